This is an optimization exercise on Yosys and OpenROAD, whose aim is small area, a short achievable clock period and few clock cycles, not a production implementation. Where RTL was checked, it was by simulation tests only, not by an equivalence proof against the original. Order is by start time. A run may have started before the one above it ended, and the first run may already hold edits. Not every run is shown, and edits may drop behaviour that the tests do not exercise. The RTL of runs 2 to 6, 13, 14, 19 and 22 was laid out without a check of its function. Power and IR drop assume default switching activity.

File: config.mk
export PLATFORM = sky130hd
export DESIGN_NAME = huffmanTree
export DESIGN_NICKNAME = huffmanTree
export VERILOG_FILES = /design/flow/design.v
export SDC_FILE = /design/flow/constraint.sdc
export NUM_CORES = 4
export LEC_CHECK = 0
export CAP_MARGIN = 20
export CORE_MARGIN = 2
export CORE_UTILIZATION = 40
export SLEW_MARGIN = 20
File: constraint.sdc
create_clock -name core_clock -period 36.0 [get_ports {Clk_in}]
set_input_delay 7.2000 -clock core_clock [delete_from_list [all_inputs] [get_ports {Clk_in}]]
set_output_delay 7.2000 -clock core_clock [all_outputs]
set_load 0.01 [all_outputs]
File: design.v
package huff_pkg;
    typedef logic [8-1:0] weight_t;
    typedef logic [12-1:0]    nodeWeight_t;
    typedef logic [5-1:0]     nodeId_t;
    typedef struct packed {
        weight_t [10-1:0] leaf;
    } leafWeights_t;
    typedef struct packed {
        nodeId_t parent;
        nodeId_t left;
        nodeId_t right;
    } treeEntry_t;
    typedef logic [(9-1)*3*5-1:0] treeTable_t;
    typedef struct packed {
        nodeId_t     id;
        nodeWeight_t weight;
        logic        valid;  
    } pick_t;
    typedef enum logic [1:0] {
        IDLE,
        PICK_RIGHT,
        PICK_LEFT,
        MERGE
    } ctrlState_t;
endpackage
module huffTreeCtrl (
    input  logic Clk_in,
    input  logic n_Rst,
    input  logic Start,
    input  logic LastMerge,
    output logic LoadPool,
    output logic MarkUsed,
    output logic TakeRight,
    output logic TakeLeft,
    output logic WriteNode,
    output logic CountClr,
    output logic CountStep,
    output logic Busy,
    output logic Done
);
    huff_pkg::ctrlState_t state;
    huff_pkg::ctrlState_t nextState;
    logic                 startOk;
    assign startOk = (state == huff_pkg::IDLE) && Start && !Busy;
    always_comb
    begin
        nextState = state;
        case (state)
            huff_pkg::IDLE:
            begin
                if (startOk)
                    nextState = huff_pkg::PICK_RIGHT;
            end
            huff_pkg::PICK_RIGHT: nextState = huff_pkg::PICK_LEFT;
            huff_pkg::PICK_LEFT:  nextState = huff_pkg::MERGE;
            huff_pkg::MERGE:
            begin
                if (LastMerge)
                    nextState = huff_pkg::IDLE;  
                else
                    nextState = huff_pkg::PICK_RIGHT;
            end
            default: nextState = huff_pkg::IDLE;
        endcase
    end
    always_ff @(posedge Clk_in or negedge n_Rst)
    begin
        if (!n_Rst)
        begin
            state <= huff_pkg::IDLE;
            Busy  <= 1'b0;
            Done  <= 1'b0;
        end
        else
        begin
            state <= nextState;
            Busy  <= (state != huff_pkg::IDLE);
            Done  <= Busy && (state == huff_pkg::IDLE);  
        end
    end
    assign LoadPool  = startOk;
    assign CountClr  = startOk;
    assign TakeRight = (state == huff_pkg::PICK_RIGHT);
    assign TakeLeft  = (state == huff_pkg::PICK_LEFT);
    assign MarkUsed  = TakeRight || TakeLeft;  
    assign WriteNode = (state == huff_pkg::MERGE);
    assign CountStep = (state == huff_pkg::MERGE);
endmodule
module mergeCounter (
    input  logic              Clk_in,
    input  logic              n_Rst,
    input  logic              CountClr,
    input  logic              CountStep,
    output huff_pkg::nodeId_t NewId,
    output logic              LastMerge
);
    logic [3:0] mergeCount;  
    always_ff @(posedge Clk_in or negedge n_Rst)
    begin
        if (!n_Rst)
            mergeCount <= 4'd0;
        else if (CountClr)
            mergeCount <= 4'd0;
        else if (CountStep && !LastMerge)
            mergeCount <= mergeCount + 4'd1;
    end
    assign NewId = huff_pkg::nodeId_t'(10) + {1'b0, mergeCount};
    assign LastMerge = (mergeCount == 4'(9 - 1));
endmodule
module weightPool (
    input  logic                                          Clk_in,
    input  logic                                          n_Rst,
    input  logic                                          LoadPool,
    input  logic                                          MarkUsed,
    input  logic                                          WriteNode,
    input  huff_pkg::leafWeights_t                        Weights,
    input  huff_pkg::pick_t                               Pick,
    input  huff_pkg::nodeId_t                             NewId,
    input  huff_pkg::nodeWeight_t                         PickedSum,
    output huff_pkg::nodeWeight_t [18-1:0]   NodeWeights,
    output logic [18-1:0]                    Used
);
    logic storeNode;
    assign storeNode = WriteNode && (NewId < huff_pkg::nodeId_t'(18));
    always_ff @(posedge Clk_in)
    begin
        if (LoadPool)
        begin
            for (int i = 0; i < 10; i++)
            begin
                NodeWeights[i] <= huff_pkg::nodeWeight_t'(Weights.leaf[i]);
            end
        end
        else if (storeNode)
        begin
            NodeWeights[NewId] <= PickedSum;
        end
    end
    always_ff @(posedge Clk_in or negedge n_Rst)
    begin
        if (!n_Rst)
        begin
            Used <= '1;  
        end
        else if (LoadPool)
        begin
            for (int i = 0; i < 18; i++)
            begin
                Used[i] <= (i >= 10);  
            end
        end
        else if (MarkUsed && Pick.valid)
        begin
            Used[Pick.id] <= 1'b1;
        end
        else if (storeNode)
        begin
            Used[NewId] <= 1'b0;  
        end
    end
endmodule
module minFinder (
    input  huff_pkg::nodeWeight_t [18-1:0] Weights,
    input  logic [18-1:0]                  Used,
    output huff_pkg::pick_t                             Pick
);
    huff_pkg::pick_t best;
    always_comb
    begin
        best.id     = '0;
        best.weight = '0;
        best.valid  = 1'b0;
        for (int i = 0; i < 18; i++)
        begin
            if (!Used[i] && (!best.valid || (Weights[i] < best.weight)))
            begin
                best.id     = huff_pkg::nodeId_t'(i);
                best.weight = Weights[i];
                best.valid  = 1'b1;
            end
        end
    end
    assign Pick = best;
endmodule
module treeTable (
    input  logic                  Clk_in,
    input  logic                  n_Rst,
    input  logic                  LoadPool,
    input  logic                  TakeRight,
    input  logic                  TakeLeft,
    input  logic                  WriteNode,
    input  huff_pkg::pick_t       Pick,
    input  huff_pkg::nodeId_t     NewId,
    input  logic                  LastMerge,
    output huff_pkg::nodeWeight_t PickedSum,
    output huff_pkg::treeTable_t  Tree,
    output huff_pkg::nodeId_t     RootRight,
    output huff_pkg::nodeId_t     RootLeft
);
    huff_pkg::nodeId_t     rightId;
    huff_pkg::nodeId_t     leftId;
    huff_pkg::nodeWeight_t rightWeight;
    huff_pkg::nodeWeight_t leftWeight;
    huff_pkg::nodeId_t     entryId;
    always_ff @(posedge Clk_in)
    begin
        if (TakeRight)
        begin
            rightId     <= Pick.id;
            rightWeight <= Pick.weight;
        end
        if (TakeLeft)
        begin
            leftId     <= Pick.id;
            leftWeight <= Pick.weight;
        end
    end
    assign PickedSum = rightWeight + leftWeight;
    assign entryId   = NewId - huff_pkg::nodeId_t'(10);  
    always_ff @(posedge Clk_in or negedge n_Rst)
    begin
        if (!n_Rst)
        begin
            Tree      <= '0;
            RootRight <= '0;
            RootLeft  <= '0;
        end
        else if (LoadPool)
        begin
            Tree      <= '0;
            RootRight <= '0;
            RootLeft  <= '0;
        end
        else if (WriteNode)
        begin
            if (LastMerge)
            begin
                RootRight <= rightId;
                RootLeft  <= leftId;
            end
            else
            begin
                for (int e = 0; e < 9 - 1; e++)
                begin
                    if (entryId[2:0] == 3'(e))
                        Tree[3*5*e +: 3*5] <= {NewId, leftId, rightId};  
                end
            end
        end
    end
endmodule
module huffmanTree (
    input  logic                   Clk_in,
    input  logic                   n_Rst,
    input  logic                   Start,
    input  logic [79:0]            Weights,    
    output logic                   Busy,
    output logic                   Done,
    output logic [119:0]           Tree,       
    output logic [4:0]             RootRight,
    output logic [4:0]             RootLeft
);
    huff_pkg::leafWeights_t weightsIn;
    huff_pkg::treeTable_t   treeOut;
    assign weightsIn = huff_pkg::leafWeights_t'(Weights);
    assign Tree      = treeOut;
    logic loadPool;
    logic markUsed;
    logic writeNode;
    logic takeRight;
    logic takeLeft;
    logic countClr;
    logic countStep;
    logic lastMerge;
    huff_pkg::nodeId_t                                newId;
    huff_pkg::pick_t                                  pick;
    huff_pkg::nodeWeight_t                            pickedSum;
    huff_pkg::nodeWeight_t [18-1:0]      nodeWeights;
    logic [18-1:0]                       used;
    huffTreeCtrl ctrl (
        .Clk_in    (Clk_in),
        .n_Rst     (n_Rst),
        .Start     (Start),
        .LastMerge (lastMerge),
        .LoadPool  (loadPool),
        .MarkUsed  (markUsed),
        .TakeRight (takeRight),
        .TakeLeft  (takeLeft),
        .WriteNode (writeNode),
        .CountClr  (countClr),
        .CountStep (countStep),
        .Busy      (Busy),
        .Done      (Done)
    );
    mergeCounter counter (
        .Clk_in    (Clk_in),
        .n_Rst     (n_Rst),
        .CountClr  (countClr),
        .CountStep (countStep),
        .NewId     (newId),
        .LastMerge (lastMerge)
    );
    weightPool pool (
        .Clk_in      (Clk_in),
        .n_Rst       (n_Rst),
        .LoadPool    (loadPool),
        .MarkUsed    (markUsed),
        .WriteNode   (writeNode),
        .Weights     (weightsIn),
        .Pick        (pick),
        .NewId       (newId),
        .PickedSum   (pickedSum),
        .NodeWeights (nodeWeights),
        .Used        (used)
    );
    minFinder finder (
        .Weights (nodeWeights),
        .Used    (used),
        .Pick    (pick)
    );
    treeTable table0 (
        .Clk_in    (Clk_in),
        .n_Rst     (n_Rst),
        .LoadPool  (loadPool),
        .TakeRight (takeRight),
        .TakeLeft  (takeLeft),
        .WriteNode (writeNode),
        .Pick      (pick),
        .NewId     (newId),
        .LastMerge (lastMerge),
        .PickedSum (pickedSum),
        .Tree      (treeOut),
        .RootRight (RootRight),
        .RootLeft  (RootLeft)
    );
endmodule
File: run.sh
#!/bin/bash
# synth_recipe.tcl (not shown) runs the flow's synth.tcl, then flattens the netlist and writes it again
# the make line also repeats each setting of config.mk as NAME=value (left out here)
make -C /OpenROAD-flow-scripts/flow DESIGN_CONFIG=/design/flow/config.mk WORK_HOME=/design/flow/orfs CLKGATE_MAP_FILE= SYNTH_SCRIPT=/design/flow/synth_recipe.tcl finish
==> qor.csv, run 1 <==
stage,metric,value,unit
finish,share of layout cells above drive strength 1,17.0,%
cts,clock-pin slew on the worst setup and hold paths,60,ps
routing,Via-to-Cell Ratio,5.96,
routing,initial drt markers,3155,
finish,Final Net Count,3784,
grt,gr ovfl total,0,
cts,TritonCTS Buffers,49,
sta,Fin. Hold Viols,0,
die,Rows,97,
grt,initial antenna violation count,1,
worst_hold_path,hold path startpoint,pool.NodeWeights[20],
worst_hold_path,Hold WC Path Type,reg -> reg,
placement,Port-buffer cells,214,
setup_path,Crit path top cell by count,ha_1,
setup_path,Worst setup EP type,register,
sta,Rel. slew slack,19.2,%
finish,area of the multi-input gates,17200,um2
sta,Peak Freq,28.7,MHz
setup_path,crit path max fanout,12,
routing,WL final,109,mm
die,Starting Density,40.2,%
setup_path,critical path class,reg -> reg,
synth,asr flop ratio synth,38.4,%
die,top-level port count,215,
flow_run,Max-Cap Viols,0,
sta,fin crit share,96.7,%
cts,CTS H-tree depth,2,
grt,largest net degree at the start of global routing,89,
routing,Final ANT Viol Nets,0,
finish,"commonest non-fill, non-tap cell in the layout",nand2_1,
setup_path,R2R cell count,200,
finish,Antenna Cells,0,
sta,Final min period,34810,ps
grt,global-route wire length before repair,157,mm
sta,Layout Skew,33.7,ps
worst_hold_path,Hold Path Cell Cnt,2,
grt,global-route usage over all layers,28.9,%
cts,CTS Buffer Depth,3,
finish,register area,11000,um2
synth,Post-Syn Area,28100,um2
setup_path,Critical Path RT,36540,ps
routing,post-detailed-route wirelength per cell,24.4,um
routing,via count,26599,
finish,# fillers,6447,
cts,Clock Sink Count,406,
die,Horiz. Die Dim,269,um
cts,Clock Latency Late Sink,630,ps
placement,DP HPWL,78.2,mm
synth,sequential-to-total area share from yosys stat,39.3,%
routing,drt first pass iters,6,
sta,Tightest Pin Transition,1210,ps
synth,Mean Syn Cell Area,8.78,um2
synth,number of enable flip-flop cells after synthesis,210,
setup_path,startpoint types,register,
setup_path,Critical R2R Capture,pool.Used[0],
setup_path,Worst path slowest cell,dfstp_2,
run_status,status,"complete, no violations",
finish,most frequent cells in the layout,"nand2_1, nor2_1, a21oi_1",
placement,DP Worst Slack,-409,ps
setup_path,CP max stage delay,590,ps
worst_hold_path,Hold Path Sink,pool.NodeWeights[20],
synth,Yosys reg bits,406,
synth,Yosys warnings,5,
synth,Main synth FF type,edfxtp_1,
cts,CTS tree,done,
setup_path,WP data arrival,35350,ps
die,Die Ht,269,um
sta,WHS,504,ps
setup_path,Reg2Reg Launch Point,pool.Used[0],
routing,# DRC,0,
grt,vias in the first global route,24644,
synth,Synth Instances,3199,
placement,routability-driven placement congestion ratio,0.992,
setup_path,R2R Setup Slk,1190,ps
die,core box area,69800,um2
sta,worst setup margin,1190,ps
die,Die Area,72300,um2
finish,area delta synth->final,26.8,%
synth,"Distinct cells, synth",107,
sta,Max Slew Vio Count,0,
cts,Root Buffer,clkbuf_16,
sta,endpoints failing setup,0,
## state kept, by name (all words and copies together) (netlist names), 4 cells and up
name / count
counter.mergeCount: 4
pool.NodeWeights: 216
pool.Used: 18
table0.RootLeft: 5
table0.RootRight: 5
table0.Tree: 120
table0.leftId: 5
table0.leftWeight: 12
table0.rightId: 5
table0.rightWeight: 12
## worst max path at each step
stage	end	slack, ps	startpoint
after floorplan	pool.Used[17]	2	pool.Used[0]
after global placement	pool.Used[17]	10	pool.Used[0]
after detailed placement	pool.Used[11]	-410	pool.Used[0]
after CTS	pool.Used[4]	6	pool.Used[0]
after global routing	pool.Used[14]	-560	pool.Used[0]
final	pool.Used[0]	1190	pool.Used[0]
## cells by family after synthesis
| kind of cell | synth area share [%] |
|---|---|
| simple gates | 16.6 |
| compound gates | 23.5 |
| flops | 39.3 |
| buf+inv | 4.93 |
| fa+ha+maj | 9.69 |
| mux | 4.81 |
| xor+xnor | 1.18 |
## metal layers
metal	global-route usage, %	vias up	routed length [um]
li1	-	12233	-
met1	39.3	12865	45500
met2	44.8	1251	48100
met3	6.78	250	10500
met4	10.5	0	4810
met5	0	-	0
## metrics by stage
stage	TNS [ps]	cell area (um2)	std cells	utilization (%)
final	0	35600	4465	51.0
after floorplan	0	28100	3199	-
after detailed placement	-5320	31700	4304	45.5
after global routing	-7870	35600	4465	51.0
after global placement	0	31700	4303	45.5
after CTS	0	33600	4396	48.1
## critical path, delay by kind of cell, from the launching register on
family	cells	cell delay, ps
DFF	1	590
adders and majority gates	18	4480
buffers and inverters	34	4200
muxes	12	3310
AOI/OAI and AO/OA	81	14280
and+or+nand+nor	55	7850
## Yosys cell counts, types with 11 or more instances
cell type	instances	share of area, %
dfrtp_1	138	12
a31oi_1	30	0.67
nor3_1	36	0.64
o21bai_1	13	0.35
a2111oi_0	17	0.53
nor2_1	244	3.3
nor2b_1	29	0.65
dfstp_2	18	1.7
clkbuf_1	133	1.8
o31ai_1	19	0.51
o21ai_0	249	4.4
o211ai_1	20	0.53
a22oi_1	72	1.9
buf_1	11	0.15
nand4_1	34	0.76
mux2i_1	37	1.3
and2_1	24	0.53
a21oi_1	260	4.6
inv_1	214	2.9
edfxtp_1	210	22
xnor2_1	25	0.78
a32o_1	16	0.57
a21o_1	37	0.99
ha_1	216	9.6
a22o_1	70	2.2
nand2_1	505	6.7
mux2_2	86	3.4
dfxtp_1	40	2.9
a211oi_1	23	0.61
nand3_1	50	0.89
o21a_1	22	0.59
nand2b_1	47	1.0
o22ai_1	21	0.47
and3_1	16	0.36
## area by class of cell
type | instances | area share, %
sequential | 406 | 31.0
multi-input combinational | 2427 | 48.2
inverter | 216 | 2.28
clock buffer | 67 | 4.01
clock inverter | 25 | 0.970
timing repair buffer | 384 | 10.2
tap | 940 | 3.30
## repair_timing
action,in CTS,in global routing
hold endpoints to repair,0,0
setup buffers,0,61
hold buffers,0,0
pin swaps,2,96
endpoints found under the setup margin,18,52
gates cloned,0,8
resized for setup,14,313
Testbench counts, summed over its fixed seeds: cycles 14,848.
Power of run 1 is not shown: default switching activity piles up to over one toggle a cycle in this logic, so the estimate is an artifact.
==> inputs of run 2 (changes only) <==
==> design.v (replaced) <==
package huff_pkg;
    typedef logic [8-1:0] weight_t;
    typedef logic [12-1:0]    nodeWeight_t;
    typedef logic [5-1:0]     nodeId_t;
    typedef struct packed {
        weight_t [10-1:0] leaf;
    } leafWeights_t;
    typedef struct packed {
        nodeId_t parent;
        nodeId_t left;
        nodeId_t right;
    } treeEntry_t;
    typedef logic [(9-1)*3*5-1:0] treeTable_t;
    typedef struct packed {
        nodeId_t     id;
        nodeWeight_t weight;
        logic        valid;  
    } pick_t;
    typedef enum logic [1:0] {
        IDLE,
        PICK_RIGHT,
        PICK_LEFT,
        MERGE
    } ctrlState_t;
endpackage
module huffmanTree (
    input  logic                   Clk_in,
    input  logic                   n_Rst,
    input  logic                   Start,
    input  logic [79:0]            Weights,    
    output logic                   Busy,
    output logic                   Done,
    output logic [119:0]           Tree,       
    output logic [4:0]             RootRight,
    output logic [4:0]             RootLeft
);
    localparam int NL = 10;
    localparam int QD = 5;    
    logic       busy;
    logic       done;
    logic       haveResult;
    logic [3:0] mergeCnt;
    logic       lastMerge;
    assign lastMerge = (mergeCnt == 4'd8);
    always_ff @(posedge Clk_in or negedge n_Rst)
    begin
        if (!n_Rst)
        begin
            busy       <= 1'b0;
            done       <= 1'b0;
            haveResult <= 1'b0;
        end
        else
        begin
            busy       <= busy ? !lastMerge : Start;
            done       <= busy && lastMerge;
            haveResult <= haveResult || busy;
        end
    end
    assign Busy = busy;
    assign Done = done;
    logic [7:0]    w [NL];
    logic [NL-1:0] used;
    always_ff @(posedge Clk_in)
    begin
        if (!busy)
        begin
            for (int i = 0; i < NL; i++)
                w[i] <= Weights[8*i +: 8];
        end
    end
    logic [NL-1:0] prec [NL];
    always_comb
    begin
        for (int i = 0; i < NL; i++)
        begin
            prec[i][i] = 1'b0;
            for (int j = i + 1; j < NL; j++)
            begin
                prec[i][j] = (w[i] <= w[j]);
                prec[j][i] = !prec[i][j];
            end
        end
    end
    logic [NL-1:0] pick0;    
    logic [NL-1:0] pick1;    
    always_comb
    begin
        for (int i = 0; i < NL; i++)
        begin
            pick0[i] = !used[i];
            for (int j = 0; j < NL; j++)
                if (j != i)
                    pick0[i] = pick0[i] && (used[j] || prec[i][j]);
        end
        for (int i = 0; i < NL; i++)
        begin
            pick1[i] = !used[i] && !pick0[i];
            for (int j = 0; j < NL; j++)
                if (j != i)
                    pick1[i] = pick1[i] && (used[j] || pick0[j] || prec[i][j]);
        end
    end
    logic       leafOk0;
    logic       leafOk1;
    logic [7:0] leafW0;
    logic [7:0] leafW1;
    logic [4:0] leafId0;
    logic [4:0] leafId1;
    always_comb
    begin
        leafW0  = '0;
        leafW1  = '0;
        leafId0 = '0;
        leafId1 = '0;
        for (int i = 0; i < NL; i++)
        begin
            leafW0  = leafW0  | ({8{pick0[i]}} & w[i]);
            leafW1  = leafW1  | ({8{pick1[i]}} & w[i]);
            leafId0 = leafId0 | ({5{pick0[i]}} & 5'(i));
            leafId1 = leafId1 | ({5{pick1[i]}} & 5'(i));
        end
    end
    assign leafOk0 = |pick0;
    assign leafOk1 = |pick1;
    logic [11:0]   q [QD];
    logic [QD-1:0] head;      
    logic [QD-1:0] tail;      
    logic [QD-1:0] pending;   
    logic [4:0]    headId;    
    logic [QD-1:0] head1;
    assign head1 = {head[QD-2:0], head[QD-1]};
    logic [11:0] qW0;
    logic [11:0] qW1;
    always_comb
    begin
        qW0 = '0;
        qW1 = '0;
        for (int k = 0; k < QD; k++)
        begin
            qW0 = qW0 | ({12{head[k]}}  & q[k]);
            qW1 = qW1 | ({12{head1[k]}} & q[k]);
        end
    end
    logic        takeLeafR;
    logic        takeLeafL;
    logic        twoLeaves;
    logic        twoNodes;
    logic [11:0] sum;
    logic [4:0]  rightId;
    logic [4:0]  leftId;
    always_comb
    begin
        takeLeafR = leafOk0 && (!pending[0] || ({4'd0, leafW0} <= qW0));
        if (takeLeafR)
            takeLeafL = leafOk1 && (!pending[0] || ({4'd0, leafW1} <= qW0));
        else
            takeLeafL = leafOk0 && (!pending[1] || ({4'd0, leafW0} <= qW1));
        twoLeaves = takeLeafR && takeLeafL;
        twoNodes  = !takeLeafR && !takeLeafL;
        sum = (twoNodes ? qW1 : {4'd0, leafW0}) + (twoLeaves ? {4'd0, leafW1} : qW0);
        rightId = takeLeafR ? leafId0 : headId;
        if (twoLeaves)
            leftId = leafId1;
        else if (takeLeafR)
            leftId = headId;
        else if (takeLeafL)
            leftId = leafId0;
        else
            leftId = headId + 5'd1;
    end
    always_ff @(posedge Clk_in)
    begin
        if (!busy)
        begin
            used     <= '0;
            mergeCnt <= '0;
            head     <= QD'(1);
            tail     <= QD'(1);
            pending  <= '0;
            headId   <= 5'd10;
        end
        else
        begin
            mergeCnt <= mergeCnt + 4'd1;
            if (takeLeafR || takeLeafL)
                used <= used | pick0 | (twoLeaves ? pick1 : '0);
            for (int k = 0; k < QD; k++)
                if (tail[k])
                    q[k] <= sum;
            tail <= {tail[QD-2:0], tail[QD-1]};
            if (twoNodes)
            begin
                head    <= {head[QD-3:0], head[QD-1:QD-2]};
                headId  <= headId + 5'd2;
                pending <= {1'b0, pending[QD-1:1]};
            end
            else if (!twoLeaves)
            begin
                head    <= head1;
                headId  <= headId + 5'd1;
            end
            else
            begin
                pending <= {pending[QD-2:0], 1'b1};
            end
        end
    end
    logic [9:0] entry [8];
    logic [4:0] rootR;
    logic [4:0] rootL;
    always_ff @(posedge Clk_in or negedge n_Rst)
    begin
        if (!n_Rst)
        begin
            for (int e = 0; e < 8; e++)
                entry[e] <= '0;
            rootR <= '0;
            rootL <= '0;
        end
        else if (busy)
        begin
            for (int e = 0; e < 8; e++)
                if (mergeCnt == 4'(e))
                    entry[e] <= {leftId, rightId};
            if (lastMerge)
            begin
                rootR <= rightId;
                rootL <= leftId;
            end
        end
    end
    always_comb
    begin
        for (int e = 0; e < 8; e++)
            Tree[15*e +: 15] = {(haveResult ? 5'(10 + e) : 5'd0), entry[e]};
    end
    assign RootRight = rootR;
    assign RootLeft  = rootL;
endmodule
==> qor.csv, run 2 <==
stage,metric,value,unit,change
run_status,status,"complete, no violations",,unchanged
synth,"count leader, synth",ha_1,,was nand2_1
grt,gr ovfl total,0,,unchanged
grt,initial antenna violation count,4,,was 1
cts,CTS tree,done,,unchanged
grt,global-route wire length before repair,154,mm,was 157 mm
setup_path,CP max stage delay,1030,ps,was 590 ps
cts,TritonCTS Buffers,31,,was 49
routing,Via-to-Cell Ratio,6.59,,was 5.96
sta,Fin. Hold Viols,0,,unchanged
placement,DP HPWL,82.6,mm,was 78.2 mm
power_and_ir_drop,combinational share of power,60.3,%,
sta,Final min period,11280,ps,"was 34,810 ps"
sta,Peak Freq,88.6,MHz,was 28.7 MHz
synth,xor and xnor area share after synthesis,0.617,%,was 1.18%
die,Starting Density,40.4,%,was 40.2%
power_and_ir_drop,Int Pwr,1.24,mW,
cts,setup bufs post-CTS,0,,unchanged
routing,Final ANT Viol Nets,0,,unchanged
routing,drt first pass iters,8,,was 6
die,top-level port count,215,,unchanged
setup_path,Worst setup EP type,register,,unchanged
synth,Synth area leader,ha_1,,was edfxtp_1
power_and_ir_drop,sw frac,49.3,%,
synth,sequential-to-total area share from yosys stat,31.8,%,was 39.3%
power_and_ir_drop,sequential share of power,26.8,%,
power_and_ir_drop,Clock power frac,12.9,%,
routing,WL final,108,mm,was 109 mm
synth,Post-Syn Area,22700,um2,"was 28,100 um2"
synth,post-synthesis compound-gate area fraction,23.6,%,was 23.5%
grt,vias in the first global route,21630,,"was 24,644"
setup_path,Worst path slowest cell,a2111oi_0,,was dfstp_2
power_and_ir_drop,power per cell area,92.9,nW/um2,
sta,endpoints failing setup,0,,unchanged
finish,"commonest non-fill, non-tap cell in the layout",ha_1,,was nand2_1
cts,CTS Buffer Depth,3,,unchanged
sta,RSZ-0062 raised after global routing,false,,
placement,Port-buffer cells,194,,was 214
power_and_ir_drop,Peak VDD IR,74.2,uV,
power_and_ir_drop,Leakage Power,11.2,nW,
synth,largest family of logic cells by synthesized area,compound AO/OA/AOI/OAI gates,,unchanged
sta,Layout Skew,45.1,ps,was 33.7 ps
cts,# resized after CTS,0,,was 14
die,Die Ht,242,um,was 269 um
synth,Yosys warnings,5,,unchanged
synth,top post-synthesis cells by area,"ha_1, edfxtp_1, dfrtp_1, a21oi_1, nand2_1",,"was edfxtp_1, dfrtp_1, ha_1, nand2_1, a21oi_1"
finish,most frequent cells in the layout,"ha_1, nand2_1, a21oi_1",,"was nand2_1, nor2_1, a21oi_1"
synth,post-synthesis mux area share,0.358,%,was 4.81%
setup_path,critical path class,reg -> reg,,unchanged
routing,via count,22487,,"was 26,599"
synth,"Distinct cells, synth",103,,was 107
die,Horiz. Die Dim,242,um,was 269 um
routing,# DRC,0,,unchanged
synth,Synth top area share,22.1,%,was 22.5%
finish,area delta synth->final,16.5,%,was 26.8%
sta,Rel. slew slack,14.2,%,was 19.2%
worst_hold_path,Hold WC Path Type,reg -> reg,,unchanged
setup_path,Crit path top cell by count,a21oi_1,,was ha_1
finish,Final Net Count,3114,,"was 3,784"
synth,"top cells by count, synth","ha_1, nand2_1, a21oi_1",,"was nand2_1, a21oi_1, o21ai_0"
finish,post-layout util,47.0,%,was 51.0%
cts,Clock Latency Late Sink,640,ps,was 630 ps
synth,asr flop ratio synth,34.8,%,was 38.4%
setup_path,startpoint types,register,,unchanged
synth,Yosys reg bits,267,,was 406
sta,fin crit share,31.3,%,was 96.7%
sta,Max Slew Vio Count,0,,unchanged
setup_path,WP data arrival,11680,ps,"was 35,350 ps"
finish,share of layout cells above drive strength 1,6.22,%,was 17.0%
placement,routability-driven placement congestion ratio,1.09,,was 0.992
power_and_ir_drop,switching power,1.21,mW,
synth,number of enable flip-flop cells after synthesis,140,,was 210
finish,Non-Filler Instances,3411,,"was 4,465"
synth,Main synth FF type,edfxtp_1,,unchanged
grt,largest net degree at the start of global routing,62,,was 89
cts,Clock Sink Count,267,,was 406
sta,setup TNS,0,ps,unchanged
cts,CTS H-tree depth,1,,was 2
finish,Regs by FF count,"entry (80), w (80), q (60)",,"was pool.NodeWeights (216), table0.Tree (120), pool.Used (18)"
routing,post-detailed-route wirelength per cell,31.5,um,was 24.4 um
cts,hold buffers post-CTS,0,,unchanged
die,Rows,87,,was 97
sta,WHS,439,ps,was 504 ps
die,core box area,56300,um2,"was 69,800 um2"
synth,synthesized-area fraction occupied by adder cells,22.2,%,was 9.69%
placement,Inst Count DP,3352,,"was 4,304"
die,Die Area,58700,um2,"was 72,300 um2"
flow_run,Max-Cap Viols,0,,unchanged
routing,initial drt markers,2857,,"was 3,155"
synth,simple-gate portion of the synthesized area,16.8,%,was 16.6%
setup_path,Critical Path RT,36400,ps,"was 36,540 ps"
grt,global-route usage over all layers,35.8,%,was 28.9%
synth,Mean Syn Cell Area,9.26,um2,was 8.78 um2
cts,Root Buffer,clkbuf_16,,unchanged
setup_path,crit path max fanout,17,,was 12
sta,Tightest Pin Transition,1270,ps,was 1210 ps
cts,clock-pin slew on the worst setup and hold paths,60,ps,about the same
synth,Synth Instances,2453,,"was 3,199"
[run 2: path summary, 6_finish.rpt]
path | startpoint | end | slack [ps] | cells after the start
setup / recovery | w[7][5] | q[1][11] | 24720 | 39
max in group asynchronous | n_Rst | rootL[0] | 28380 | 2
min in group asynchronous | n_Rst | entry[0][1] | 6580 | 1
setup reg to reg | w[7][5] | q[1][11] | 24720 | 39
hold reg to reg | tail[4] | tail[0] | 440 | 1
hold / removal | tail[4] | tail[0] | 440 | 1
[run 2: kinds of logic after synthesis]
logic type / count (synthesis)
AOI/OAI and AO/OA: 797
xor gates and xnor gates: 16
adders and majority gates: 402
buffers and inverters: 236
DFF: 267
muxes: 8
other: 1
and+or+nand+nor: 726
[run 2: power groups by stage]
stage / clock network [mW] / logic [mW] / registers [mW]
6_report: 0.317 / 1.48 / 0.659
3_3_place_gp: 0 / 1.42 / 0.655
3_5_place_dp: 0 / 1.44 / 0.659
5_1_grt: 0.336 / 1.61 / 0.670
4_1_cts: 0.325 / 1.45 / 0.653
2_1_floorplan: 0 / 0.866 / 0.639
[run 2: worst max-delay path: cells and delay by family, from the launching register on]
family                     cells  cell delay, ps
and+or+nand+nor               10            2080
AOI/OAI and AO/OA             20            5760
adders and majority gates      3             930
buffers and inverters          4            1270
xor gates and xnor gates       2             470
DFF                            1             520
[run 2: layer usage]
layer | track usage [%] | vias up | wire, um
li1 | - | 9803 | -
met1 | 48.3 | 10910 | 44500
met2 | 53.7 | 1426 | 45200
met3 | 7.99 | 344 | 11400
met4 | 18.4 | 4 | 6480
met5 | 0 | - | 26
[run 2: layout make-up]
class / count / area, um2
Fill cell: 5386 / 29800
Tap cell: 756 / 946
Antenna cell: 3 / 7.51
Clock buffer: 42 / 892
Inverter: 110 / 415
Multi-Input combinational cell: 1969 / 14500
Sequential cell: 267 / 7210
Clock inverter: 14 / 125
Timing Repair Buffer: 250 / 2360
[run 2: per-stage QoR]
stage	total power [mW]	cell area [um2]	worst slack [ps]
2_1_floorplan	1.51	22800	28000
3_3_place_gp	2.08	25400	25100
3_5_place_dp	2.10	25400	25200
4_1_cts	2.43	26400	25150
5_1_grt	2.61	26400	24380
6_report	2.46	26500	24720
==> inputs of run 3 (changes only) <==
--- a/design.v
+++ b/design.v
@@ -36,12 +36,29 @@
 );
     localparam int NL = 10;
     localparam int QD = 5;    
+    function automatic logic le8(input logic [7:0] a, input logic [7:0] b);
+        logic r;
+        r = 1'b1;
+        for (int k = 0; k < 8; k++)
+            r = (a[k] ^ b[k]) ? b[k] : r;
+        le8 = r;
+    endfunction
+    function automatic logic le12(input logic [11:0] a, input logic [11:0] b);
+        logic r;
+        r = 1'b1;
+        for (int k = 0; k < 12; k++)
+            r = (a[k] ^ b[k]) ? b[k] : r;
+        le12 = r;
+    endfunction
+    function automatic logic leafLe(input logic [7:0] a, input logic [11:0] b);
+        leafLe = (|b[11:8]) || le8(a, b[7:0]);
+    endfunction
     logic       busy;
     logic       done;
     logic       haveResult;
     logic [3:0] mergeCnt;
     logic       lastMerge;
-    assign lastMerge = (mergeCnt == 4'd8);
+    assign lastMerge = (mergeCnt == 4'd7);  
     always_ff @(posedge Clk_in or negedge n_Rst)
     begin
         if (!n_Rst)
@@ -77,7 +94,7 @@
             prec[i][i] = 1'b0;
             for (int j = i + 1; j < NL; j++)
             begin
-                prec[i][j] = (w[i] <= w[j]);
+                prec[i][j] = le8(w[i], w[j]);
                 prec[j][i] = !prec[i][j];
             end
         end
@@ -129,36 +146,52 @@
     logic [QD-1:0] pending;   
     logic [4:0]    headId;    
     logic [QD-1:0] head1;
+    logic [QD-1:0] head2;
     assign head1 = {head[QD-2:0], head[QD-1]};
+    assign head2 = {head[QD-3:0], head[QD-1:QD-2]};
     logic [11:0] qW0;
     logic [11:0] qW1;
+    logic [11:0] qW2;
     always_comb
     begin
         qW0 = '0;
         qW1 = '0;
+        qW2 = '0;
         for (int k = 0; k < QD; k++)
         begin
             qW0 = qW0 | ({12{head[k]}}  & q[k]);
             qW1 = qW1 | ({12{head1[k]}} & q[k]);
+            qW2 = qW2 | ({12{head2[k]}} & q[k]);
         end
     end
     logic        takeLeafR;
     logic        takeLeafL;
     logic        twoLeaves;
     logic        twoNodes;
+    logic [11:0] sumLL;
+    logic [11:0] sumLN;
+    logic [11:0] sumNN;
     logic [11:0] sum;
     logic [4:0]  rightId;
     logic [4:0]  leftId;
-    always_comb
-    begin
-        takeLeafR = leafOk0 && (!pending[0] || ({4'd0, leafW0} <= qW0));
+    assign sumLL = {4'd0, leafW0} + {4'd0, leafW1};
+    assign sumLN = {4'd0, leafW0} + qW0;
+    assign sumNN = qW0 + qW1;
+    always_comb
+    begin
+        takeLeafR = leafOk0 && (!pending[0] || leafLe(leafW0, qW0));
         if (takeLeafR)
-            takeLeafL = leafOk1 && (!pending[0] || ({4'd0, leafW1} <= qW0));
-        else
-            takeLeafL = leafOk0 && (!pending[1] || ({4'd0, leafW0} <= qW1));
+            takeLeafL = leafOk1 && (!pending[0] || leafLe(leafW1, qW0));
+        else
+            takeLeafL = leafOk0 && (!pending[1] || leafLe(leafW0, qW1));
         twoLeaves = takeLeafR && takeLeafL;
         twoNodes  = !takeLeafR && !takeLeafL;
-        sum = (twoNodes ? qW1 : {4'd0, leafW0}) + (twoLeaves ? {4'd0, leafW1} : qW0);
+        if (twoLeaves)
+            sum = sumLL;
+        else if (twoNodes)
+            sum = sumNN;
+        else
+            sum = sumLN;
         rightId = takeLeafR ? leafId0 : headId;
         if (twoLeaves)
             leftId = leafId1;
@@ -168,6 +201,42 @@
             leftId = leafId0;
         else
             leftId = headId + 5'd1;
+    end
+    logic       xRight;
+    logic [4:0] xId;
+    always_comb
+    begin
+        if (twoLeaves)
+        begin
+            xRight = le12(qW0, sumLL);
+            xId    = headId;
+        end
+        else if (!twoNodes)
+        begin
+            if (pending[1])
+            begin
+                xRight = le12(qW1, sumLN);
+                xId    = headId + 5'd1;
+            end
+            else
+            begin
+                xRight = le12({4'd0, leafW1}, sumLN);
+                xId    = leafId1;
+            end
+        end
+        else
+        begin
+            if (pending[2])
+            begin
+                xRight = le12(qW2, sumNN);
+                xId    = headId + 5'd2;
+            end
+            else
+            begin
+                xRight = le12({4'd0, leafW0}, sumNN);
+                xId    = leafId0;
+            end
+        end
     end
     always_ff @(posedge Clk_in)
     begin
@@ -225,8 +294,8 @@
                     entry[e] <= {leftId, rightId};
             if (lastMerge)
             begin
-                rootR <= rightId;
-                rootL <= leftId;
+                rootR <= xRight ? xId : 5'd17;
+                rootL <= xRight ? 5'd17 : xId;
             end
         end
     end
==> qor.csv, run 3 <==
stage,metric,value,unit,change
cts,TritonCTS Buffers,29,,was 31
synth,"top cells by count, synth","nand2_1, nor2_1, edfxtp_1",,"was ha_1, nand2_1, a21oi_1"
routing,Final ANT Viol Nets,0,,unchanged
setup_path,"delay-heaviest family, CP",compound AO/OA/AOI/OAI gates,,unchanged
routing,# DRC,0,,unchanged
cts,Clock Sink Count,267,,unchanged
synth,Main synth FF type,edfxtp_1,,unchanged
placement,Inst Count DP,3228,,"was 3,352"
sta,Fin. Hold Viols,0,,unchanged
synth,Synth area leader,edfxtp_1,,was ha_1
sta,Max Slew Vio Count,0,,unchanged
synth,largest family of logic cells by synthesized area,compound AO/OA/AOI/OAI gates,,unchanged
synth,synthesized-area fraction occupied by adder cells,4.90,%,was 22.2%
sta,RSZ-0062 raised after global routing,false,,unchanged
cts,hold buffers post-CTS,0,,unchanged
grt,vias in the first global route,21162,,"was 21,630"
grt,largest net degree at the start of global routing,76,,was 62
synth,Synth top area share,19.6,%,was 22.1%
finish,share of layout cells above drive strength 1,7.75,%,was 6.22%
synth,Yosys reg bits,267,,unchanged
synth,Post-Syn Area,21500,um2,"was 22,700 um2"
grt,Global Route met1 Usage,48.2,%,was 48.3%
flow_run,Max-Cap Viols,0,,unchanged
cts,CTS Buffer Depth,3,,unchanged
grt,initial antenna violation count,1,,was 4
synth,Mean Syn Cell Area,8.54,um2,was 9.26 um2
routing,via count,22541,,"was 22,487"
cts,clock-pin slew on the worst setup and hold paths,70,ps,was 60 ps
power_and_ir_drop,Leakage Power,9.04,nW,was 11.2 nW
placement,Port-buffer cells,194,,unchanged
synth,post-synthesis mux area share,1.16,%,was 0.358%
sta,Rel. slew slack,17.9,%,was 14.2%
setup_path,Crit path top cell by count,maj3_1,,was a21oi_1
die,Die Area,55500,um2,"was 58,700 um2"
sta,Final min period,10030,ps,"was 11,280 ps"
finish,area delta synth->final,14.2,%,was 16.5%
cts,setup bufs post-CTS,0,,unchanged
synth,"count leader, synth",nand2_1,,was ha_1
finish,most frequent cells in the layout,"nand2_1, clkdlybuf4s50_1, nor2_1",,"was ha_1, nand2_1, a21oi_1"
setup_path,Worst path slowest cell,edfxtp_1,,was a2111oi_0
setup_path,CP max stage delay,900,ps,was 1030 ps
setup_path,critical path class,reg -> reg,,unchanged
synth,asr flop ratio synth,34.8,%,unchanged
routing,initial drt markers,3325,,"was 2,857"
routing,post-detailed-route wirelength per cell,32.3,um,was 31.5 um
sta,Tightest Pin Transition,1230,ps,was 1270 ps
synth,top post-synthesis cells by area,"edfxtp_1, dfrtp_1, nand2_1, a22oi_1, o21ai_0",,"was ha_1, edfxtp_1, dfrtp_1, a21oi_1, nand2_1"
setup_path,crit path max fanout,17,,unchanged
cts,Clock Latency Late Sink,610,ps,was 640 ps
synth,Yosys warnings,5,,unchanged
power_and_ir_drop,power per cell area,105,nW/um2,was 92.9 nW/um2
grt,GRT Max-Usage Layer,met2,,unchanged
routing,drt first pass iters,13,,was 8
sta,endpoints failing setup,0,,unchanged
routing,Via-to-Cell Ratio,6.87,,was 6.59
cts,# resized after CTS,0,,unchanged
sta,setup TNS,0,ps,unchanged
worst_hold_path,Hold WC Path Type,reg -> reg,,unchanged
die,Horiz. Die Dim,236,um,was 242 um
die,Starting Density,40.7,%,was 40.4%
finish,Final Net Count,2691,,"was 3,114"
grt,met2 usage,56.3,%,was 53.7%
sta,Layout Skew,26.6,ps,was 45.1 ps
cts,CTS H-tree depth,1,,unchanged
power_and_ir_drop,Peak VDD IR,51.2,uV,was 74.2 uV
synth,number of enable flip-flop cells after synthesis,140,,unchanged
setup_path,startpoint types,register,,unchanged
finish,Regs by FF count,"entry (80), w (80), q (60)",,unchanged
synth,"Distinct cells, synth",113,,was 103
grt,global-route wire length before repair,151,mm,was 154 mm
cts,Root Buffer,clkbuf_16,,unchanged
die,top-level port count,215,,unchanged
finish,Non-Filler Instances,3282,,"was 3,411"
grt,gr ovfl total,0,,unchanged
synth,sequential-to-total area share from yosys stat,33.6,%,was 31.8%
synth,post-synthesis compound-gate area fraction,31.9,%,was 23.6%
sta,fin crit share,27.9,%,was 31.3%
placement,routability-driven placement congestion ratio,1.05,,was 1.09
routing,WL final,106,mm,was 108 mm
setup_path,Buf/Inv on CP,1,,was 4
finish,"commonest non-fill, non-tap cell in the layout",nand2_1,,was ha_1
setup_path,WP data arrival,10560,ps,"was 11,680 ps"
grt,met3 Usage GRT,7.92,%,was 7.99%
placement,DP HPWL,78.2,mm,was 82.6 mm
setup_path,Critical Path RT,36520,ps,"was 36,400 ps"
synth,xor and xnor area share after synthesis,1.47,%,was 0.617%
grt,global-route usage over all layers,36.8,%,was 35.8%
sta,Peak Freq,99.7,MHz,was 88.6 MHz
synth,Synth Instances,2513,,"was 2,453"
die,core box area,52800,um2,"was 56,300 um2"
cts,CTS tree,done,,unchanged
synth,simple-gate portion of the synthesized area,18.7,%,was 16.8%
die,Rows,84,,was 87
setup_path,Worst setup EP type,register,,unchanged
run_status,status,"complete, no violations",,unchanged
finish,Antenna Cells,0,,was 3
die,Die Ht,236,um,was 242 um
[run 3: cell types whose count changed after synthesis, sizes merged, moves of 32 or more]
cell / previous run / this run
o22ai: 16 / 67
nor2: 87 / 170
a31oi: 8 / 41
a21oi: 241 / 127
nand2b: 27 / 64
nand4: 92 / 7
buf: 64 / 154
maj3: 0 / 55
a22oi: 38 / 93
ha: 401 / 34
a222oi: 32 / 64
[run 3: power by group]
| part | switching, mW | total [mW] | internal [mW] |
|---|---|---|---|
| clock network | 0.132 | 0.320 | 0.188 |
| registers | 0.176 | 0.710 | 0.534 |
| logic | 0.995 | 1.55 | 0.551 |
| total | 1.30 | 2.58 | 1.27 |
[run 3: path summary, 6_finish.rpt]
| check | from | endpoint | slack, ps | cells after the start |
|---|---|---|---|---|
| min in group asynchronous | n_Rst | entry[5][7] | 6460 | 1 |
| hold reg to reg | tail[4] | tail[0] | 430 | 1 |
| max in group asynchronous | n_Rst | entry[2][1] | 28310 | 2 |
| setup reg to reg | w[9][3] | rootR[3] | 25970 | 27 |
| setup / recovery | w[9][3] | rootR[3] | 25970 | 27 |
| hold / removal | tail[4] | tail[0] | 430 | 1 |
[run 3: per-stage QoR]
step	power (mW)	cell area [um2]	hold WS, ps	utilization (%)	setup WS (ps)
floorplan	1.64	21500	402	-	28000
global placement	2.18	23500	410	44.5	26260
detailed placement	2.20	23500	417	44.5	26280
CTS	2.53	24500	432	46.4	26220
global route	2.72	24500	466	46.5	25770
finish	2.58	24500	427	46.5	25970
[run 3: final cells by class]
class | instances | area, um2
tap | 688 | 861
multi-input combinational | 1888 | 12600
clock inverter | 12 | 133
timing repair buffer | 243 | 2310
fill | 5131 | 28300
clock buffer | 42 | 896
inverter | 142 | 536
sequential | 267 | 7210
[run 3: kinds of logic after synthesis]
family | after synthesis
flops | 267
other cells | 1
fa+ha+maj | 92
buf+inv | 377
xor+xnor | 36
simple gates | 797
compound gates | 919
mux | 24
[run 3: per-layer routing]
metal | up-vias | part of all wire, %
met5 | - | 0.012
met4 | 2 | 6.8
met3 | 348 | 9.8
met2 | 1477 | 43
met1 | 11037 | 40
li1 | 9677 | -
==> inputs of run 4 (changes only) <==
--- a/design.v
+++ b/design.v
@@ -34,7 +34,7 @@
     output logic [4:0]             RootRight,
     output logic [4:0]             RootLeft
 );
-    localparam int NL = 10;
+    localparam int NH = 5;    
     localparam int QD = 5;    
     function automatic logic le8(input logic [7:0] a, input logic [7:0] b);
         logic r;
@@ -56,9 +56,9 @@
     logic       busy;
     logic       done;
     logic       haveResult;
-    logic [3:0] mergeCnt;
+    logic [2:0] mergeCnt;     
     logic       lastMerge;
-    assign lastMerge = (mergeCnt == 4'd7);  
+    assign lastMerge = (mergeCnt == 3'd7);
     always_ff @(posedge Clk_in or negedge n_Rst)
     begin
         if (!n_Rst)
@@ -76,48 +76,89 @@
     end
     assign Busy = busy;
     assign Done = done;
-    logic [7:0]    w [NL];
-    logic [NL-1:0] used;
+    logic [7:0]    wA [NH];
+    logic [7:0]    wB [NH];
+    logic [NH-1:0] usedA;
+    logic [NH-1:0] usedB;
     always_ff @(posedge Clk_in)
     begin
         if (!busy)
         begin
-            for (int i = 0; i < NL; i++)
-                w[i] <= Weights[8*i +: 8];
+            for (int i = 0; i < NH; i++)
+            begin
+                wA[i] <= Weights[8*i +: 8];
+                wB[i] <= Weights[8*(i+NH) +: 8];
+            end
         end
     end
-    logic [NL-1:0] prec [NL];
-    always_comb
-    begin
-        for (int i = 0; i < NL; i++)
+    function automatic logic [2*NH-1:0] pickTwo(input logic [8*NH-1:0] w,
+                                                input logic [NH-1:0]   used);
+        logic [NH-1:0] prec [NH];   
+        logic [NH-1:0] p0;
+        logic [NH-1:0] p1;
+        for (int i = 0; i < NH; i++)
         begin
             prec[i][i] = 1'b0;
-            for (int j = i + 1; j < NL; j++)
+            for (int j = i + 1; j < NH; j++)
             begin
-                prec[i][j] = le8(w[i], w[j]);
+                prec[i][j] = le8(w[8*i +: 8], w[8*j +: 8]);
                 prec[j][i] = !prec[i][j];
             end
         end
-    end
-    logic [NL-1:0] pick0;    
-    logic [NL-1:0] pick1;    
-    always_comb
-    begin
-        for (int i = 0; i < NL; i++)
+        for (int i = 0; i < NH; i++)
         begin
-            pick0[i] = !used[i];
-            for (int j = 0; j < NL; j++)
+            p0[i] = !used[i];
+            for (int j = 0; j < NH; j++)
                 if (j != i)
-                    pick0[i] = pick0[i] && (used[j] || prec[i][j]);
+                    p0[i] = p0[i] && (used[j] || prec[i][j]);
         end
-        for (int i = 0; i < NL; i++)
+        for (int i = 0; i < NH; i++)
         begin
-            pick1[i] = !used[i] && !pick0[i];
-            for (int j = 0; j < NL; j++)
+            p1[i] = !used[i] && !p0[i];
+            for (int j = 0; j < NH; j++)
                 if (j != i)
-                    pick1[i] = pick1[i] && (used[j] || pick0[j] || prec[i][j]);
+                    p1[i] = p1[i] && (used[j] || p0[j] || prec[i][j]);
+        end
+        pickTwo = {p1, p0};
+    endfunction
+    logic [8*NH-1:0] wAflat;
+    logic [8*NH-1:0] wBflat;
+    logic [NH-1:0]   pA0, pA1, pB0, pB1;
+    always_comb
+    begin
+        for (int i = 0; i < NH; i++)
+        begin
+            wAflat[8*i +: 8] = wA[i];
+            wBflat[8*i +: 8] = wB[i];
+        end
+    end
+    assign {pA1, pA0} = pickTwo(wAflat, usedA);
+    assign {pB1, pB0} = pickTwo(wBflat, usedB);
+    logic [7:0] wA0, wA1, wB0, wB1;
+    logic [2:0] iA0, iA1, iB0, iB1;
+    always_comb
+    begin
+        wA0 = '0; wA1 = '0; wB0 = '0; wB1 = '0;
+        iA0 = '0; iA1 = '0; iB0 = '0; iB1 = '0;
+        for (int i = 0; i < NH; i++)
+        begin
+            wA0 = wA0 | ({8{pA0[i]}} & wA[i]);
+            wA1 = wA1 | ({8{pA1[i]}} & wA[i]);
+            wB0 = wB0 | ({8{pB0[i]}} & wB[i]);
+            wB1 = wB1 | ({8{pB1[i]}} & wB[i]);
+            iA0 = iA0 | ({3{pA0[i]}} & 3'(i));
+            iA1 = iA1 | ({3{pA1[i]}} & 3'(i));
+            iB0 = iB0 | ({3{pB0[i]}} & 3'(i));
+            iB1 = iB1 | ({3{pB1[i]}} & 3'(i));
         end
     end
+    logic okA0, okA1, okB0, okB1;
+    assign okA0 = |pA0;
+    assign okA1 = |pA1;
+    assign okB0 = |pB0;
+    assign okB1 = |pB1;
+    logic       firstA;     
+    logic       secondA;    
     logic       leafOk0;
     logic       leafOk1;
     logic [7:0] leafW0;
@@ -126,25 +167,35 @@
     logic [4:0] leafId1;
     always_comb
     begin
-        leafW0  = '0;
-        leafW1  = '0;
-        leafId0 = '0;
-        leafId1 = '0;
-        for (int i = 0; i < NL; i++)
-        begin
-            leafW0  = leafW0  | ({8{pick0[i]}} & w[i]);
-            leafW1  = leafW1  | ({8{pick1[i]}} & w[i]);
-            leafId0 = leafId0 | ({5{pick0[i]}} & 5'(i));
-            leafId1 = leafId1 | ({5{pick1[i]}} & 5'(i));
+        firstA = okA0 && (!okB0 || le8(wA0, wB0));
+        if (firstA)
+            secondA = okA1 && (!okB0 || le8(wA1, wB0));
+        else
+            secondA = okA0 && (!okB1 || le8(wA0, wB1));
+        leafOk0 = okA0 || okB0;
+        leafOk1 = firstA ? (okA1 || okB0) : (okA0 || okB1);
+        leafW0  = firstA ? wA0 : wB0;
+        leafId0 = firstA ? {2'd0, iA0} : 5'd5 + {2'd0, iB0};
+        if (firstA)
+        begin
+            leafW1  = secondA ? wA1 : wB0;
+            leafId1 = secondA ? {2'd0, iA1} : 5'd5 + {2'd0, iB0};
+        end
+        else
+        begin
+            leafW1  = secondA ? wA0 : wB1;
+            leafId1 = secondA ? {2'd0, iA0} : 5'd5 + {2'd0, iB1};
         end
     end
-    assign leafOk0 = |pick0;
-    assign leafOk1 = |pick1;
     logic [11:0]   q [QD];
     logic [QD-1:0] head;      
     logic [QD-1:0] tail;      
     logic [QD-1:0] pending;   
     logic [4:0]    headId;    
+    logic [11:0]   opA;       
+    logic [11:0]   opB;
+    logic [11:0]   newSum;
+    assign newSum = opA + opB;
     logic [QD-1:0] head1;
     logic [QD-1:0] head2;
     assign head1 = {head[QD-2:0], head[QD-1]};
@@ -163,20 +214,21 @@
             qW1 = qW1 | ({12{head1[k]}} & q[k]);
             qW2 = qW2 | ({12{head2[k]}} & q[k]);
         end
+        if (pending[0] && !pending[1])
+            qW0 = newSum;
+        if (pending[1] && !pending[2])
+            qW1 = newSum;
+        if (pending[2] && !pending[3])
+            qW2 = newSum;
     end
     logic        takeLeafR;
     logic        takeLeafL;
     logic        twoLeaves;
     logic        twoNodes;
-    logic [11:0] sumLL;
-    logic [11:0] sumLN;
-    logic [11:0] sumNN;
-    logic [11:0] sum;
+    logic [11:0] nextA;
+    logic [11:0] nextB;
     logic [4:0]  rightId;
     logic [4:0]  leftId;
-    assign sumLL = {4'd0, leafW0} + {4'd0, leafW1};
-    assign sumLN = {4'd0, leafW0} + qW0;
-    assign sumNN = qW0 + qW1;
     always_comb
     begin
         takeLeafR = leafOk0 && (!pending[0] || leafLe(leafW0, qW0));
@@ -186,12 +238,8 @@
             takeLeafL = leafOk0 && (!pending[1] || leafLe(leafW0, qW1));
         twoLeaves = takeLeafR && takeLeafL;
         twoNodes  = !takeLeafR && !takeLeafL;
-        if (twoLeaves)
-            sum = sumLL;
-        else if (twoNodes)
-            sum = sumNN;
-        else
-            sum = sumLN;
+        nextA = twoNodes ? qW1 : {4'd0, leafW0};
+        nextB = twoLeaves ? {4'd0, leafW1} : qW0;
         rightId = takeLeafR ? leafId0 : headId;
         if (twoLeaves)
             leftId = leafId1;
@@ -202,25 +250,42 @@
         else
             leftId = headId + 5'd1;
     end
-    logic       xRight;
-    logic [4:0] xId;
+    logic [11:0] total;
+    logic [7:0]  pairA;
+    logic [7:0]  pairB;
+    always_comb
+    begin
+        pairA = wA[0];
+        pairB = wA[1];
+        case (mergeCnt)
+            3'd1:    begin pairA = wA[2]; pairB = wA[3]; end
+            3'd2:    begin pairA = wA[4]; pairB = wB[0]; end
+            3'd3:    begin pairA = wB[1]; pairB = wB[2]; end
+            3'd4:    begin pairA = wB[3]; pairB = wB[4]; end
+            default: ;
+        endcase
+    end
+    logic [11:0] half;
+    logic        xRight;
+    logic [4:0]  xId;
+    assign half = {1'b0, total[11:1]};
     always_comb
     begin
         if (twoLeaves)
         begin
-            xRight = le12(qW0, sumLL);
+            xRight = le12(qW0, half);
             xId    = headId;
         end
         else if (!twoNodes)
         begin
             if (pending[1])
             begin
-                xRight = le12(qW1, sumLN);
+                xRight = le12(qW1, half);
                 xId    = headId + 5'd1;
             end
             else
             begin
-                xRight = le12({4'd0, leafW1}, sumLN);
+                xRight = le12({4'd0, leafW1}, half);
                 xId    = leafId1;
             end
         end
@@ -228,12 +293,12 @@
         begin
             if (pending[2])
             begin
-                xRight = le12(qW2, sumNN);
+                xRight = le12(qW2, half);
                 xId    = headId + 5'd2;
             end
             else
             begin
-                xRight = le12({4'd0, leafW0}, sumNN);
+                xRight = le12({4'd0, leafW0}, half);
                 xId    = leafId0;
             end
         end
@@ -242,25 +307,40 @@
     begin
         if (!busy)
         begin
-            used     <= '0;
+            usedA    <= '0;
+            usedB    <= '0;
             mergeCnt <= '0;
             head     <= QD'(1);
-            tail     <= QD'(1);
+            tail     <= {1'b1, (QD-1)'(0)};
             pending  <= '0;
             headId   <= 5'd10;
+            total    <= '0;
         end
         else
         begin
-            mergeCnt <= mergeCnt + 4'd1;
+            mergeCnt <= mergeCnt + 3'd1;
+            if (mergeCnt <= 3'd4)
+                total <= total + {4'd0, pairA} + {4'd0, pairB};
             if (takeLeafR || takeLeafL)
-                used <= used | pick0 | (twoLeaves ? pick1 : '0);
+            begin
+                if (firstA)
+                    usedA <= usedA | pA0 | ((twoLeaves && secondA) ? pA1 : '0);
+                else
+                    usedA <= usedA | ((twoLeaves && secondA) ? pA0 : '0);
+                if (!firstA)
+                    usedB <= usedB | pB0 | ((twoLeaves && !secondA) ? pB1 : '0);
+                else
+                    usedB <= usedB | ((twoLeaves && !secondA) ? pB0 : '0);
+            end
+            opA <= nextA;
+            opB <= nextB;
             for (int k = 0; k < QD; k++)
                 if (tail[k])
-                    q[k] <= sum;
+                    q[k] <= newSum;
             tail <= {tail[QD-2:0], tail[QD-1]};
             if (twoNodes)
             begin
-                head    <= {head[QD-3:0], head[QD-1:QD-2]};
+                head    <= head2;
                 headId  <= headId + 5'd2;
                 pending <= {1'b0, pending[QD-1:1]};
             end
@@ -290,7 +370,7 @@
         else if (busy)
         begin
             for (int e = 0; e < 8; e++)
-                if (mergeCnt == 4'(e))
+                if (mergeCnt == 3'(e))
                     entry[e] <= {leftId, rightId};
             if (lastMerge)
             begin
==> qor.csv, run 4 <==
stage,metric,value,unit,change
synth,post-synthesis mux area share,2.93,%,was 1.16%
finish,Regs by FF count,"entry (80), q (60)",,"was entry (80), w (80), q (60)"
cts,TritonCTS Buffers,36,,was 29
synth,largest family of logic cells by synthesized area,compound AO/OA/AOI/OAI gates,,unchanged
routing,drt first pass iters,9,,was 13
synth,"count leader, synth",nand2_1,,unchanged
finish,"commonest non-fill, non-tap cell in the layout",nand2_1,,unchanged
synth,Yosys reg bits,302,,was 267
finish,number of flip-flops under the largest register name,80,,
flow_run,Max-Cap Viols,0,,unchanged
synth,top post-synthesis cells by area,"edfxtp_1, dfrtp_1, dfxtp_1, o21ai_0, nand2_1",,"was edfxtp_1, dfrtp_1, nand2_1, a22oi_1, o21ai_0"
synth,asr flop ratio synth,30.8,%,was 34.8%
setup_path,Critical Path RT,28800,ps,"was 36,520 ps"
sta,Tightest Pin Transition,1120,ps,was 1230 ps
worst_hold_path,Hold Path Cell Cnt,1,,unchanged
finish,area delta synth->final,16.2,%,was 14.2%
synth,"top cells by count, synth","nand2_1, o21ai_0, edfxtp_1",,"was nand2_1, nor2_1, edfxtp_1"
placement,DP HPWL,57.0,mm,was 78.2 mm
setup_path,Worst setup EP type,output port,,was register
finish,largest reg by FF count,entry,,
sta,Peak Freq,110,MHz,was 99.7 MHz
finish,Final Net Count,2538,,"was 2,691"
sta,Final min period,9070,ps,"was 10,030 ps"
sta,fin crit share,25.2,%,was 27.9%
cts,Clock Sink Count,302,,was 267
cts,Root Buffer,clkbuf_16,,unchanged
setup_path,CP cell instances,clkdlybuf4s50_1,,
finish,most frequent cells in the layout,"nand2_1, clkdlybuf4s50_1, o21ai_0",,"was nand2_1, clkdlybuf4s50_1, nor2_1"
sta,Rel. slew slack,23.0,%,was 17.9%
cts,# resized after CTS,0,,unchanged
finish,post-layout util,46.7,%,was 46.5%
routing,via count,19739,,"was 22,541"
routing,# DRC,0,,unchanged
cts,hold buffers post-CTS,0,,unchanged
routing,Final ANT Viol Nets,0,,unchanged
synth,sequential-to-total area share from yosys stat,38.8,%,was 33.6%
synth,synthesized-area fraction occupied by adder cells,5.23,%,was 4.90%
grt,largest net degree at the start of global routing,80,,was 76
setup_path,Levels on crit path,1,,was 27
synth,Main synth FF type,edfxtp_1,,unchanged
die,core box area,52200,um2,"was 52,800 um2"
routing,WL final,77.2,mm,was 106 mm
cts,clock-pin slew on the worst setup and hold paths,60,ps,was 70 ps
synth,number of enable flip-flop cells after synthesis,164,,was 140
die,Die Ht,233,um,was 236 um
finish,design area,24400,um2,"was 24,500 um2"
setup_path,CP max stage delay,660,ps,was 900 ps
placement,Port-buffer cells,194,,unchanged
setup_path,CP endpoint,Tree[71],,was rootR[3]
synth,Post-Syn Area,21000,um2,"was 21,500 um2"
routing,Via-to-Cell Ratio,6.30,,was 6.87
finish,Antenna Cells,0,,unchanged
setup_path,Worst path slowest cell,dfrtp_1,,was edfxtp_1
grt,global-route usage over all layers,27.9,%,was 36.8%
setup_path,"delay-heaviest family, CP",flip-flops,,was compound AO/OA/AOI/OAI gates
routing,post-detailed-route wirelength per cell,24.7,um,was 32.3 um
setup_path,Critical R2R Capture,usedA[4],,was rootR[3]
grt,gr ovfl total,0,,unchanged
die,Horiz. Die Dim,233,um,was 236 um
finish,share of layout cells above drive strength 1,7.20,%,was 7.75%
worst_hold_path,Hold WC Path Type,reg -> reg,,unchanged
synth,post-synthesis compound-gate area fraction,24.9,%,was 31.9%
die,Rows,84,,unchanged
routing,initial drt markers,2201,,"was 3,325"
synth,Synth top area share,23.4,%,was 19.6%
finish,# fillers,4928,,"was 5,131"
setup_path,crit path max fanout,21,,was 17
die,Starting Density,40.2,%,was 40.7%
grt,initial antenna violation count,0,,was 1
sta,RSZ-0062 raised after global routing,false,,unchanged
synth,xor and xnor area share after synthesis,1.17,%,was 1.47%
synth,simple-gate portion of the synthesized area,19.9,%,was 18.7%
placement,Area after DPL,23100,um2,"was 23,500 um2"
cts,CTS H-tree depth,2,,was 1
die,top-level port count,215,,unchanged
setup_path,R2R Setup Slk,27070,ps,"was 25,970 ps"
synth,"Distinct cells, synth",108,,was 113
setup_path,Reg2Reg Launch Point,wB[1][3],,was w[9][3]
grt,global-route wire length before repair,117,mm,was 151 mm
grt,vias in the first global route,18871,,"was 21,162"
cts,CTS tree,done,,unchanged
die,Die Area,54400,um2,"was 55,500 um2"
synth,Mean Syn Cell Area,8.99,um2,was 8.54 um2
synth,Synth area leader,edfxtp_1,,unchanged
cts,setup bufs post-CTS,0,,unchanged
setup_path,Buf/Inv on CP,1,,unchanged
placement,routability-driven placement congestion ratio,1.01,,was 1.05
sta,Fin. Hold Viols,0,,unchanged
sta,setup TNS,0,ps,unchanged
synth,Yosys warnings,7,,was 5
setup_path,critical path class,reg -> out,,was reg -> reg
run_status,status,"complete, no violations",,unchanged
setup_path,critical path startpoint,haveResult,,was w[9][3]
setup_path,WP data arrival,1870,ps,"was 10,560 ps"
synth,Synth Instances,2339,,"was 2,513"
sta,endpoints failing setup,0,,unchanged
setup_path,R2R cell count,25,,was 27
cts,Clock Latency Late Sink,580,ps,was 610 ps
cts,CTS Buffer Depth,3,,unchanged
setup_path,startpoint types,register,,unchanged
sta,Layout Skew,34.3,ps,was 26.6 ps
sta,Max Slew Vio Count,0,,unchanged
run 4: cell count changes after synthesis, moves of 39 or more:
cell	change
nand3_1	+57
nor2_1	-55
buf_2	-49
nand2_1	-44
a21oi_1	-43
o22ai_1	-39
run 4: logic make-up (layout without fill, tap and decap cells):
logic type                 count (synthesis)  in the layout
and+or+nand+nor                          793            793
AOI/OAI and AO/OA                        731            731
buffers and inverters                    333            419
DFF                                      302            302
adders and majority gates                 92             92
muxes                                     59             59
xor gates and xnor gates                  28             28
other                                      1             20
run 4: cell type report:
cell class                      instances  area [um2]  share of cell area [%]
Tap cell                              688         861                    3.53
Multi-Input combinational cell       1723       11500                    46.9
Sequential cell                       302        8150                    33.4
Inverter                              126         475                    1.95
Clock buffer                           45        1020                    4.18
Timing Repair Buffer                  227        2190                    8.97
Clock inverter                         21         254                    1.04
run 4: worst min path at each step:
stage | slack [ps] | startpoint | to
6_report | 450 | tail[1] | tail[2]
3_3_place_gp | 430 | tail[3] | tail[4]
5_1_grt | 470 | tail[1] | tail[2]
2_1_floorplan | 400 | tail[3] | tail[4]
3_5_place_dp | 420 | tail[3] | tail[4]
4_1_cts | 450 | tail[3] | tail[4]
run 4: stage by stage:
step	worst slack [ps]	hold slack, ps	std cells
4_1_cts	26890	452	3132
3_3_place_gp	27440	429	3066
2_1_floorplan	27950	402	2358
6_report	26930	450	3132
5_1_grt	26800	467	3132
3_5_place_dp	27420	419	3066
run 4: layer usage:
metal | vias up | part of all wire [%] | track usage (%)
met5 | - | 0 | 0
met4 | 0 | 3.7 | 10.6
met3 | 182 | 8.5 | 5.63
met2 | 1041 | 44 | 42.3
met1 | 9564 | 44 | 39.1
li1 | 8952 | - | -
Power of run 4 is left out: the tool's default activity adds up to more than one toggle a clock period on the data nets, which glitch-free logic cannot reach.
==> inputs of run 5 (changes only) <==
--- a/design.v
+++ b/design.v
@@ -199,27 +199,22 @@
     logic [QD-1:0] head1;
     logic [QD-1:0] head2;
     assign head1 = {head[QD-2:0], head[QD-1]};
-    assign head2 = {head[QD-3:0], head[QD-1:QD-2]};
+    assign head2 = {head1[QD-2:0], head1[QD-1]};
     logic [11:0] qW0;
     logic [11:0] qW1;
-    logic [11:0] qW2;
     always_comb
     begin
         qW0 = '0;
         qW1 = '0;
-        qW2 = '0;
         for (int k = 0; k < QD; k++)
         begin
             qW0 = qW0 | ({12{head[k]}}  & q[k]);
             qW1 = qW1 | ({12{head1[k]}} & q[k]);
-            qW2 = qW2 | ({12{head2[k]}} & q[k]);
         end
         if (pending[0] && !pending[1])
             qW0 = newSum;
         if (pending[1] && !pending[2])
             qW1 = newSum;
-        if (pending[2] && !pending[3])
-            qW2 = newSum;
     end
     logic        takeLeafR;
     logic        takeLeafL;
@@ -266,42 +261,21 @@
         endcase
     end
     logic [11:0] half;
+    logic [7:0]  lastLeafW;
+    logic [4:0]  lastLeafId;
+    logic        xIsLeaf;
     logic        xRight;
     logic [4:0]  xId;
-    assign half = {1'b0, total[11:1]};
-    always_comb
+    assign half       = {1'b0, total[11:1]};
+    assign lastLeafW  = pending[1] ? leafW0 : leafW1;
+    assign lastLeafId = pending[1] ? leafId0 : leafId1;
+    assign xIsLeaf    = !pending[2] && !leafLe(lastLeafW, newSum);
+    assign xRight     = le12(newSum, half) && (pending[2] || le12({4'd0, lastLeafW}, half));
+    assign xId        = xIsLeaf ? lastLeafId : 5'd16;
+    always_ff @(posedge Clk_in)
     begin
-        if (twoLeaves)
-        begin
-            xRight = le12(qW0, half);
-            xId    = headId;
-        end
-        else if (!twoNodes)
-        begin
-            if (pending[1])
-            begin
-                xRight = le12(qW1, half);
-                xId    = headId + 5'd1;
-            end
-            else
-            begin
-                xRight = le12({4'd0, leafW1}, half);
-                xId    = leafId1;
-            end
-        end
-        else
-        begin
-            if (pending[2])
-            begin
-                xRight = le12(qW2, half);
-                xId    = headId + 5'd2;
-            end
-            else
-            begin
-                xRight = le12({4'd0, leafW0}, half);
-                xId    = leafId0;
-            end
-        end
+        opA <= nextA;
+        opB <= nextB;
     end
     always_ff @(posedge Clk_in)
     begin
@@ -332,8 +306,6 @@
                 else
                     usedB <= usedB | ((twoLeaves && !secondA) ? pB0 : '0);
             end
-            opA <= nextA;
-            opB <= nextB;
             for (int k = 0; k < QD; k++)
                 if (tail[k])
                     q[k] <= newSum;
@@ -369,9 +341,9 @@
         end
         else if (busy)
         begin
-            for (int e = 0; e < 8; e++)
-                if (mergeCnt == 3'(e))
-                    entry[e] <= {leftId, rightId};
+            for (int e = 0; e < 7; e++)
+                entry[e] <= entry[e+1];
+            entry[7] <= {leftId, rightId};
             if (lastMerge)
             begin
                 rootR <= xRight ? xId : 5'd17;
==> qor.csv, run 5 <==
stage,metric,value,unit,change
sta,setup TNS,0,ps,unchanged
flow_run,Max-Cap Viols,0,,unchanged
grt,initial antenna violation count,0,,unchanged
routing,post-detailed-route wirelength per cell,23.4,um,was 24.7 um
sta,Layout Skew,33.2,ps,was 34.3 ps
synth,sequential-to-total area share from yosys stat,39.0,%,was 38.8%
die,Starting Density,40.5,%,was 40.2%
synth,Yosys reg bits,302,,unchanged
cts,# resized after CTS,0,,unchanged
cts,TritonCTS Buffers,34,,was 36
grt,met2 usage,40.4,%,was 42.3%
synth,Synth top area share,20.7,%,was 23.4%
routing,Final ANT Viol Nets,0,,unchanged
setup_path,Worst setup EP type,output port,,unchanged
finish,most frequent cells in the layout,"clkdlybuf4s50_1, nand2_1, edfxtp_1",,"was nand2_1, clkdlybuf4s50_1, o21ai_0"
cts,hold buffers post-CTS,0,,unchanged
setup_path,CP cell instances,clkdlybuf4s50_1,,unchanged
synth,Yosys warnings,7,,unchanged
sta,endpoints failing setup,0,,unchanged
run_status,status,"complete, no violations",,unchanged
sta,fin crit share,25.7,%,was 25.2%
routing,via count,18568,,"was 19,739"
routing,# DRC,0,,unchanged
finish,Antenna Cells,0,,unchanged
placement,Port-buffer cells,194,,unchanged
synth,"Distinct cells, synth",119,,was 108
synth,Synth area leader,edfxtp_1,,unchanged
synth,asr flop ratio synth,30.8,%,unchanged
grt,gr ovfl total,0,,unchanged
setup_path,critical path class,reg -> out,,unchanged
setup_path,WP data arrival,2050,ps,was 1870 ps
synth,"count leader, synth",nand2_1,,unchanged
sta,RSZ-0062 raised after global routing,false,,unchanged
finish,share of layout cells above drive strength 1,10.5,%,was 7.20%
setup_path,"delay-heaviest family, CP",flip-flops,,unchanged
sta,Final min period,9250,ps,was 9070 ps
synth,Post-Syn Area,20300,um2,"was 21,000 um2"
setup_path,Critical Path RT,28800,ps,about the same
sta,Tightest Pin Transition,1110,ps,was 1120 ps
placement,routability-driven placement congestion ratio,1.01,,about the same
finish,Final Net Count,2384,,"was 2,538"
placement,DP HPWL,50.9,mm,was 57.0 mm
setup_path,Buf/Inv on CP,1,,unchanged
finish,# fillers,4836,,"was 4,928"
setup_path,CP max stage delay,830,ps,was 660 ps
grt,global-route usage over all layers,25.6,%,was 27.9%
setup_path,crit path max fanout,51,,was 21
die,core box area,50100,um2,"was 52,200 um2"
routing,drt first pass iters,9,,unchanged
sta,WHS,448,ps,was 450 ps
routing,initial drt markers,2340,,"was 2,201"
synth,number of enable flip-flop cells after synthesis,140,,was 164
synth,Mean Syn Cell Area,9.29,um2,was 8.99 um2
grt,Global Route met1 Usage,35.1,%,was 39.1%
finish,Regs by FF count,"entry (80), q (60)",,unchanged
sta,Max Slew Vio Count,0,,unchanged
finish,largest reg by FF count,entry,,unchanged
sta,Peak Freq,108,MHz,was 110 MHz
cts,Clock Sink Count,302,,unchanged
setup_path,Worst path slowest cell,dfrtp_4,,was dfrtp_1
cts,Root Buffer,clkbuf_16,,unchanged
grt,global-route wire length before repair,106,mm,was 117 mm
synth,Synth Instances,2183,,"was 2,339"
synth,Main synth FF type,edfxtp_1,,unchanged
cts,setup bufs post-CTS,0,,unchanged
cts,CTS Buffer Depth,3,,unchanged
cts,Clock Latency Late Sink,570,ps,was 580 ps
die,Die Ht,229,um,was 233 um
grt,largest net degree at the start of global routing,86,,was 80
finish,"commonest non-fill, non-tap cell in the layout",clkdlybuf4s50_1,,was nand2_1
finish,area delta synth->final,16.1,%,was 16.2%
die,Horiz. Die Dim,229,um,was 233 um
finish,number of flip-flops under the largest register name,80,,unchanged
die,Rows,82,,was 84
synth,"top cells by count, synth","nand2_1, edfxtp_1, o21ai_0",,"was nand2_1, o21ai_0, edfxtp_1"
worst_hold_path,Hold WC Path Type,reg -> reg,,unchanged
die,top-level port count,215,,unchanged
cts,clock-pin slew on the worst setup and hold paths,60,ps,about the same
grt,met3 Usage GRT,4.47,%,was 5.63%
sta,Fin. Hold Viols,0,,unchanged
setup_path,startpoint types,register,,unchanged
routing,WL final,69.0,mm,was 77.2 mm
die,Die Area,52500,um2,"was 54,400 um2"
cts,CTS tree,done,,unchanged
synth,top post-synthesis cells by area,"edfxtp_1, dfrtp_1, dfxtp_1, mux2_2, o21ai_0",,"was edfxtp_1, dfrtp_1, dfxtp_1, o21ai_0, nand2_1"
grt,vias in the first global route,17649,,"was 18,871"
cts,CTS H-tree depth,2,,unchanged
grt,GRT Max-Usage Layer,met2,,unchanged
routing,Via-to-Cell Ratio,6.28,,was 6.30
sta,Rel. slew slack,25.1,%,was 23.0%
## run 5: cell count changes after synthesis, moves of 13 or more
cell	change
nand3_1	-16
buf_2	+14
mux2_2	+60
nor4_1	-15
a32oi_1	+14
a22oi_1	-13
edfxtp_1	-24
nand2_1	-65
clkbuf_1	-22
a21oi_1	-19
o21ai_0	-35
o221ai_1	+16
mux2i_1	-20
dfxtp_1	+24
## run 5: kinds of logic after synthesis
group | share of synthesized area [%]
adders and majority gates | 4.83
buffers and inverters | 7.25
xor gates and xnor gates | 1.04
AOI/OAI and AO/OA | 25.5
and+or+nand+nor | 17.0
muxes | 5.38
other | 0.0185
DFF | 39.0
## run 5: layout make-up
cell class | count | area, um2 | area share (%)
Multi-Input combinational cell | 1574 | 11000 | 46.8
Clock inverter | 13 | 190 | 0.808
Clock buffer | 46 | 956 | 4.06
Inverter | 130 | 490 | 2.08
Tap cell | 672 | 841 | 3.57
Timing Repair Buffer | 220 | 2140 | 9.08
Sequential cell | 302 | 7920 | 33.6
## run 5: routing by layer
layer,up-vias,share of wire [%]
li1,8362,-
met1,9004,42
met2,1016,45
met3,186,8.8
met4,0,3.9
met5,-,0
## run 5: path summary, 6_finish.rpt
kind	start	to	slack (ps)	cells after the start
max	busy	Busy	26750	1
min	tail[0]	tail[1]	450	1
max reg2reg	wA[0][4]	headId[4]	27670	22
min reg2reg	tail[0]	tail[1]	450	1
max in group asynchronous	n_Rst	busy	28520	2
min in group asynchronous	n_Rst	entry[2][5]	6460	1
## run 5: through the flow
stage | instances | cell area (um2) | utilization, % | setup slack (ps)
2_1_floorplan | 2202 | 20300 | - | 28000
6_report | 2957 | 23500 | 47.0 | 26750
4_1_cts | 2956 | 23500 | 47.0 | 26720
3_3_place_gp | 2897 | 22400 | 44.7 | 27330
5_1_grt | 2957 | 23500 | 47.0 | 26650
3_5_place_dp | 2897 | 22400 | 44.7 | 27320
## run 5: worst reg2reg max path, stage by stage, from the launching register on
cell and delay, ps:
edfxtp_1 710, inv_1 240, a222oi_1 750, o211ai_1 340
and4bb_1 350, and2_1 330, nand2_1 130, and3_1 520
a211oi_1 180, o31ai_2 430, o2bb2ai_2 300, nor2_2 840
nand2_1 160, a21boi_0 260, maj3_1 430, o211ai_1 180
a2bb2oi_1 220, nand2_1 120, a41oi_4 620, buf_4 430
mux2i_1 160, or4_1 400, a21oi_1 150
Power of run 5 is left out for the same reason.
==> inputs of run 6 (changes only) <==
--- a/design.v
+++ b/design.v
@@ -35,7 +35,8 @@
     output logic [4:0]             RootLeft
 );
     localparam int NH = 5;    
-    localparam int QD = 5;    
+    localparam int QD = 4;    
+    localparam int PD = 5;    
     function automatic logic le8(input logic [7:0] a, input logic [7:0] b);
         logic r;
         r = 1'b1;
@@ -190,7 +191,7 @@
     logic [11:0]   q [QD];
     logic [QD-1:0] head;      
     logic [QD-1:0] tail;      
-    logic [QD-1:0] pending;   
+    logic [PD-1:0] pending;   
     logic [4:0]    headId;    
     logic [11:0]   opA;       
     logic [11:0]   opB;
@@ -314,7 +315,7 @@
             begin
                 head    <= head2;
                 headId  <= headId + 5'd2;
-                pending <= {1'b0, pending[QD-1:1]};
+                pending <= {1'b0, pending[PD-1:1]};
             end
             else if (!twoLeaves)
             begin
@@ -323,7 +324,7 @@
             end
             else
             begin
-                pending <= {pending[QD-2:0], 1'b1};
+                pending <= {pending[PD-2:0], 1'b1};
             end
         end
     end
==> flow/run.sh (new file) <==
#!/bin/bash
# The standard layout, except that the port buffers are plain buf_1
# cells instead of the delay buffers buffer_ports picks by default.
set -euo pipefail
export BUFFER_PORTS_ARGS="-buffer_cell sky130_fd_sc_hd__buf_1"
bash standard.sh finish > standard_flow.log 2>&1
==> standard.sh (new file) <==
#!/bin/bash
# synth_recipe.tcl (not shown) runs the flow's synth.tcl, then flattens the netlist and writes it again
# the make line also repeats each setting of config.mk as NAME=value (left out here)
make -C /OpenROAD-flow-scripts/flow DESIGN_CONFIG=/design/flow/config.mk WORK_HOME=/design/flow/orfs CLKGATE_MAP_FILE= SYNTH_SCRIPT=/design/flow/synth_recipe.tcl "${@:-finish}"
removed: run.sh
==> qor.csv, run 6 <==
stage,metric,value,unit,change
placement,DP Worst Slack,27570,ps,"was 27,320 ps"
cts,setup bufs post-CTS,0,,unchanged
placement,Port-buffer cells,194,,unchanged
die,Starting Density,40.2,%,was 40.5%
synth,Synth top area share,19.6,%,was 20.7%
worst_hold_path,Hold Path Cell Cnt,1,,unchanged
finish,area delta synth->final,10.0,%,was 16.1%
die,core box area,48600,um2,"was 50,100 um2"
routing,WL final,66.2,mm,was 69.0 mm
routing,Final ANT Viol Nets,0,,unchanged
synth,top post-synthesis cells by area,"edfxtp_1, dfrtp_1, dfxtp_1, mux2_2, a22oi_1",,"was edfxtp_1, dfrtp_1, dfxtp_1, mux2_2, o21ai_0"
grt,initial antenna violation count,0,,unchanged
sta,setup TNS,0,ps,unchanged
cts,hold buffers post-CTS,0,,unchanged
cts,# resized after CTS,0,,unchanged
finish,Regs by FF count,"entry (80), q (48)",,"was entry (80), q (60)"
cts,CTS H-tree depth,1,,was 2
cts,Clock Latency Late Sink,600,ps,was 570 ps
setup_path,critical path startpoint,busy,,unchanged
die,Rows,81,,was 82
synth,Yosys warnings,7,,unchanged
routing,initial drt markers,1839,,"was 2,340"
grt,global-route usage over all layers,25.4,%,was 25.6%
worst_hold_path,Hold WC Path Type,reg -> reg,,unchanged
setup_path,WP data arrival,1440,ps,was 2050 ps
routing,post-detailed-route wirelength per cell,23.1,um,was 23.4 um
flow_run,Max-Cap Viols,0,,unchanged
die,top-level port count,215,,unchanged
die,Horiz. Die Dim,225,um,was 229 um
finish,number of flip-flops under the largest register name,80,,unchanged
sta,Peak Freq,116,MHz,was 108 MHz
setup_path,Worst setup EP type,output port,,unchanged
finish,Final Net Count,2337,,"was 2,384"
setup_path,Reg2Reg Launch Point,wB[2][2],,was wA[0][4]
die,Die Area,50700,um2,"was 52,500 um2"
setup_path,startpoint types,register,,unchanged
sta,Max Slew Vio Count,0,,unchanged
synth,Mean Syn Cell Area,9.19,um2,was 9.29 um2
finish,"commonest non-fill, non-tap cell in the layout",buf_1,,was clkdlybuf4s50_1
placement,DP HPWL,48.8,mm,was 50.9 mm
synth,number of enable flip-flop cells after synthesis,128,,was 140
finish,Antenna Cells,0,,unchanged
sta,Final min period,8640,ps,was 9250 ps
setup_path,critical path class,reg -> out,,unchanged
sta,endpoints failing setup,0,,unchanged
cts,Clock Sink Count,288,,was 302
synth,"count leader, synth",nand2_1,,unchanged
synth,"top cells by count, synth","nand2_1, edfxtp_1, inv_1",,"was nand2_1, edfxtp_1, o21ai_0"
synth,Yosys reg bits,288,,was 302
synth,Synth area leader,edfxtp_1,,unchanged
synth,"Distinct cells, synth",115,,was 119
sta,Fin. Hold Viols,0,,unchanged
setup_path,crit path max fanout,22,,was 51
synth,sequential-to-total area share from yosys stat,38.4,%,was 39.0%
finish,Non-Filler Instances,2861,,"was 2,957"
placement,Inst Count DP,2803,,"was 2,897"
grt,global-route wire length before repair,101,mm,was 106 mm
routing,drt first pass iters,6,,was 9
worst_hold_path,hold path startpoint,tail[2],,was tail[0]
placement,routability-driven placement congestion ratio,0.992,,was 1.01
grt,largest net degree at the start of global routing,81,,was 86
die,Die Ht,225,um,was 229 um
finish,share of layout cells above drive strength 1,11.6,%,was 10.5%
sta,Rel. slew slack,20.1,%,was 25.1%
run_status,status,"complete, no violations",,unchanged
routing,# DRC,0,,unchanged
cts,CTS tree,done,,unchanged
sta,Tightest Pin Transition,1190,ps,was 1110 ps
sta,WHS,451,ps,was 448 ps
setup_path,CP max stage delay,610,ps,was 830 ps
setup_path,R2R cell count,23,,was 22
finish,most frequent cells in the layout,"buf_1, nand2_1, edfxtp_1",,"was clkdlybuf4s50_1, nand2_1, edfxtp_1"
routing,Via-to-Cell Ratio,6.23,,was 6.28
setup_path,Buf/Inv on CP,1,,unchanged
setup_path,R2R Setup Slk,28050,ps,"was 27,670 ps"
synth,Synth Instances,2130,,"was 2,183"
finish,largest reg by FF count,entry,,unchanged
synth,Main synth FF type,edfxtp_1,,unchanged
setup_path,Critical Path RT,28800,ps,about the same
routing,via count,17830,,"was 18,568"
synth,asr flop ratio synth,32.3,%,was 30.8%
sta,Layout Skew,16.1,ps,was 33.2 ps
sta,fin crit share,24.0,%,was 25.7%
cts,TritonCTS Buffers,31,,was 34
setup_path,"delay-heaviest family, CP",flip-flops,,unchanged
cts,Root Buffer,clkbuf_16,,unchanged
grt,gr ovfl total,0,,unchanged
setup_path,CP cell instances,buf_1,,was clkdlybuf4s50_1
cts,clock-pin slew on the worst setup and hold paths,60,ps,about the same
worst_hold_path,Hold Path Sink,tail[3],,was tail[1]
cts,CTS Buffer Depth,3,,unchanged
grt,vias in the first global route,16932,,"was 17,649"
synth,Post-Syn Area,19600,um2,"was 20,300 um2"
sta,worst setup margin,27360,ps,"was 26,750 ps"
sta,RSZ-0062 raised after global routing,false,,unchanged
setup_path,Worst path slowest cell,dfrtp_4,,unchanged
setup_path,Critical R2R Capture,headId[0],,was headId[4]
-- run 6: cell count changes in the layout (fill, tap and decap cells not counted), moves of 14 or more --
cell             previous run  this run
o21ai_0                   137       108
o21ai_1                     7        21
a222oi_1                   38        17
a21oi_1                    64       106
nand3_1                    82        53
clkdlybuf4s50_1           193         0
nor2_1                    124       105
buf_1                       0       193
nand2_1                   154       184
a22oi_1                    83       116
nor2b_1                    58        32
a32oi_1                    29         2
-- run 6: area by class of cell --
class,instances,area [um2]
clock buffers,46,953
clock inverters,11,209
fillers,4793,27100
inverters,136,513
multi-input cells,1539,10700
flip-flops and latches,288,7520
well taps,622,778
repair buffers,219,920
-- run 6: metal layers --
layer  track usage [%]  share of wire [%]  up-vias
met5                 0                  0        -
met4              9.10                3.5        0
met3              3.65                7.9      166
met2              41.4                 46      906
met1              34.5                 43     8632
li1                  -                  -     8126
-- run 6: per-stage QoR --
stage,utilization (%),cell area [um2]
after floorplan,-,19700
after global placement,41.9,20400
after detailed placement,41.9,20400
after CTS,44.3,21500
after global routing,44.3,21500
final,44.3,21500
-- run 6: worst max path at each step --
stage                 to  slack, ps  cells past startpoint
2_1_floorplan  Tree[104]      28000                      1
3_3_place_gp        busy      27630                      2
3_5_place_dp        busy      27570                      2
4_1_cts             Busy      27300                      1
6_report            Busy      27360                      1
5_1_grt         Tree[58]      27200                      1
-- run 6: cell families after synthesis --
| group | Yosys count | share of synthesized area, % |
|---|---|---|
| AOI/OAI and AO/OA | 724 | 26.9 |
| xor gates and xnor gates | 25 | 1.12 |
| adders and majority gates | 73 | 4.67 |
| buffers and inverters | 322 | 7.62 |
| DFF | 288 | 38.4 |
| muxes | 98 | 5.53 |
| other | 1 | 0.0192 |
| and+or+nand+nor | 599 | 15.8 |
Power of run 6 is left out for the same reason.
==> inputs of run 7 (changes only) <==
--- a/design.v
+++ b/design.v
@@ -55,8 +55,9 @@
         leafLe = (|b[11:8]) || le8(a, b[7:0]);
     endfunction
     logic       busy;
+    logic       busyOut;    
     logic       done;
-    logic       haveResult;
+    logic [3:0] haveResult;   
     logic [2:0] mergeCnt;     
     logic       lastMerge;
     assign lastMerge = (mergeCnt == 3'd7);
@@ -65,17 +66,20 @@
         if (!n_Rst)
         begin
             busy       <= 1'b0;
+            busyOut    <= 1'b0;
             done       <= 1'b0;
-            haveResult <= 1'b0;
+            haveResult <= '0;
         end
         else
         begin
             busy       <= busy ? !lastMerge : Start;
+            busyOut    <= busy && !lastMerge;
             done       <= busy && lastMerge;
-            haveResult <= haveResult || busy;
+            for (int g = 0; g < 4; g++)
+                haveResult[g] <= haveResult[g] || (busy && mergeCnt == 3'(2*g));
         end
     end
-    assign Busy = busy;
+    assign Busy = busyOut;
     assign Done = done;
     logic [7:0]    wA [NH];
     logic [7:0]    wB [NH];
@@ -197,6 +201,11 @@
     logic [11:0]   opB;
     logic [11:0]   newSum;
     assign newSum = opA + opB;
+    logic [1:0] tailSlot;
+    assign tailSlot = mergeCnt[1:0] - 2'd1;
+    always_comb
+        for (int k = 0; k < QD; k++)
+            tail[k] = (tailSlot == 2'(k));
     logic [QD-1:0] head1;
     logic [QD-1:0] head2;
     assign head1 = {head[QD-2:0], head[QD-1]};
@@ -286,7 +295,6 @@
             usedB    <= '0;
             mergeCnt <= '0;
             head     <= QD'(1);
-            tail     <= {1'b1, (QD-1)'(0)};
             pending  <= '0;
             headId   <= 5'd10;
             total    <= '0;
@@ -310,7 +318,6 @@
             for (int k = 0; k < QD; k++)
                 if (tail[k])
                     q[k] <= newSum;
-            tail <= {tail[QD-2:0], tail[QD-1]};
             if (twoNodes)
             begin
                 head    <= head2;
@@ -355,7 +362,7 @@
     always_comb
     begin
         for (int e = 0; e < 8; e++)
-            Tree[15*e +: 15] = {(haveResult ? 5'(10 + e) : 5'd0), entry[e]};
+            Tree[15*e +: 15] = {(haveResult[e/2] ? 5'(10 + e) : 5'd0), entry[e]};
     end
     assign RootRight = rootR;
     assign RootLeft  = rootL;
==> flow/run.sh (replaced) <==
#!/bin/bash
# The standard layout, except that the port buffers are plain buf_1
# cells instead of the delay buffers buffer_ports picks by default, and
# timing repair works to a setup margin: it treats any path longer than
# 8.5 ns as failing. The clock and constraints are the design's.
set -euo pipefail
export BUFFER_PORTS_ARGS="-buffer_cell sky130_fd_sc_hd__buf_1"
export SETUP_SLACK_MARGIN=27.5
bash standard.sh finish > standard_flow.log 2>&1
==> qor.csv, run 7 <==
stage,metric,value,unit,change
die,Horiz. Die Dim,226,um,was 225 um
synth,Yosys warnings,7,,unchanged
synth,Post-Syn Area,19700,um2,"was 19,600 um2"
synth,Synth area leader,edfxtp_1,,unchanged
grt,global-route usage over all layers,25.3,%,was 25.4%
synth,"Distinct cells, synth",116,,was 115
grt,gr ovfl total,0,,unchanged
sta,RSZ-0062 raised after global routing,false,,unchanged
cts,CTS tree,done,,unchanged
sta,endpoints failing setup,0,,unchanged
cts,clock-pin slew on the worst setup and hold paths,60,ps,about the same
setup_path,WP data arrival,1170,ps,was 1440 ps
cts,Root Buffer,clkbuf_16,,unchanged
setup_path,Worst path slowest cell,dfrtp_1,,was dfrtp_4
setup_path,startpoint types,register,,unchanged
die,Die Area,51000,um2,"was 50,700 um2"
placement,Port-buffer cells,194,,unchanged
setup_path,Critical Path RT,28800,ps,about the same
setup_path,CP max stage delay,450,ps,was 610 ps
placement,routability-driven placement congestion ratio,0.989,,was 0.992
cts,hold buffers post-CTS,0,,unchanged
finish,Regs by FF count,"entry (80), q (48)",,unchanged
worst_hold_path,Hold WC Path Type,reg -> reg,,unchanged
synth,Yosys reg bits,288,,unchanged
synth,asr flop ratio synth,33.7,%,was 32.3%
sta,Final min period,8370,ps,was 8640 ps
setup_path,CP cell instances,buf_1,,unchanged
setup_path,Worst setup EP type,output port,,unchanged
setup_path,crit path max fanout,8,,was 22
finish,area delta synth->final,10.3,%,was 10.0%
setup_path,Buf/Inv on CP,1,,unchanged
finish,Antenna Cells,0,,unchanged
sta,Tightest Pin Transition,1050,ps,was 1190 ps
flow_run,Max-Cap Viols,0,,unchanged
finish,share of layout cells above drive strength 1,10.5,%,was 11.6%
die,Rows,81,,unchanged
routing,WL final,65.9,mm,was 66.2 mm
sta,Rel. slew slack,29.1,%,was 20.1%
sta,setup TNS,0,ps,unchanged
cts,Clock Sink Count,288,,unchanged
routing,post-detailed-route wirelength per cell,22.6,um,was 23.1 um
synth,Synth Instances,2139,,"was 2,130"
sta,Max Slew Vio Count,0,,unchanged
finish,number of flip-flops under the largest register name,80,,unchanged
cts,Clock Latency Late Sink,560,ps,was 600 ps
routing,Final ANT Viol Nets,0,,unchanged
finish,largest reg by FF count,entry,,unchanged
cts,TritonCTS Buffers,34,,was 31
finish,Final Net Count,2343,,"was 2,337"
synth,Mean Syn Cell Area,9.20,um2,was 9.19 um2
grt,initial antenna violation count,0,,unchanged
sta,Layout Skew,21.2,ps,was 16.1 ps
synth,number of enable flip-flop cells after synthesis,128,,unchanged
grt,global-route wire length before repair,100,mm,was 101 mm
setup_path,"delay-heaviest family, CP",flip-flops,,unchanged
die,Starting Density,40.4,%,was 40.2%
grt,vias in the first global route,16840,,"was 16,932"
routing,initial drt markers,2335,,"was 1,839"
routing,# DRC,0,,unchanged
run_status,status,"complete, no violations",,unchanged
sta,Fin. Hold Viols,0,,unchanged
routing,drt first pass iters,6,,unchanged
cts,CTS Buffer Depth,3,,unchanged
die,core box area,48700,um2,"was 48,600 um2"
setup_path,critical path class,reg -> out,,unchanged
die,top-level port count,215,,unchanged
synth,"top cells by count, synth","nand2_1, edfxtp_1, nor2_1",,"was nand2_1, edfxtp_1, inv_1"
routing,via count,18079,,"was 17,830"
finish,# fillers,4737,,"was 4,793"
cts,CTS H-tree depth,2,,was 1
synth,Main synth FF type,edfxtp_1,,unchanged
cts,# resized after CTS,0,,unchanged
grt,largest net degree at the start of global routing,72,,was 81
synth,top post-synthesis cells by area,"edfxtp_1, dfrtp_1, dfxtp_1, mux2_2, a22oi_1",,unchanged
finish,most frequent cells in the layout,"buf_1, nand2_1, edfxtp_1",,unchanged
cts,setup bufs post-CTS,0,,unchanged
sta,Peak Freq,119,MHz,was 116 MHz
synth,Synth top area share,19.5,%,was 19.6%
die,Die Ht,226,um,was 225 um
routing,Via-to-Cell Ratio,6.21,,was 6.23
finish,"commonest non-fill, non-tap cell in the layout",buf_1,,unchanged
sta,fin crit share,23.3,%,was 24.0%
placement,DP HPWL,48.1,mm,was 48.8 mm
synth,sequential-to-total area share from yosys stat,38.3,%,was 38.4%
synth,"count leader, synth",nand2_1,,unchanged
==> run 7: cell types whose count changed after synthesis, moves of 11 or more <==
cell	change
nand2b_1	-13
maj3_1	+13
buf_2	-15
nor2_1	+19
a222oi_1	+11
nand4_1	-17
clkbuf_1	+22
nand3_1	+28
mux2i_1	+19
a31oi_1	-13
nand2_1	-18
==> run 7: final timing paths <==
kind,endpoint,slack (ps),startpoint,cells after the start
min,total[4],450,total[4],2
max in group asynchronous,busy,28170,n_Rst,2
max,Tree[73],27630,haveResult[2],1
min in group asynchronous,entry[0][5],6660,n_Rst,1
min reg2reg,total[4],450,total[4],2
max reg2reg,usedB[3],27940,wA[3][2],23
==> run 7: area by class of cell <==
class                           instances  area [um2]  share of cell area, %
Tap cell                              664         831                   3.83
Timing Repair Buffer                  212         867                   3.99
Inverter                              131         494                   2.28
Clock inverter                         18         262                   1.20
Multi-Input combinational cell       1553       10800                   49.7
Sequential cell                       288        7540                   34.7
Clock buffer                           44         920                   4.24
==> run 7: stage by stage <==
step / utilization (%) / cells / setup WS [ps] / area [um2] / hold slack (ps)
6_report: 44.5 / 2910 / 27630 / 21700 / 453
5_1_grt: 44.5 / 2910 / 27520 / 21700 / 477
4_1_cts: 44.5 / 2910 / 27570 / 21700 / 454
3_5_place_dp: 42.1 / 2848 / 27510 / 20500 / 445
3_3_place_gp: 42.1 / 2848 / 27560 / 20500 / 441
2_1_floorplan: - / 2158 / 28180 / 19700 / 432
==> run 7: cells by family after synthesis <==
logic type | Yosys count | share of synthesized area (%)
adders and majority gates | 83 | 5.15
muxes | 118 | 6.58
other | 1 | 0.0191
xor gates and xnor gates | 26 | 1.16
DFF | 288 | 38.3
buffers and inverters | 317 | 7.26
and+or+nand+nor | 615 | 15.9
AOI/OAI and AO/OA | 691 | 25.6
==> run 7: layer usage <==
metal | vias to the layer above | wire length, um | GRT usage, %
li1 | 8144 | - | -
met1 | 8854 | 28400 | 35.1
met2 | 936 | 30000 | 40.1
met3 | 145 | 5340 | 3.73
met4 | 0 | 2160 | 8.72
met5 | - | 0 | 0
Testbench counts for the RTL of run 7, summed over its fixed seeds: cycles 4,608.
Power of run 7 is left out for the same reason.
==> inputs of run 8 (changes only) <==
==> flow/run.sh (replaced) <==
#!/bin/bash
# The standard layout, except that the port buffers are plain buf_1
# cells instead of the delay buffers buffer_ports picks by default.
set -euo pipefail
export BUFFER_PORTS_ARGS="-buffer_cell sky130_fd_sc_hd__buf_1"
bash standard.sh finish > standard_flow.log 2>&1
==> qor.csv, run 8 <==
stage,metric,value,unit,change
run_status,status,"complete, no violations",,unchanged
placement,DP HPWL,48.1,mm,unchanged
worst_hold_path,Hold Path Sink,total[4],,unchanged
cts,clock-pin slew on the worst setup and hold paths,60,ps,about the same
routing,via count,18061,,"was 18,079"
synth,Yosys reg bits,288,,unchanged
cts,hold buffers post-CTS,0,,unchanged
setup_path,WP data arrival,1170,ps,about the same
synth,Mean Syn Cell Area,9.20,um2,unchanged
synth,Synth area leader,edfxtp_1,,unchanged
routing,initial drt markers,2327,,"was 2,335"
setup_path,R2R Setup Slk,27840,ps,"was 27,940 ps"
grt,vias in the first global route,16840,,unchanged
synth,top post-synthesis cells by area,"edfxtp_1, dfrtp_1, dfxtp_1, mux2_2, a22oi_1",,unchanged
setup_path,Reg2Reg Launch Point,wB[0][5],,was wA[3][2]
synth,asr flop ratio synth,33.7,%,unchanged
synth,"top cells by count, synth","nand2_1, edfxtp_1, nor2_1",,unchanged
cts,CTS tree,done,,unchanged
die,Starting Density,40.4,%,unchanged
setup_path,CP cell instances,buf_1,,unchanged
die,Die Ht,226,um,unchanged
sta,Peak Freq,119,MHz,about the same
setup_path,startpoint types,register,,unchanged
setup_path,Critical R2R Capture,usedB[3],,unchanged
cts,Clock Latency Late Sink,550,ps,was 560 ps
routing,Final ANT Viol Nets,0,,unchanged
finish,share of layout cells above drive strength 1,10.5,%,about the same
synth,number of enable flip-flop cells after synthesis,128,,unchanged
synth,Post-Syn Area,19700,um2,unchanged
cts,TritonCTS Buffers,34,,unchanged
finish,# fillers,4737,,unchanged
sta,Final min period,8370,ps,about the same
sta,Layout Skew,20.4,ps,was 21.2 ps
die,Rows,81,,unchanged
placement,Port-buffer cells,194,,unchanged
cts,CTS Buffer Depth,3,,unchanged
sta,endpoints failing setup,0,,unchanged
synth,Synth Instances,2139,,unchanged
sta,Max Slew Vio Count,0,,unchanged
cts,# resized after CTS,0,,unchanged
setup_path,"delay-heaviest family, CP",flip-flops,,unchanged
grt,global-route wire length before repair,100,mm,unchanged
flow_run,Max-Cap Viols,0,,unchanged
routing,post-detailed-route wirelength per cell,22.6,um,about the same
sta,setup TNS,0,ps,unchanged
finish,number of flip-flops under the largest register name,80,,unchanged
routing,Via-to-Cell Ratio,6.21,,about the same
finish,Final Net Count,2343,,unchanged
finish,"commonest non-fill, non-tap cell in the layout",buf_1,,unchanged
finish,register area,7540,um2,unchanged
setup_path,Worst path slowest cell,dfrtp_1,,unchanged
setup_path,critical path startpoint,haveResult[2],,unchanged
routing,WL final,65.9,mm,about the same
grt,initial antenna violation count,0,,unchanged
cts,Root Buffer,clkbuf_16,,unchanged
finish,area of the multi-input gates,10800,um2,about the same
sta,Tightest Pin Transition,1020,ps,was 1050 ps
worst_hold_path,hold path startpoint,total[4],,unchanged
cts,setup bufs post-CTS,0,,unchanged
setup_path,R2R cell count,23,,unchanged
finish,most frequent cells in the layout,"buf_1, nand2_1, edfxtp_1",,unchanged
finish,area delta synth->final,10.3,%,about the same
cts,CTS H-tree depth,2,,unchanged
worst_hold_path,Hold Path Cell Cnt,2,,unchanged
setup_path,critical path class,reg -> out,,unchanged
sta,Rel. slew slack,31.8,%,was 29.1%
synth,"Distinct cells, synth",116,,unchanged
sta,Fin. Hold Viols,0,,unchanged
setup_path,Buf/Inv on CP,1,,unchanged
grt,gr ovfl total,0,,unchanged
setup_path,Worst setup EP type,output port,,unchanged
synth,sequential-to-total area share from yosys stat,38.3,%,unchanged
worst_hold_path,Hold WC Path Type,reg -> reg,,unchanged
grt,largest net degree at the start of global routing,72,,unchanged
finish,Antenna Cells,0,,unchanged
die,top-level port count,215,,unchanged
routing,# DRC,0,,unchanged
placement,routability-driven placement congestion ratio,0.989,,unchanged
finish,Regs by FF count,"entry (80), q (48)",,unchanged
die,Die Area,51000,um2,unchanged
setup_path,crit path max fanout,8,,unchanged
grt,global-route usage over all layers,25.3,%,unchanged
die,Horiz. Die Dim,226,um,unchanged
cts,Clock Sink Count,288,,unchanged
synth,Yosys warnings,7,,unchanged
die,core box area,48700,um2,unchanged
synth,"count leader, synth",nand2_1,,unchanged
routing,drt first pass iters,10,,was 6
finish,largest reg by FF count,entry,,unchanged
synth,Main synth FF type,edfxtp_1,,unchanged
setup_path,Critical Path RT,28800,ps,about the same
sta,RSZ-0062 raised after global routing,false,,unchanged
sta,fin crit share,23.3,%,about the same
setup_path,CP max stage delay,450,ps,about the same
synth,Synth top area share,19.5,%,unchanged
-- run 8: cell counts after synthesis --
Identical to the previous run, type by type.
-- run 8: area by class of cell --
class	instances	share of cell area, %
clock buffer	44	4.24
clock inverter	18	1.21
inverter	131	2.28
multi-input combinational	1553	49.7
sequential	288	34.7
tap	664	3.83
timing repair buffer	212	4.00
-- run 8: cell families after synthesis --
logic type,share of synthesized area [%]
adders and majority gates,5.15
muxes,6.58
buffers and inverters,7.26
other,0.0191
xor gates and xnor gates,1.16
DFF,38.3
and+or+nand+nor,15.9
AOI/OAI and AO/OA,25.6
-- run 8: tightest hold or removal path, stage by stage, from the launching register on --
cell and delay, ps:
dfxtp_1 310, nand2_1 50, a21oi_1 50
-- run 8: worst max path at each step --
stage          slack [ps]  endpoint  cells past startpoint
4_1_cts             27570  Tree[86]                      1
5_1_grt             27440  usedB[3]                     23
3_3_place_gp        27560      busy                      2
6_report            27630  Tree[73]                      1
3_5_place_dp        27510      busy                      2
2_1_floorplan       28180  Tree[72]                      1
-- run 8: per-layer routing --
metal | global-route usage (%) | vias up | routed length, um
met1 | 35.1 | 8795 | 28200
met5 | 0 | - | 0
li1 | - | 8149 | -
met3 | 3.73 | 161 | 5520
met4 | 8.72 | 0 | 2170
met2 | 40.1 | 956 | 29900
-- run 8: per-stage QoR --
stage               setup WS (ps)  hold WS [ps]  instances  cell area, um2  utilization [%]
floorplan                   28180           432       2158           19700                -
global route                27440           477       2910           21700             44.5
finish                      27630           453       2910           21700             44.5
detailed placement          27510           445       2848           20500             42.1
CTS                         27570           454       2910           21700             44.5
global placement            27560           441       2848           20500             42.1
Power of run 8 is left out for the same reason.
==> inputs of run 9 (changes only) <==
--- a/config.mk
+++ b/config.mk
@@ -8,4 +8,6 @@
 export CAP_MARGIN = 20
 export CORE_MARGIN = 2
 export CORE_UTILIZATION = 40
+export CTS_BUF_LIST = sky130_fd_sc_hd__clkbuf_8
+export CTS_CLUSTER_SIZE = 30
 export SLEW_MARGIN = 20
==> qor.csv, run 9 <==
stage,metric,value,unit,change
sta,Layout Skew,14.2,ps,was 20.4 ps
cts,CTS H-tree depth,2,,unchanged
die,Horiz. Die Dim,226,um,unchanged
setup_path,Critical Path RT,28800,ps,about the same
grt,vias in the first global route,16972,,"was 16,840"
routing,Final ANT Viol Nets,0,,unchanged
synth,Yosys warnings,7,,unchanged
grt,global-route wire length before repair,101,mm,was 100 mm
cts,Root Buffer,clkbuf_8,,was clkbuf_16
placement,DP HPWL,48.1,mm,unchanged
finish,Non-Filler Instances,2940,,"was 2,910"
finish,most frequent cells in the layout,"buf_1, nand2_1, inv_1",,"was buf_1, nand2_1, edfxtp_1"
setup_path,WP data arrival,1270,ps,was 1170 ps
synth,asr flop ratio synth,33.7,%,unchanged
die,Die Ht,226,um,unchanged
routing,Via-to-Cell Ratio,6.12,,was 6.21
worst_hold_path,Hold WC Path Type,reg -> reg,,unchanged
grt,largest net degree at the start of global routing,72,,unchanged
finish,register area,7540,um2,unchanged
setup_path,Worst path slowest cell,dfrtp_1,,unchanged
routing,post-detailed-route wirelength per cell,22.5,um,was 22.6 um
routing,WL final,66.0,mm,was 65.9 mm
finish,# fillers,4784,,"was 4,737"
placement,Port-buffer cells,194,,unchanged
finish,largest reg by FF count,entry,,unchanged
die,Starting Density,40.4,%,unchanged
finish,number of flip-flops under the largest register name,80,,unchanged
die,Rows,81,,unchanged
finish,area of the multi-input gates,10800,um2,unchanged
synth,number of enable flip-flop cells after synthesis,128,,unchanged
die,top-level port count,215,,unchanged
finish,area delta synth->final,9.19,%,was 10.3%
synth,Synth Instances,2139,,unchanged
cts,hold buffers post-CTS,0,,unchanged
grt,initial antenna violation count,1,,was 0
synth,"count leader, synth",nand2_1,,unchanged
grt,global-route usage over all layers,25.4,%,was 25.3%
sta,fin crit share,23.5,%,was 23.3%
sta,Max Slew Vio Count,0,,unchanged
cts,CTS tree,done,,unchanged
sta,Final min period,8470,ps,was 8370 ps
routing,# DRC,0,,unchanged
synth,"Distinct cells, synth",116,,unchanged
synth,Synth area leader,edfxtp_1,,unchanged
setup_path,CP cell instances,buf_1,,unchanged
finish,share of layout cells above drive strength 1,11.1,%,was 10.5%
placement,Inst Count DP,2848,,unchanged
placement,routability-driven placement congestion ratio,0.989,,unchanged
synth,top post-synthesis cells by area,"edfxtp_1, dfrtp_1, dfxtp_1, mux2_2, a22oi_1",,unchanged
setup_path,critical path class,reg -> out,,unchanged
sta,RSZ-0062 raised after global routing,false,,unchanged
synth,Post-Syn Area,19700,um2,unchanged
cts,Clock Latency Late Sink,640,ps,was 550 ps
routing,via count,17979,,"was 18,061"
sta,Fin. Hold Viols,0,,unchanged
routing,initial drt markers,2084,,"was 2,327"
finish,Regs by FF count,"entry (80), q (48)",,unchanged
sta,Peak Freq,118,MHz,was 119 MHz
sta,Tightest Pin Transition,1030,ps,was 1020 ps
setup_path,crit path max fanout,8,,unchanged
cts,# resized after CTS,0,,unchanged
cts,Clock Sink Count,288,,unchanged
sta,setup TNS,0,ps,unchanged
synth,Main synth FF type,edfxtp_1,,unchanged
setup_path,startpoint types,register,,unchanged
synth,Mean Syn Cell Area,9.20,um2,unchanged
cts,TritonCTS Buffers,49,,was 34
die,core box area,48700,um2,unchanged
setup_path,Worst setup EP type,output port,,unchanged
setup_path,CP max stage delay,450,ps,about the same
cts,setup bufs post-CTS,0,,unchanged
synth,"top cells by count, synth","nand2_1, edfxtp_1, nor2_1",,unchanged
run_status,status,"complete, no violations",,unchanged
die,Die Area,51000,um2,unchanged
sta,endpoints failing setup,0,,unchanged
cts,clock-pin slew on the worst setup and hold paths,60,ps,about the same
setup_path,"delay-heaviest family, CP",flip-flops,,unchanged
grt,gr ovfl total,0,,unchanged
synth,Yosys reg bits,288,,unchanged
setup_path,Buf/Inv on CP,1,,unchanged
finish,Final Net Count,2358,,"was 2,343"
finish,"commonest non-fill, non-tap cell in the layout",buf_1,,unchanged
cts,CTS Buffer Depth,3,,unchanged
flow_run,Max-Cap Viols,0,,unchanged
routing,drt first pass iters,8,,was 10
sta,Rel. slew slack,30.6,%,was 31.8%
synth,Synth top area share,19.5,%,unchanged
synth,sequential-to-total area share from yosys stat,38.3,%,unchanged
==> run 9: cell count changes in the layout (fill, tap and decap cells not counted), moves of 3 or more <==
cell | before | now
inv_1 | 121 | 134
clkbuf_8 | 1 | 57
clkbuf_1 | 8 | 0
clkbuf_16 | 35 | 0
clkinv_1 | 4 | 10
clkinv_2 | 4 | 7
bufinv_16 | 5 | 0
==> run 9: final cells by class <==
type | count | area share, %
clock inverters | 34 | 0.804
diodes | 1 | 0.0117
well taps | 664 | 3.87
repair buffers | 212 | 4.04
flip-flops and latches | 288 | 35.1
clock buffers | 57 | 3.65
inverters | 131 | 2.30
multi-input cells | 1553 | 50.2
==> run 9: worst paths after layout <==
| path | startpoint | to | slack [ps] | depth (start not counted) |
|---|---|---|---|---|
| worst min register to register | total[4] | total[4] | 460 | 2 |
| max in group asynchronous | n_Rst | busy | 28250 | 2 |
| worst max-delay path | haveResult[2] | Tree[86] | 27530 | 1 |
| worst min-delay path | total[4] | total[4] | 460 | 2 |
| worst max register to register | wB[0][5] | usedB[3] | 27780 | 23 |
| min in group asynchronous | n_Rst | entry[0][5] | 6570 | 1 |
==> run 9: cells by family after synthesis <==
group	count (synthesis)	synth area share, %
AOI/OAI and AO/OA	691	25.6
xor gates and xnor gates	26	1.16
adders and majority gates	83	5.15
buffers and inverters	317	7.26
DFF	288	38.3
muxes	118	6.58
other	1	0.0191
and+or+nand+nor	615	15.9
==> run 9: layer usage <==
metal	routed length (um)	global-route usage (%)	vias up
met5	0	0	-
met4	2160	9.27	0
met3	5090	4.06	148
met2	30100	40.1	886
met1	28700	35.0	8770
li1	-	-	8175
==> run 9: metrics by stage <==
step	setup WS, ps	hold WS (ps)	instance area, um2	utilization (%)
after floorplan	28180	432	19700	-
after global placement	27560	441	20500	42.1
after detailed placement	27510	445	20500	42.1
after CTS	27460	454	21500	44.0
after global routing	27420	478	21500	44.1
final	27530	458	21500	44.1
Power of run 9 is left out for the same reason.
==> inputs of run 10 (changes only) <==
--- a/config.mk
+++ b/config.mk
@@ -5,9 +5,8 @@
 export SDC_FILE = /design/flow/constraint.sdc
 export NUM_CORES = 4
 export LEC_CHECK = 0
+export ABC_AREA = 1
 export CAP_MARGIN = 20
 export CORE_MARGIN = 2
 export CORE_UTILIZATION = 40
-export CTS_BUF_LIST = sky130_fd_sc_hd__clkbuf_8
-export CTS_CLUSTER_SIZE = 30
 export SLEW_MARGIN = 20
==> qor.csv, run 10 <==
stage,metric,value,unit,change
routing,drt first pass iters,6,,was 8
cts,# resized after CTS,0,,unchanged
finish,share of layout cells above drive strength 1,7.54,%,was 11.1%
synth,Yosys warnings,7,,unchanged
sta,Tightest Pin Transition,1090,ps,was 1030 ps
setup_path,Buf/Inv on CP,1,,unchanged
grt,global-route usage over all layers,24.5,%,was 25.4%
cts,clock-pin slew on the worst setup and hold paths,50,ps,was 60 ps
sta,Final min period,8390,ps,was 8470 ps
cts,Clock Latency Late Sink,580,ps,was 640 ps
setup_path,"delay-heaviest family, CP",flip-flops,,unchanged
finish,Antenna Cells,0,,was 1
cts,CTS tree,done,,unchanged
die,Die Area,50400,um2,"was 51,000 um2"
synth,asr flop ratio synth,33.7,%,unchanged
routing,post-detailed-route wirelength per cell,17.6,um,was 22.5 um
cts,hold buffers post-CTS,0,,unchanged
finish,post-layout util,44.9,%,was 44.1%
cts,TritonCTS Buffers,34,,was 49
grt,gr ovfl total,0,,unchanged
placement,Port-buffer cells,194,,unchanged
finish,Final Net Count,3030,,"was 2,358"
synth,sequential-to-total area share from yosys stat,38.7,%,was 38.3%
sta,Layout Skew,38.1,ps,was 14.2 ps
synth,"Distinct cells, synth",64,,was 116
finish,largest reg by FF count,entry,,unchanged
die,top-level port count,215,,unchanged
finish,Regs by FF count,"entry (80), q (48)",,unchanged
synth,Mean Syn Cell Area,7.01,um2,was 9.20 um2
grt,initial antenna violation count,0,,was 1
die,Horiz. Die Dim,225,um,was 226 um
sta,Peak Freq,119,MHz,was 118 MHz
routing,Via-to-Cell Ratio,5.25,,was 6.12
sta,endpoints failing setup,0,,unchanged
die,Rows,80,,was 81
setup_path,Critical Path RT,28800,ps,about the same
placement,routability-driven placement congestion ratio,0.999,,was 0.989
synth,"top cells by count, synth","nand2_1, inv_1, o22ai_1",,"was nand2_1, edfxtp_1, nor2_1"
sta,Fin. Hold Viols,0,,unchanged
sta,setup TNS,0,ps,unchanged
worst_hold_path,Hold WC Path Type,reg -> reg,,unchanged
routing,# DRC,0,,unchanged
sta,fin crit share,23.3,%,was 23.5%
setup_path,CP cell instances,buf_1,,unchanged
synth,Synth Instances,2776,,"was 2,139"
synth,Post-Syn Area,19500,um2,"was 19,700 um2"
finish,most frequent cells in the layout,"nand2_1, inv_1, buf_1",,"was buf_1, nand2_1, inv_1"
routing,initial drt markers,1878,,"was 2,084"
cts,Root Buffer,clkbuf_16,,was clkbuf_8
setup_path,critical path class,reg -> out,,unchanged
setup_path,CP max stage delay,440,ps,was 450 ps
synth,Main synth FF type,edfxtp_1,,unchanged
sta,Max Slew Vio Count,0,,unchanged
setup_path,crit path max fanout,8,,unchanged
cts,CTS H-tree depth,2,,unchanged
grt,largest net degree at the start of global routing,97,,was 72
routing,Final ANT Viol Nets,0,,unchanged
routing,WL final,62.4,mm,was 66.0 mm
placement,DP HPWL,47.1,mm,was 48.1 mm
run_status,status,"complete, no violations",,unchanged
synth,number of enable flip-flop cells after synthesis,128,,unchanged
synth,Yosys reg bits,288,,unchanged
synth,Synth top area share,19.8,%,was 19.5%
synth,"count leader, synth",nand2_1,,unchanged
grt,global-route wire length before repair,97.5,mm,was 101 mm
cts,CTS Buffer Depth,3,,unchanged
cts,Clock Sink Count,288,,unchanged
die,Starting Density,40.7,%,was 40.4%
setup_path,Worst setup EP type,output port,,unchanged
synth,Synth area leader,edfxtp_1,,unchanged
finish,"commonest non-fill, non-tap cell in the layout",nand2_1,,was buf_1
die,core box area,47800,um2,"was 48,700 um2"
sta,RSZ-0062 raised after global routing,false,,unchanged
sta,WHS,468,ps,was 458 ps
synth,top post-synthesis cells by area,"edfxtp_1, nand2_1, dfrtp_1, inv_1, dfxtp_1",,"was edfxtp_1, dfrtp_1, dfxtp_1, mux2_2, a22oi_1"
setup_path,startpoint types,register,,unchanged
flow_run,Max-Cap Viols,0,,unchanged
routing,via count,18626,,"was 17,979"
cts,setup bufs post-CTS,0,,unchanged
finish,area delta synth->final,10.5,%,was 9.19%
finish,number of flip-flops under the largest register name,80,,unchanged
sta,Rel. slew slack,27.2,%,was 30.6%
setup_path,WP data arrival,1190,ps,was 1270 ps
grt,vias in the first global route,17515,,"was 16,972"
setup_path,Worst path slowest cell,dfrtp_1,,unchanged
die,Die Ht,225,um,was 226 um
run 10: cell count changes after synthesis, moves of 58 or more:
cell     delta
nand2_1   +739
a22oi_1   -106
o22ai_1   +133
o21ai_1    +58
inv_2      +61
mux2_2     -78
inv_1     +281
run 10: per-stage QoR:
step	cells	worst slack (ps)	area [um2]
3_3_place_gp	3486	27470	20300
6_report	3547	27610	21500
5_1_grt	3547	27530	21500
4_1_cts	3547	27570	21500
2_1_floorplan	2795	28180	19500
3_5_place_dp	3486	27450	20300
run 10: tightest hold or removal path, cell delays in order, from the launching register on:
cell and delay, ps:
dfrtp_1 340, nand2_1 50, nand2_1 50
run 10: kinds of logic after synthesis:
family | after synthesis | synth area share, %
compound gates | 541 | 16.7
flops | 288 | 38.7
buf+inv | 613 | 13.2
other cells | 1 | 0.0193
fa+ha+maj | 41 | 3.01
xor+xnor | 17 | 0.765
simple gates | 1274 | 27.5
mux | 1 | 0.0514
run 10: path summary, 6_finish.rpt:
check / start / slack [ps] / to / cells after the start
min in group asynchronous: n_Rst / 6520 / haveResult[3] / 1
hold / removal: entry[0][0] / 470 / entry[0][0] / 2
setup reg to reg: wA[4][1] / 29110 / usedA[3] / 43
setup / recovery: haveResult[2] / 27610 / Tree[87] / 1
max in group asynchronous: n_Rst / 28470 / busy / 2
hold reg to reg: entry[0][0] / 470 / entry[0][0] / 2
run 10: layout make-up:
cell class              count  area, um2
clock buffers              48        953
repair buffers            199        773
inverters                 490       1850
fillers                  4944      26400
well taps                 615        769
clock inverters            13        190
multi-input cells        1894       9430
flip-flops and latches    288       7540
run 10: routing by layer:
metal  part of all wire (%)  GRT usage [%]  up-vias
met1                     43           32.2     8593
met5                      0              0        -
met2                     46           39.9      706
met4                    3.8           10.3        0
met3                    6.9           4.05      135
li1                       -              -     9192
Power of run 10 is left out for the same reason.
==> inputs of run 11 (changes only) <==
--- a/config.mk
+++ b/config.mk
@@ -5,8 +5,8 @@
 export SDC_FILE = /design/flow/constraint.sdc
 export NUM_CORES = 4
 export LEC_CHECK = 0
-export ABC_AREA = 1
 export CAP_MARGIN = 20
 export CORE_MARGIN = 2
-export CORE_UTILIZATION = 40
+export CORE_UTILIZATION = 60
+export PLACE_DENSITY = 0.7
 export SLEW_MARGIN = 20
==> qor.csv, run 11 <==
stage,metric,value,unit,change
run_status,status,"complete, no violations",,unchanged
routing,via count,18047,,"was 18,626"
setup_path,CP cell instances,buf_1,,unchanged
routing,WL final,61.2,mm,was 62.4 mm
finish,Regs by FF count,"entry (80), q (48)",,unchanged
cts,CTS tree,done,,unchanged
cts,# resized after CTS,0,,unchanged
finish,register area,7540,um2,unchanged
routing,post-detailed-route wirelength per cell,22.8,um,was 17.6 um
grt,global-route usage over all layers,35.4,%,was 24.5%
flow_run,Max-Cap Viols,0,,unchanged
routing,Via-to-Cell Ratio,6.73,,was 5.25
cts,clock-pin slew on the worst setup and hold paths,60,ps,was 50 ps
synth,Post-Syn Area,19700,um2,"was 19,500 um2"
sta,RSZ-0062 raised after global routing,false,,unchanged
finish,number of flip-flops under the largest register name,80,,unchanged
sta,Tightest Pin Transition,1110,ps,was 1090 ps
placement,Port-buffer cells,194,,unchanged
sta,fin crit share,23.4,%,was 23.3%
synth,Yosys reg bits,288,,unchanged
die,top-level port count,215,,unchanged
finish,Final Net Count,2338,,"was 3,030"
die,Rows,66,,was 80
die,Starting Density,60.8,%,was 40.7%
setup_path,WP data arrival,1230,ps,was 1190 ps
die,Die Ht,185,um,was 225 um
setup_path,CP max stage delay,460,ps,was 440 ps
sta,endpoints failing setup,0,,unchanged
synth,top post-synthesis cells by area,"edfxtp_1, dfrtp_1, dfxtp_1, mux2_2, a22oi_1",,"was edfxtp_1, nand2_1, dfrtp_1, inv_1, dfxtp_1"
synth,Yosys warnings,7,,unchanged
setup_path,Critical Path RT,28800,ps,about the same
cts,Clock Sink Count,288,,unchanged
setup_path,Worst setup EP type,output port,,unchanged
finish,largest reg by FF count,entry,,unchanged
sta,setup TNS,0,ps,unchanged
finish,Antenna Cells,0,,unchanged
grt,largest net degree at the start of global routing,91,,was 97
sta,Final min period,8430,ps,was 8390 ps
setup_path,critical path class,reg -> out,,unchanged
cts,Root Buffer,clkbuf_16,,unchanged
synth,number of enable flip-flop cells after synthesis,128,,unchanged
routing,# DRC,0,,unchanged
sta,Peak Freq,119,MHz,about the same
routing,drt first pass iters,9,,was 6
grt,initial antenna violation count,0,,unchanged
grt,global-route wire length before repair,94.9,mm,was 97.5 mm
synth,Main synth FF type,edfxtp_1,,unchanged
synth,"top cells by count, synth","nand2_1, edfxtp_1, nor2_1",,"was nand2_1, inv_1, o22ai_1"
routing,initial drt markers,2396,,"was 1,878"
synth,"count leader, synth",nand2_1,,unchanged
setup_path,startpoint types,register,,unchanged
cts,hold buffers post-CTS,0,,unchanged
setup_path,Worst path slowest cell,dfrtp_1,,unchanged
die,core box area,32400,um2,"was 47,800 um2"
grt,gr ovfl total,0,,unchanged
die,Die Area,34200,um2,"was 50,400 um2"
synth,asr flop ratio synth,33.7,%,unchanged
synth,Synth top area share,19.5,%,was 19.8%
setup_path,"delay-heaviest family, CP",flip-flops,,unchanged
cts,CTS Buffer Depth,3,,unchanged
cts,TritonCTS Buffers,30,,was 34
die,Horiz. Die Dim,185,um,was 225 um
synth,"Distinct cells, synth",116,,was 64
setup_path,crit path max fanout,8,,unchanged
sta,Layout Skew,22.3,ps,was 38.1 ps
synth,sequential-to-total area share from yosys stat,38.3,%,was 38.7%
sta,Max Slew Vio Count,0,,unchanged
placement,DP HPWL,44.1,mm,was 47.1 mm
setup_path,Buf/Inv on CP,1,,unchanged
grt,vias in the first global route,16789,,"was 17,515"
placement,routability-driven placement congestion ratio,1.01,,was 0.999
synth,Synth Instances,2139,,"was 2,776"
routing,Final ANT Viol Nets,0,,unchanged
finish,# fillers,2703,,"was 4,944"
cts,CTS H-tree depth,1,,was 2
sta,Fin. Hold Viols,0,,unchanged
finish,area delta synth->final,7.89,%,was 10.5%
sta,Rel. slew slack,25.8,%,was 27.2%
finish,post-layout util,65.6,%,was 44.9%
finish,area of the multi-input gates,10800,um2,was 9430 um2
cts,Clock Latency Late Sink,600,ps,was 580 ps
finish,share of layout cells above drive strength 1,10.2,%,was 7.54%
worst_hold_path,Hold WC Path Type,reg -> reg,,unchanged
finish,most frequent cells in the layout,"buf_1, nand2_1, edfxtp_1",,"was nand2_1, inv_1, buf_1"
cts,setup bufs post-CTS,0,,unchanged
synth,Mean Syn Cell Area,9.20,um2,was 7.01 um2
finish,"commonest non-fill, non-tap cell in the layout",buf_1,,was nand2_1
sta,WHS,463,ps,was 468 ps
synth,Synth area leader,edfxtp_1,,unchanged
run 11: per-layer routing:
layer,routed length (um),GRT usage (%),vias to the layer above
li1,-,-,8145
met1,24600,47.8,8643
met2,27600,56.3,1057
met3,6260,6.65,202
met4,2770,14.4,0
met5,0,0,-
run 11: through the flow:
step / setup WS, ps / std cells / area (um2)
3_3_place_gp: 27550 / 2625 / 20200
4_1_cts: 27550 / 2681 / 21200
3_5_place_dp: 27520 / 2625 / 20200
5_1_grt: 27230 / 2681 / 21200
6_report: 27570 / 2681 / 21200
2_1_floorplan: 28180 / 2158 / 19700
run 11: worst paths after layout:
path / end / slack, ps / cells after the start / start
min in group asynchronous: rootR[0] / 6570 / 1 / n_Rst
setup / recovery: Tree[73] / 27570 / 1 / haveResult[2]
hold / removal: total[4] / 460 / 2 / total[4]
hold reg to reg: total[4] / 460 / 2 / total[4]
setup reg to reg: usedA[3] / 27850 / 23 / wA[3][5]
max in group asynchronous: busy / 28190 / 2 / n_Rst
run 11: logic make-up (layout without fill, tap and decap cells):
group / count (synthesis) / in the layout / share of synthesized area (%)
flops: 288 / 288 / 38.3
buf+inv: 317 / 398 / 7.26
simple gates: 615 / 615 / 15.9
mux: 118 / 118 / 6.58
xor+xnor: 26 / 26 / 1.16
fa+ha+maj: 83 / 83 / 5.15
compound gates: 691 / 691 / 25.6
other cells: 1 / 20 / 0.0191
run 11: layout make-up:
cell class / count / share of cell area, %
multi-input cells: 1553 / 50.8
flip-flops and latches: 288 / 35.5
repair buffers: 211 / 4.05
clock buffers: 38 / 3.73
well taps: 442 / 2.61
inverters: 131 / 2.33
clock inverters: 18 / 0.937
run 11: worst register-to-register path, stage by stage, from the launching register on:
cell and delay, ps:
edfxtp_1 720, nor2b_1 260, o211ai_1 140, and4b_1 250, a2bb2oi_1 460, o21ai_0 240
nor3b_2 710, a221o_1 280, a211o_1 320, a2bb2oi_1 120, a221oi_1 290, o211ai_2 170
o211ai_4 620, buf_4 380, mux2i_1 130, maj3_2 310, maj3_2 310, maj3_2 330
o31ai_2 200, and2_2 380, o21a_2 810, a21o_1 270, a21oi_1 70, a311oi_1 280
Power of run 11 is left out for the same reason.
==> inputs of run 12 (changes only) <==
==> flow/run.sh (replaced) <==
#!/bin/bash
# The standard layout, except that the port buffers are plain buf_1
# cells instead of the delay buffers buffer_ports picks by default, and
# timing repair works to a setup margin: it treats any path longer than
# 8 ns as failing. The clock and constraints are the design's.
set -euo pipefail
export BUFFER_PORTS_ARGS="-buffer_cell sky130_fd_sc_hd__buf_1"
export SETUP_SLACK_MARGIN=28
bash standard.sh finish > standard_flow.log 2>&1
--- a/config.mk
+++ b/config.mk
@@ -5,8 +5,8 @@
 export SDC_FILE = /design/flow/constraint.sdc
 export NUM_CORES = 4
 export LEC_CHECK = 0
+export ABC_AREA = 1
 export CAP_MARGIN = 20
 export CORE_MARGIN = 2
-export CORE_UTILIZATION = 60
-export PLACE_DENSITY = 0.7
+export CORE_UTILIZATION = 40
 export SLEW_MARGIN = 20
==> qor.csv, run 12 <==
stage,metric,value,unit,change
finish,Non-Filler Instances,3632,,"was 2,681"
setup_path,CP max stage delay,440,ps,was 460 ps
finish,Antenna Cells,0,,unchanged
finish,largest reg by FF count,entry,,unchanged
synth,Synth area leader,edfxtp_1,,unchanged
finish,# fillers,4811,,"was 2,703"
cts,Clock Sink Count,288,,unchanged
synth,number of enable flip-flop cells after synthesis,128,,unchanged
cts,TritonCTS Buffers,34,,was 30
setup_path,startpoint types,register,,unchanged
die,core box area,47800,um2,"was 32,400 um2"
sta,Max Slew Vio Count,0,,unchanged
synth,"top cells by count, synth","nand2_1, inv_1, o22ai_1",,"was nand2_1, edfxtp_1, nor2_1"
placement,Inst Count DP,3486,,"was 2,625"
sta,Final min period,8350,ps,was 8430 ps
synth,top post-synthesis cells by area,"edfxtp_1, nand2_1, dfrtp_1, inv_1, dfxtp_1",,"was edfxtp_1, dfrtp_1, dfxtp_1, mux2_2, a22oi_1"
routing,Via-to-Cell Ratio,5.20,,was 6.73
die,Die Ht,225,um,was 185 um
synth,Synth Instances,2776,,"was 2,139"
cts,CTS H-tree depth,2,,was 1
routing,# DRC,0,,unchanged
die,top-level port count,215,,unchanged
run_status,status,"complete, no violations",,unchanged
finish,Final Net Count,3115,,"was 2,338"
setup_path,CP cell instances,clkbuf_2,,was buf_1
sta,Layout Skew,34.3,ps,was 22.3 ps
sta,fin crit share,23.2,%,was 23.4%
finish,share of layout cells above drive strength 1,13.8,%,was 10.2%
placement,DP Worst Slack,27450,ps,"was 27,520 ps"
worst_hold_path,Hold WC Path Type,reg -> reg,,unchanged
cts,Root Buffer,clkbuf_16,,unchanged
setup_path,Buf/Inv on CP,1,,unchanged
grt,largest net degree at the start of global routing,97,,was 91
cts,Clock Latency Late Sink,570,ps,was 600 ps
die,Rows,80,,was 66
sta,worst setup margin,27650,ps,"was 27,570 ps"
cts,CTS tree,done,,unchanged
cts,clock-pin slew on the worst setup and hold paths,60,ps,about the same
finish,number of flip-flops under the largest register name,80,,unchanged
grt,gr ovfl total,0,,unchanged
synth,asr flop ratio synth,33.7,%,unchanged
synth,Main synth FF type,edfxtp_1,,unchanged
sta,WHS,470,ps,was 463 ps
setup_path,critical path class,reg -> out,,unchanged
placement,DP HPWL,47.1,mm,was 44.1 mm
finish,"commonest non-fill, non-tap cell in the layout",nand2_1,,was buf_1
placement,Port-buffer cells,194,,unchanged
setup_path,"delay-heaviest family, CP",flip-flops,,unchanged
setup_path,Worst setup EP type,output port,,unchanged
routing,initial drt markers,1867,,"was 2,396"
sta,setup TNS,0,ps,unchanged
setup_path,Critical Path RT,28800,ps,about the same
grt,global-route usage over all layers,24.8,%,was 35.4%
synth,sequential-to-total area share from yosys stat,38.7,%,was 38.3%
die,Starting Density,40.7,%,was 60.8%
routing,Final ANT Viol Nets,0,,unchanged
flow_run,Max-Cap Viols,0,,unchanged
die,Horiz. Die Dim,225,um,was 185 um
routing,drt first pass iters,6,,was 9
grt,global-route wire length before repair,98.7,mm,was 94.9 mm
finish,most frequent cells in the layout,"nand2_1, inv_1, o22ai_1",,"was buf_1, nand2_1, edfxtp_1"
routing,post-detailed-route wirelength per cell,17.5,um,was 22.8 um
sta,Peak Freq,120,MHz,was 119 MHz
finish,Regs by FF count,"entry (80), q (48)",,unchanged
synth,Post-Syn Area,19500,um2,"was 19,700 um2"
cts,hold buffers post-CTS,0,,unchanged
synth,Yosys reg bits,288,,unchanged
sta,Fin. Hold Viols,0,,unchanged
setup_path,crit path max fanout,8,,unchanged
die,Die Area,50400,um2,"was 34,200 um2"
grt,initial antenna violation count,0,,unchanged
cts,CTS Buffer Depth,3,,unchanged
grt,vias in the first global route,17863,,"was 16,789"
synth,Synth top area share,19.8,%,was 19.5%
synth,"Distinct cells, synth",64,,was 116
synth,Yosys warnings,7,,unchanged
sta,Tightest Pin Transition,1050,ps,was 1110 ps
synth,"count leader, synth",nand2_1,,unchanged
sta,Rel. slew slack,29.9,%,was 25.8%
sta,endpoints failing setup,0,,unchanged
sta,RSZ-0062 raised after global routing,true,,was false
synth,Mean Syn Cell Area,7.01,um2,was 9.20 um2
placement,routability-driven placement congestion ratio,0.999,,was 1.01
setup_path,WP data arrival,1150,ps,was 1230 ps
routing,WL final,63.7,mm,was 61.2 mm
routing,via count,18889,,"was 18,047"
finish,area delta synth->final,15.2,%,was 7.89%
setup_path,Worst path slowest cell,dfrtp_2,,was dfrtp_1
-- run 12: cell types whose count changed in the layout (fill, tap and decap cells not counted), moves of 60 or more --
cell / before / now
inv_2: 9 / 69
nand2_1: 166 / 905
inv_1: 121 / 403
o22ai_1: 24 / 158
mux2_2: 78 / 0
buf_4: 17 / 89
a22oi_1: 107 / 1
buf_1: 193 / 84
-- run 12: cells by family after synthesis --
group / count (synthesis) / share of synthesized area [%]
AOI/OAI and AO/OA: 541 / 16.7
muxes: 1 / 0.0514
other: 1 / 0.0193
and+or+nand+nor: 1274 / 27.5
DFF: 288 / 38.7
adders and majority gates: 41 / 3.01
buffers and inverters: 613 / 13.2
xor gates and xnor gates: 17 / 0.765
-- run 12: path summary, 6_finish.rpt --
| path | to | startpoint | slack (ps) | cells past startpoint |
|---|---|---|---|---|
| max in group asynchronous | haveResult[2] | n_Rst | 28480 | 2 |
| worst max register to register | headId[3] | wA[4][1] | 29020 | 42 |
| min in group asynchronous | haveResult[3] | n_Rst | 6520 | 1 |
| worst max-delay path | Tree[72] | haveResult[2] | 27650 | 1 |
| worst min-delay path | entry[0][6] | entry[0][6] | 470 | 2 |
| worst min register to register | entry[0][6] | entry[0][6] | 470 | 2 |
-- run 12: area by class of cell --
type / instances / area, um2 / share of cell area, %
Clock buffer: 48 / 953 / 4.25
Clock inverter: 13 / 190 / 0.848
Inverter: 490 / 1850 / 8.24
Multi-Input combinational cell: 1894 / 9430 / 42.1
Sequential cell: 288 / 7540 / 33.6
Tap cell: 615 / 769 / 3.43
Timing Repair Buffer: 284 / 1690 / 7.55
-- run 12: stage by stage --
stage / cell area, um2 / utilization, %
2_1_floorplan: 19500 / -
3_3_place_gp: 20300 / 42.5
3_5_place_dp: 20300 / 42.5
4_1_cts: 22100 / 46.3
5_1_grt: 22400 / 46.8
6_report: 22400 / 46.8
-- run 12: repair_timing --
| action | 4_1_cts | 5_1_grt |
|---|---|---|
| endpoints found under the setup margin | 112 | 112 |
| hold endpoints to repair | 0 | 0 |
| setup buffers | 59 | 26 |
| gates cloned | 0 | 0 |
| resized for setup | 97 | 44 |
-- run 12: metal layers --
| layer | part of all wire [%] | wire (um) | global-route usage [%] |
|---|---|---|---|
| met4 | 3.9 | 2470 | 10.4 |
| met2 | 46 | 29600 | 40.7 |
| met5 | 0 | 0 | 0 |
| met3 | 6.8 | 4320 | 4.04 |
| met1 | 43 | 27300 | 32.4 |
Power of run 12 is left out for the same reason.
==> inputs of run 13 (changes only) <==
--- a/design.v
+++ b/design.v
@@ -57,7 +57,7 @@
     logic       busy;
     logic       busyOut;    
     logic       done;
-    logic [3:0] haveResult;   
+    logic [7:0] haveResult;   
     logic [2:0] mergeCnt;     
     logic       lastMerge;
     assign lastMerge = (mergeCnt == 3'd7);
@@ -75,8 +75,8 @@
             busy       <= busy ? !lastMerge : Start;
             busyOut    <= busy && !lastMerge;
             done       <= busy && lastMerge;
-            for (int g = 0; g < 4; g++)
-                haveResult[g] <= haveResult[g] || (busy && mergeCnt == 3'(2*g));
+            for (int e = 0; e < 8; e++)
+                haveResult[e] <= haveResult[e] || (busy && mergeCnt == 3'(e));
         end
     end
     assign Busy = busyOut;
@@ -362,7 +362,7 @@
     always_comb
     begin
         for (int e = 0; e < 8; e++)
-            Tree[15*e +: 15] = {(haveResult[e/2] ? 5'(10 + e) : 5'd0), entry[e]};
+            Tree[15*e +: 15] = {(haveResult[e] ? 5'(10 + e) : 5'd0), entry[e]};
     end
     assign RootRight = rootR;
     assign RootLeft  = rootL;
==> flow/run.sh (replaced) <==
#!/bin/bash
# The standard layout, except that the port buffers are plain buf_1
# cells instead of the delay buffers buffer_ports picks by default.
set -euo pipefail
export BUFFER_PORTS_ARGS="-buffer_cell sky130_fd_sc_hd__buf_1"
bash standard.sh finish > standard_flow.log 2>&1
==> qor.csv, run 13 <==
stage,metric,value,unit,change
routing,Via-to-Cell Ratio,5.30,,was 5.20
synth,post-synthesis mux area share,0.0514,%,about the same
routing,WL final,62.7,mm,was 63.7 mm
setup_path,Critical Path RT,28800,ps,about the same
sta,Peak Freq,119,MHz,was 120 MHz
cts,CTS H-tree depth,2,,unchanged
worst_hold_path,hold path startpoint,pending[4],,was entry[0][6]
synth,simple-gate portion of the synthesized area,27.6,%,was 27.5%
setup_path,CP cell instances,buf_1,,was clkbuf_2
sta,Layout Skew,37.3,ps,was 34.3 ps
grt,gr ovfl total,0,,unchanged
setup_path,CP max stage delay,470,ps,was 440 ps
cts,setup bufs post-CTS,0,,was 59
synth,asr flop ratio synth,34.6,%,was 33.7%
sta,endpoints failing setup,0,,unchanged
finish,area of the multi-input gates,9490,um2,was 9430 um2
sta,RSZ-0062 raised after global routing,false,,was true
grt,met2 usage,41.1,%,was 40.7%
sta,Final min period,8430,ps,was 8350 ps
grt,global-route usage over all layers,24.7,%,was 24.8%
placement,Area after DPL,20400,um2,"was 20,300 um2"
setup_path,Reg2Reg Launch Point,wA[3][4],,was wA[4][1]
sta,setup TNS,0,ps,unchanged
finish,Final Net Count,3021,,"was 3,115"
die,Horiz. Die Dim,225,um,about the same
cts,Clock Sink Count,292,,was 288
cts,TritonCTS Buffers,35,,was 34
finish,share of layout cells above drive strength 1,7.25,%,was 13.8%
die,core box area,47900,um2,"was 47,800 um2"
synth,synthesized-area fraction occupied by adder cells,3.11,%,was 3.01%
finish,Antenna Cells,0,,unchanged
finish,area delta synth->final,11.3,%,was 15.2%
cts,# resized after CTS,0,,was 97
routing,post-detailed-route wirelength per cell,17.7,um,was 17.5 um
finish,register area,7640,um2,was 7540 um2
sta,Rel. slew slack,33.3,%,was 29.9%
run_status,status,"complete, no violations",,unchanged
worst_hold_path,Hold WC Path Type,reg -> reg,,unchanged
grt,largest net degree at the start of global routing,103,,was 97
setup_path,crit path max fanout,4,,was 8
cts,Clock Latency Late Sink,570,ps,about the same
synth,number of enable flip-flop cells after synthesis,128,,unchanged
synth,Yosys warnings,7,,unchanged
synth,Yosys reg bits,292,,was 288
setup_path,Worst path slowest cell,dfrtp_1,,was dfrtp_2
synth,"Distinct cells, synth",64,,unchanged
setup_path,Buf/Inv on CP,1,,unchanged
routing,initial drt markers,1647,,"was 1,867"
finish,Regs by FF count,"entry (80), q (48)",,unchanged
setup_path,critical path class,reg -> out,,unchanged
die,Rows,80,,unchanged
setup_path,critical path startpoint,haveResult[3],,was haveResult[2]
routing,Final ANT Viol Nets,0,,unchanged
routing,drt first pass iters,6,,unchanged
synth,"top cells by count, synth","nand2_1, inv_1, o21ai_0",,"was nand2_1, inv_1, o22ai_1"
die,top-level port count,215,,unchanged
die,Die Area,50500,um2,"was 50,400 um2"
setup_path,WP data arrival,1230,ps,was 1150 ps
synth,sequential-to-total area share from yosys stat,39.2,%,was 38.7%
finish,most frequent cells in the layout,"nand2_1, inv_1, buf_1",,"was nand2_1, inv_1, o22ai_1"
grt,global-route wire length before repair,98.2,mm,was 98.7 mm
synth,Mean Syn Cell Area,7.06,um2,was 7.01 um2
die,Starting Density,40.6,%,was 40.7%
synth,largest family of logic cells by synthesized area,simple AND/OR/NAND/NOR gates,,unchanged
placement,Port-buffer cells,194,,unchanged
finish,largest reg by FF count,entry,,unchanged
finish,design area,21700,um2,"was 22,400 um2"
sta,WHS,459,ps,was 470 ps
setup_path,Worst setup EP type,output port,,unchanged
cts,hold buffers post-CTS,0,,unchanged
setup_path,"delay-heaviest family, CP",flip-flops,,unchanged
sta,fin crit share,23.4,%,was 23.2%
synth,xor and xnor area share after synthesis,0.809,%,was 0.765%
finish,"commonest non-fill, non-tap cell in the layout",nand2_1,,unchanged
finish,# fillers,4973,,"was 4,811"
sta,Fin. Hold Viols,0,,unchanged
grt,met3 Usage GRT,3.44,%,was 4.04%
grt,GRT Max-Usage Layer,met2,,unchanged
flow_run,Max-Cap Viols,0,,unchanged
routing,via count,18749,,"was 18,889"
grt,vias in the first global route,17705,,"was 17,863"
synth,post-synthesis compound-gate area fraction,16.7,%,about the same
synth,Synth area leader,edfxtp_1,,unchanged
grt,initial antenna violation count,0,,unchanged
sta,Max Slew Vio Count,0,,unchanged
cts,CTS tree,done,,unchanged
finish,post-layout util,45.3,%,was 46.8%
setup_path,startpoint types,register,,unchanged
synth,Synth top area share,19.7,%,was 19.8%
synth,Post-Syn Area,19500,um2,about the same
cts,CTS Buffer Depth,3,,unchanged
synth,"count leader, synth",nand2_1,,unchanged
routing,# DRC,0,,unchanged
cts,Root Buffer,clkbuf_16,,unchanged
synth,top post-synthesis cells by area,"edfxtp_1, nand2_1, dfrtp_1, inv_1, dfxtp_1",,unchanged
placement,routability-driven placement congestion ratio,0.927,,was 0.999
placement,DP HPWL,47.0,mm,was 47.1 mm
finish,number of flip-flops under the largest register name,80,,unchanged
grt,Global Route met1 Usage,32.7,%,was 32.4%
synth,Main synth FF type,edfxtp_1,,unchanged
cts,clock-pin slew on the worst setup and hold paths,60,ps,about the same
synth,Synth Instances,2760,,"was 2,776"
sta,Tightest Pin Transition,1000,ps,was 1050 ps
die,Die Ht,225,um,about the same
==> run 13: cell count changes after synthesis, moves of 8 or more <==
cell / change
nand3_1: +18
nor2_1: -22
a221oi_1: -8
o21ai_0: +24
nand4_1: +10
clkinv_1: -9
o21ai_1: -19
o22ai_1: -13
inv_2: -13
==> run 13: cell families after synthesis <==
logic type / count (synthesis)
adders and majority gates: 43
other: 1
muxes: 1
xor gates and xnor gates: 18
buffers and inverters: 588
DFF: 292
and+or+nand+nor: 1274
AOI/OAI and AO/OA: 543
==> run 13: metrics by stage <==
stage / instances / setup WS (ps)
2_1_floorplan: 2779 / 28220
3_3_place_gp: 3476 / 27490
3_5_place_dp: 3476 / 27450
4_1_cts: 3540 / 27540
5_1_grt: 3540 / 27530
6_report: 3540 / 27570
==> run 13: final cells by class <==
class / count / share of cell area (%)
Clock buffer: 39 / 4.20
Clock inverter: 25 / 1.62
Inverter: 470 / 8.15
Multi-Input combinational cell: 1899 / 43.7
Sequential cell: 292 / 35.2
Tap cell: 615 / 3.55
Timing Repair Buffer: 200 / 3.58
==> run 13: final timing paths <==
path | to | cells after the start | slack [ps]
max | Tree[57] | 1 | 27570
min | pending[4] | 2 | 460
max reg2reg | headId[3] | 39 | 29110
min reg2reg | pending[4] | 2 | 460
max in group asynchronous | entry[6][2] | 2 | 28120
min in group asynchronous | entry[0][1] | 1 | 6620
==> run 13: layer usage <==
layer,share of wire [%],up-vias,wire [um]
met4,3.6,0,2270
li1,-,9195,-
met1,43,8774,27200
met3,6.2,131,3890
met5,0,-,0
met2,47,649,29300
Power of run 13 is left out for the same reason.
==> inputs of run 14 (changes only) <==
--- a/config.mk
+++ b/config.mk
@@ -9,4 +9,6 @@
 export CAP_MARGIN = 20
 export CORE_MARGIN = 2
 export CORE_UTILIZATION = 40
+export CTS_CLUSTER_DIAMETER = 80
+export CTS_CLUSTER_SIZE = 24
 export SLEW_MARGIN = 20
==> qor.csv, run 14 <==
stage,metric,value,unit,change
run_status,status,"complete, no violations",,unchanged
finish,# fillers,5023,,"was 4,973"
setup_path,CP max stage delay,480,ps,was 470 ps
synth,Post-Syn Area,19500,um2,unchanged
grt,gr ovfl total,0,,unchanged
grt,vias in the first global route,17565,,"was 17,705"
finish,Final Net Count,3008,,"was 3,021"
finish,"commonest non-fill, non-tap cell in the layout",nand2_1,,unchanged
synth,Synth top area share,19.7,%,unchanged
die,Horiz. Die Dim,225,um,unchanged
synth,sequential-to-total area share from yosys stat,39.2,%,unchanged
finish,Antenna Cells,0,,unchanged
sta,RSZ-0062 raised after global routing,false,,unchanged
cts,clock-pin slew on the worst setup and hold paths,70,ps,was 60 ps
cts,Root Buffer,clkbuf_16,,unchanged
setup_path,Worst setup EP type,output port,,unchanged
setup_path,Levels on crit path,1,,unchanged
die,Starting Density,40.6,%,unchanged
placement,DP Worst Slack,27450,ps,unchanged
synth,Mean Syn Cell Area,7.06,um2,unchanged
routing,met2 WL post-DR,29.2,mm,was 29.3 mm
synth,top post-synthesis cells by area,"edfxtp_1, nand2_1, dfrtp_1, inv_1, dfxtp_1",,unchanged
placement,Port-buffer cells,194,,unchanged
finish,most frequent cells in the layout,"nand2_1, inv_1, buf_1",,unchanged
routing,drt first pass iters,7,,was 6
synth,number of enable flip-flop cells after synthesis,128,,unchanged
routing,# DRC,0,,unchanged
grt,largest net degree at the start of global routing,103,,unchanged
sta,worst setup margin,27580,ps,"was 27,570 ps"
setup_path,Worst path slowest cell,dfrtp_1,,unchanged
cts,CTS tree,done,,unchanged
worst_hold_path,Hold WC Path Type,reg -> reg,,unchanged
routing,met3 WL,3.42,mm,was 3.89 mm
cts,CTS Buffer Depth,3,,unchanged
placement,routability-driven placement congestion ratio,0.927,,unchanged
routing,M1 wire length,27.6,mm,was 27.2 mm
routing,post-detailed-route wirelength per cell,17.7,um,about the same
finish,area of the multi-input gates,9490,um2,unchanged
placement,DP HPWL,47.0,mm,unchanged
finish,area delta synth->final,8.74,%,was 11.3%
routing,via count,18633,,"was 18,749"
setup_path,critical path startpoint,haveResult[3],,unchanged
routing,Top Layer Used,met4,,unchanged
routing,WL final,62.4,mm,was 62.7 mm
die,Rows,80,,unchanged
setup_path,Buf/Inv on CP,1,,unchanged
sta,Tightest Pin Transition,995,ps,was 1000 ps
synth,Synth Instances,2760,,unchanged
cts,hold buffers post-CTS,0,,unchanged
grt,global-route wire length before repair,97.7,mm,was 98.2 mm
setup_path,CP endpoint,Tree[57],,unchanged
cts,Clock Sink Count,292,,unchanged
routing,Final ANT Viol Nets,0,,unchanged
cts,TritonCTS Buffers,22,,was 35
grt,global-route usage over all layers,24.4,%,was 24.7%
synth,Yosys warnings,7,,unchanged
cts,CTS H-tree depth,1,,was 2
synth,Synth area leader,edfxtp_1,,unchanged
setup_path,crit path max fanout,4,,unchanged
sta,fin crit share,23.4,%,about the same
setup_path,Reg2Reg Launch Point,wA[3][4],,unchanged
finish,post-layout util,44.2,%,was 45.3%
finish,largest reg by FF count,entry,,unchanged
die,top-level port count,215,,unchanged
finish,Regs by FF count,"entry (80), q (48)",,unchanged
setup_path,R2R Setup Slk,29070,ps,"was 29,110 ps"
cts,setup bufs post-CTS,0,,unchanged
routing,initial drt markers,1705,,"was 1,647"
finish,share of layout cells above drive strength 1,6.58,%,was 7.25%
setup_path,Critical R2R Capture,headId[3],,unchanged
sta,setup TNS,0,ps,unchanged
setup_path,Critical Path RT,28800,ps,about the same
setup_path,startpoint types,register,,unchanged
cts,Clock Latency Late Sink,570,ps,about the same
setup_path,R2R cell count,39,,unchanged
setup_path,CP cell instances,buf_1,,unchanged
synth,"top cells by count, synth","nand2_1, inv_1, o21ai_0",,unchanged
sta,WHS,461,ps,was 459 ps
synth,asr flop ratio synth,34.6,%,unchanged
synth,Main synth FF type,edfxtp_1,,unchanged
sta,Rel. slew slack,33.6,%,was 33.3%
synth,"Distinct cells, synth",64,,unchanged
setup_path,WP data arrival,1220,ps,was 1230 ps
grt,initial antenna violation count,0,,unchanged
die,Die Area,50500,um2,unchanged
routing,Via-to-Cell Ratio,5.30,,about the same
die,core box area,47900,um2,unchanged
cts,# resized after CTS,0,,unchanged
sta,Max Slew Vio Count,0,,unchanged
synth,"count leader, synth",nand2_1,,unchanged
sta,endpoints failing setup,0,,unchanged
sta,Peak Freq,119,MHz,about the same
sta,Fin. Hold Viols,0,,unchanged
flow_run,Max-Cap Viols,0,,unchanged
sta,Layout Skew,33.6,ps,was 37.3 ps
die,Die Ht,225,um,unchanged
worst_hold_path,hold path startpoint,pending[4],,unchanged
setup_path,critical path class,reg -> out,,unchanged
finish,number of flip-flops under the largest register name,80,,unchanged
setup_path,"delay-heaviest family, CP",flip-flops,,unchanged
synth,Yosys reg bits,292,,unchanged
finish,register area,7640,um2,unchanged
sta,Final min period,8420,ps,was 8430 ps
## run 14: cell counts after synthesis
No cell type changed its count.
## run 14: cell families (layout without fill, tap and decap cells)
kind of cell	Yosys count	count (layout)	share of synthesized area, %
AO/OA/AOI/OAI	543	543	16.7
XOR/XNOR	18	18	0.809
adder cells (fa/ha/maj)	43	43	3.11
buffers and inverters	588	710	12.5
flip-flops	292	292	39.2
multiplexers	1	1	0.0514
other	1	20	0.0192
AND/OR/NAND/NOR	1274	1274	27.6
## run 14: final cells by class
cell class              count  share of cell area (%)
repair buffers            200                    3.67
multi-input cells        1899                    44.8
inverters                 470                    8.35
clock buffers              25                    2.66
clock inverters            15                   0.909
flip-flops and latches    292                    36.0
well taps                 615                    3.63
## run 14: worst register-to-register path: cells and delay by family (launching register included)
kind	cells	cell delay, ps
compound gates	7	1770
buf+inv	5	850
flops	1	610
simple gates	27	3580
## run 14: worst min-delay path by stage
stage / end / slack, ps / cells after the start
2_1_floorplan: pending[4] / 430 / 2
3_3_place_gp: pending[4] / 440 / 2
3_5_place_dp: pending[4] / 450 / 2
4_1_cts: pending[4] / 460 / 2
5_1_grt: entry[0][0] / 500 / 2
6_report: pending[4] / 460 / 2
## run 14: per-stage QoR
stage / cells / area [um2]
global placement: 3476 / 20400
global route: 3516 / 21200
CTS: 3516 / 21200
detailed placement: 3476 / 20400
finish: 3516 / 21200
floorplan: 2779 / 19600
## run 14: metal layers
layer,global-route usage (%),up-vias
met1,32.9,8712
met3,2.25,123
met2,40.9,623
met4,8.93,0
met5,0,-
li1,-,9175
Power of run 14 is left out for the same reason.
==> inputs of run 15 (changes only) <==
--- a/design.v
+++ b/design.v
@@ -57,7 +57,7 @@
     logic       busy;
     logic       busyOut;    
     logic       done;
-    logic [7:0] haveResult;   
+    logic [3:0] haveResult;   
     logic [2:0] mergeCnt;     
     logic       lastMerge;
     assign lastMerge = (mergeCnt == 3'd7);
@@ -75,8 +75,8 @@
             busy       <= busy ? !lastMerge : Start;
             busyOut    <= busy && !lastMerge;
             done       <= busy && lastMerge;
-            for (int e = 0; e < 8; e++)
-                haveResult[e] <= haveResult[e] || (busy && mergeCnt == 3'(e));
+            for (int g = 0; g < 4; g++)
+                haveResult[g] <= haveResult[g] || (busy && mergeCnt == 3'(2*g));
         end
     end
     assign Busy = busyOut;
@@ -362,7 +362,7 @@
     always_comb
     begin
         for (int e = 0; e < 8; e++)
-            Tree[15*e +: 15] = {(haveResult[e] ? 5'(10 + e) : 5'd0), entry[e]};
+            Tree[15*e +: 15] = {(haveResult[e/2] ? 5'(10 + e) : 5'd0), entry[e]};
     end
     assign RootRight = rootR;
     assign RootLeft  = rootL;
--- a/config.mk
+++ b/config.mk
@@ -9,6 +9,6 @@
 export CAP_MARGIN = 20
 export CORE_MARGIN = 2
 export CORE_UTILIZATION = 40
-export CTS_CLUSTER_DIAMETER = 80
-export CTS_CLUSTER_SIZE = 24
+export CTS_CLUSTER_DIAMETER = 120
+export CTS_CLUSTER_SIZE = 30
 export SLEW_MARGIN = 20
==> qor.csv, run 15 <==
stage,metric,value,unit,change
cts,CTS tree,done,,unchanged
synth,Yosys warnings,7,,unchanged
die,Die Ht,225,um,about the same
setup_path,Buf/Inv on CP,1,,unchanged
synth,largest family of logic cells by synthesized area,simple AND/OR/NAND/NOR gates,,unchanged
placement,routability-driven placement congestion ratio,0.999,,was 0.927
setup_path,Critical Path RT,28800,ps,about the same
grt,initial antenna violation count,0,,unchanged
placement,Port-buffer cells,194,,unchanged
grt,vias in the first global route,17330,,"was 17,565"
setup_path,R2R cell count,43,,was 39
synth,number of enable flip-flop cells after synthesis,128,,unchanged
setup_path,Critical R2R Capture,usedA[4],,was headId[3]
synth,asr flop ratio synth,33.7,%,was 34.6%
sta,Max Slew Vio Count,0,,unchanged
sta,Rel. slew slack,28.2,%,was 33.6%
sta,fin crit share,23.3,%,was 23.4%
synth,sequential-to-total area share from yosys stat,38.7,%,was 39.2%
routing,WL final,61.9,mm,was 62.4 mm
cts,setup bufs post-CTS,0,,unchanged
cts,CTS Buffer Depth,3,,unchanged
synth,Synth area leader,edfxtp_1,,unchanged
setup_path,Reg2Reg Launch Point,wA[4][1],,was wA[3][4]
setup_path,Worst path slowest cell,dfrtp_1,,unchanged
cts,Root Buffer,clkbuf_16,,unchanged
synth,post-synthesis compound-gate area fraction,16.7,%,about the same
finish,share of layout cells above drive strength 1,6.53,%,was 6.58%
synth,top post-synthesis cells by area,"edfxtp_1, nand2_1, dfrtp_1, inv_1, dfxtp_1",,unchanged
synth,synthesized-area fraction occupied by adder cells,3.01,%,was 3.11%
cts,TritonCTS Buffers,14,,was 22
cts,Clock Sink Count,288,,was 292
die,Die Area,50400,um2,"was 50,500 um2"
routing,via count,18557,,"was 18,633"
worst_hold_path,hold path startpoint,pending[4],,unchanged
die,Starting Density,40.7,%,was 40.6%
setup_path,CP max stage delay,470,ps,was 480 ps
synth,"Distinct cells, synth",64,,unchanged
run_status,status,"complete, no violations",,unchanged
setup_path,CP cell instances,buf_1,,unchanged
die,top-level port count,215,,unchanged
setup_path,critical path class,reg -> out,,unchanged
worst_hold_path,Hold Path Sink,pending[4],,unchanged
placement,DP HPWL,47.1,mm,was 47.0 mm
flow_run,Max-Cap Viols,0,,unchanged
sta,Peak Freq,119,MHz,about the same
grt,largest net degree at the start of global routing,97,,was 103
finish,Regs by FF count,"entry (80), q (48)",,unchanged
finish,largest reg by FF count,entry,,unchanged
sta,Fin. Hold Viols,0,,unchanged
sta,endpoints failing setup,0,,unchanged
setup_path,Worst setup EP type,output port,,unchanged
finish,most frequent cells in the layout,"nand2_1, inv_1, buf_1",,unchanged
cts,hold buffers post-CTS,0,,unchanged
routing,# DRC,0,,unchanged
synth,Yosys reg bits,288,,was 292
cts,clock-pin slew on the worst setup and hold paths,120,ps,was 70 ps
cts,CTS H-tree depth,1,,unchanged
synth,xor and xnor area share after synthesis,0.765,%,was 0.809%
setup_path,startpoint types,register,,unchanged
routing,post-detailed-route wirelength per cell,17.6,um,was 17.7 um
grt,gr ovfl total,0,,unchanged
routing,drt first pass iters,6,,was 7
setup_path,crit path max fanout,8,,was 4
setup_path,WP data arrival,1180,ps,was 1220 ps
synth,Main synth FF type,edfxtp_1,,unchanged
finish,Final Net Count,3010,,"was 3,008"
die,core box area,47800,um2,"was 47,900 um2"
sta,Tightest Pin Transition,1080,ps,was 995 ps
sta,RSZ-0062 raised after global routing,false,,unchanged
synth,simple-gate portion of the synthesized area,27.5,%,was 27.6%
sta,Final min period,8380,ps,was 8420 ps
routing,initial drt markers,1765,,"was 1,705"
synth,"top cells by count, synth","nand2_1, inv_1, o22ai_1",,"was nand2_1, inv_1, o21ai_0"
sta,Layout Skew,20.2,ps,was 33.6 ps
routing,Final ANT Viol Nets,0,,unchanged
synth,Post-Syn Area,19500,um2,about the same
finish,"commonest non-fill, non-tap cell in the layout",nand2_1,,unchanged
finish,Antenna Cells,0,,unchanged
finish,area delta synth->final,6.87,%,was 8.74%
grt,global-route usage over all layers,24.1,%,was 24.4%
grt,global-route wire length before repair,96.8,mm,was 97.7 mm
setup_path,"delay-heaviest family, CP",flip-flops,,unchanged
synth,post-synthesis mux area share,0.0514,%,about the same
synth,Mean Syn Cell Area,7.01,um2,was 7.06 um2
synth,Synth Instances,2776,,"was 2,760"
cts,Clock Latency Late Sink,540,ps,was 570 ps
finish,number of flip-flops under the largest register name,80,,unchanged
synth,"count leader, synth",nand2_1,,unchanged
die,Rows,80,,unchanged
synth,Synth top area share,19.8,%,was 19.7%
routing,Via-to-Cell Ratio,5.29,,was 5.30
worst_hold_path,Hold Path Cell Cnt,2,,unchanged
cts,# resized after CTS,0,,unchanged
setup_path,R2R Setup Slk,29100,ps,"was 29,070 ps"
sta,setup TNS,0,ps,unchanged
worst_hold_path,Hold WC Path Type,reg -> reg,,unchanged
die,Horiz. Die Dim,225,um,about the same
==> run 15: cell types whose count changed after synthesis, moves of 7 or more <==
cell	previous run	this run
a21oi_1	81	74
a221oi_1	12	20
a22oi_1	8	1
clkinv_1	7	16
inv_2	57	70
nand3_1	126	108
nand4_1	16	6
nor2_1	135	157
o21ai_0	155	131
o21ai_1	50	69
o21ai_2	7	14
o22ai_1	145	158
==> run 15: cell families after synthesis <==
kind of cell | Yosys count
AO/OA/AOI/OAI | 541
XOR/XNOR | 17
adder cells (fa/ha/maj) | 41
buffers and inverters | 613
flip-flops | 288
multiplexers | 1
other | 1
AND/OR/NAND/NOR | 1274
==> run 15: through the flow <==
step | cell area (um2) | hold WS, ps | setup slack [ps] | std cells | utilization (%)
after floorplan | 19500 | 429 | 28180 | 2795 | -
after global placement | 20300 | 443 | 27470 | 3486 | 42.5
after detailed placement | 20300 | 452 | 27450 | 3486 | 42.5
after CTS | 20800 | 470 | 27590 | 3510 | 43.5
after global routing | 20800 | 503 | 27540 | 3510 | 43.5
final | 20800 | 468 | 27620 | 3510 | 43.5
==> run 15: worst max-delay path by stage <==
stage,from,endpoint,depth (start not counted)
3_3_place_gp,n_Rst,busy,2
6_report,haveResult[2],Tree[87],1
2_1_floorplan,haveResult[2],Tree[72],1
5_1_grt,haveResult[2],Tree[73],1
3_5_place_dp,n_Rst,busy,2
4_1_cts,haveResult[2],Tree[87],1
==> run 15: cell type report <==
| cell class | count | area (um2) |
|---|---|---|
| flip-flops and latches | 288 | 7540 |
| fillers | 5011 | 27000 |
| inverters | 490 | 1850 |
| clock inverters | 4 | 51.3 |
| clock buffers | 20 | 394 |
| multi-input cells | 1894 | 9430 |
| repair buffers | 199 | 773 |
| well taps | 615 | 769 |
==> run 15: tightest hold or removal path: stages (launching register included) <==
cell and delay [ps]:
dfxtp_1 310, inv_1 60, a21oi_1 60
==> run 15: metal layers <==
layer / global-route usage, % / wire length (um) / vias up
met5: 0 / 0 / -
met4: 8.59 / 2180 / 0
met3: 3.36 / 4130 / 120
met2: 39.9 / 28700 / 706
met1: 32.3 / 26900 / 8601
li1: - / - / 9130
Testbench counts for the RTL of run 15, summed over its fixed seeds: cycles 4,608.
Power of run 15 is left out for the same reason.
==> inputs of run 16 (changes only) <==
--- a/config.mk
+++ b/config.mk
@@ -9,6 +9,6 @@
 export CAP_MARGIN = 20
 export CORE_MARGIN = 2
 export CORE_UTILIZATION = 40
-export CTS_CLUSTER_DIAMETER = 120
+export CTS_CLUSTER_DIAMETER = 90
 export CTS_CLUSTER_SIZE = 30
 export SLEW_MARGIN = 20
==> qor.csv, run 16 <==
stage,metric,value,unit,change
setup_path,Worst path slowest cell,dfrtp_1,,unchanged
finish,share of layout cells above drive strength 1,6.95,%,was 6.53%
finish,"commonest non-fill, non-tap cell in the layout",nand2_1,,unchanged
finish,largest reg by FF count,entry,,unchanged
sta,setup TNS,0,ps,unchanged
placement,Port-buffer cells,194,,unchanged
worst_hold_path,Hold Path Cell Cnt,2,,unchanged
finish,Final Net Count,3015,,"was 3,010"
die,core box area,47800,um2,unchanged
cts,CTS Buffer Depth,3,,unchanged
routing,via count,18551,,"was 18,557"
synth,asr flop ratio synth,33.7,%,unchanged
die,top-level port count,215,,unchanged
routing,drt first pass iters,5,,was 6
die,Starting Density,40.7,%,unchanged
routing,post-detailed-route wirelength per cell,17.6,um,about the same
synth,Synth area leader,edfxtp_1,,unchanged
worst_hold_path,Hold Path Sink,pending[4],,unchanged
setup_path,CP cell instances,buf_1,,unchanged
cts,CTS tree,done,,unchanged
finish,number of flip-flops under the largest register name,80,,unchanged
routing,# DRC,0,,unchanged
synth,"top cells by count, synth","nand2_1, inv_1, o22ai_1",,unchanged
setup_path,CP max stage delay,450,ps,was 470 ps
setup_path,Critical Path RT,28800,ps,about the same
setup_path,R2R cell count,43,,unchanged
synth,Main synth FF type,edfxtp_1,,unchanged
setup_path,critical path class,reg -> out,,unchanged
setup_path,Buf/Inv on CP,1,,unchanged
setup_path,crit path max fanout,8,,unchanged
finish,# fillers,4998,,"was 5,011"
cts,hold buffers post-CTS,0,,unchanged
finish,area of the multi-input gates,9430,um2,unchanged
sta,Rel. slew slack,28.8,%,was 28.2%
synth,Yosys reg bits,288,,unchanged
sta,Tightest Pin Transition,1070,ps,was 1080 ps
synth,sequential-to-total area share from yosys stat,38.7,%,unchanged
sta,endpoints failing setup,0,,unchanged
finish,area delta synth->final,8.32,%,was 6.87%
setup_path,WP data arrival,1170,ps,was 1180 ps
die,Die Ht,225,um,unchanged
routing,Final ANT Viol Nets,0,,unchanged
placement,DP HPWL,47.1,mm,unchanged
worst_hold_path,hold path startpoint,pending[4],,unchanged
routing,Via-to-Cell Ratio,5.27,,was 5.29
run_status,status,"complete, no violations",,unchanged
sta,Fin. Hold Viols,0,,unchanged
grt,global-route usage over all layers,24.2,%,was 24.1%
finish,most frequent cells in the layout,"nand2_1, inv_1, buf_1",,unchanged
synth,Yosys warnings,7,,unchanged
synth,Post-Syn Area,19500,um2,unchanged
sta,Final min period,8370,ps,was 8380 ps
synth,Synth top area share,19.8,%,unchanged
worst_hold_path,Hold WC Path Type,reg -> reg,,unchanged
synth,number of enable flip-flop cells after synthesis,128,,unchanged
finish,register area,7540,um2,unchanged
sta,Max Slew Vio Count,0,,unchanged
placement,routability-driven placement congestion ratio,0.999,,unchanged
grt,vias in the first global route,17328,,"was 17,330"
synth,top post-synthesis cells by area,"edfxtp_1, nand2_1, dfrtp_1, inv_1, dfxtp_1",,unchanged
grt,global-route wire length before repair,97.0,mm,was 96.8 mm
synth,Synth Instances,2776,,unchanged
grt,gr ovfl total,0,,unchanged
finish,Regs by FF count,"entry (80), q (48)",,unchanged
grt,initial antenna violation count,0,,unchanged
synth,"Distinct cells, synth",64,,unchanged
sta,fin crit share,23.2,%,was 23.3%
cts,# resized after CTS,0,,unchanged
flow_run,Max-Cap Viols,0,,unchanged
cts,setup bufs post-CTS,0,,unchanged
cts,CTS H-tree depth,1,,unchanged
synth,Mean Syn Cell Area,7.01,um2,unchanged
cts,Root Buffer,clkbuf_16,,unchanged
setup_path,Worst setup EP type,output port,,unchanged
routing,WL final,62.0,mm,was 61.9 mm
cts,Clock Sink Count,288,,unchanged
setup_path,R2R Setup Slk,29060,ps,"was 29,100 ps"
setup_path,Reg2Reg Launch Point,wA[4][1],,unchanged
setup_path,"delay-heaviest family, CP",flip-flops,,unchanged
setup_path,Critical R2R Capture,usedA[4],,unchanged
setup_path,startpoint types,register,,unchanged
cts,Clock Latency Late Sink,560,ps,was 540 ps
die,Die Area,50400,um2,unchanged
sta,Peak Freq,119,MHz,about the same
die,Rows,80,,unchanged
grt,largest net degree at the start of global routing,97,,unchanged
die,Horiz. Die Dim,225,um,unchanged
cts,TritonCTS Buffers,19,,was 14
sta,RSZ-0062 raised after global routing,false,,unchanged
synth,"count leader, synth",nand2_1,,unchanged
sta,Layout Skew,31.1,ps,was 20.2 ps
routing,initial drt markers,1804,,"was 1,765"
cts,clock-pin slew on the worst setup and hold paths,120,ps,about the same
finish,Antenna Cells,0,,unchanged
## run 16: cell counts after synthesis
Identical to the previous run, type by type.
## run 16: layer usage
layer,wire length [um],part of all wire [%],track usage (%),vias to the layer above
met5,0,0,0,-
met4,2330,3.8,9.31,0
met3,4270,6.9,3.37,120
met2,28600,46,39.7,734
met1,26800,43,32.4,8558
li1,-,-,-,9139
## run 16: how the worst max path moves through the flow
stage               cells past startpoint     startpoint        to  slack [ps]
finish                                  1  haveResult[2]  Tree[87]       27630
CTS                                     1  haveResult[2]  Tree[87]       27600
detailed placement                      2          n_Rst      busy       27450
floorplan                               1  haveResult[2]  Tree[72]       28180
global placement                        2          n_Rst      busy       27470
global route                            1  haveResult[2]  Tree[73]       27560
## run 16: logic make-up after synthesis
group / Yosys count / share of synthesized area, %
AND/OR/NAND/NOR: 1274 / 27.5
buffers and inverters: 613 / 13.2
AO/OA/AOI/OAI: 541 / 16.7
flip-flops: 288 / 38.7
adder cells (fa/ha/maj): 41 / 3.01
XOR/XNOR: 17 / 0.765
other: 1 / 0.0193
multiplexers: 1 / 0.0514
## run 16: layout make-up
cell class                      count  area share (%)
Tap cell                          615            3.65
Clock inverter                     12            1.10
Clock buffer                       22            2.36
Timing Repair Buffer              199            3.67
Multi-Input combinational cell   1894            44.7
Sequential cell                   288            35.7
Inverter                          490            8.76
## run 16: worst min-delay path: cells and delay by family (launching register included)
| kind | cells | cell delay [ps] |
|---|---|---|
| buf+inv | 1 | 60 |
| flops | 1 | 310 |
| compound gates | 1 | 60 |
## run 16: metrics by stage
stage               worst slack [ps]  util, %  std cells  cell area [um2]  hold WS [ps]
global placement               27470     42.5       3486            20300           443
CTS                            27600     44.1       3520            21100           470
finish                         27630     44.1       3520            21100           470
floorplan                      28180        -       2795            19500           429
global route                   27560     44.1       3520            21100           503
detailed placement             27450     42.5       3486            20300           452
Power of run 16 is left out for the same reason.
==> inputs of run 17 (changes only) <==
--- a/config.mk
+++ b/config.mk
@@ -9,6 +9,6 @@
 export CAP_MARGIN = 20
 export CORE_MARGIN = 2
 export CORE_UTILIZATION = 40
-export CTS_CLUSTER_DIAMETER = 90
-export CTS_CLUSTER_SIZE = 30
+export CTS_CLUSTER_DIAMETER = 100
+export CTS_CLUSTER_SIZE = 26
 export SLEW_MARGIN = 20
==> qor.csv, run 17 <==
stage,metric,value,unit,change
cts,Clock Sink Count,288,,unchanged
setup_path,"delay-heaviest family, CP",flip-flops,,unchanged
die,top-level port count,215,,unchanged
cts,setup bufs post-CTS,0,,unchanged
setup_path,CP cell instances,buf_1,,unchanged
finish,register area,7540,um2,unchanged
sta,Max Slew Vio Count,0,,unchanged
setup_path,Buf/Inv on CP,1,,unchanged
finish,Final Net Count,3013,,"was 3,015"
die,Die Area,50400,um2,unchanged
grt,vias in the first global route,17341,,"was 17,328"
cts,# resized after CTS,0,,unchanged
routing,via count,18518,,"was 18,551"
cts,CTS H-tree depth,1,,unchanged
routing,post-detailed-route wirelength per cell,17.6,um,about the same
cts,hold buffers post-CTS,0,,unchanged
routing,initial drt markers,1882,,"was 1,804"
synth,Yosys reg bits,288,,unchanged
sta,Peak Freq,119,MHz,about the same
sta,Layout Skew,27.2,ps,was 31.1 ps
cts,CTS Buffer Depth,3,,unchanged
grt,global-route wire length before repair,96.8,mm,was 97.0 mm
setup_path,WP data arrival,1200,ps,was 1170 ps
finish,area of the multi-input gates,9430,um2,unchanged
sta,Final min period,8400,ps,was 8370 ps
run_status,status,"complete, no violations",,unchanged
sta,Fin. Hold Viols,0,,unchanged
synth,number of enable flip-flop cells after synthesis,128,,unchanged
sta,Tightest Pin Transition,1030,ps,was 1070 ps
cts,Clock Latency Late Sink,550,ps,was 560 ps
synth,Synth top area share,19.8,%,unchanged
die,Starting Density,40.7,%,unchanged
finish,"commonest non-fill, non-tap cell in the layout",nand2_1,,unchanged
synth,"Distinct cells, synth",64,,unchanged
finish,share of layout cells above drive strength 1,6.72,%,was 6.95%
finish,Regs by FF count,"entry (80), q (48)",,unchanged
sta,endpoints failing setup,0,,unchanged
routing,WL final,62.0,mm,about the same
synth,Mean Syn Cell Area,7.01,um2,unchanged
setup_path,critical path class,reg -> out,,unchanged
synth,Synth area leader,edfxtp_1,,unchanged
setup_path,Critical Path RT,28800,ps,about the same
finish,# fillers,5007,,"was 4,998"
flow_run,Max-Cap Viols,0,,unchanged
synth,"top cells by count, synth","nand2_1, inv_1, o22ai_1",,unchanged
finish,Antenna Cells,0,,unchanged
placement,Port-buffer cells,194,,unchanged
finish,largest reg by FF count,entry,,unchanged
synth,"count leader, synth",nand2_1,,unchanged
finish,area delta synth->final,7.39,%,was 8.32%
routing,Final ANT Viol Nets,0,,unchanged
setup_path,Worst setup EP type,output port,,unchanged
sta,RSZ-0062 raised after global routing,false,,unchanged
setup_path,crit path max fanout,8,,unchanged
synth,Post-Syn Area,19500,um2,unchanged
grt,gr ovfl total,0,,unchanged
grt,initial antenna violation count,0,,unchanged
die,Die Ht,225,um,unchanged
setup_path,CP max stage delay,460,ps,was 450 ps
synth,sequential-to-total area share from yosys stat,38.7,%,unchanged
cts,CTS tree,done,,unchanged
setup_path,startpoint types,register,,unchanged
setup_path,Worst path slowest cell,dfrtp_1,,unchanged
die,core box area,47800,um2,unchanged
placement,DP HPWL,47.1,mm,unchanged
placement,routability-driven placement congestion ratio,0.999,,unchanged
grt,largest net degree at the start of global routing,97,,unchanged
finish,number of flip-flops under the largest register name,80,,unchanged
routing,drt first pass iters,6,,was 5
synth,asr flop ratio synth,33.7,%,unchanged
cts,clock-pin slew on the worst setup and hold paths,110,ps,was 120 ps
cts,Root Buffer,clkbuf_16,,unchanged
sta,fin crit share,23.3,%,was 23.2%
synth,top post-synthesis cells by area,"edfxtp_1, nand2_1, dfrtp_1, inv_1, dfxtp_1",,unchanged
die,Rows,80,,unchanged
cts,TritonCTS Buffers,17,,was 19
die,Horiz. Die Dim,225,um,unchanged
grt,global-route usage over all layers,24.1,%,was 24.2%
routing,Via-to-Cell Ratio,5.27,,about the same
routing,# DRC,0,,unchanged
sta,Rel. slew slack,31.0,%,was 28.8%
worst_hold_path,Hold WC Path Type,reg -> reg,,unchanged
synth,Main synth FF type,edfxtp_1,,unchanged
sta,setup TNS,0,ps,unchanged
finish,most frequent cells in the layout,"nand2_1, inv_1, buf_1",,unchanged
synth,Yosys warnings,7,,unchanged
synth,Synth Instances,2776,,unchanged
-- run 17: cell counts after synthesis --
Identical to the previous run, type by type.
-- run 17: worst paths after layout --
path                                    start             to  slack, ps  cells past startpoint
worst min register to register     pending[4]     pending[4]        470                      2
worst max register to register       wA[4][1]       usedA[4]      29080                     43
min in group asynchronous               n_Rst  haveResult[3]       6510                      1
worst max-delay path            haveResult[2]       Tree[87]      27600                      1
worst min-delay path               pending[4]     pending[4]        470                      2
max in group asynchronous               n_Rst           busy      28460                      2
-- run 17: layout make-up --
| type | instances | area share, % |
|---|---|---|
| Inverter | 490 | 8.84 |
| Sequential cell | 288 | 36.1 |
| Timing Repair Buffer | 199 | 3.70 |
| Clock buffer | 22 | 2.13 |
| Tap cell | 615 | 3.68 |
| Clock inverter | 8 | 0.491 |
| Multi-Input combinational cell | 1894 | 45.1 |
-- run 17: logic make-up after synthesis --
family | share of synthesized area [%]
AND/OR/NAND/NOR | 27.5
other | 0.0193
adder cells (fa/ha/maj) | 3.01
flip-flops | 38.7
AO/OA/AOI/OAI | 16.7
buffers and inverters | 13.2
XOR/XNOR | 0.765
multiplexers | 0.0514
-- run 17: metal layers --
| layer | global-route usage [%] | wire length, um | vias up |
|---|---|---|---|
| met1 | 32.5 | 27100 | 8558 |
| met3 | 3.08 | 4080 | 124 |
| met5 | 0 | 0 | - |
| li1 | - | - | 9139 |
| met2 | 39.8 | 28600 | 697 |
| met4 | 8.91 | 2290 | 0 |
-- run 17: metrics by stage --
step | instances | setup WS [ps] | area [um2] | utilization (%) | hold slack (ps)
after detailed placement | 3486 | 27450 | 20300 | 42.5 | 452
after global placement | 3486 | 27470 | 20300 | 42.5 | 443
after CTS | 3516 | 27580 | 20900 | 43.7 | 468
final | 3516 | 27600 | 20900 | 43.7 | 468
after global routing | 3516 | 27540 | 20900 | 43.7 | 501
after floorplan | 2795 | 28180 | 19500 | - | 429
Power of run 17 is left out for the same reason.
==> inputs of run 18 (changes only) <==
--- a/design.v
+++ b/design.v
@@ -195,8 +195,18 @@
     logic [11:0]   q [QD];
     logic [QD-1:0] head;      
     logic [QD-1:0] tail;      
+    logic [2:0]    taken;     
+    logic [2:0]    pendCount;
     logic [PD-1:0] pending;   
     logic [4:0]    headId;    
+    assign pendCount = mergeCnt - taken;
+    assign headId    = 5'd10 + {2'd0, taken};
+    always_comb
+        for (int k = 0; k < QD; k++)
+            head[k] = (taken[1:0] == 2'(k));
+    always_comb
+        for (int k = 0; k < PD; k++)
+            pending[k] = (pendCount > 3'(k));
     logic [11:0]   opA;       
     logic [11:0]   opB;
     logic [11:0]   newSum;
@@ -207,9 +217,7 @@
         for (int k = 0; k < QD; k++)
             tail[k] = (tailSlot == 2'(k));
     logic [QD-1:0] head1;
-    logic [QD-1:0] head2;
     assign head1 = {head[QD-2:0], head[QD-1]};
-    assign head2 = {head1[QD-2:0], head1[QD-1]};
     logic [11:0] qW0;
     logic [11:0] qW1;
     always_comb
@@ -294,9 +302,7 @@
             usedA    <= '0;
             usedB    <= '0;
             mergeCnt <= '0;
-            head     <= QD'(1);
-            pending  <= '0;
-            headId   <= 5'd10;
+            taken    <= '0;
             total    <= '0;
         end
         else
@@ -320,18 +326,11 @@
                     q[k] <= newSum;
             if (twoNodes)
             begin
-                head    <= head2;
-                headId  <= headId + 5'd2;
-                pending <= {1'b0, pending[PD-1:1]};
+                taken   <= taken + 3'd2;
             end
             else if (!twoLeaves)
             begin
-                head    <= head1;
-                headId  <= headId + 5'd1;
-            end
-            else
-            begin
-                pending <= {pending[PD-2:0], 1'b1};
+                taken   <= taken + 3'd1;
             end
         end
     end
==> qor.csv, run 18 <==
stage,metric,value,unit,change
cts,hold buffers post-CTS,0,,unchanged
cts,clock-pin slew on the worst setup and hold paths,100,ps,was 110 ps
placement,Port-buffer cells,194,,unchanged
die,Horiz. Die Dim,222,um,was 225 um
run_status,status,"complete, no violations",,unchanged
worst_hold_path,Hold WC Path Type,reg -> reg,,unchanged
sta,Rel. slew slack,39.6,%,was 31.0%
setup_path,CP cell instances,buf_1,,unchanged
synth,xor and xnor area share after synthesis,0.781,%,was 0.765%
die,core box area,47400,um2,"was 47,800 um2"
synth,Main synth FF type,edfxtp_1,,unchanged
cts,CTS tree,done,,unchanged
routing,post-detailed-route wirelength per cell,17.8,um,was 17.6 um
synth,Synth top area share,20.2,%,was 19.8%
grt,global-route usage over all layers,24.4,%,was 24.1%
finish,share of layout cells above drive strength 1,6.49,%,was 6.72%
routing,Via-to-Cell Ratio,5.25,,was 5.27
sta,Max Slew Vio Count,0,,unchanged
synth,number of enable flip-flop cells after synthesis,128,,unchanged
synth,Yosys reg bits,277,,was 288
placement,routability-driven placement congestion ratio,0.966,,was 0.999
finish,design area,20600,um2,"was 20,900 um2"
setup_path,startpoint types,register,,unchanged
finish,Regs by FF count,"entry (80), q (48)",,unchanged
routing,via count,18129,,"was 18,518"
die,Starting Density,40.2,%,was 40.7%
grt,largest net degree at the start of global routing,108,,was 97
sta,endpoints failing setup,0,,unchanged
synth,top post-synthesis cells by area,"edfxtp_1, nand2_1, dfrtp_1, inv_1, dfxtp_1",,unchanged
sta,fin crit share,23.2,%,was 23.3%
cts,TritonCTS Buffers,16,,was 17
sta,Final min period,8360,ps,was 8400 ps
sta,Fin. Hold Viols,0,,unchanged
routing,Final ANT Viol Nets,0,,unchanged
cts,Root Buffer,clkbuf_16,,unchanged
die,Rows,80,,unchanged
synth,post-synthesis compound-gate area fraction,17.1,%,was 16.7%
sta,Tightest Pin Transition,896,ps,was 1030 ps
finish,"commonest non-fill, non-tap cell in the layout",nand2_1,,unchanged
cts,# resized after CTS,0,,unchanged
cts,Clock Sink Count,277,,was 288
grt,vias in the first global route,17211,,"was 17,341"
setup_path,crit path max fanout,6,,was 8
setup_path,Buf/Inv on CP,1,,unchanged
cts,CTS H-tree depth,1,,unchanged
synth,largest family of logic cells by synthesized area,simple AND/OR/NAND/NOR gates,,unchanged
routing,WL final,61.5,mm,was 62.0 mm
finish,largest reg by FF count,entry,,unchanged
synth,Post-Syn Area,19100,um2,"was 19,500 um2"
flow_run,Max-Cap Viols,0,,unchanged
routing,# DRC,0,,unchanged
setup_path,Worst setup EP type,output port,,unchanged
sta,setup TNS,0,ps,unchanged
sta,Peak Freq,120,MHz,was 119 MHz
routing,drt first pass iters,5,,was 6
synth,"count leader, synth",nand2_1,,unchanged
die,top-level port count,215,,unchanged
synth,sequential-to-total area share from yosys stat,38.3,%,was 38.7%
setup_path,WP data arrival,1150,ps,was 1200 ps
sta,Layout Skew,30.9,ps,was 27.2 ps
placement,DP Worst Slack,27560,ps,"was 27,450 ps"
synth,Synth area leader,edfxtp_1,,unchanged
finish,number of flip-flops under the largest register name,80,,unchanged
sta,worst setup margin,27650,ps,"was 27,600 ps"
synth,"Distinct cells, synth",65,,was 64
setup_path,"delay-heaviest family, CP",flip-flops,,unchanged
cts,CTS Buffer Depth,3,,unchanged
sta,RSZ-0062 raised after global routing,false,,unchanged
setup_path,critical path class,reg -> out,,unchanged
die,Die Ht,222,um,was 225 um
cts,setup bufs post-CTS,0,,unchanged
setup_path,Critical Path RT,28800,ps,about the same
grt,gr ovfl total,0,,unchanged
grt,global-route wire length before repair,96.4,mm,was 96.8 mm
grt,initial antenna violation count,0,,unchanged
synth,"top cells by count, synth","nand2_1, inv_1, o21ai_0",,"was nand2_1, inv_1, o22ai_1"
die,Die Area,49400,um2,"was 50,400 um2"
synth,asr flop ratio synth,35.0,%,was 33.7%
synth,Mean Syn Cell Area,7.07,um2,was 7.01 um2
synth,Synth Instances,2697,,"was 2,776"
synth,Yosys warnings,7,,unchanged
setup_path,Worst path slowest cell,dfrtp_1,,unchanged
finish,Final Net Count,2954,,"was 3,013"
finish,most frequent cells in the layout,"nand2_1, inv_1, buf_1",,unchanged
placement,Area after DPL,20000,um2,"was 20,300 um2"
cts,Clock Latency Late Sink,540,ps,was 550 ps
synth,post-synthesis mux area share,0,%,was 0.0514%
finish,area delta synth->final,7.96,%,was 7.39%
routing,initial drt markers,1646,,"was 1,882"
synth,synthesized-area fraction occupied by adder cells,3.61,%,was 3.01%
placement,DP HPWL,47.2,mm,was 47.1 mm
setup_path,CP max stage delay,450,ps,was 460 ps
synth,simple-gate portion of the synthesized area,27.2,%,was 27.5%
-- run 18: cells by family after synthesis --
family / after synthesis
compound gates: 536
xor+xnor: 17
fa+ha+maj: 48
buf+inv: 590
flops: 277
other cells: 1
simple gates: 1228
-- run 18: metal layers --
| metal | routed length, um | GRT usage (%) | up-vias |
|---|---|---|---|
| li1 | - | - | 8969 |
| met1 | 27200 | 33.0 | 8456 |
| met2 | 28600 | 40.7 | 589 |
| met3 | 3480 | 2.43 | 115 |
| met4 | 2210 | 8.94 | 0 |
| met5 | 0 | 0 | - |
-- run 18: final cells by class --
cell class | instances | area, um2
flip-flops and latches | 277 | 7320
clock buffers | 22 | 444
repair buffers | 204 | 827
multi-input cells | 1849 | 9360
inverters | 476 | 1790
well taps | 615 | 769
clock inverters | 6 | 82.6
fillers | 4926 | 26900
diodes | 1 | 2.50
-- run 18: worst paths after layout --
| kind | cells past startpoint | endpoint | slack (ps) | from |
|---|---|---|---|---|
| min in group asynchronous | 1 | entry[0][1] | 6600 | n_Rst |
| max | 1 | Tree[25] | 27650 | haveResult[0] |
| min reg2reg | 2 | entry[0][9] | 480 | entry[0][9] |
| max reg2reg | 47 | entry[7][8] | 29200 | wB[4][1] |
| max in group asynchronous | 2 | entry[7][7] | 28170 | n_Rst |
| min | 2 | entry[0][9] | 480 | entry[0][9] |
-- run 18: worst register-to-register path: cells and delay by family (launching register included) --
family,cells,cell delay (ps)
compound gates,3,310
buf+inv,7,1310
flops,1,620
simple gates,37,4420
-- run 18: through the flow --
step | hold slack, ps | util (%) | std cells
after floorplan | 448 | - | 2716
after global placement | 453 | 42.2 | 3420
after detailed placement | 456 | 42.2 | 3420
after CTS | 481 | 43.3 | 3448
after global routing | 507 | 43.4 | 3449
final | 478 | 43.4 | 3450
Testbench counts for the RTL of run 18, summed over its fixed seeds: cycles 4,608.
Power of run 18 is left out for the same reason.
==> inputs of run 19 (changes only) <==
--- a/design.v
+++ b/design.v
@@ -280,16 +280,20 @@
     end
     logic [11:0] half;
     logic [7:0]  lastLeafW;
-    logic [4:0]  lastLeafId;
-    logic        xIsLeaf;
     logic        xRight;
     logic [4:0]  xId;
-    assign half       = {1'b0, total[11:1]};
-    assign lastLeafW  = pending[1] ? leafW0 : leafW1;
-    assign lastLeafId = pending[1] ? leafId0 : leafId1;
-    assign xIsLeaf    = !pending[2] && !leafLe(lastLeafW, newSum);
-    assign xRight     = le12(newSum, half) && (pending[2] || le12({4'd0, lastLeafW}, half));
-    assign xId        = xIsLeaf ? lastLeafId : 5'd16;
+    assign half      = {1'b0, total[11:1]};
+    assign lastLeafW = pending[1] ? leafW0 : leafW1;
+    assign xRight    = le12(newSum, half) && (pending[2] || le12({4'd0, lastLeafW}, half));
+    always_comb
+    begin
+        if (!twoLeaves && !twoNodes && !pending[1])
+            xId = leafId1;
+        else if (twoNodes && !pending[2])
+            xId = leafId0;
+        else
+            xId = 5'd16;
+    end
     always_ff @(posedge Clk_in)
     begin
         opA <= nextA;
==> qor.csv, run 19 <==
stage,metric,value,unit,change
sta,fin crit share,23.2,%,about the same
setup_path,Critical Path RT,28800,ps,about the same
sta,Peak Freq,120,MHz,about the same
synth,Yosys reg bits,277,,unchanged
die,Rows,80,,unchanged
synth,post-synthesis compound-gate area fraction,16.8,%,was 17.1%
synth,Mean Syn Cell Area,7.26,um2,was 7.07 um2
setup_path,CP cell instances,buf_1,,unchanged
sta,Layout Skew,25.1,ps,was 30.9 ps
cts,hold buffers post-CTS,0,,unchanged
die,top-level port count,215,,unchanged
sta,endpoints failing setup,0,,unchanged
routing,post-detailed-route wirelength per cell,17.8,um,about the same
finish,share of layout cells above drive strength 1,10.1,%,was 6.49%
finish,Antenna Cells,0,,was 1
routing,via count,17686,,"was 18,129"
placement,Port-buffer cells,194,,unchanged
flow_run,Max-Cap Viols,0,,unchanged
synth,sequential-to-total area share from yosys stat,38.1,%,was 38.3%
cts,Clock Sink Count,277,,unchanged
cts,Clock Latency Late Sink,530,ps,was 540 ps
sta,Rel. slew slack,31.2,%,was 39.6%
routing,WL final,60.3,mm,was 61.5 mm
cts,Root Buffer,clkbuf_16,,unchanged
run_status,status,"complete, no violations",,unchanged
synth,top post-synthesis cells by area,"edfxtp_1, nand2_1, dfrtp_1, inv_1, dfxtp_1",,unchanged
cts,setup bufs post-CTS,0,,unchanged
grt,global-route usage over all layers,23.9,%,was 24.4%
finish,Final Net Count,2893,,"was 2,954"
placement,routability-driven placement congestion ratio,0.951,,was 0.966
finish,design area,20600,um2,about the same
setup_path,crit path max fanout,8,,was 6
routing,Top Layer Used,met4,,unchanged
die,Starting Density,40.3,%,was 40.2%
finish,largest reg by FF count,entry,,unchanged
synth,synthesized-area fraction occupied by adder cells,3.59,%,was 3.61%
synth,"top cells by count, synth","nand2_1, inv_1, o22ai_1",,"was nand2_1, inv_1, o21ai_0"
sta,Max Slew Vio Count,0,,unchanged
setup_path,startpoint types,register,,unchanged
synth,simple-gate portion of the synthesized area,27.9,%,was 27.2%
synth,Synth Instances,2640,,"was 2,697"
grt,largest net degree at the start of global routing,108,,unchanged
synth,post-synthesis mux area share,0,%,unchanged
placement,Area after DPL,20100,um2,"was 20,000 um2"
finish,most frequent cells in the layout,"nand2_1, inv_1, buf_1",,unchanged
finish,# fillers,4925,,"was 4,926"
sta,Final min period,8360,ps,about the same
routing,Final ANT Viol Nets,0,,unchanged
cts,CTS tree,done,,unchanged
synth,asr flop ratio synth,35.0,%,unchanged
sta,RSZ-0062 raised after global routing,false,,unchanged
die,Die Area,49700,um2,"was 49,400 um2"
routing,met3 WL,3.17,mm,was 3.48 mm
synth,Synth area leader,edfxtp_1,,unchanged
finish,Regs by FF count,"entry (80), q (48)",,unchanged
cts,CTS Buffer Depth,3,,unchanged
sta,Tightest Pin Transition,1030,ps,was 896 ps
routing,Via-to-Cell Ratio,5.22,,was 5.25
grt,initial antenna violation count,0,,unchanged
synth,largest family of logic cells by synthesized area,simple AND/OR/NAND/NOR gates,,unchanged
routing,initial drt markers,1703,,"was 1,646"
sta,setup TNS,0,ps,unchanged
sta,Fin. Hold Viols,0,,unchanged
routing,met2 WL post-DR,28.7,mm,was 28.6 mm
die,Horiz. Die Dim,223,um,was 222 um
setup_path,critical path class,reg -> out,,unchanged
cts,clock-pin slew on the worst setup and hold paths,100,ps,about the same
synth,"count leader, synth",nand2_1,,unchanged
cts,TritonCTS Buffers,16,,unchanged
cts,CTS H-tree depth,1,,unchanged
synth,Post-Syn Area,19200,um2,"was 19,100 um2"
setup_path,Worst path slowest cell,dfrtp_1,,unchanged
routing,drt first pass iters,5,,unchanged
setup_path,"delay-heaviest family, CP",flip-flops,,unchanged
die,core box area,47500,um2,"was 47,400 um2"
synth,Yosys warnings,7,,unchanged
routing,# DRC,0,,unchanged
grt,gr ovfl total,0,,unchanged
finish,"commonest non-fill, non-tap cell in the layout",nand2_1,,unchanged
synth,xor and xnor area share after synthesis,0.777,%,was 0.781%
die,Die Ht,223,um,was 222 um
synth,Synth top area share,20.0,%,was 20.2%
setup_path,Worst setup EP type,output port,,unchanged
setup_path,CP max stage delay,450,ps,about the same
setup_path,WP data arrival,1160,ps,was 1150 ps
cts,# resized after CTS,0,,unchanged
finish,area delta synth->final,7.49,%,was 7.96%
setup_path,Buf/Inv on CP,1,,unchanged
finish,number of flip-flops under the largest register name,80,,unchanged
synth,"Distinct cells, synth",73,,was 65
grt,global-route wire length before repair,94.9,mm,was 96.4 mm
worst_hold_path,Hold WC Path Type,reg -> reg,,unchanged
routing,M1 wire length,26.6,mm,was 27.2 mm
grt,vias in the first global route,16990,,"was 17,211"
synth,number of enable flip-flop cells after synthesis,128,,unchanged
placement,DP HPWL,46.5,mm,was 47.2 mm
synth,Main synth FF type,edfxtp_1,,unchanged
==> run 19: cell types whose count changed in the layout (fill, tap and decap cells not counted), sizes merged, moves of 7 or more <==
| cell | delta |
|---|---|
| inv | -33 |
| a21oi | -7 |
| o21bai | -7 |
| nand3 | -13 |
| nand2 | -7 |
==> run 19: kinds of logic (layout without fill, tap and decap cells) <==
logic type | after synthesis | after routing
flip-flops | 277 | 277
buffers and inverters | 570 | 684
other | 1 | 20
AO/OA/AOI/OAI | 524 | 524
XOR/XNOR | 17 | 17
AND/OR/NAND/NOR | 1203 | 1203
adder cells (fa/ha/maj) | 48 | 48
==> run 19: worst paths after layout <==
check / start / endpoint / slack [ps] / depth (start not counted)
max: haveResult[2] / Tree[86] / 27640 / 1
min in group asynchronous: n_Rst / entry[0][4] / 6670 / 1
min: entry[0][3] / entry[0][3] / 480 / 2
min reg2reg: entry[0][3] / entry[0][3] / 480 / 2
max in group asynchronous: n_Rst / haveResult[1] / 28180 / 2
max reg2reg: wA[3][1] / taken[1] / 29080 / 41
==> run 19: stage by stage <==
step	util, %	hold slack (ps)	setup WS, ps	cells
2_1_floorplan	-	448	28180	2659
3_3_place_gp	42.2	453	27590	3360
3_5_place_dp	42.2	457	27540	3360
4_1_cts	43.3	482	27620	3388
5_1_grt	43.3	501	27560	3388
6_report	43.3	477	27640	3388
==> run 19: cell type report <==
type | instances | area, um2 | share of cell area [%]
multi-input combinational | 1812 | 9470 | 46.0
tap | 615 | 769 | 3.73
clock buffer | 22 | 454 | 2.20
inverter | 452 | 1710 | 8.29
sequential | 277 | 7320 | 35.5
clock inverter | 6 | 78.8 | 0.382
timing repair buffer | 204 | 807 | 3.92
==> run 19: layer usage <==
layer | global-route usage [%] | vias to the layer above
li1 | - | 8779
met1 | 32.2 | 8223
met2 | 40.4 | 586
met3 | 2.20 | 98
met4 | 8.23 | 0
met5 | 0 | -
Power of run 19 is left out for the same reason.
==> inputs of run 20 (changes only) <==
--- a/design.v
+++ b/design.v
@@ -280,20 +280,16 @@
     end
     logic [11:0] half;
     logic [7:0]  lastLeafW;
+    logic [4:0]  lastLeafId;
+    logic        xIsLeaf;
     logic        xRight;
     logic [4:0]  xId;
-    assign half      = {1'b0, total[11:1]};
-    assign lastLeafW = pending[1] ? leafW0 : leafW1;
-    assign xRight    = le12(newSum, half) && (pending[2] || le12({4'd0, lastLeafW}, half));
-    always_comb
-    begin
-        if (!twoLeaves && !twoNodes && !pending[1])
-            xId = leafId1;
-        else if (twoNodes && !pending[2])
-            xId = leafId0;
-        else
-            xId = 5'd16;
-    end
+    assign half       = {1'b0, total[11:1]};
+    assign lastLeafW  = pending[1] ? leafW0 : leafW1;
+    assign lastLeafId = pending[1] ? leafId0 : leafId1;
+    assign xIsLeaf    = !pending[2] && !leafLe(lastLeafW, newSum);
+    assign xRight     = le12(newSum, half) && (pending[2] || le12({4'd0, lastLeafW}, half));
+    assign xId        = xIsLeaf ? lastLeafId : 5'd16;
     always_ff @(posedge Clk_in)
     begin
         opA <= nextA;
--- a/config.mk
+++ b/config.mk
@@ -10,5 +10,5 @@
 export CORE_MARGIN = 2
 export CORE_UTILIZATION = 40
 export CTS_CLUSTER_DIAMETER = 100
-export CTS_CLUSTER_SIZE = 26
+export CTS_CLUSTER_SIZE = 30
 export SLEW_MARGIN = 20
==> qor.csv, run 20 <==
stage,metric,value,unit,change
run_status,status,"complete, no violations",,unchanged
placement,DP HPWL,47.2,mm,was 46.5 mm
sta,Layout Skew,36.8,ps,was 25.1 ps
synth,Synth top area share,20.2,%,was 20.0%
finish,Regs by FF count,"entry (80), q (48)",,unchanged
setup_path,"delay-heaviest family, CP",flip-flops,,unchanged
cts,CTS Buffer Depth,3,,unchanged
setup_path,CP cell instances,buf_1,,unchanged
sta,setup TNS,0,ps,unchanged
synth,asr flop ratio synth,35.0,%,unchanged
synth,sequential-to-total area share from yosys stat,38.3,%,was 38.1%
synth,Yosys warnings,7,,unchanged
sta,Max Slew Vio Count,0,,unchanged
finish,largest reg by FF count,entry,,unchanged
synth,top post-synthesis cells by area,"edfxtp_1, nand2_1, dfrtp_1, inv_1, dfxtp_1",,unchanged
synth,"count leader, synth",nand2_1,,unchanged
finish,area delta synth->final,8.17,%,was 7.49%
cts,setup bufs post-CTS,0,,unchanged
synth,number of enable flip-flop cells after synthesis,128,,unchanged
setup_path,Buf/Inv on CP,1,,unchanged
finish,most frequent cells in the layout,"nand2_1, inv_1, buf_1",,unchanged
sta,Rel. slew slack,39.9,%,was 31.2%
cts,Clock Latency Late Sink,550,ps,was 530 ps
placement,routability-driven placement congestion ratio,0.966,,was 0.951
routing,post-detailed-route wirelength per cell,17.8,um,about the same
finish,# fillers,4926,,"was 4,925"
die,Die Area,49400,um2,"was 49,700 um2"
setup_path,startpoint types,register,,unchanged
routing,Final ANT Viol Nets,0,,unchanged
worst_hold_path,Hold Path Cell Cnt,2,,unchanged
setup_path,Reg2Reg Launch Point,wB[4][1],,was wA[3][1]
die,top-level port count,215,,unchanged
cts,CTS tree,done,,unchanged
setup_path,R2R Setup Slk,29320,ps,"was 29,080 ps"
grt,vias in the first global route,17244,,"was 16,990"
flow_run,Max-Cap Viols,0,,unchanged
setup_path,crit path max fanout,6,,was 8
sta,Final min period,8370,ps,was 8360 ps
finish,share of layout cells above drive strength 1,6.60,%,was 10.1%
grt,global-route wire length before repair,96.4,mm,was 94.9 mm
synth,Post-Syn Area,19100,um2,"was 19,200 um2"
setup_path,R2R cell count,47,,was 41
setup_path,WP data arrival,1170,ps,was 1160 ps
die,core box area,47400,um2,"was 47,500 um2"
cts,TritonCTS Buffers,16,,unchanged
sta,Peak Freq,119,MHz,was 120 MHz
placement,Port-buffer cells,194,,unchanged
cts,Root Buffer,clkbuf_16,,unchanged
synth,Synth Instances,2697,,"was 2,640"
finish,"commonest non-fill, non-tap cell in the layout",nand2_1,,unchanged
grt,gr ovfl total,0,,unchanged
worst_hold_path,Hold WC Path Type,reg -> reg,,unchanged
die,Die Ht,222,um,was 223 um
routing,# DRC,0,,unchanged
die,Horiz. Die Dim,222,um,was 223 um
synth,"top cells by count, synth","nand2_1, inv_1, o21ai_0",,"was nand2_1, inv_1, o22ai_1"
grt,largest net degree at the start of global routing,108,,unchanged
grt,global-route usage over all layers,24.4,%,was 23.9%
sta,fin crit share,23.3,%,was 23.2%
cts,# resized after CTS,0,,unchanged
cts,Clock Sink Count,277,,unchanged
sta,RSZ-0062 raised after global routing,false,,unchanged
sta,Fin. Hold Viols,0,,unchanged
finish,number of flip-flops under the largest register name,80,,unchanged
setup_path,Critical R2R Capture,entry[7][8],,was taken[1]
finish,register area,7320,um2,unchanged
setup_path,Worst path slowest cell,dfrtp_1,,unchanged
worst_hold_path,Hold Path Sink,entry[0][9],,was entry[0][3]
die,Starting Density,40.2,%,was 40.3%
setup_path,CP max stage delay,450,ps,about the same
sta,Tightest Pin Transition,902,ps,was 1030 ps
synth,"Distinct cells, synth",65,,was 73
routing,via count,18134,,"was 17,686"
worst_hold_path,hold path startpoint,entry[0][9],,was entry[0][3]
finish,area of the multi-input gates,9360,um2,was 9470 um2
synth,Synth area leader,edfxtp_1,,unchanged
cts,CTS H-tree depth,1,,unchanged
finish,Final Net Count,2954,,"was 2,893"
sta,endpoints failing setup,0,,unchanged
routing,drt first pass iters,5,,unchanged
cts,clock-pin slew on the worst setup and hold paths,110,ps,was 100 ps
synth,Yosys reg bits,277,,unchanged
routing,Via-to-Cell Ratio,5.26,,was 5.22
routing,WL final,61.5,mm,was 60.3 mm
setup_path,Critical Path RT,28800,ps,about the same
synth,Mean Syn Cell Area,7.07,um2,was 7.26 um2
grt,initial antenna violation count,0,,unchanged
setup_path,Worst setup EP type,output port,,unchanged
cts,hold buffers post-CTS,0,,unchanged
synth,Main synth FF type,edfxtp_1,,unchanged
die,Rows,80,,unchanged
setup_path,critical path class,reg -> out,,unchanged
routing,initial drt markers,1728,,"was 1,703"
run 20: changes by cell type in the layout (fill, tap and decap cells not counted), moves of 7 or more:
cell | previous run | this run
o21bai_1 | 10 | 17
nand2_1 | 832 | 864
clkinv_1 | 21 | 12
o21ai_1 | 78 | 53
a21oi_1 | 62 | 69
nor2_1 | 119 | 138
o21ai_0 | 123 | 151
nand3_2 | 15 | 8
inv_2 | 103 | 53
nand2_2 | 32 | 16
nand3_1 | 102 | 122
inv_1 | 325 | 409
run 20: routing by layer:
layer  track usage (%)  part of all wire (%)  vias to the layer above
li1                  -                     -                     8963
met1              32.8                    44                     8429
met2              40.8                    47                      629
met3              2.58                   6.0                      113
met4              8.98                   3.4                        0
met5                 0                     0                        -
run 20: layout make-up:
class | instances | area share (%)
clock inverter | 9 | 0.649
clock buffer | 19 | 2.10
timing repair buffer | 204 | 4.01
sequential | 277 | 35.5
tap | 615 | 3.73
antenna | 1 | 0.0121
inverter | 476 | 8.70
multi-input combinational | 1849 | 45.3
run 20: logic make-up after synthesis:
| logic type | synth area share, % |
|---|---|
| other | 0.0197 |
| adders and majority gates | 3.61 |
| DFF | 38.3 |
| AOI/OAI and AO/OA | 17.1 |
| and+or+nand+nor | 27.2 |
| buffers and inverters | 13.0 |
| xor gates and xnor gates | 0.781 |
run 20: how the worst max path moves through the flow:
stage | startpoint | cells after the start | end | slack (ps)
after floorplan | haveResult[2] | 1 | Tree[72] | 28180
after CTS | haveResult[0] | 1 | Tree[11] | 27600
final | haveResult[0] | 1 | Tree[25] | 27630
after global placement | n_Rst | 2 | entry[6][8] | 27610
after detailed placement | n_Rst | 2 | entry[6][8] | 27560
after global routing | haveResult[0] | 1 | Tree[25] | 27550
run 20: stage by stage:
| stage | area [um2] | cells | setup slack, ps | hold slack [ps] | utilization (%) |
|---|---|---|---|---|---|
| finish | 20600 | 3450 | 27630 | 481 | 43.5 |
| global route | 20600 | 3449 | 27550 | 509 | 43.5 |
| CTS | 20600 | 3448 | 27600 | 484 | 43.4 |
| detailed placement | 20000 | 3420 | 27560 | 456 | 42.2 |
| global placement | 20000 | 3420 | 27610 | 453 | 42.2 |
| floorplan | 19100 | 2716 | 28180 | 448 | - |
Testbench counts for the RTL of run 20, summed over its fixed seeds: cycles 4,608.
Power of run 20 is left out for the same reason.
==> inputs of run 21 (changes only) <==
--- a/config.mk
+++ b/config.mk
@@ -8,7 +8,8 @@
 export ABC_AREA = 1
 export CAP_MARGIN = 20
 export CORE_MARGIN = 2
-export CORE_UTILIZATION = 40
+export CORE_UTILIZATION = 55
 export CTS_CLUSTER_DIAMETER = 100
-export CTS_CLUSTER_SIZE = 30
+export CTS_CLUSTER_SIZE = 26
+export PLACE_DENSITY = 0.65
 export SLEW_MARGIN = 20
==> qor.csv, run 21 <==
stage,metric,value,unit,change
run_status,status,"complete, no violations",,unchanged
grt,vias in the first global route,16964,,"was 17,244"
grt,gr ovfl total,0,,unchanged
sta,Rel. slew slack,26.8,%,was 39.9%
die,top-level port count,215,,unchanged
finish,most frequent cells in the layout,"nand2_1, inv_1, buf_1",,unchanged
setup_path,critical path class,reg -> out,,unchanged
synth,Main synth FF type,edfxtp_1,,unchanged
cts,hold buffers post-CTS,0,,unchanged
sta,Tightest Pin Transition,1100,ps,was 902 ps
finish,"commonest non-fill, non-tap cell in the layout",nand2_1,,unchanged
routing,via count,18446,,"was 18,134"
cts,# resized after CTS,0,,unchanged
cts,clock-pin slew on the worst setup and hold paths,90,ps,was 110 ps
die,Die Area,36200,um2,"was 49,400 um2"
synth,number of enable flip-flop cells after synthesis,128,,unchanged
worst_hold_path,Hold WC Path Type,reg -> reg,,unchanged
finish,area delta synth->final,6.50,%,was 8.17%
die,Starting Density,55.5,%,was 40.2%
cts,setup bufs post-CTS,0,,unchanged
placement,DP Worst Slack,27460,ps,"was 27,560 ps"
synth,Synth Instances,2697,,unchanged
die,Rows,68,,was 80
placement,Port-buffer cells,194,,unchanged
synth,"count leader, synth",nand2_1,,unchanged
sta,worst setup margin,27650,ps,"was 27,630 ps"
routing,# DRC,0,,unchanged
sta,Fin. Hold Viols,0,,unchanged
sta,endpoints failing setup,0,,unchanged
setup_path,WP data arrival,1150,ps,was 1170 ps
die,Die Ht,190,um,was 222 um
cts,CTS H-tree depth,1,,unchanged
sta,WHS,476,ps,was 481 ps
synth,"top cells by count, synth","nand2_1, inv_1, o21ai_0",,unchanged
cts,CTS Buffer Depth,3,,unchanged
setup_path,Worst path slowest cell,dfrtp_1,,unchanged
cts,Clock Sink Count,277,,unchanged
grt,global-route wire length before repair,92.3,mm,was 96.4 mm
synth,Yosys reg bits,277,,unchanged
sta,Peak Freq,120,MHz,was 119 MHz
die,Horiz. Die Dim,190,um,was 222 um
routing,Final ANT Viol Nets,0,,unchanged
synth,Synth top area share,20.2,%,unchanged
sta,Final min period,8350,ps,was 8370 ps
sta,Max Slew Vio Count,0,,unchanged
setup_path,CP max stage delay,450,ps,about the same
grt,global-route usage over all layers,32.2,%,was 24.4%
setup_path,crit path max fanout,8,,was 6
cts,CTS tree,done,,unchanged
synth,top post-synthesis cells by area,"edfxtp_1, nand2_1, dfrtp_1, inv_1, dfxtp_1",,unchanged
routing,WL final,59.4,mm,was 61.5 mm
synth,"Distinct cells, synth",65,,unchanged
setup_path,"delay-heaviest family, CP",flip-flops,,unchanged
routing,initial drt markers,1629,,"was 1,728"
finish,number of flip-flops under the largest register name,80,,unchanged
routing,drt first pass iters,6,,was 5
setup_path,startpoint types,register,,unchanged
placement,DP HPWL,45.2,mm,was 47.2 mm
sta,setup TNS,0,ps,unchanged
setup_path,CP cell instances,buf_1,,unchanged
setup_path,Buf/Inv on CP,1,,unchanged
setup_path,Worst setup EP type,output port,,unchanged
synth,Synth area leader,edfxtp_1,,unchanged
finish,Antenna Cells,0,,was 1
synth,asr flop ratio synth,35.0,%,unchanged
finish,largest reg by FF count,entry,,unchanged
cts,Root Buffer,clkbuf_16,,unchanged
setup_path,Critical Path RT,28800,ps,about the same
finish,post-layout util,59.1,%,was 43.5%
finish,# fillers,3384,,"was 4,926"
grt,largest net degree at the start of global routing,108,,unchanged
sta,Layout Skew,12.0,ps,was 36.8 ps
flow_run,Max-Cap Viols,0,,unchanged
sta,RSZ-0062 raised after global routing,false,,unchanged
finish,Final Net Count,2950,,"was 2,954"
synth,Mean Syn Cell Area,7.07,um2,unchanged
finish,share of layout cells above drive strength 1,6.36,%,was 6.60%
finish,Regs by FF count,"entry (80), q (48)",,unchanged
sta,fin crit share,23.2,%,was 23.3%
cts,TritonCTS Buffers,15,,was 16
routing,post-detailed-route wirelength per cell,18.1,um,was 17.8 um
synth,sequential-to-total area share from yosys stat,38.3,%,unchanged
cts,Clock Latency Late Sink,520,ps,was 550 ps
grt,initial antenna violation count,1,,was 0
synth,Post-Syn Area,19100,um2,unchanged
placement,routability-driven placement congestion ratio,1.04,,was 0.966
die,core box area,34400,um2,"was 47,400 um2"
routing,Via-to-Cell Ratio,5.62,,was 5.26
synth,Yosys warnings,7,,unchanged
run 21: cell counts after synthesis:
Identical to the previous run, type by type.
run 21: final cells by class:
class	instances	area (um2)	share of cell area, %
Multi-Input combinational cell	1849	9360	46.1
Sequential cell	277	7320	36.0
Inverter	476	1790	8.83
Timing Repair Buffer	201	788	3.88
Tap cell	455	569	2.80
Clock buffer	20	415	2.04
Clock inverter	6	73.8	0.363
run 21: cell families (layout without fill, tap and decap cells):
logic type                 Yosys count  count (layout)  synth area share [%]
other                                1              20                0.0197
DFF                                277             277                  38.3
and+or+nand+nor                   1228            1228                  27.2
buffers and inverters              590             703                  13.0
AOI/OAI and AO/OA                  536             536                  17.1
adders and majority gates           48              48                  3.61
xor gates and xnor gates            17              17                 0.781
run 21: path summary, 6_finish.rpt:
| path | start | to | slack [ps] | depth (start not counted) |
|---|---|---|---|---|
| max | haveResult[2] | Tree[88] | 27650 | 1 |
| min | entry[0][9] | entry[0][9] | 480 | 2 |
| max reg2reg | wA[3][1] | entry[7][8] | 29280 | 43 |
| min reg2reg | entry[0][9] | entry[0][9] | 480 | 2 |
| max in group asynchronous | n_Rst | busy | 28460 | 2 |
| min in group asynchronous | n_Rst | rootL[3] | 6510 | 1 |
run 21: worst min-delay path: stages, from the launching register on:
cell,delay [ps]
dfrtp_1,350
nand2_1,50
nand2_1,50
run 21: layer usage:
layer  wire length, um  track usage [%]  vias to the layer above
met5                 0                0                        -
met4              2400             11.7                        0
met3              4080             4.34                      168
met2             27600             53.7                      771
met1             25300             43.1                     8549
li1                  -                -                     8958
run 21: stage by stage:
| step | std cells | cell area [um2] |
|---|---|---|
| final | 3284 | 20300 |
| after global routing | 3284 | 20300 |
| after CTS | 3284 | 20300 |
| after detailed placement | 3258 | 19800 |
| after global placement | 3258 | 19800 |
| after floorplan | 2716 | 19100 |
Power of run 21 is left out for the same reason.
==> inputs of run 22 (changes only) <==
--- a/design.v
+++ b/design.v
@@ -280,16 +280,20 @@
     end
     logic [11:0] half;
     logic [7:0]  lastLeafW;
-    logic [4:0]  lastLeafId;
-    logic        xIsLeaf;
     logic        xRight;
     logic [4:0]  xId;
-    assign half       = {1'b0, total[11:1]};
-    assign lastLeafW  = pending[1] ? leafW0 : leafW1;
-    assign lastLeafId = pending[1] ? leafId0 : leafId1;
-    assign xIsLeaf    = !pending[2] && !leafLe(lastLeafW, newSum);
-    assign xRight     = le12(newSum, half) && (pending[2] || le12({4'd0, lastLeafW}, half));
-    assign xId        = xIsLeaf ? lastLeafId : 5'd16;
+    assign half      = {1'b0, total[11:1]};
+    assign lastLeafW = pending[1] ? leafW0 : leafW1;
+    assign xRight    = le12(newSum, half) && (pending[2] || le12({4'd0, lastLeafW}, half));
+    always_comb
+    begin
+        if (!twoLeaves && !twoNodes && !pending[1])
+            xId = leafId1;
+        else if (twoNodes && !pending[2])
+            xId = leafId0;
+        else
+            xId = 5'd16;
+    end
     always_ff @(posedge Clk_in)
     begin
         opA <= nextA;
==> qor.csv, run 22 <==
stage,metric,value,unit,change
worst_hold_path,Hold WC Path Type,reg -> reg,,unchanged
grt,gr ovfl total,0,,unchanged
finish,Final Net Count,2891,,"was 2,950"
finish,share of layout cells above drive strength 1,9.86,%,was 6.36%
setup_path,WP data arrival,1180,ps,was 1150 ps
setup_path,Worst path slowest cell,dfrtp_1,,unchanged
finish,largest reg by FF count,entry,,unchanged
cts,CTS tree,done,,unchanged
cts,TritonCTS Buffers,14,,was 15
grt,initial antenna violation count,0,,was 1
placement,routability-driven placement congestion ratio,0.979,,was 1.04
sta,RSZ-0062 raised after global routing,false,,unchanged
die,Starting Density,55.6,%,was 55.5%
synth,asr flop ratio synth,35.0,%,unchanged
setup_path,CP max stage delay,470,ps,was 450 ps
routing,# DRC,0,,unchanged
synth,"top cells by count, synth","nand2_1, inv_1, o22ai_1",,"was nand2_1, inv_1, o21ai_0"
sta,Fin. Hold Viols,0,,unchanged
routing,WL final,57.3,mm,was 59.4 mm
sta,Max Slew Vio Count,0,,unchanged
synth,"Distinct cells, synth",73,,was 65
sta,worst setup margin,27620,ps,"was 27,650 ps"
synth,Yosys warnings,7,,unchanged
die,Horiz. Die Dim,191,um,was 190 um
grt,global-route usage over all layers,31.1,%,was 32.2%
routing,post-detailed-route wirelength per cell,17.8,um,was 18.1 um
cts,# resized after CTS,0,,unchanged
placement,DP Worst Slack,27480,ps,"was 27,460 ps"
placement,DP HPWL,43.9,mm,was 45.2 mm
grt,global-route wire length before repair,89.6,mm,was 92.3 mm
cts,Clock Sink Count,277,,unchanged
setup_path,Buf/Inv on CP,1,,unchanged
cts,clock-pin slew on the worst setup and hold paths,100,ps,was 90 ps
sta,Tightest Pin Transition,1040,ps,was 1100 ps
sta,fin crit share,23.3,%,was 23.2%
synth,Synth Instances,2640,,"was 2,697"
routing,drt first pass iters,6,,unchanged
cts,hold buffers post-CTS,0,,unchanged
synth,top post-synthesis cells by area,"edfxtp_1, nand2_1, dfrtp_1, inv_1, dfxtp_1",,unchanged
die,Rows,68,,unchanged
synth,Yosys reg bits,277,,unchanged
setup_path,"delay-heaviest family, CP",flip-flops,,unchanged
routing,initial drt markers,1849,,"was 1,629"
finish,Antenna Cells,0,,unchanged
flow_run,Max-Cap Viols,0,,unchanged
sta,Peak Freq,119,MHz,was 120 MHz
sta,endpoints failing setup,0,,unchanged
setup_path,startpoint types,register,,unchanged
routing,via count,17994,,"was 18,446"
cts,CTS Buffer Depth,3,,unchanged
sta,Rel. slew slack,30.2,%,was 26.8%
synth,Main synth FF type,edfxtp_1,,unchanged
cts,setup bufs post-CTS,0,,unchanged
finish,number of flip-flops under the largest register name,80,,unchanged
finish,most frequent cells in the layout,"nand2_1, inv_1, buf_1",,unchanged
cts,Clock Latency Late Sink,520,ps,about the same
cts,CTS H-tree depth,1,,unchanged
finish,"commonest non-fill, non-tap cell in the layout",nand2_1,,unchanged
placement,Port-buffer cells,194,,unchanged
finish,Regs by FF count,"entry (80), q (48)",,unchanged
synth,Synth top area share,20.0,%,was 20.2%
grt,largest net degree at the start of global routing,107,,was 108
sta,Layout Skew,29.9,ps,was 12.0 ps
synth,Synth area leader,edfxtp_1,,unchanged
die,Die Ht,191,um,was 190 um
routing,Via-to-Cell Ratio,5.58,,was 5.62
synth,number of enable flip-flop cells after synthesis,128,,unchanged
die,top-level port count,215,,unchanged
sta,setup TNS,0,ps,unchanged
finish,area delta synth->final,5.85,%,was 6.50%
synth,"count leader, synth",nand2_1,,unchanged
setup_path,Critical Path RT,28800,ps,about the same
grt,vias in the first global route,16516,,"was 16,964"
setup_path,crit path max fanout,8,,unchanged
sta,Final min period,8380,ps,was 8350 ps
run_status,status,"complete, no violations",,unchanged
synth,Post-Syn Area,19200,um2,"was 19,100 um2"
finish,# fillers,3335,,"was 3,384"
cts,Root Buffer,clkbuf_16,,unchanged
die,Die Area,36400,um2,"was 36,200 um2"
synth,Mean Syn Cell Area,7.26,um2,was 7.07 um2
die,core box area,34500,um2,"was 34,400 um2"
setup_path,CP cell instances,buf_1,,unchanged
setup_path,Worst setup EP type,output port,,unchanged
setup_path,critical path class,reg -> out,,unchanged
routing,Final ANT Viol Nets,0,,unchanged
synth,sequential-to-total area share from yosys stat,38.1,%,was 38.3%
## run 22: final cells by class
type,instances,area (um2),share of cell area (%)
multi-input cells,1812,9470,46.7
clock inverters,2,12.5,0.0617
flip-flops and latches,277,7320,36.1
well taps,455,569,2.81
inverters,452,1710,8.42
clock buffers,22,402,1.98
repair buffers,204,811,4.00
## run 22: worst paths after layout
path / from / endpoint / slack [ps] / depth (start not counted)
setup / recovery: haveResult[2] / Tree[73] / 27620 / 1
hold / removal: entry[0][0] / entry[0][0] / 480 / 2
setup reg to reg: wA[0][1] / entry[7][5] / 29230 / 42
hold reg to reg: entry[0][0] / entry[0][0] / 480 / 2
max in group asynchronous: n_Rst / busy / 28430 / 2
min in group asynchronous: n_Rst / haveResult[0] / 6530 / 1
## run 22: metrics by stage
step	std cells	util [%]	hold slack [ps]	cell area, um2
6_report	3224	58.9	476	20300
5_1_grt	3224	58.9	504	20300
4_1_cts	3224	58.9	481	20300
3_5_place_dp	3200	57.7	456	19900
3_3_place_gp	3200	57.7	451	19900
2_1_floorplan	2659	-	448	19200
## run 22: cell families after synthesis
| logic type | Yosys count | synth area share, % |
|---|---|---|
| xor+xnor | 17 | 0.777 |
| fa+ha+maj | 48 | 3.59 |
| flops | 277 | 38.1 |
| compound gates | 524 | 16.8 |
| buf+inv | 570 | 12.8 |
| other cells | 1 | 0.0196 |
| simple gates | 1203 | 27.9 |
## run 22: worst register-to-register path, delay by kind of cell, from the launching register on
kind | cells | cell delay, ps
flip-flops | 1 | 530
buffers and inverters | 7 | 1000
AO/OA/AOI/OAI | 4 | 780
AND/OR/NAND/NOR | 31 | 4360
## run 22: layer usage
metal,global-route usage [%],wire length (um)
met5,0,0
met1,41.6,24200
met3,3.28,4060
met4,12.4,2460
met2,52.0,26600
Power of run 22 is left out for the same reason.

-- port drivers added, routing unchanged --
The flow's constraints put no driver on any port. The routed layouts listed below were extracted and timed again, unchanged, in two steps.
Step 1 assumes that a clkbuf_16 drives the clock port and a buf_2 every other input.
Step 2 adds t to the input delays and takes it off the output delays; t is the mean of the earliest and latest rising clock arrival at the registers after step 1. Input paths then give back, and output paths get back, about the clock's delay inside the block.
Three values: ideal ports, drivers, drivers and shift; two values: the first two.
run | t (ns) | setup slack, ns | worst setup path at the end | slew at the worst register clock pin (ns)
run 1 | 0.676 | 1.189 / 1.189 / 1.189 | register to register | 0.07 / 0.07
run 2 | 0.678 | 24.716 / 24.716 / 24.716 | register to register | 0.07 / 0.07
run 3 | 0.665 | 25.965 / 25.965 / 25.965 | register to register | 0.07 / 0.07
run 4 | 0.623 | 26.932 / 26.872 / 27.070 | register to register | 0.06 / 0.06
run 5 | 0.613 | 26.751 / 26.692 / 27.305 | register to output | 0.07 / 0.07
run 6 | 0.653 | 27.360 / 27.301 / 27.679 | input, reset recovery | 0.06 / 0.06
run 7 | 0.599 | 27.625 / 27.571 / 27.600 | input, reset recovery | 0.06 / 0.06
run 8 | 0.598 | 27.626 / 27.571 / 27.601 | input, reset recovery | 0.06 / 0.06
run 9 | 0.686 | 27.534 / 27.479 / 27.595 | input, reset recovery | 0.07 / 0.07
run 10 | 0.614 | 27.609 / 27.555 / 27.886 | input, reset recovery | 0.06 / 0.06
run 11 | 0.642 | 27.567 / 27.513 / 27.578 | input, reset recovery | 0.07 / 0.07
run 12 | 0.612 | 27.645 / 27.591 / 27.894 | input, reset recovery | 0.06 / 0.06
run 13 | 0.613 | 27.567 / 27.511 / 27.527 | input, reset recovery | 0.06 / 0.06
run 14 | 0.617 | 27.585 / 27.527 / 27.484 | input, reset recovery | 0.10 / 0.10
run 15 | 0.581 | 27.621 / 27.565 / 27.919 | input, reset recovery | 0.12 / 0.12
run 16 | 0.601 | 27.631 / 27.577 / 27.929 | input, reset recovery | 0.12 / 0.12
run 17 | 0.595 | 27.605 / 27.548 / 27.891 | input, reset recovery | 0.11 / 0.11
run 18 | 0.584 | 27.645 / 27.587 / 27.613 | input, reset recovery | 0.11 / 0.11
run 19 | 0.577 | 27.641 / 27.582 / 27.630 | input, reset recovery | 0.11 / 0.11
run 20 | 0.591 | 27.630 / 27.568 / 27.631 | input, reset recovery | 0.11 / 0.11
run 21 | 0.569 | 27.649 / 27.596 / 27.916 | input, reset recovery | 0.10 / 0.10
run 22 | 0.561 | 27.624 / 27.570 / 27.902 | input, reset recovery | 0.11 / 0.11
After both steps setup and hold are still met in every run listed. For run 14, which loses most, drivers alone change the setup slack by -0.058 ns; drivers and shift together by -0.101 ns. Setup slack includes reset recovery checks.
